Context: an optimization exercise on an open-source flow, tuned for small area. The choices shown serve that exercise and are no tape-out recipe.
At most, simulation tests tie the RTL to the original design; equivalence was not proved.
Runs are listed by start time; runs that overlapped did not see each other's results, and the first one shown may already differ from the original design.
The series may have gaps, and a smaller design here may also do less where the tests do not look.
Only the layout flow was run in run 12; the RTL was not checked for function there.
Power is estimated from default activity; no workload was simulated.

--- flow/config.mk ---
export PLATFORM = sky130hd
export DESIGN_NAME = fos_tdm_sched
export DESIGN_NICKNAME = fos_tdm_sched
export VERILOG_FILES = /design/flow/design.v
export SDC_FILE = /design/flow/constraint.sdc
export NUM_CORES = 4
export LEC_CHECK = 0
export CAP_MARGIN = 20
export CORE_MARGIN = 2
export CORE_UTILIZATION = 40
export SLEW_MARGIN = 20
--- flow/design.v ---
module fos_tdm_sched #(
    parameter int NCH = 4,
    parameter int DW  = 32,
    parameter int CW  = 11,
    localparam int CHW = $clog2(NCH)
) (
    input  logic              clk,
    input  logic              reset,
    input  logic [NCH-1:0]    in_valid,
    input  logic [NCH*DW-1:0] in_data,
    output logic [NCH-1:0]    in_ready,
    output logic              out_valid,
    output logic [DW-1:0]     out_data,
    output logic [CHW-1:0]    out_ch,
    input  logic              out_ready,
    input  logic              cfg_we,
    input  logic              cfg_clr,
    input  logic [CHW-1:0]    cfg_ch,
    input  logic [CW-1:0]     cfg_a1,
    input  logic [CW-1:0]     cfg_b1
);
    logic [CW-1:0]  a1_q    [NCH];
    logic [CW-1:0]  b1_q    [NCH];
    logic [DW-1:0]  xprev_q [NCH];
    logic [DW-1:0]  yprev_q [NCH];
    logic [CHW-1:0] rr_q, rr_d;
    logic           out_valid_q, out_valid_d;
    logic [DW-1:0]  out_data_q, out_data_d;
    logic [CHW-1:0] out_ch_q, out_ch_d;
    logic           slot_free;
    logic           grant_found;
    logic [CHW-1:0] grant_idx;
    logic [CHW-1:0] idx;
    logic           accept;
    logic [DW-1:0]  x;
    logic [DW-1:0]  y;
    assign slot_free = !out_valid_q || out_ready;
    always_comb begin
        grant_found = 1'b0;
        grant_idx   = '0;
        idx         = '0;
        for (int i = 0; i < NCH; i++) begin
            idx = rr_q + CHW'(i);
            if (!grant_found && in_valid[idx]) begin
                grant_found = 1'b1;
                grant_idx   = idx;
            end
        end
    end
    assign accept   = reset && slot_free && grant_found;
    assign in_ready = accept ? ({{(NCH-1){1'b0}}, 1'b1} << grant_idx) : '0;
    always_comb begin
        x = in_data[int'(grant_idx)*DW +: DW];
        y = x
          + DW'(b1_q[grant_idx]) * xprev_q[grant_idx]
          + DW'(a1_q[grant_idx]) * yprev_q[grant_idx];
    end
    always_comb begin
        rr_d        = rr_q;
        out_valid_d = out_valid_q;
        out_data_d  = out_data_q;
        out_ch_d    = out_ch_q;
        if (accept) begin
            rr_d        = grant_idx + CHW'(1);
            out_valid_d = 1'b1;
            out_data_d  = y;
            out_ch_d    = grant_idx;
        end else if (out_ready) begin
            out_valid_d = 1'b0;
        end
    end
    always_ff @(posedge clk) begin
        if (!reset) begin
            rr_q        <= '0;
            out_valid_q <= 1'b0;
            out_data_q  <= '0;
            out_ch_q    <= '0;
            for (int k = 0; k < NCH; k++) begin
                a1_q[k]    <= '0;
                b1_q[k]    <= '0;
                xprev_q[k] <= '0;
                yprev_q[k] <= '0;
            end
        end else begin
            rr_q        <= rr_d;
            out_valid_q <= out_valid_d;
            out_data_q  <= out_data_d;
            out_ch_q    <= out_ch_d;
            if (accept) begin
                xprev_q[grant_idx] <= x;
                yprev_q[grant_idx] <= y;
            end
            if (cfg_clr) begin
                xprev_q[cfg_ch] <= '0;
                yprev_q[cfg_ch] <= '0;
            end
            if (cfg_we) begin
                a1_q[cfg_ch] <= cfg_a1;
                b1_q[cfg_ch] <= cfg_b1;
            end
        end
    end
    assign out_valid = out_valid_q;
    assign out_data  = out_data_q;
    assign out_ch    = out_ch_q;
endmodule
--- flow/run.sh ---
#!/bin/bash
# synth_recipe.tcl (not shown) runs the flow's synth.tcl, then flattens the netlist and writes it again
# the make line also repeats each setting of config.mk as NAME=value (left out here)
make -C /OpenROAD-flow-scripts/flow DESIGN_CONFIG=/design/flow/config.mk WORK_HOME=/design/flow/orfs CLKGATE_MAP_FILE= SYNTH_SCRIPT=/design/flow/synth_recipe.tcl finish
--- flow/constraint.sdc ---
create_clock -name core_clock -period 11.0 [get_ports {clk}]
set_input_delay 2.2000 -clock core_clock [delete_from_list [all_inputs] [get_ports {clk}]]
set_output_delay 2.2000 -clock core_clock [all_outputs]
set_load 0.01 [all_outputs]
==> results of run 1 <==
-- cells in the mapped netlist, drive strengths merged, types with 12 or more instances --
library cell  instances  share of area [%]
and2                 64                1.1
buf                  75                1.0
dfxtp               293                 16
o21a                 13               0.27
nand4                54               0.95
edfxtp               88                7.4
nor2                418                4.4
and3                 51               0.89
clkbuf              195                2.0
a21o                 16               0.34
nand2               812                8.6
a21oi               268                3.8
xnor2                43                1.1
nand3               212                3.0
a22oi                36               0.85
mux2i               108                3.0
xor2                 12               0.29
a31oi                66                1.2
fa                  523                 29
o21ai                32               0.45
or2                  13               0.23
ha                   86                3.0
inv                 543                5.7
a211oi               28               0.59
nand2b               23               0.40
-- worst min-delay path, stage by stage (launching register included) --
cell	delay [ps]
dfxtp_1	310
nand2_1	50
a21oi_1	50
-- through the flow --
stage          worst slack (ps)  area [um2]
3_3_place_gp               -655       42900
3_5_place_dp               -650       42900
6_report                    241       44500
4_1_cts                    21.9       44400
5_1_grt                   -75.1       44500
2_1_floorplan              1.75       35800
-- sequential cells by signal, indices dropped and copies added (netlist names) --
signal,cells
a1_q,44
xprev_q,128
out_ch_q,2
yprev_q,128
rr_q,2
out_valid_q,1
out_data_q,32
b1_q,44
-- layout make-up --
cell class / instances / area [um2]
Multi-Input combinational cell: 3018 / 24300
Tap cell: 1165 / 1460
Clock inverter: 17 / 183
Sequential cell: 381 / 8510
Inverter: 544 / 2050
Timing Repair Buffer: 720 / 6620
Fill cell: 8461 / 43900
Clock buffer: 64 / 1310
-- logic make-up (layout without fill, tap and decap cells) --
logic type      Yosys count  count (layout)  share of synthesized area [%]
mux                     118             118                           3.36
flops                   381             381                           23.8
xor+xnor                 62              62                           1.81
compound gates          544             544                           9.64
buf+inv                 814            1345                           8.81
simple gates           1685            1685                           20.2
fa+ha+maj               609             609                           32.3
-- per-layer routing --
| layer | wire, um | GRT usage, % |
|---|---|---|
| met1 | 52300 | 37.1 |
| met2 | 62900 | 48.8 |
| met3 | 8490 | 3.62 |
| met4 | 5370 | 10.8 |
| met5 | 0 | 0 |
-- how the worst max path moves through the flow --
stage / to / slack [ps]
floorplan: yprev_q[3][31] / 2
global placement: yprev_q[1][24] / -660
detailed placement: yprev_q[1][24] / -650
CTS: yprev_q[3][28] / 20
global route: yprev_q[1][24] / -80
finish: yprev_q[1][24] / 240
-- repair_timing --
action	in CTS	in global routing
pin swaps	1	5
setup buffers	0	0
gates resized for setup	3	15
setup endpoints to repair	10	53
==> flow_summary_export.csv, run 1 <==
group,metric,value,unit
setup_path,worstPathMaxFanout,33,
finish,final_util,50.3,%
synthesis,synth-async-reset-ratio,0,%
setup_path,crit_family,"adder cells",
sta,min_period,10760,ps
floorplanning,initial_core_util,40.4,%
worst_hold_path,hp-start,"yprev_q[3][1]",
floorplanning,die_h,303,um
synthesis,ys_seq_area_share,23.8,%
worst_hold_path,min_path_type,"flop to flop",
setup_path,cp-end-kind,"flop",
finish,fin_nets,5479,
synthesis,synth_edf_count,88,
clocking,clk_latency,600,ps
sta,fin_crit_sh,97.8,%
synthesis,synth_fp_nets,4983,
detailed_routing,dr.pass1.iters,8,
setup_path,worstSetupPathType,"input pin to flop",
global_routing,grt_max_degree,80,
sta,setup_viol,0,
detailed_routing,drc,0,
clocking,clk_pin_slew,60,ps
setup_path,r2r_slack,1930,ps
place,io_buffers,199,
setup_path,crit_slowest_cell,"or4b_4",
detailed_routing,drt-initial-drc-count,2886,
detailed_routing,vias,31800,
finish,drive_above_1_share,14.3,%
status,outcome,"timing/DRC/antenna clean",
clocking,max-clock-path-buffers,3,
place,hpwl,104000,um
setup_path,reg2regPathDepth,33,
worst_hold_path,min_path_cells,2,
detailed_routing,routed_wirelength,129000,um
worst_hold_path,min_to,"yprev_q[3][1]",
sta,fmax,92.9,MHz
sta,hold_viol,0,
synthesis,synth_area_per_cell,8.48,um2
synthesis,ys_seq_elements,381,
synthesis,postSynthCellCount,4213,
sta,relSlewSlack,25.1,%
finish,final_common_cell,"nand2_1",
global_routing,grt_overflow,0,
detailed_routing,via_per_inst,5.38,
place,placed_cells,5828,
sta,holdWs,452,ps
global_routing,grt_usage,28.6,%
sta,worst_pin_slew,1120,ps
setup_path,cp.arrival,11280,ps
synthesis,synth_area,0.0357,mm2
floorplanning,ios,200,
setup_path,r2r-start,"rr_q[1]",
clocking,cts.sinks,381,
setup_path,crit_cells,36,
setup_path,path_buf_inv,11,
clocking,root_buffer,"clkbuf_16",
floorplanning,die_w,303,um
run,max-cap-violations,0,
synthesis,yosysWarnings,1,
setup_path,required,11520,ps
sta,maxSlewViolCount,0,
sta,skew,18.9,ps
setup_path,crit_start,"in_valid[0]",
floorplanning,core,0.0884,mm2
setup_path,cp_common_cell,"fa_1",
floorplanning,dieArea,0.0917,mm2
clocking,numCtsBuffers,44,
finish,syn_to_final_growth,24.5,%
clocking,cts_tree,"done",
finish,instances_no_fill,5909,
synthesis,yosysUniqueCellTypes,73,
detailed_routing,wl_per_cell,21.9,um
floorplanning,placementRows,109,
setup_path,timing.rr.end,"yprev_q[1][24]",
sta,setup_tns,0,ps
finish,antenna_cells,0,
global_routing,grt_pass1_wl,197000,um
clocking,htreeDepth,2,
detailed_routing,detail-route-antenna-nets,0,
clocking,ctsHoldBuffers,0,
place,place_congestion,0.973,
finish,final_cell_mix,"nand2_1 (809), inv_1 (541), fa_1 (523), buf_4 (463), nor2_1 (411)",
synthesis,ys.flop_type,"dfxtp_1",
global_routing,grt_pass1_vias,32400,
setup_path,crit_path_start_kind,"input pin",
setup_path,slowest_delay,550,ps
global_routing,grt_antenna_before_repair,3,
Power of run 1 is not shown: default switching activity piles up to over one toggle a cycle in this logic, so the estimate is an artifact.
==> inputs of run 2 (changes only) <==
==> flow/design.v (replaced) <==
module fos_tdm_sched #(
    parameter int NCH = 4,
    parameter int DW  = 32,
    parameter int CW  = 11,
    localparam int CHW = $clog2(NCH)
) (
    input  logic              clk,
    input  logic              reset,
    input  logic [NCH-1:0]    in_valid,
    input  logic [NCH*DW-1:0] in_data,
    output logic [NCH-1:0]    in_ready,
    output logic              out_valid,
    output logic [DW-1:0]     out_data,
    output logic [CHW-1:0]    out_ch,
    input  logic              out_ready,
    input  logic              cfg_we,
    input  logic              cfg_clr,
    input  logic [CHW-1:0]    cfg_ch,
    input  logic [CW-1:0]     cfg_a1,
    input  logic [CW-1:0]     cfg_b1
);
    logic [CW-1:0]  a1_q    [NCH];
    logic [CW-1:0]  b1_q    [NCH];
    logic [DW-1:0]  xprev_q [NCH];
    logic [DW-1:0]  yprev_q [NCH];
    logic [NCH-1:0] hz_q, cz_q;
    logic [CHW-1:0] rr_q;
    logic           out_valid_q;
    logic [DW-1:0]  out_data_q;
    logic [CHW-1:0] out_ch_q;
    logic           slot_free;
    logic           grant_found;
    logic [CHW-1:0] grant_idx;
    logic [CHW-1:0] idx;
    logic [NCH-1:0] gsel;
    logic           accept;
    logic [DW-1:0]  x, xp, yp;
    logic [CW-1:0]  a1, b1;
    logic [DW-1:0]  y;
    assign slot_free = !out_valid_q || out_ready;
    always_comb begin
        grant_found = 1'b0;
        grant_idx   = '0;
        idx         = '0;
        for (int i = 0; i < NCH; i++) begin
            idx = rr_q + CHW'(i);
            if (!grant_found && in_valid[idx]) begin
                grant_found = 1'b1;
                grant_idx   = idx;
            end
        end
    end
    assign accept   = reset && slot_free && grant_found;
    assign gsel     = grant_found ? ({{(NCH-1){1'b0}}, 1'b1} << grant_idx) : '0;
    assign in_ready = accept ? gsel : '0;
    always_comb begin
        x  = '0;
        xp = '0;
        yp = '0;
        a1 = '0;
        b1 = '0;
        for (int k = 0; k < NCH; k++) begin
            x  = x  | (in_data[k*DW +: DW] & {DW{gsel[k]}});
            xp = xp | (xprev_q[k] & {DW{gsel[k]}});
            yp = yp | (yprev_q[k] & {DW{gsel[k]}});
            a1 = a1 | (a1_q[k] & {CW{gsel[k] && !hz_q[k] && !cz_q[k]}});
            b1 = b1 | (b1_q[k] & {CW{gsel[k] && !hz_q[k] && !cz_q[k]}});
        end
    end
    wire b1_neg0 = b1[1];
    wire b1_one0 = b1[0] ^ 1'b0;
    wire b1_two0 = (b1[1] & ~b1[0] & ~1'b0) | (~b1[1] & b1[0] & 1'b0);
    wire pp0_0_0 = b1_neg0 ^ (b1_one0 & xp[0]);
    wire pp0_0_1 = b1_neg0 ^ ((b1_one0 & xp[1]) | (b1_two0 & xp[0]));
    wire pp0_0_2 = b1_neg0 ^ ((b1_one0 & xp[2]) | (b1_two0 & xp[1]));
    wire pp0_0_3 = b1_neg0 ^ ((b1_one0 & xp[3]) | (b1_two0 & xp[2]));
    wire pp0_0_4 = b1_neg0 ^ ((b1_one0 & xp[4]) | (b1_two0 & xp[3]));
    wire pp0_0_5 = b1_neg0 ^ ((b1_one0 & xp[5]) | (b1_two0 & xp[4]));
    wire pp0_0_6 = b1_neg0 ^ ((b1_one0 & xp[6]) | (b1_two0 & xp[5]));
    wire pp0_0_7 = b1_neg0 ^ ((b1_one0 & xp[7]) | (b1_two0 & xp[6]));
    wire pp0_0_8 = b1_neg0 ^ ((b1_one0 & xp[8]) | (b1_two0 & xp[7]));
    wire pp0_0_9 = b1_neg0 ^ ((b1_one0 & xp[9]) | (b1_two0 & xp[8]));
    wire pp0_0_10 = b1_neg0 ^ ((b1_one0 & xp[10]) | (b1_two0 & xp[9]));
    wire pp0_0_11 = b1_neg0 ^ ((b1_one0 & xp[11]) | (b1_two0 & xp[10]));
    wire pp0_0_12 = b1_neg0 ^ ((b1_one0 & xp[12]) | (b1_two0 & xp[11]));
    wire pp0_0_13 = b1_neg0 ^ ((b1_one0 & xp[13]) | (b1_two0 & xp[12]));
    wire pp0_0_14 = b1_neg0 ^ ((b1_one0 & xp[14]) | (b1_two0 & xp[13]));
    wire pp0_0_15 = b1_neg0 ^ ((b1_one0 & xp[15]) | (b1_two0 & xp[14]));
    wire pp0_0_16 = b1_neg0 ^ ((b1_one0 & xp[16]) | (b1_two0 & xp[15]));
    wire pp0_0_17 = b1_neg0 ^ ((b1_one0 & xp[17]) | (b1_two0 & xp[16]));
    wire pp0_0_18 = b1_neg0 ^ ((b1_one0 & xp[18]) | (b1_two0 & xp[17]));
    wire pp0_0_19 = b1_neg0 ^ ((b1_one0 & xp[19]) | (b1_two0 & xp[18]));
    wire pp0_0_20 = b1_neg0 ^ ((b1_one0 & xp[20]) | (b1_two0 & xp[19]));
    wire pp0_0_21 = b1_neg0 ^ ((b1_one0 & xp[21]) | (b1_two0 & xp[20]));
    wire pp0_0_22 = b1_neg0 ^ ((b1_one0 & xp[22]) | (b1_two0 & xp[21]));
    wire pp0_0_23 = b1_neg0 ^ ((b1_one0 & xp[23]) | (b1_two0 & xp[22]));
    wire pp0_0_24 = b1_neg0 ^ ((b1_one0 & xp[24]) | (b1_two0 & xp[23]));
    wire pp0_0_25 = b1_neg0 ^ ((b1_one0 & xp[25]) | (b1_two0 & xp[24]));
    wire pp0_0_26 = b1_neg0 ^ ((b1_one0 & xp[26]) | (b1_two0 & xp[25]));
    wire pp0_0_27 = b1_neg0 ^ ((b1_one0 & xp[27]) | (b1_two0 & xp[26]));
    wire pp0_0_28 = b1_neg0 ^ ((b1_one0 & xp[28]) | (b1_two0 & xp[27]));
    wire pp0_0_29 = b1_neg0 ^ ((b1_one0 & xp[29]) | (b1_two0 & xp[28]));
    wire pp0_0_30 = b1_neg0 ^ ((b1_one0 & xp[30]) | (b1_two0 & xp[29]));
    wire pp0_0_31 = b1_neg0 ^ ((b1_one0 & xp[31]) | (b1_two0 & xp[30]));
    wire b1_neg1 = b1[3];
    wire b1_one1 = b1[2] ^ b1[1];
    wire b1_two1 = (b1[3] & ~b1[2] & ~b1[1]) | (~b1[3] & b1[2] & b1[1]);
    wire pp0_1_2 = b1_neg1 ^ (b1_one1 & xp[0]);
    wire pp0_1_3 = b1_neg1 ^ ((b1_one1 & xp[1]) | (b1_two1 & xp[0]));
    wire pp0_1_4 = b1_neg1 ^ ((b1_one1 & xp[2]) | (b1_two1 & xp[1]));
    wire pp0_1_5 = b1_neg1 ^ ((b1_one1 & xp[3]) | (b1_two1 & xp[2]));
    wire pp0_1_6 = b1_neg1 ^ ((b1_one1 & xp[4]) | (b1_two1 & xp[3]));
    wire pp0_1_7 = b1_neg1 ^ ((b1_one1 & xp[5]) | (b1_two1 & xp[4]));
    wire pp0_1_8 = b1_neg1 ^ ((b1_one1 & xp[6]) | (b1_two1 & xp[5]));
    wire pp0_1_9 = b1_neg1 ^ ((b1_one1 & xp[7]) | (b1_two1 & xp[6]));
    wire pp0_1_10 = b1_neg1 ^ ((b1_one1 & xp[8]) | (b1_two1 & xp[7]));
    wire pp0_1_11 = b1_neg1 ^ ((b1_one1 & xp[9]) | (b1_two1 & xp[8]));
    wire pp0_1_12 = b1_neg1 ^ ((b1_one1 & xp[10]) | (b1_two1 & xp[9]));
    wire pp0_1_13 = b1_neg1 ^ ((b1_one1 & xp[11]) | (b1_two1 & xp[10]));
    wire pp0_1_14 = b1_neg1 ^ ((b1_one1 & xp[12]) | (b1_two1 & xp[11]));
    wire pp0_1_15 = b1_neg1 ^ ((b1_one1 & xp[13]) | (b1_two1 & xp[12]));
    wire pp0_1_16 = b1_neg1 ^ ((b1_one1 & xp[14]) | (b1_two1 & xp[13]));
    wire pp0_1_17 = b1_neg1 ^ ((b1_one1 & xp[15]) | (b1_two1 & xp[14]));
    wire pp0_1_18 = b1_neg1 ^ ((b1_one1 & xp[16]) | (b1_two1 & xp[15]));
    wire pp0_1_19 = b1_neg1 ^ ((b1_one1 & xp[17]) | (b1_two1 & xp[16]));
    wire pp0_1_20 = b1_neg1 ^ ((b1_one1 & xp[18]) | (b1_two1 & xp[17]));
    wire pp0_1_21 = b1_neg1 ^ ((b1_one1 & xp[19]) | (b1_two1 & xp[18]));
    wire pp0_1_22 = b1_neg1 ^ ((b1_one1 & xp[20]) | (b1_two1 & xp[19]));
    wire pp0_1_23 = b1_neg1 ^ ((b1_one1 & xp[21]) | (b1_two1 & xp[20]));
    wire pp0_1_24 = b1_neg1 ^ ((b1_one1 & xp[22]) | (b1_two1 & xp[21]));
    wire pp0_1_25 = b1_neg1 ^ ((b1_one1 & xp[23]) | (b1_two1 & xp[22]));
    wire pp0_1_26 = b1_neg1 ^ ((b1_one1 & xp[24]) | (b1_two1 & xp[23]));
    wire pp0_1_27 = b1_neg1 ^ ((b1_one1 & xp[25]) | (b1_two1 & xp[24]));
    wire pp0_1_28 = b1_neg1 ^ ((b1_one1 & xp[26]) | (b1_two1 & xp[25]));
    wire pp0_1_29 = b1_neg1 ^ ((b1_one1 & xp[27]) | (b1_two1 & xp[26]));
    wire pp0_1_30 = b1_neg1 ^ ((b1_one1 & xp[28]) | (b1_two1 & xp[27]));
    wire pp0_1_31 = b1_neg1 ^ ((b1_one1 & xp[29]) | (b1_two1 & xp[28]));
    wire b1_neg2 = b1[5];
    wire b1_one2 = b1[4] ^ b1[3];
    wire b1_two2 = (b1[5] & ~b1[4] & ~b1[3]) | (~b1[5] & b1[4] & b1[3]);
    wire pp0_2_4 = b1_neg2 ^ (b1_one2 & xp[0]);
    wire pp0_2_5 = b1_neg2 ^ ((b1_one2 & xp[1]) | (b1_two2 & xp[0]));
    wire pp0_2_6 = b1_neg2 ^ ((b1_one2 & xp[2]) | (b1_two2 & xp[1]));
    wire pp0_2_7 = b1_neg2 ^ ((b1_one2 & xp[3]) | (b1_two2 & xp[2]));
    wire pp0_2_8 = b1_neg2 ^ ((b1_one2 & xp[4]) | (b1_two2 & xp[3]));
    wire pp0_2_9 = b1_neg2 ^ ((b1_one2 & xp[5]) | (b1_two2 & xp[4]));
    wire pp0_2_10 = b1_neg2 ^ ((b1_one2 & xp[6]) | (b1_two2 & xp[5]));
    wire pp0_2_11 = b1_neg2 ^ ((b1_one2 & xp[7]) | (b1_two2 & xp[6]));
    wire pp0_2_12 = b1_neg2 ^ ((b1_one2 & xp[8]) | (b1_two2 & xp[7]));
    wire pp0_2_13 = b1_neg2 ^ ((b1_one2 & xp[9]) | (b1_two2 & xp[8]));
    wire pp0_2_14 = b1_neg2 ^ ((b1_one2 & xp[10]) | (b1_two2 & xp[9]));
    wire pp0_2_15 = b1_neg2 ^ ((b1_one2 & xp[11]) | (b1_two2 & xp[10]));
    wire pp0_2_16 = b1_neg2 ^ ((b1_one2 & xp[12]) | (b1_two2 & xp[11]));
    wire pp0_2_17 = b1_neg2 ^ ((b1_one2 & xp[13]) | (b1_two2 & xp[12]));
    wire pp0_2_18 = b1_neg2 ^ ((b1_one2 & xp[14]) | (b1_two2 & xp[13]));
    wire pp0_2_19 = b1_neg2 ^ ((b1_one2 & xp[15]) | (b1_two2 & xp[14]));
    wire pp0_2_20 = b1_neg2 ^ ((b1_one2 & xp[16]) | (b1_two2 & xp[15]));
    wire pp0_2_21 = b1_neg2 ^ ((b1_one2 & xp[17]) | (b1_two2 & xp[16]));
    wire pp0_2_22 = b1_neg2 ^ ((b1_one2 & xp[18]) | (b1_two2 & xp[17]));
    wire pp0_2_23 = b1_neg2 ^ ((b1_one2 & xp[19]) | (b1_two2 & xp[18]));
    wire pp0_2_24 = b1_neg2 ^ ((b1_one2 & xp[20]) | (b1_two2 & xp[19]));
    wire pp0_2_25 = b1_neg2 ^ ((b1_one2 & xp[21]) | (b1_two2 & xp[20]));
    wire pp0_2_26 = b1_neg2 ^ ((b1_one2 & xp[22]) | (b1_two2 & xp[21]));
    wire pp0_2_27 = b1_neg2 ^ ((b1_one2 & xp[23]) | (b1_two2 & xp[22]));
    wire pp0_2_28 = b1_neg2 ^ ((b1_one2 & xp[24]) | (b1_two2 & xp[23]));
    wire pp0_2_29 = b1_neg2 ^ ((b1_one2 & xp[25]) | (b1_two2 & xp[24]));
    wire pp0_2_30 = b1_neg2 ^ ((b1_one2 & xp[26]) | (b1_two2 & xp[25]));
    wire pp0_2_31 = b1_neg2 ^ ((b1_one2 & xp[27]) | (b1_two2 & xp[26]));
    wire b1_neg3 = b1[7];
    wire b1_one3 = b1[6] ^ b1[5];
    wire b1_two3 = (b1[7] & ~b1[6] & ~b1[5]) | (~b1[7] & b1[6] & b1[5]);
    wire pp0_3_6 = b1_neg3 ^ (b1_one3 & xp[0]);
    wire pp0_3_7 = b1_neg3 ^ ((b1_one3 & xp[1]) | (b1_two3 & xp[0]));
    wire pp0_3_8 = b1_neg3 ^ ((b1_one3 & xp[2]) | (b1_two3 & xp[1]));
    wire pp0_3_9 = b1_neg3 ^ ((b1_one3 & xp[3]) | (b1_two3 & xp[2]));
    wire pp0_3_10 = b1_neg3 ^ ((b1_one3 & xp[4]) | (b1_two3 & xp[3]));
    wire pp0_3_11 = b1_neg3 ^ ((b1_one3 & xp[5]) | (b1_two3 & xp[4]));
    wire pp0_3_12 = b1_neg3 ^ ((b1_one3 & xp[6]) | (b1_two3 & xp[5]));
    wire pp0_3_13 = b1_neg3 ^ ((b1_one3 & xp[7]) | (b1_two3 & xp[6]));
    wire pp0_3_14 = b1_neg3 ^ ((b1_one3 & xp[8]) | (b1_two3 & xp[7]));
    wire pp0_3_15 = b1_neg3 ^ ((b1_one3 & xp[9]) | (b1_two3 & xp[8]));
    wire pp0_3_16 = b1_neg3 ^ ((b1_one3 & xp[10]) | (b1_two3 & xp[9]));
    wire pp0_3_17 = b1_neg3 ^ ((b1_one3 & xp[11]) | (b1_two3 & xp[10]));
    wire pp0_3_18 = b1_neg3 ^ ((b1_one3 & xp[12]) | (b1_two3 & xp[11]));
    wire pp0_3_19 = b1_neg3 ^ ((b1_one3 & xp[13]) | (b1_two3 & xp[12]));
    wire pp0_3_20 = b1_neg3 ^ ((b1_one3 & xp[14]) | (b1_two3 & xp[13]));
    wire pp0_3_21 = b1_neg3 ^ ((b1_one3 & xp[15]) | (b1_two3 & xp[14]));
    wire pp0_3_22 = b1_neg3 ^ ((b1_one3 & xp[16]) | (b1_two3 & xp[15]));
    wire pp0_3_23 = b1_neg3 ^ ((b1_one3 & xp[17]) | (b1_two3 & xp[16]));
    wire pp0_3_24 = b1_neg3 ^ ((b1_one3 & xp[18]) | (b1_two3 & xp[17]));
    wire pp0_3_25 = b1_neg3 ^ ((b1_one3 & xp[19]) | (b1_two3 & xp[18]));
    wire pp0_3_26 = b1_neg3 ^ ((b1_one3 & xp[20]) | (b1_two3 & xp[19]));
    wire pp0_3_27 = b1_neg3 ^ ((b1_one3 & xp[21]) | (b1_two3 & xp[20]));
    wire pp0_3_28 = b1_neg3 ^ ((b1_one3 & xp[22]) | (b1_two3 & xp[21]));
    wire pp0_3_29 = b1_neg3 ^ ((b1_one3 & xp[23]) | (b1_two3 & xp[22]));
    wire pp0_3_30 = b1_neg3 ^ ((b1_one3 & xp[24]) | (b1_two3 & xp[23]));
    wire pp0_3_31 = b1_neg3 ^ ((b1_one3 & xp[25]) | (b1_two3 & xp[24]));
    wire b1_neg4 = b1[9];
    wire b1_one4 = b1[8] ^ b1[7];
    wire b1_two4 = (b1[9] & ~b1[8] & ~b1[7]) | (~b1[9] & b1[8] & b1[7]);
    wire pp0_4_8 = b1_neg4 ^ (b1_one4 & xp[0]);
    wire pp0_4_9 = b1_neg4 ^ ((b1_one4 & xp[1]) | (b1_two4 & xp[0]));
    wire pp0_4_10 = b1_neg4 ^ ((b1_one4 & xp[2]) | (b1_two4 & xp[1]));
    wire pp0_4_11 = b1_neg4 ^ ((b1_one4 & xp[3]) | (b1_two4 & xp[2]));
    wire pp0_4_12 = b1_neg4 ^ ((b1_one4 & xp[4]) | (b1_two4 & xp[3]));
    wire pp0_4_13 = b1_neg4 ^ ((b1_one4 & xp[5]) | (b1_two4 & xp[4]));
    wire pp0_4_14 = b1_neg4 ^ ((b1_one4 & xp[6]) | (b1_two4 & xp[5]));
    wire pp0_4_15 = b1_neg4 ^ ((b1_one4 & xp[7]) | (b1_two4 & xp[6]));
    wire pp0_4_16 = b1_neg4 ^ ((b1_one4 & xp[8]) | (b1_two4 & xp[7]));
    wire pp0_4_17 = b1_neg4 ^ ((b1_one4 & xp[9]) | (b1_two4 & xp[8]));
    wire pp0_4_18 = b1_neg4 ^ ((b1_one4 & xp[10]) | (b1_two4 & xp[9]));
    wire pp0_4_19 = b1_neg4 ^ ((b1_one4 & xp[11]) | (b1_two4 & xp[10]));
    wire pp0_4_20 = b1_neg4 ^ ((b1_one4 & xp[12]) | (b1_two4 & xp[11]));
    wire pp0_4_21 = b1_neg4 ^ ((b1_one4 & xp[13]) | (b1_two4 & xp[12]));
    wire pp0_4_22 = b1_neg4 ^ ((b1_one4 & xp[14]) | (b1_two4 & xp[13]));
    wire pp0_4_23 = b1_neg4 ^ ((b1_one4 & xp[15]) | (b1_two4 & xp[14]));
    wire pp0_4_24 = b1_neg4 ^ ((b1_one4 & xp[16]) | (b1_two4 & xp[15]));
    wire pp0_4_25 = b1_neg4 ^ ((b1_one4 & xp[17]) | (b1_two4 & xp[16]));
    wire pp0_4_26 = b1_neg4 ^ ((b1_one4 & xp[18]) | (b1_two4 & xp[17]));
    wire pp0_4_27 = b1_neg4 ^ ((b1_one4 & xp[19]) | (b1_two4 & xp[18]));
    wire pp0_4_28 = b1_neg4 ^ ((b1_one4 & xp[20]) | (b1_two4 & xp[19]));
    wire pp0_4_29 = b1_neg4 ^ ((b1_one4 & xp[21]) | (b1_two4 & xp[20]));
    wire pp0_4_30 = b1_neg4 ^ ((b1_one4 & xp[22]) | (b1_two4 & xp[21]));
    wire pp0_4_31 = b1_neg4 ^ ((b1_one4 & xp[23]) | (b1_two4 & xp[22]));
    wire b1_neg5 = 1'b0;
    wire b1_one5 = b1[10] ^ b1[9];
    wire b1_two5 = (1'b0 & ~b1[10] & ~b1[9]) | (~1'b0 & b1[10] & b1[9]);
    wire pp0_5_10 = b1_neg5 ^ (b1_one5 & xp[0]);
    wire pp0_5_11 = b1_neg5 ^ ((b1_one5 & xp[1]) | (b1_two5 & xp[0]));
    wire pp0_5_12 = b1_neg5 ^ ((b1_one5 & xp[2]) | (b1_two5 & xp[1]));
    wire pp0_5_13 = b1_neg5 ^ ((b1_one5 & xp[3]) | (b1_two5 & xp[2]));
    wire pp0_5_14 = b1_neg5 ^ ((b1_one5 & xp[4]) | (b1_two5 & xp[3]));
    wire pp0_5_15 = b1_neg5 ^ ((b1_one5 & xp[5]) | (b1_two5 & xp[4]));
    wire pp0_5_16 = b1_neg5 ^ ((b1_one5 & xp[6]) | (b1_two5 & xp[5]));
    wire pp0_5_17 = b1_neg5 ^ ((b1_one5 & xp[7]) | (b1_two5 & xp[6]));
    wire pp0_5_18 = b1_neg5 ^ ((b1_one5 & xp[8]) | (b1_two5 & xp[7]));
    wire pp0_5_19 = b1_neg5 ^ ((b1_one5 & xp[9]) | (b1_two5 & xp[8]));
    wire pp0_5_20 = b1_neg5 ^ ((b1_one5 & xp[10]) | (b1_two5 & xp[9]));
    wire pp0_5_21 = b1_neg5 ^ ((b1_one5 & xp[11]) | (b1_two5 & xp[10]));
    wire pp0_5_22 = b1_neg5 ^ ((b1_one5 & xp[12]) | (b1_two5 & xp[11]));
    wire pp0_5_23 = b1_neg5 ^ ((b1_one5 & xp[13]) | (b1_two5 & xp[12]));
    wire pp0_5_24 = b1_neg5 ^ ((b1_one5 & xp[14]) | (b1_two5 & xp[13]));
    wire pp0_5_25 = b1_neg5 ^ ((b1_one5 & xp[15]) | (b1_two5 & xp[14]));
    wire pp0_5_26 = b1_neg5 ^ ((b1_one5 & xp[16]) | (b1_two5 & xp[15]));
    wire pp0_5_27 = b1_neg5 ^ ((b1_one5 & xp[17]) | (b1_two5 & xp[16]));
    wire pp0_5_28 = b1_neg5 ^ ((b1_one5 & xp[18]) | (b1_two5 & xp[17]));
    wire pp0_5_29 = b1_neg5 ^ ((b1_one5 & xp[19]) | (b1_two5 & xp[18]));
    wire pp0_5_30 = b1_neg5 ^ ((b1_one5 & xp[20]) | (b1_two5 & xp[19]));
    wire pp0_5_31 = b1_neg5 ^ ((b1_one5 & xp[21]) | (b1_two5 & xp[20]));
    wire a1_neg0 = a1[1];
    wire a1_one0 = a1[0] ^ 1'b0;
    wire a1_two0 = (a1[1] & ~a1[0] & ~1'b0) | (~a1[1] & a1[0] & 1'b0);
    wire pp1_0_0 = a1_neg0 ^ (a1_one0 & yp[0]);
    wire pp1_0_1 = a1_neg0 ^ ((a1_one0 & yp[1]) | (a1_two0 & yp[0]));
    wire pp1_0_2 = a1_neg0 ^ ((a1_one0 & yp[2]) | (a1_two0 & yp[1]));
    wire pp1_0_3 = a1_neg0 ^ ((a1_one0 & yp[3]) | (a1_two0 & yp[2]));
    wire pp1_0_4 = a1_neg0 ^ ((a1_one0 & yp[4]) | (a1_two0 & yp[3]));
    wire pp1_0_5 = a1_neg0 ^ ((a1_one0 & yp[5]) | (a1_two0 & yp[4]));
    wire pp1_0_6 = a1_neg0 ^ ((a1_one0 & yp[6]) | (a1_two0 & yp[5]));
    wire pp1_0_7 = a1_neg0 ^ ((a1_one0 & yp[7]) | (a1_two0 & yp[6]));
    wire pp1_0_8 = a1_neg0 ^ ((a1_one0 & yp[8]) | (a1_two0 & yp[7]));
    wire pp1_0_9 = a1_neg0 ^ ((a1_one0 & yp[9]) | (a1_two0 & yp[8]));
    wire pp1_0_10 = a1_neg0 ^ ((a1_one0 & yp[10]) | (a1_two0 & yp[9]));
    wire pp1_0_11 = a1_neg0 ^ ((a1_one0 & yp[11]) | (a1_two0 & yp[10]));
    wire pp1_0_12 = a1_neg0 ^ ((a1_one0 & yp[12]) | (a1_two0 & yp[11]));
    wire pp1_0_13 = a1_neg0 ^ ((a1_one0 & yp[13]) | (a1_two0 & yp[12]));
    wire pp1_0_14 = a1_neg0 ^ ((a1_one0 & yp[14]) | (a1_two0 & yp[13]));
    wire pp1_0_15 = a1_neg0 ^ ((a1_one0 & yp[15]) | (a1_two0 & yp[14]));
    wire pp1_0_16 = a1_neg0 ^ ((a1_one0 & yp[16]) | (a1_two0 & yp[15]));
    wire pp1_0_17 = a1_neg0 ^ ((a1_one0 & yp[17]) | (a1_two0 & yp[16]));
    wire pp1_0_18 = a1_neg0 ^ ((a1_one0 & yp[18]) | (a1_two0 & yp[17]));
    wire pp1_0_19 = a1_neg0 ^ ((a1_one0 & yp[19]) | (a1_two0 & yp[18]));
    wire pp1_0_20 = a1_neg0 ^ ((a1_one0 & yp[20]) | (a1_two0 & yp[19]));
    wire pp1_0_21 = a1_neg0 ^ ((a1_one0 & yp[21]) | (a1_two0 & yp[20]));
    wire pp1_0_22 = a1_neg0 ^ ((a1_one0 & yp[22]) | (a1_two0 & yp[21]));
    wire pp1_0_23 = a1_neg0 ^ ((a1_one0 & yp[23]) | (a1_two0 & yp[22]));
    wire pp1_0_24 = a1_neg0 ^ ((a1_one0 & yp[24]) | (a1_two0 & yp[23]));
    wire pp1_0_25 = a1_neg0 ^ ((a1_one0 & yp[25]) | (a1_two0 & yp[24]));
    wire pp1_0_26 = a1_neg0 ^ ((a1_one0 & yp[26]) | (a1_two0 & yp[25]));
    wire pp1_0_27 = a1_neg0 ^ ((a1_one0 & yp[27]) | (a1_two0 & yp[26]));
    wire pp1_0_28 = a1_neg0 ^ ((a1_one0 & yp[28]) | (a1_two0 & yp[27]));
    wire pp1_0_29 = a1_neg0 ^ ((a1_one0 & yp[29]) | (a1_two0 & yp[28]));
    wire pp1_0_30 = a1_neg0 ^ ((a1_one0 & yp[30]) | (a1_two0 & yp[29]));
    wire pp1_0_31 = a1_neg0 ^ ((a1_one0 & yp[31]) | (a1_two0 & yp[30]));
    wire a1_neg1 = a1[3];
    wire a1_one1 = a1[2] ^ a1[1];
    wire a1_two1 = (a1[3] & ~a1[2] & ~a1[1]) | (~a1[3] & a1[2] & a1[1]);
    wire pp1_1_2 = a1_neg1 ^ (a1_one1 & yp[0]);
    wire pp1_1_3 = a1_neg1 ^ ((a1_one1 & yp[1]) | (a1_two1 & yp[0]));
    wire pp1_1_4 = a1_neg1 ^ ((a1_one1 & yp[2]) | (a1_two1 & yp[1]));
    wire pp1_1_5 = a1_neg1 ^ ((a1_one1 & yp[3]) | (a1_two1 & yp[2]));
    wire pp1_1_6 = a1_neg1 ^ ((a1_one1 & yp[4]) | (a1_two1 & yp[3]));
    wire pp1_1_7 = a1_neg1 ^ ((a1_one1 & yp[5]) | (a1_two1 & yp[4]));
    wire pp1_1_8 = a1_neg1 ^ ((a1_one1 & yp[6]) | (a1_two1 & yp[5]));
    wire pp1_1_9 = a1_neg1 ^ ((a1_one1 & yp[7]) | (a1_two1 & yp[6]));
    wire pp1_1_10 = a1_neg1 ^ ((a1_one1 & yp[8]) | (a1_two1 & yp[7]));
    wire pp1_1_11 = a1_neg1 ^ ((a1_one1 & yp[9]) | (a1_two1 & yp[8]));
    wire pp1_1_12 = a1_neg1 ^ ((a1_one1 & yp[10]) | (a1_two1 & yp[9]));
    wire pp1_1_13 = a1_neg1 ^ ((a1_one1 & yp[11]) | (a1_two1 & yp[10]));
    wire pp1_1_14 = a1_neg1 ^ ((a1_one1 & yp[12]) | (a1_two1 & yp[11]));
    wire pp1_1_15 = a1_neg1 ^ ((a1_one1 & yp[13]) | (a1_two1 & yp[12]));
    wire pp1_1_16 = a1_neg1 ^ ((a1_one1 & yp[14]) | (a1_two1 & yp[13]));
    wire pp1_1_17 = a1_neg1 ^ ((a1_one1 & yp[15]) | (a1_two1 & yp[14]));
    wire pp1_1_18 = a1_neg1 ^ ((a1_one1 & yp[16]) | (a1_two1 & yp[15]));
    wire pp1_1_19 = a1_neg1 ^ ((a1_one1 & yp[17]) | (a1_two1 & yp[16]));
    wire pp1_1_20 = a1_neg1 ^ ((a1_one1 & yp[18]) | (a1_two1 & yp[17]));
    wire pp1_1_21 = a1_neg1 ^ ((a1_one1 & yp[19]) | (a1_two1 & yp[18]));
    wire pp1_1_22 = a1_neg1 ^ ((a1_one1 & yp[20]) | (a1_two1 & yp[19]));
    wire pp1_1_23 = a1_neg1 ^ ((a1_one1 & yp[21]) | (a1_two1 & yp[20]));
    wire pp1_1_24 = a1_neg1 ^ ((a1_one1 & yp[22]) | (a1_two1 & yp[21]));
    wire pp1_1_25 = a1_neg1 ^ ((a1_one1 & yp[23]) | (a1_two1 & yp[22]));
    wire pp1_1_26 = a1_neg1 ^ ((a1_one1 & yp[24]) | (a1_two1 & yp[23]));
    wire pp1_1_27 = a1_neg1 ^ ((a1_one1 & yp[25]) | (a1_two1 & yp[24]));
    wire pp1_1_28 = a1_neg1 ^ ((a1_one1 & yp[26]) | (a1_two1 & yp[25]));
    wire pp1_1_29 = a1_neg1 ^ ((a1_one1 & yp[27]) | (a1_two1 & yp[26]));
    wire pp1_1_30 = a1_neg1 ^ ((a1_one1 & yp[28]) | (a1_two1 & yp[27]));
    wire pp1_1_31 = a1_neg1 ^ ((a1_one1 & yp[29]) | (a1_two1 & yp[28]));
    wire a1_neg2 = a1[5];
    wire a1_one2 = a1[4] ^ a1[3];
    wire a1_two2 = (a1[5] & ~a1[4] & ~a1[3]) | (~a1[5] & a1[4] & a1[3]);
    wire pp1_2_4 = a1_neg2 ^ (a1_one2 & yp[0]);
    wire pp1_2_5 = a1_neg2 ^ ((a1_one2 & yp[1]) | (a1_two2 & yp[0]));
    wire pp1_2_6 = a1_neg2 ^ ((a1_one2 & yp[2]) | (a1_two2 & yp[1]));
    wire pp1_2_7 = a1_neg2 ^ ((a1_one2 & yp[3]) | (a1_two2 & yp[2]));
    wire pp1_2_8 = a1_neg2 ^ ((a1_one2 & yp[4]) | (a1_two2 & yp[3]));
    wire pp1_2_9 = a1_neg2 ^ ((a1_one2 & yp[5]) | (a1_two2 & yp[4]));
    wire pp1_2_10 = a1_neg2 ^ ((a1_one2 & yp[6]) | (a1_two2 & yp[5]));
    wire pp1_2_11 = a1_neg2 ^ ((a1_one2 & yp[7]) | (a1_two2 & yp[6]));
    wire pp1_2_12 = a1_neg2 ^ ((a1_one2 & yp[8]) | (a1_two2 & yp[7]));
    wire pp1_2_13 = a1_neg2 ^ ((a1_one2 & yp[9]) | (a1_two2 & yp[8]));
    wire pp1_2_14 = a1_neg2 ^ ((a1_one2 & yp[10]) | (a1_two2 & yp[9]));
    wire pp1_2_15 = a1_neg2 ^ ((a1_one2 & yp[11]) | (a1_two2 & yp[10]));
    wire pp1_2_16 = a1_neg2 ^ ((a1_one2 & yp[12]) | (a1_two2 & yp[11]));
    wire pp1_2_17 = a1_neg2 ^ ((a1_one2 & yp[13]) | (a1_two2 & yp[12]));
    wire pp1_2_18 = a1_neg2 ^ ((a1_one2 & yp[14]) | (a1_two2 & yp[13]));
    wire pp1_2_19 = a1_neg2 ^ ((a1_one2 & yp[15]) | (a1_two2 & yp[14]));
    wire pp1_2_20 = a1_neg2 ^ ((a1_one2 & yp[16]) | (a1_two2 & yp[15]));
    wire pp1_2_21 = a1_neg2 ^ ((a1_one2 & yp[17]) | (a1_two2 & yp[16]));
    wire pp1_2_22 = a1_neg2 ^ ((a1_one2 & yp[18]) | (a1_two2 & yp[17]));
    wire pp1_2_23 = a1_neg2 ^ ((a1_one2 & yp[19]) | (a1_two2 & yp[18]));
    wire pp1_2_24 = a1_neg2 ^ ((a1_one2 & yp[20]) | (a1_two2 & yp[19]));
    wire pp1_2_25 = a1_neg2 ^ ((a1_one2 & yp[21]) | (a1_two2 & yp[20]));
    wire pp1_2_26 = a1_neg2 ^ ((a1_one2 & yp[22]) | (a1_two2 & yp[21]));
    wire pp1_2_27 = a1_neg2 ^ ((a1_one2 & yp[23]) | (a1_two2 & yp[22]));
    wire pp1_2_28 = a1_neg2 ^ ((a1_one2 & yp[24]) | (a1_two2 & yp[23]));
    wire pp1_2_29 = a1_neg2 ^ ((a1_one2 & yp[25]) | (a1_two2 & yp[24]));
    wire pp1_2_30 = a1_neg2 ^ ((a1_one2 & yp[26]) | (a1_two2 & yp[25]));
    wire pp1_2_31 = a1_neg2 ^ ((a1_one2 & yp[27]) | (a1_two2 & yp[26]));
    wire a1_neg3 = a1[7];
    wire a1_one3 = a1[6] ^ a1[5];
    wire a1_two3 = (a1[7] & ~a1[6] & ~a1[5]) | (~a1[7] & a1[6] & a1[5]);
    wire pp1_3_6 = a1_neg3 ^ (a1_one3 & yp[0]);
    wire pp1_3_7 = a1_neg3 ^ ((a1_one3 & yp[1]) | (a1_two3 & yp[0]));
    wire pp1_3_8 = a1_neg3 ^ ((a1_one3 & yp[2]) | (a1_two3 & yp[1]));
    wire pp1_3_9 = a1_neg3 ^ ((a1_one3 & yp[3]) | (a1_two3 & yp[2]));
    wire pp1_3_10 = a1_neg3 ^ ((a1_one3 & yp[4]) | (a1_two3 & yp[3]));
    wire pp1_3_11 = a1_neg3 ^ ((a1_one3 & yp[5]) | (a1_two3 & yp[4]));
    wire pp1_3_12 = a1_neg3 ^ ((a1_one3 & yp[6]) | (a1_two3 & yp[5]));
    wire pp1_3_13 = a1_neg3 ^ ((a1_one3 & yp[7]) | (a1_two3 & yp[6]));
    wire pp1_3_14 = a1_neg3 ^ ((a1_one3 & yp[8]) | (a1_two3 & yp[7]));
    wire pp1_3_15 = a1_neg3 ^ ((a1_one3 & yp[9]) | (a1_two3 & yp[8]));
    wire pp1_3_16 = a1_neg3 ^ ((a1_one3 & yp[10]) | (a1_two3 & yp[9]));
    wire pp1_3_17 = a1_neg3 ^ ((a1_one3 & yp[11]) | (a1_two3 & yp[10]));
    wire pp1_3_18 = a1_neg3 ^ ((a1_one3 & yp[12]) | (a1_two3 & yp[11]));
    wire pp1_3_19 = a1_neg3 ^ ((a1_one3 & yp[13]) | (a1_two3 & yp[12]));
    wire pp1_3_20 = a1_neg3 ^ ((a1_one3 & yp[14]) | (a1_two3 & yp[13]));
    wire pp1_3_21 = a1_neg3 ^ ((a1_one3 & yp[15]) | (a1_two3 & yp[14]));
    wire pp1_3_22 = a1_neg3 ^ ((a1_one3 & yp[16]) | (a1_two3 & yp[15]));
    wire pp1_3_23 = a1_neg3 ^ ((a1_one3 & yp[17]) | (a1_two3 & yp[16]));
    wire pp1_3_24 = a1_neg3 ^ ((a1_one3 & yp[18]) | (a1_two3 & yp[17]));
    wire pp1_3_25 = a1_neg3 ^ ((a1_one3 & yp[19]) | (a1_two3 & yp[18]));
    wire pp1_3_26 = a1_neg3 ^ ((a1_one3 & yp[20]) | (a1_two3 & yp[19]));
    wire pp1_3_27 = a1_neg3 ^ ((a1_one3 & yp[21]) | (a1_two3 & yp[20]));
    wire pp1_3_28 = a1_neg3 ^ ((a1_one3 & yp[22]) | (a1_two3 & yp[21]));
    wire pp1_3_29 = a1_neg3 ^ ((a1_one3 & yp[23]) | (a1_two3 & yp[22]));
    wire pp1_3_30 = a1_neg3 ^ ((a1_one3 & yp[24]) | (a1_two3 & yp[23]));
    wire pp1_3_31 = a1_neg3 ^ ((a1_one3 & yp[25]) | (a1_two3 & yp[24]));
    wire a1_neg4 = a1[9];
    wire a1_one4 = a1[8] ^ a1[7];
    wire a1_two4 = (a1[9] & ~a1[8] & ~a1[7]) | (~a1[9] & a1[8] & a1[7]);
    wire pp1_4_8 = a1_neg4 ^ (a1_one4 & yp[0]);
    wire pp1_4_9 = a1_neg4 ^ ((a1_one4 & yp[1]) | (a1_two4 & yp[0]));
    wire pp1_4_10 = a1_neg4 ^ ((a1_one4 & yp[2]) | (a1_two4 & yp[1]));
    wire pp1_4_11 = a1_neg4 ^ ((a1_one4 & yp[3]) | (a1_two4 & yp[2]));
    wire pp1_4_12 = a1_neg4 ^ ((a1_one4 & yp[4]) | (a1_two4 & yp[3]));
    wire pp1_4_13 = a1_neg4 ^ ((a1_one4 & yp[5]) | (a1_two4 & yp[4]));
    wire pp1_4_14 = a1_neg4 ^ ((a1_one4 & yp[6]) | (a1_two4 & yp[5]));
    wire pp1_4_15 = a1_neg4 ^ ((a1_one4 & yp[7]) | (a1_two4 & yp[6]));
    wire pp1_4_16 = a1_neg4 ^ ((a1_one4 & yp[8]) | (a1_two4 & yp[7]));
    wire pp1_4_17 = a1_neg4 ^ ((a1_one4 & yp[9]) | (a1_two4 & yp[8]));
    wire pp1_4_18 = a1_neg4 ^ ((a1_one4 & yp[10]) | (a1_two4 & yp[9]));
    wire pp1_4_19 = a1_neg4 ^ ((a1_one4 & yp[11]) | (a1_two4 & yp[10]));
    wire pp1_4_20 = a1_neg4 ^ ((a1_one4 & yp[12]) | (a1_two4 & yp[11]));
    wire pp1_4_21 = a1_neg4 ^ ((a1_one4 & yp[13]) | (a1_two4 & yp[12]));
    wire pp1_4_22 = a1_neg4 ^ ((a1_one4 & yp[14]) | (a1_two4 & yp[13]));
    wire pp1_4_23 = a1_neg4 ^ ((a1_one4 & yp[15]) | (a1_two4 & yp[14]));
    wire pp1_4_24 = a1_neg4 ^ ((a1_one4 & yp[16]) | (a1_two4 & yp[15]));
    wire pp1_4_25 = a1_neg4 ^ ((a1_one4 & yp[17]) | (a1_two4 & yp[16]));
    wire pp1_4_26 = a1_neg4 ^ ((a1_one4 & yp[18]) | (a1_two4 & yp[17]));
    wire pp1_4_27 = a1_neg4 ^ ((a1_one4 & yp[19]) | (a1_two4 & yp[18]));
    wire pp1_4_28 = a1_neg4 ^ ((a1_one4 & yp[20]) | (a1_two4 & yp[19]));
    wire pp1_4_29 = a1_neg4 ^ ((a1_one4 & yp[21]) | (a1_two4 & yp[20]));
    wire pp1_4_30 = a1_neg4 ^ ((a1_one4 & yp[22]) | (a1_two4 & yp[21]));
    wire pp1_4_31 = a1_neg4 ^ ((a1_one4 & yp[23]) | (a1_two4 & yp[22]));
    wire a1_neg5 = 1'b0;
    wire a1_one5 = a1[10] ^ a1[9];
    wire a1_two5 = (1'b0 & ~a1[10] & ~a1[9]) | (~1'b0 & a1[10] & a1[9]);
    wire pp1_5_10 = a1_neg5 ^ (a1_one5 & yp[0]);
    wire pp1_5_11 = a1_neg5 ^ ((a1_one5 & yp[1]) | (a1_two5 & yp[0]));
    wire pp1_5_12 = a1_neg5 ^ ((a1_one5 & yp[2]) | (a1_two5 & yp[1]));
    wire pp1_5_13 = a1_neg5 ^ ((a1_one5 & yp[3]) | (a1_two5 & yp[2]));
    wire pp1_5_14 = a1_neg5 ^ ((a1_one5 & yp[4]) | (a1_two5 & yp[3]));
    wire pp1_5_15 = a1_neg5 ^ ((a1_one5 & yp[5]) | (a1_two5 & yp[4]));
    wire pp1_5_16 = a1_neg5 ^ ((a1_one5 & yp[6]) | (a1_two5 & yp[5]));
    wire pp1_5_17 = a1_neg5 ^ ((a1_one5 & yp[7]) | (a1_two5 & yp[6]));
    wire pp1_5_18 = a1_neg5 ^ ((a1_one5 & yp[8]) | (a1_two5 & yp[7]));
    wire pp1_5_19 = a1_neg5 ^ ((a1_one5 & yp[9]) | (a1_two5 & yp[8]));
    wire pp1_5_20 = a1_neg5 ^ ((a1_one5 & yp[10]) | (a1_two5 & yp[9]));
    wire pp1_5_21 = a1_neg5 ^ ((a1_one5 & yp[11]) | (a1_two5 & yp[10]));
    wire pp1_5_22 = a1_neg5 ^ ((a1_one5 & yp[12]) | (a1_two5 & yp[11]));
    wire pp1_5_23 = a1_neg5 ^ ((a1_one5 & yp[13]) | (a1_two5 & yp[12]));
    wire pp1_5_24 = a1_neg5 ^ ((a1_one5 & yp[14]) | (a1_two5 & yp[13]));
    wire pp1_5_25 = a1_neg5 ^ ((a1_one5 & yp[15]) | (a1_two5 & yp[14]));
    wire pp1_5_26 = a1_neg5 ^ ((a1_one5 & yp[16]) | (a1_two5 & yp[15]));
    wire pp1_5_27 = a1_neg5 ^ ((a1_one5 & yp[17]) | (a1_two5 & yp[16]));
    wire pp1_5_28 = a1_neg5 ^ ((a1_one5 & yp[18]) | (a1_two5 & yp[17]));
    wire pp1_5_29 = a1_neg5 ^ ((a1_one5 & yp[19]) | (a1_two5 & yp[18]));
    wire pp1_5_30 = a1_neg5 ^ ((a1_one5 & yp[20]) | (a1_two5 & yp[19]));
    wire pp1_5_31 = a1_neg5 ^ ((a1_one5 & yp[21]) | (a1_two5 & yp[20]));
    wire s0, c0;
    assign {c0, s0} = x[6] + a1_neg3 + b1_neg3;
    wire s1, c1;
    assign {c1, s1} = x[7] + pp0_0_7;
    wire s2, c2;
    assign {c2, s2} = x[8] + a1_neg4 + b1_neg4;
    wire s3, c3;
    assign {c3, s3} = pp0_0_8 + pp0_1_8 + pp0_2_8;
    wire s4, c4;
    assign {c4, s4} = pp0_3_8 + pp0_4_8;
    wire s5, c5;
    assign {c5, s5} = x[9] + pp0_0_9 + pp0_1_9;
    wire s6, c6;
    assign {c6, s6} = pp0_2_9 + pp0_3_9 + pp0_4_9;
    wire s7, c7;
    assign {c7, s7} = pp1_0_9 + pp1_1_9;
    wire s8, c8;
    assign {c8, s8} = x[10] + pp0_0_10 + pp0_1_10;
    wire s9, c9;
    assign {c9, s9} = pp0_2_10 + pp0_3_10 + pp0_4_10;
    wire s10, c10;
    assign {c10, s10} = pp0_5_10 + pp1_0_10 + pp1_1_10;
    wire s11, c11;
    assign {c11, s11} = pp1_2_10 + pp1_3_10;
    wire s12, c12;
    assign {c12, s12} = x[11] + pp0_0_11 + pp0_1_11;
    wire s13, c13;
    assign {c13, s13} = pp0_2_11 + pp0_3_11 + pp0_4_11;
    wire s14, c14;
    assign {c14, s14} = pp0_5_11 + pp1_0_11 + pp1_1_11;
    wire s15, c15;
    assign {c15, s15} = pp1_2_11 + pp1_3_11 + pp1_4_11;
    wire s16, c16;
    assign {c16, s16} = x[12] + pp0_0_12 + pp0_1_12;
    wire s17, c17;
    assign {c17, s17} = pp0_2_12 + pp0_3_12 + pp0_4_12;
    wire s18, c18;
    assign {c18, s18} = pp0_5_12 + pp1_0_12 + pp1_1_12;
    wire s19, c19;
    assign {c19, s19} = pp1_2_12 + pp1_3_12 + pp1_4_12;
    wire s20, c20;
    assign {c20, s20} = x[13] + pp0_0_13 + pp0_1_13;
    wire s21, c21;
    assign {c21, s21} = pp0_2_13 + pp0_3_13 + pp0_4_13;
    wire s22, c22;
    assign {c22, s22} = pp0_5_13 + pp1_0_13 + pp1_1_13;
    wire s23, c23;
    assign {c23, s23} = pp1_2_13 + pp1_3_13 + pp1_4_13;
    wire s24, c24;
    assign {c24, s24} = x[14] + pp0_0_14 + pp0_1_14;
    wire s25, c25;
    assign {c25, s25} = pp0_2_14 + pp0_3_14 + pp0_4_14;
    wire s26, c26;
    assign {c26, s26} = pp0_5_14 + pp1_0_14 + pp1_1_14;
    wire s27, c27;
    assign {c27, s27} = pp1_2_14 + pp1_3_14 + pp1_4_14;
    wire s28, c28;
    assign {c28, s28} = x[15] + pp0_0_15 + pp0_1_15;
    wire s29, c29;
    assign {c29, s29} = pp0_2_15 + pp0_3_15 + pp0_4_15;
    wire s30, c30;
    assign {c30, s30} = pp0_5_15 + pp1_0_15 + pp1_1_15;
    wire s31, c31;
    assign {c31, s31} = pp1_2_15 + pp1_3_15 + pp1_4_15;
    wire s32, c32;
    assign {c32, s32} = x[16] + pp0_0_16 + pp0_1_16;
    wire s33, c33;
    assign {c33, s33} = pp0_2_16 + pp0_3_16 + pp0_4_16;
    wire s34, c34;
    assign {c34, s34} = pp0_5_16 + pp1_0_16 + pp1_1_16;
    wire s35, c35;
    assign {c35, s35} = pp1_2_16 + pp1_3_16 + pp1_4_16;
    wire s36, c36;
    assign {c36, s36} = x[17] + pp0_0_17 + pp0_1_17;
    wire s37, c37;
    assign {c37, s37} = pp0_2_17 + pp0_3_17 + pp0_4_17;
    wire s38, c38;
    assign {c38, s38} = pp0_5_17 + pp1_0_17 + pp1_1_17;
    wire s39, c39;
    assign {c39, s39} = pp1_2_17 + pp1_3_17 + pp1_4_17;
    wire s40, c40;
    assign {c40, s40} = x[18] + pp0_0_18 + pp0_1_18;
    wire s41, c41;
    assign {c41, s41} = pp0_2_18 + pp0_3_18 + pp0_4_18;
    wire s42, c42;
    assign {c42, s42} = pp0_5_18 + pp1_0_18 + pp1_1_18;
    wire s43, c43;
    assign {c43, s43} = pp1_2_18 + pp1_3_18 + pp1_4_18;
    wire s44, c44;
    assign {c44, s44} = x[19] + pp0_0_19 + pp0_1_19;
    wire s45, c45;
    assign {c45, s45} = pp0_2_19 + pp0_3_19 + pp0_4_19;
    wire s46, c46;
    assign {c46, s46} = pp0_5_19 + pp1_0_19 + pp1_1_19;
    wire s47, c47;
    assign {c47, s47} = pp1_2_19 + pp1_3_19 + pp1_4_19;
    wire s48, c48;
    assign {c48, s48} = x[20] + pp0_0_20 + pp0_1_20;
    wire s49, c49;
    assign {c49, s49} = pp0_2_20 + pp0_3_20 + pp0_4_20;
    wire s50, c50;
    assign {c50, s50} = pp0_5_20 + pp1_0_20 + pp1_1_20;
    wire s51, c51;
    assign {c51, s51} = pp1_2_20 + pp1_3_20 + pp1_4_20;
    wire s52, c52;
    assign {c52, s52} = x[21] + pp0_0_21 + pp0_1_21;
    wire s53, c53;
    assign {c53, s53} = pp0_2_21 + pp0_3_21 + pp0_4_21;
    wire s54, c54;
    assign {c54, s54} = pp0_5_21 + pp1_0_21 + pp1_1_21;
    wire s55, c55;
    assign {c55, s55} = pp1_2_21 + pp1_3_21 + pp1_4_21;
    wire s56, c56;
    assign {c56, s56} = x[22] + pp0_0_22 + pp0_1_22;
    wire s57, c57;
    assign {c57, s57} = pp0_2_22 + pp0_3_22 + pp0_4_22;
    wire s58, c58;
    assign {c58, s58} = pp0_5_22 + pp1_0_22 + pp1_1_22;
    wire s59, c59;
    assign {c59, s59} = pp1_2_22 + pp1_3_22 + pp1_4_22;
    wire s60, c60;
    assign {c60, s60} = x[23] + pp0_0_23 + pp0_1_23;
    wire s61, c61;
    assign {c61, s61} = pp0_2_23 + pp0_3_23 + pp0_4_23;
    wire s62, c62;
    assign {c62, s62} = pp0_5_23 + pp1_0_23 + pp1_1_23;
    wire s63, c63;
    assign {c63, s63} = pp1_2_23 + pp1_3_23 + pp1_4_23;
    wire s64, c64;
    assign {c64, s64} = x[24] + pp0_0_24 + pp0_1_24;
    wire s65, c65;
    assign {c65, s65} = pp0_2_24 + pp0_3_24 + pp0_4_24;
    wire s66, c66;
    assign {c66, s66} = pp0_5_24 + pp1_0_24 + pp1_1_24;
    wire s67, c67;
    assign {c67, s67} = pp1_2_24 + pp1_3_24 + pp1_4_24;
    wire s68, c68;
    assign {c68, s68} = x[25] + pp0_0_25 + pp0_1_25;
    wire s69, c69;
    assign {c69, s69} = pp0_2_25 + pp0_3_25 + pp0_4_25;
    wire s70, c70;
    assign {c70, s70} = pp0_5_25 + pp1_0_25 + pp1_1_25;
    wire s71, c71;
    assign {c71, s71} = pp1_2_25 + pp1_3_25 + pp1_4_25;
    wire s72, c72;
    assign {c72, s72} = x[26] + pp0_0_26 + pp0_1_26;
    wire s73, c73;
    assign {c73, s73} = pp0_2_26 + pp0_3_26 + pp0_4_26;
    wire s74, c74;
    assign {c74, s74} = pp0_5_26 + pp1_0_26 + pp1_1_26;
    wire s75, c75;
    assign {c75, s75} = pp1_2_26 + pp1_3_26 + pp1_4_26;
    wire s76, c76;
    assign {c76, s76} = x[27] + pp0_0_27 + pp0_1_27;
    wire s77, c77;
    assign {c77, s77} = pp0_2_27 + pp0_3_27 + pp0_4_27;
    wire s78, c78;
    assign {c78, s78} = pp0_5_27 + pp1_0_27 + pp1_1_27;
    wire s79, c79;
    assign {c79, s79} = pp1_2_27 + pp1_3_27 + pp1_4_27;
    wire s80, c80;
    assign {c80, s80} = x[28] + pp0_0_28 + pp0_1_28;
    wire s81, c81;
    assign {c81, s81} = pp0_2_28 + pp0_3_28 + pp0_4_28;
    wire s82, c82;
    assign {c82, s82} = pp0_5_28 + pp1_0_28 + pp1_1_28;
    wire s83, c83;
    assign {c83, s83} = pp1_2_28 + pp1_3_28 + pp1_4_28;
    wire s84, c84;
    assign {c84, s84} = x[29] + pp0_0_29 + pp0_1_29;
    wire s85, c85;
    assign {c85, s85} = pp0_2_29 + pp0_3_29 + pp0_4_29;
    wire s86, c86;
    assign {c86, s86} = pp0_5_29 + pp1_0_29 + pp1_1_29;
    wire s87, c87;
    assign {c87, s87} = pp1_2_29 + pp1_3_29 + pp1_4_29;
    wire s88, c88;
    assign {c88, s88} = x[30] + pp0_0_30 + pp0_1_30;
    wire s89, c89;
    assign {c89, s89} = pp0_2_30 + pp0_3_30 + pp0_4_30;
    wire s90, c90;
    assign {c90, s90} = pp0_5_30 + pp1_0_30 + pp1_1_30;
    wire s91, c91;
    assign {c91, s91} = pp1_2_30 + pp1_3_30 + pp1_4_30;
    wire s92 = x[31] ^ pp0_0_31 ^ pp0_1_31;
    wire s93 = pp0_2_31 ^ pp0_3_31 ^ pp0_4_31;
    wire s94 = pp0_5_31 ^ pp1_0_31 ^ pp1_1_31;
    wire s95 = pp1_2_31 ^ pp1_3_31 ^ pp1_4_31;
    wire s96, c96;
    assign {c96, s96} = x[2] + a1_neg1;
    wire s97, c97;
    assign {c97, s97} = x[4] + a1_neg2 + b1_neg2;
    wire s98, c98;
    assign {c98, s98} = pp0_0_4 + pp0_1_4;
    wire s99, c99;
    assign {c99, s99} = x[5] + pp0_0_5 + pp0_1_5;
    wire s100, c100;
    assign {c100, s100} = pp0_2_5 + pp1_0_5;
    wire s101, c101;
    assign {c101, s101} = pp0_0_6 + pp0_1_6 + pp0_2_6;
    wire s102, c102;
    assign {c102, s102} = pp0_3_6 + pp1_0_6 + pp1_1_6;
    wire s103, c103;
    assign {c103, s103} = pp1_2_6 + pp1_3_6;
    wire s104, c104;
    assign {c104, s104} = pp0_1_7 + pp0_2_7 + pp0_3_7;
    wire s105, c105;
    assign {c105, s105} = pp1_0_7 + pp1_1_7 + pp1_2_7;
    wire s106, c106;
    assign {c106, s106} = pp1_3_7 + c0 + s1;
    wire s107, c107;
    assign {c107, s107} = pp1_0_8 + pp1_1_8 + pp1_2_8;
    wire s108, c108;
    assign {c108, s108} = pp1_3_8 + pp1_4_8 + c1;
    wire s109, c109;
    assign {c109, s109} = s4 + s2 + s3;
    wire s110, c110;
    assign {c110, s110} = pp1_2_9 + pp1_3_9 + pp1_4_9;
    wire s111, c111;
    assign {c111, s111} = c4 + c2 + s7;
    wire s112, c112;
    assign {c112, s112} = c3 + s5 + s6;
    wire s113, c113;
    assign {c113, s113} = pp1_4_10 + pp1_5_10 + c7;
    wire s114, c114;
    assign {c114, s114} = s11 + c5 + c6;
    wire s115, c115;
    assign {c115, s115} = s10 + s8 + s9;
    wire s116, c116;
    assign {c116, s116} = pp1_5_11 + c11 + c10;
    wire s117, c117;
    assign {c117, s117} = c8 + c9 + s12;
    wire s118, c118;
    assign {c118, s118} = s13 + s14 + s15;
    wire s119, c119;
    assign {c119, s119} = pp1_5_12 + c12 + c13;
    wire s120, c120;
    assign {c120, s120} = c14 + c15 + s16;
    wire s121, c121;
    assign {c121, s121} = s17 + s18 + s19;
    wire s122, c122;
    assign {c122, s122} = pp1_5_13 + c16 + c17;
    wire s123, c123;
    assign {c123, s123} = c18 + c19 + s20;
    wire s124, c124;
    assign {c124, s124} = s21 + s22 + s23;
    wire s125, c125;
    assign {c125, s125} = pp1_5_14 + c20 + c21;
    wire s126, c126;
    assign {c126, s126} = c22 + c23 + s24;
    wire s127, c127;
    assign {c127, s127} = s25 + s26 + s27;
    wire s128, c128;
    assign {c128, s128} = pp1_5_15 + c24 + c25;
    wire s129, c129;
    assign {c129, s129} = c26 + c27 + s28;
    wire s130, c130;
    assign {c130, s130} = s29 + s30 + s31;
    wire s131, c131;
    assign {c131, s131} = pp1_5_16 + c28 + c29;
    wire s132, c132;
    assign {c132, s132} = c30 + c31 + s32;
    wire s133, c133;
    assign {c133, s133} = s33 + s34 + s35;
    wire s134, c134;
    assign {c134, s134} = pp1_5_17 + c32 + c33;
    wire s135, c135;
    assign {c135, s135} = c34 + c35 + s36;
    wire s136, c136;
    assign {c136, s136} = s37 + s38 + s39;
    wire s137, c137;
    assign {c137, s137} = pp1_5_18 + c36 + c37;
    wire s138, c138;
    assign {c138, s138} = c38 + c39 + s40;
    wire s139, c139;
    assign {c139, s139} = s41 + s42 + s43;
    wire s140, c140;
    assign {c140, s140} = pp1_5_19 + c40 + c41;
    wire s141, c141;
    assign {c141, s141} = c42 + c43 + s44;
    wire s142, c142;
    assign {c142, s142} = s45 + s46 + s47;
    wire s143, c143;
    assign {c143, s143} = pp1_5_20 + c44 + c45;
    wire s144, c144;
    assign {c144, s144} = c46 + c47 + s48;
    wire s145, c145;
    assign {c145, s145} = s49 + s50 + s51;
    wire s146, c146;
    assign {c146, s146} = pp1_5_21 + c48 + c49;
    wire s147, c147;
    assign {c147, s147} = c50 + c51 + s52;
    wire s148, c148;
    assign {c148, s148} = s53 + s54 + s55;
    wire s149, c149;
    assign {c149, s149} = pp1_5_22 + c52 + c53;
    wire s150, c150;
    assign {c150, s150} = c54 + c55 + s56;
    wire s151, c151;
    assign {c151, s151} = s57 + s58 + s59;
    wire s152, c152;
    assign {c152, s152} = pp1_5_23 + c56 + c57;
    wire s153, c153;
    assign {c153, s153} = c58 + c59 + s60;
    wire s154, c154;
    assign {c154, s154} = s61 + s62 + s63;
    wire s155, c155;
    assign {c155, s155} = pp1_5_24 + c60 + c61;
    wire s156, c156;
    assign {c156, s156} = c62 + c63 + s64;
    wire s157, c157;
    assign {c157, s157} = s65 + s66 + s67;
    wire s158, c158;
    assign {c158, s158} = pp1_5_25 + c64 + c65;
    wire s159, c159;
    assign {c159, s159} = c66 + c67 + s68;
    wire s160, c160;
    assign {c160, s160} = s69 + s70 + s71;
    wire s161, c161;
    assign {c161, s161} = pp1_5_26 + c68 + c69;
    wire s162, c162;
    assign {c162, s162} = c70 + c71 + s72;
    wire s163, c163;
    assign {c163, s163} = s73 + s74 + s75;
    wire s164, c164;
    assign {c164, s164} = pp1_5_27 + c72 + c73;
    wire s165, c165;
    assign {c165, s165} = c74 + c75 + s76;
    wire s166, c166;
    assign {c166, s166} = s77 + s78 + s79;
    wire s167, c167;
    assign {c167, s167} = pp1_5_28 + c76 + c77;
    wire s168, c168;
    assign {c168, s168} = c78 + c79 + s80;
    wire s169, c169;
    assign {c169, s169} = s81 + s82 + s83;
    wire s170, c170;
    assign {c170, s170} = pp1_5_29 + c80 + c81;
    wire s171, c171;
    assign {c171, s171} = c82 + c83 + s84;
    wire s172, c172;
    assign {c172, s172} = s85 + s86 + s87;
    wire s173, c173;
    assign {c173, s173} = pp1_5_30 + c84 + c85;
    wire s174, c174;
    assign {c174, s174} = c86 + c87 + s88;
    wire s175, c175;
    assign {c175, s175} = s89 + s90 + s91;
    wire s176 = pp1_5_31 ^ c88 ^ c89;
    wire s177 = c90 ^ c91 ^ s92;
    wire s178 = s93 ^ s94 ^ s95;
    wire s179, c179;
    assign {c179, s179} = x[0] + a1_neg0;
    wire s180, c180;
    assign {c180, s180} = b1_neg1 + pp0_0_2 + pp0_1_2;
    wire s181, c181;
    assign {c181, s181} = x[3] + pp0_0_3 + pp0_1_3;
    wire s182, c182;
    assign {c182, s182} = pp1_0_3 + pp1_1_3;
    wire s183, c183;
    assign {c183, s183} = pp0_2_4 + pp1_0_4 + pp1_1_4;
    wire s184, c184;
    assign {c184, s184} = pp1_2_4 + s98 + s97;
    wire s185, c185;
    assign {c185, s185} = pp1_1_5 + pp1_2_5 + c98;
    wire s186, c186;
    assign {c186, s186} = c97 + s100 + s99;
    wire s187, c187;
    assign {c187, s187} = c100 + s103 + s0;
    wire s188, c188;
    assign {c188, s188} = c99 + s101 + s102;
    wire s189, c189;
    assign {c189, s189} = c103 + c101 + c102;
    wire s190, c190;
    assign {c190, s190} = s104 + s105 + s106;
    wire s191, c191;
    assign {c191, s191} = c104 + c105 + s107;
    wire s192, c192;
    assign {c192, s192} = c106 + s108 + s109;
    wire s193, c193;
    assign {c193, s193} = c107 + s110 + c108;
    wire s194, c194;
    assign {c194, s194} = s111 + c109 + s112;
    wire s195, c195;
    assign {c195, s195} = c110 + c111 + s113;
    wire s196, c196;
    assign {c196, s196} = c112 + s114 + s115;
    wire s197, c197;
    assign {c197, s197} = c113 + c114 + c115;
    wire s198, c198;
    assign {c198, s198} = s116 + s117 + s118;
    wire s199, c199;
    assign {c199, s199} = c116 + c117 + c118;
    wire s200, c200;
    assign {c200, s200} = s119 + s120 + s121;
    wire s201, c201;
    assign {c201, s201} = c119 + c120 + c121;
    wire s202, c202;
    assign {c202, s202} = s122 + s123 + s124;
    wire s203, c203;
    assign {c203, s203} = c122 + c123 + c124;
    wire s204, c204;
    assign {c204, s204} = s125 + s126 + s127;
    wire s205, c205;
    assign {c205, s205} = c125 + c126 + c127;
    wire s206, c206;
    assign {c206, s206} = s128 + s129 + s130;
    wire s207, c207;
    assign {c207, s207} = c128 + c129 + c130;
    wire s208, c208;
    assign {c208, s208} = s131 + s132 + s133;
    wire s209, c209;
    assign {c209, s209} = c131 + c132 + c133;
    wire s210, c210;
    assign {c210, s210} = s134 + s135 + s136;
    wire s211, c211;
    assign {c211, s211} = c134 + c135 + c136;
    wire s212, c212;
    assign {c212, s212} = s137 + s138 + s139;
    wire s213, c213;
    assign {c213, s213} = c137 + c138 + c139;
    wire s214, c214;
    assign {c214, s214} = s140 + s141 + s142;
    wire s215, c215;
    assign {c215, s215} = c140 + c141 + c142;
    wire s216, c216;
    assign {c216, s216} = s143 + s144 + s145;
    wire s217, c217;
    assign {c217, s217} = c143 + c144 + c145;
    wire s218, c218;
    assign {c218, s218} = s146 + s147 + s148;
    wire s219, c219;
    assign {c219, s219} = c146 + c147 + c148;
    wire s220, c220;
    assign {c220, s220} = s149 + s150 + s151;
    wire s221, c221;
    assign {c221, s221} = c149 + c150 + c151;
    wire s222, c222;
    assign {c222, s222} = s152 + s153 + s154;
    wire s223, c223;
    assign {c223, s223} = c152 + c153 + c154;
    wire s224, c224;
    assign {c224, s224} = s155 + s156 + s157;
    wire s225, c225;
    assign {c225, s225} = c155 + c156 + c157;
    wire s226, c226;
    assign {c226, s226} = s158 + s159 + s160;
    wire s227, c227;
    assign {c227, s227} = c158 + c159 + c160;
    wire s228, c228;
    assign {c228, s228} = s161 + s162 + s163;
    wire s229, c229;
    assign {c229, s229} = c161 + c162 + c163;
    wire s230, c230;
    assign {c230, s230} = s164 + s165 + s166;
    wire s231, c231;
    assign {c231, s231} = c164 + c165 + c166;
    wire s232, c232;
    assign {c232, s232} = s167 + s168 + s169;
    wire s233, c233;
    assign {c233, s233} = c167 + c168 + c169;
    wire s234, c234;
    assign {c234, s234} = s170 + s171 + s172;
    wire s235, c235;
    assign {c235, s235} = c170 + c171 + c172;
    wire s236, c236;
    assign {c236, s236} = s173 + s174 + s175;
    wire s237 = c173 ^ c174 ^ c175;
    wire s238 = s176 ^ s177 ^ s178;
    wire s239, c239;
    assign {c239, s239} = b1_neg0 + pp0_0_0;
    wire s240, c240;
    assign {c240, s240} = x[1] + pp0_0_1 + pp1_0_1;
    wire s241, c241;
    assign {c241, s241} = pp1_0_2 + pp1_1_2 + s96;
    wire s242, c242;
    assign {c242, s242} = c96 + s182 + c180;
    wire s243, c243;
    assign {c243, s243} = c182 + c181 + s183;
    wire s244, c244;
    assign {c244, s244} = c183 + s185 + c184;
    wire s245, c245;
    assign {c245, s245} = c185 + s187 + c186;
    wire s246, c246;
    assign {c246, s246} = c187 + c188 + s189;
    wire s247, c247;
    assign {c247, s247} = c189 + s191 + c190;
    wire s248, c248;
    assign {c248, s248} = c191 + s193 + c192;
    wire s249, c249;
    assign {c249, s249} = c193 + s195 + c194;
    wire s250, c250;
    assign {c250, s250} = c195 + c196 + s197;
    wire s251, c251;
    assign {c251, s251} = c197 + c198 + s199;
    wire s252, c252;
    assign {c252, s252} = c199 + c200 + s201;
    wire s253, c253;
    assign {c253, s253} = c201 + c202 + s203;
    wire s254, c254;
    assign {c254, s254} = c203 + c204 + s205;
    wire s255, c255;
    assign {c255, s255} = c205 + c206 + s207;
    wire s256, c256;
    assign {c256, s256} = c207 + c208 + s209;
    wire s257, c257;
    assign {c257, s257} = c209 + c210 + s211;
    wire s258, c258;
    assign {c258, s258} = c211 + c212 + s213;
    wire s259, c259;
    assign {c259, s259} = c213 + c214 + s215;
    wire s260, c260;
    assign {c260, s260} = c215 + c216 + s217;
    wire s261, c261;
    assign {c261, s261} = c217 + c218 + s219;
    wire s262, c262;
    assign {c262, s262} = c219 + c220 + s221;
    wire s263, c263;
    assign {c263, s263} = c221 + c222 + s223;
    wire s264, c264;
    assign {c264, s264} = c223 + c224 + s225;
    wire s265, c265;
    assign {c265, s265} = c225 + c226 + s227;
    wire s266, c266;
    assign {c266, s266} = c227 + c228 + s229;
    wire s267, c267;
    assign {c267, s267} = c229 + c230 + s231;
    wire s268, c268;
    assign {c268, s268} = c231 + c232 + s233;
    wire s269, c269;
    assign {c269, s269} = c233 + c234 + s235;
    wire s270 = c235 ^ c236 ^ s237;
    wire s271, c271;
    assign {c271, s271} = pp1_0_0 + s179;
    wire s272, c272;
    assign {c272, s272} = c179 + c239 + s240;
    wire s273, c273;
    assign {c273, s273} = c240 + s180 + s241;
    wire s274, c274;
    assign {c274, s274} = s181 + c241 + s242;
    wire s275, c275;
    assign {c275, s275} = s184 + c242 + s243;
    wire s276, c276;
    assign {c276, s276} = c243 + s186 + s244;
    wire s277, c277;
    assign {c277, s277} = s188 + c244 + s245;
    wire s278, c278;
    assign {c278, s278} = s190 + c245 + s246;
    wire s279, c279;
    assign {c279, s279} = c246 + s192 + s247;
    wire s280, c280;
    assign {c280, s280} = s194 + c247 + s248;
    wire s281, c281;
    assign {c281, s281} = s196 + c248 + s249;
    wire s282, c282;
    assign {c282, s282} = s198 + c249 + s250;
    wire s283, c283;
    assign {c283, s283} = s200 + c250 + s251;
    wire s284, c284;
    assign {c284, s284} = s202 + c251 + s252;
    wire s285, c285;
    assign {c285, s285} = s204 + c252 + s253;
    wire s286, c286;
    assign {c286, s286} = s206 + c253 + s254;
    wire s287, c287;
    assign {c287, s287} = s208 + c254 + s255;
    wire s288, c288;
    assign {c288, s288} = s210 + c255 + s256;
    wire s289, c289;
    assign {c289, s289} = s212 + c256 + s257;
    wire s290, c290;
    assign {c290, s290} = s214 + c257 + s258;
    wire s291, c291;
    assign {c291, s291} = s216 + c258 + s259;
    wire s292, c292;
    assign {c292, s292} = s218 + c259 + s260;
    wire s293, c293;
    assign {c293, s293} = s220 + c260 + s261;
    wire s294, c294;
    assign {c294, s294} = s222 + c261 + s262;
    wire s295, c295;
    assign {c295, s295} = s224 + c262 + s263;
    wire s296, c296;
    assign {c296, s296} = s226 + c263 + s264;
    wire s297, c297;
    assign {c297, s297} = s228 + c264 + s265;
    wire s298, c298;
    assign {c298, s298} = s230 + c265 + s266;
    wire s299, c299;
    assign {c299, s299} = s232 + c266 + s267;
    wire s300, c300;
    assign {c300, s300} = s234 + c267 + s268;
    wire s301, c301;
    assign {c301, s301} = s236 + c268 + s269;
    wire s302 = s238 ^ c269 ^ s270;
    wire [31:0] ra = {s302, s301, s300, s299, s298, s297, s296, s295, s294, s293, s292, s291, s290, s289, s288, s287, s286, s285, s284, s283, s282, s281, s280, s279, s278, s277, s276, s275, s274, s273, s272, s271};
    wire [31:0] rb = {c301, c300, c299, c298, c297, c296, c295, c294, c293, c292, c291, c290, c289, c288, c287, c286, c285, c284, c283, c282, c281, c280, c279, c278, c277, c276, c275, c274, c273, c272, c271, s239};
    assign y = ra + rb;
    always_ff @(posedge clk) begin
        if (!reset) begin
            rr_q        <= '0;
            out_valid_q <= 1'b0;
        end else if (accept) begin
            rr_q        <= grant_idx + CHW'(1);
            out_valid_q <= 1'b1;
        end else if (out_ready) begin
            out_valid_q <= 1'b0;
        end
    end
    always_ff @(posedge clk) begin
        if (accept)
            out_ch_q <= grant_idx;
    end
    always_comb begin
        out_data_q = '0;
        for (int k = 0; k < NCH; k++)
            out_data_q = out_data_q | (yprev_q[k] & {DW{out_ch_q == CHW'(k)}});
    end
    always_ff @(posedge clk) begin
        for (int k = 0; k < NCH; k++) begin
            if (!reset) begin
                hz_q[k] <= 1'b1;
                cz_q[k] <= 1'b1;
            end else begin
                if (cfg_clr && cfg_ch == CHW'(k))
                    hz_q[k] <= 1'b1;
                else if (accept && gsel[k])
                    hz_q[k] <= 1'b0;
                if (cfg_we && cfg_ch == CHW'(k))
                    cz_q[k] <= 1'b0;
            end
        end
    end
    always_ff @(posedge clk) begin
        for (int k = 0; k < NCH; k++) begin
            if (accept && gsel[k]) begin
                xprev_q[k] <= x;
                yprev_q[k] <= y;
            end
            if (cfg_we && cfg_ch == CHW'(k)) begin
                a1_q[k] <= cfg_a1;
                b1_q[k] <= cfg_b1;
            end
        end
    end
    assign out_valid = out_valid_q;
    assign out_data  = out_data_q;
    assign out_ch    = out_ch_q;
endmodule
--- a/flow/config.mk
+++ b/flow/config.mk
@@ -6,6 +6,8 @@
 export NUM_CORES = 4
 export LEC_CHECK = 0
+export ABC_AREA = 1
 export CAP_MARGIN = 20
 export CORE_MARGIN = 2
-export CORE_UTILIZATION = 40
+export CORE_UTILIZATION = 65
+export GPL_TIMING_DRIVEN = 0
 export SLEW_MARGIN = 20
==> run 2 against run 1 <==
- now fails the layout checks on negative setup slack
- cell area is 22% lower
- utilization up 28 points
- global-route usage grew 21 points
- setup slack lost 540 ps
- count of clock-buffer cells in the layout is 18 lower
- highest routed layer is now met5
==> flow_summary_export.csv, run 2 <==
group,metric,value,unit
sta,hold_viol,0,
detailed_routing,wl_per_cell,31.5,um
finish,design_area,0.0346,mm2
synthesis,yosysUniqueCellTypes,53,
place,place_congestion,1.04,
global_routing,grt_max_degree,24,
setup_path,crit_slowest_cell,"fa_2",
floorplanning,ios,200,
clocking,clk_pin_slew,60,ps
finish,fillers,2630,
setup_path,slowest_delay,630,ps
sta,fin_crit_sh,103,%
floorplanning,die_w,216,um
clocking,cts.sinks,357,
synthesis,synth_area_per_cell,9.82,um2
synthesis,ys_seq_elements,357,
status,outcome,"finished with violations",
clocking,htreeDepth,2,
detailed_routing,drc,0,
global_routing,grt_pass1_wl,169000,um
synthesis,postSynthCellCount,2969,
global_routing,grt_overflow,0,
finish,final_common_cell,"nand2_1",
finish,instances_no_fill,3874,
sta,worst_slack,-304,ps
place,placed_area,0.0323,mm2
setup_path,cp_common_cell,"nand2_1",
sta,skew,54.3,ps
place,placed_cells,3773,
finish,final_cell_mix,"nand2_1 (485), edfxtp_1 (346), inv_1 (343), xor2_1 (288), fa_1 (279)",
clocking,cts_tree,"done",
sta,relSlewSlack,18.6,%
floorplanning,placementRows,77,
setup_path,worstSetupPathType,"input pin to flop",
status,violatedChecks,"negative setup slack",
place,hpwl,85500,um
floorplanning,core,0.0442,mm2
floorplanning,initial_core_util,65.9,%
synthesis,synth_edf_count,346,
synthesis,synth_fp_nets,3459,
global_routing,grt_antenna_before_repair,2,
clocking,root_buffer,"clkbuf_16",
setup_path,cp-end-kind,"flop",
synthesis,yosysMostFrequentCell,"nand2_1",
synthesis,ys_seq_area_share,36.4,%
clocking,numCtsBuffers,38,
sta,maxSlewViolCount,0,
sta,min_period,11300,ps
run,max-cap-violations,0,
synthesis,synth-async-reset-ratio,0,%
synthesis,yosysWarnings,5,
detailed_routing,dr.pass1.iters,15,
detailed_routing,routed_wirelength,122000,um
floorplanning,die_h,216,um
floorplanning,dieArea,0.0466,mm2
sta,setup_viol,44,
clocking,max-clock-path-buffers,3,
finish,reg.largest.list,"xprev_q: 128 flops, yprev_q: 128 flops",
synthesis,synth_common_cells,"nand2_1 (501), edfxtp_1 (346), inv_1 (345), xor2_1 (289), fa_1 (280)",
global_routing,grt_usage,49.8,%
finish,syn_to_final_growth,18.6,%
sta,worst_pin_slew,1220,ps
setup_path,crit_path_start_kind,"input pin",
finish,final_util,78.2,%
sta,fmax,88.5,MHz
worst_hold_path,min_path_type,"flop to flop",
synthesis,synth.largest_area_cell,"edfxtp_1",
finish,fin_nets,3740,
place,io_buffers,199,
detailed_routing,detail-route-antenna-nets,0,
synthesis,netlist_top_cells_area,"edfxtp_1 (36%), fa_1 (19%), xor2_1 (8.7%), nand2_1 (6.4%), o22ai_1 (6.0%)",
synthesis,synth_top_area_share,35.6,%
finish,drive_above_1_share,11.7,%
setup_path,cp.arrival,11710,ps
place,post-place-ws,-2880,ps
setup_path,required,11410,ps
synthesis,ys.flop_type,"edfxtp_1",
detailed_routing,drt-initial-drc-count,5360,
synthesis,synth_area,0.0292,mm2
clocking,clk_latency,610,ps
detailed_routing,vias,27700,
setup_path,worstPathMaxFanout,10,
detailed_routing,via_per_inst,7.14,
global_routing,grt_pass1_vias,26900,
-- run 2: metrics by stage --
step	hold slack, ps	TNS (ps)
after global placement	452	-134220
after global routing	508	-8790
after floorplan	436	0
final	499	-7430
after CTS	489	0
after detailed placement	463	-170000
-- run 2: final cells by class --
type,instances,area (um2),area share [%]
diodes,2,5.00,0.0145
plain buffers,169,1060,3.07
clock buffers,46,981,2.84
clock inverters,24,284,0.821
inverters,390,1520,4.40
multi-input cells,2050,16800,48.5
flip-flops and latches,357,10600,30.7
well taps,592,741,2.14
repair buffers,244,2610,7.55
-- run 2: path summary, 6_finish.rpt --
check | from | endpoint | slack [ps] | cells past startpoint
hold reg to reg | cz_q[2] | cz_q[2] | 500 | 2
setup / recovery | in_valid[1] | yprev_q[2][27] | -300 | 38
setup reg to reg | rr_q[1] | yprev_q[2][27] | 1150 | 38
hold / removal | cz_q[2] | cz_q[2] | 500 | 2
-- run 2: cell families (layout without fill, tap and decap cells) --
| group | Yosys count | in the layout | synth area share [%] |
|---|---|---|---|
| simple gates | 849 | 849 | 12.9 |
| compound gates | 567 | 567 | 12.4 |
| buf+inv | 562 | 873 | 7.83 |
| flops | 357 | 357 | 36.4 |
| fa+ha+maj | 329 | 329 | 21.3 |
| xor+xnor | 305 | 305 | 9.16 |
| other cells | 0 | 2 | 0 |
-- run 2: what timing repair did --
item                                    CTS  global route
pin swaps                                 7            22
hold endpoints to repair                  0             0
gates resized for setup                 116           152
setup buffers                             8            24
endpoints found under the setup margin   92            72
hold buffers                              0             0
-- run 2: layer usage --
layer | track usage, % | vias to the layer above | routed length (um)
li1 | - | 10700 | -
met1 | 61.2 | 13100 | 38300
met2 | 75.1 | 3024 | 52300
met3 | 15.3 | 841 | 18600
met4 | 35.6 | 2 | 12700
met5 | 0 | - | 13
-- run 2: worst max-delay path: cells and delay by family --
| kind | cells | cell delay (ps) |
|---|---|---|
| adders and majority gates | 7 | 3150 |
| buffers and inverters | 11 | 2840 |
| and+or+nand+nor | 11 | 1720 |
| AOI/OAI and AO/OA | 8 | 1470 |
| xor gates and xnor gates | 1 | 270 |
Power of run 2 is left out for the same reason.
==> inputs of run 3 (changes only) <==
--- a/flow/config.mk
+++ b/flow/config.mk
@@ -10,4 +10,4 @@
 export CORE_MARGIN = 2
 export CORE_UTILIZATION = 65
-export GPL_TIMING_DRIVEN = 0
+export GPL_TIMING_DRIVEN = 1
 export SLEW_MARGIN = 20
==> run 3 against run 2 <==
- now clean on timing, DRC and antenna
- cell count shrank 1.5%
- non-clock buffer count down 56
- worst hold slack worse by 39 ps
- count of clock-buffer cells in the layout is the same
- global-route usage shrank 6.4 points
- wire length fell by 17%
- highest routed layer is now met4
==> flow_summary_export.csv, run 3 <==
group,metric,value,unit
status,outcome,"timing/DRC/antenna clean",
global_routing,grt_overflow,0,
synthesis,ys_seq_elements,357,
finish,syn_to_final_growth,15.1,%
detailed_routing,via_per_inst,6.60,
synthesis,ys_seq_area_share,36.4,%
sta,maxSlewViolCount,0,
global_routing,use_met1,57.2,%
setup_path,crit_slowest_cell,"o21ai_0",
synthesis,synth_common_cells,"nand2_1 (501), edfxtp_1 (346), inv_1 (345), xor2_1 (289), fa_1 (280)",
synthesis,netlist_top_cells_area,"edfxtp_1 (36%), fa_1 (19%), xor2_1 (8.7%), nand2_1 (6.4%), o22ai_1 (6.0%)",
sta,relSlewSlack,24.0,%
sta,setup_viol,0,
clocking,clk_latency,570,ps
place,io_buffers,199,
setup_path,cp-end-kind,"flop",
clocking,max-clock-path-buffers,3,
detailed_routing,drt-initial-drc-count,3944,
sta,skew,25.3,ps
global_routing,grt_pass1_vias,25400,
clocking,cts.sinks,357,
finish,fillers,2918,
global_routing,grt_usage,43.4,%
synthesis,ys.flop_type,"edfxtp_1",
clocking,ctsHoldBuffers,0,
clocking,post_cts_buffers,0,
synthesis,synth_area_per_cell,9.82,um2
finish,drive_above_1_share,9.00,%
synthesis,yosysMostFrequentCell,"nand2_1",
sta,hold_viol,0,
sta,setup_tns,0,ps
synthesis,synth_comb_area_leader,"adder cells",
detailed_routing,dr.pass1.iters,8,
finish,final_cell_mix,"nand2_1 (501), edfxtp_1 (346), inv_1 (345), xor2_1 (289), fa_1 (280)",
finish,final_common_cell,"nand2_1",
clocking,ctsResizeCount,0,
clocking,root_buffer,"clkbuf_16",
finish,design_area,0.0336,mm2
synthesis,yosysWarnings,5,
synthesis,synth_mux_area_share,0,%
detailed_routing,routed_wirelength,101000,um
detailed_routing,drc,0,
synthesis,synth_xor_area_share,9.16,%
clocking,numCtsBuffers,37,
synthesis,synth_top_area_share,35.6,%
floorplanning,core,0.0442,mm2
floorplanning,dieArea,0.0466,mm2
setup_path,crit_path_start_kind,"input pin",
place,placed_area,0.0324,mm2
floorplanning,die_h,216,um
global_routing,grt_max_degree,65,
global_routing,grtUsageMet3,9.87,%
synthesis,synth_edf_count,346,
sta,fmax,94.8,MHz
floorplanning,die_w,216,um
detailed_routing,detail-route-antenna-nets,0,
global_routing,grt_antenna_before_repair,1,
setup_path,cp.arrival,10840,ps
global_routing,grt_pass1_wl,151000,um
clocking,cts_tree,"done",
finish,fin_nets,3683,
synthesis,synth_compound_area_share,12.4,%
place,hpwl,76400,um
setup_path,required,11290,ps
synthesis,yosys.area_share.simple,12.9,%
synthesis,synthAdderAreaFrac,21.3,%
floorplanning,ios,200,
setup_path,slowest_delay,530,ps
floorplanning,initial_core_util,65.9,%
global_routing,met2_usage,67.6,%
sta,fin_crit_sh,95.9,%
sta,rsz0062_at_grt,"no",
synthesis,synth_fp_nets,3459,
synthesis,synth.largest_area_cell,"edfxtp_1",
detailed_routing,wl_per_cell,26.5,um
sta,min_period,10550,ps
synthesis,postSynthCellCount,2969,
finish,reg.largest.list,"xprev_q: 128 flops, yprev_q: 128 flops",
clocking,htreeDepth,2,
floorplanning,placementRows,77,
clocking,clk_pin_slew,60,ps
place,place_congestion,1.03,
setup_path,r2r_slack,1950,ps
synthesis,synth-async-reset-ratio,0,%
synthesis,synth_area,0.0292,mm2
sta,worst_pin_slew,1140,ps
run,max-cap-violations,0,
setup_path,worstPathMaxFanout,19,
setup_path,worstSetupPathType,"input pin to flop",
synthesis,yosysUniqueCellTypes,53,
worst_hold_path,min_path_type,"flop to flop",
detailed_routing,vias,25200,
global_routing,busiest_layer,"met2",
## run 3: area by class of cell
class	instances	area, um2	area share (%)
multi-input combinational	2050	16300	48.7
clock buffer	46	981	2.92
clock inverter	21	195	0.582
inverter	390	1470	4.39
tap	592	741	2.21
antenna	2	5.00	0.0149
timing repair buffer	357	3220	9.58
sequential	357	10600	31.6
## run 3: cell families after synthesis
| kind of cell | count (synthesis) |
|---|---|
| xor gates and xnor gates | 305 |
| buffers and inverters | 562 |
| DFF | 357 |
| AOI/OAI and AO/OA | 567 |
| adders and majority gates | 329 |
| and+or+nand+nor | 849 |
## run 3: metrics by stage
stage	worst slack [ps]	instances	util, %	hold WS (ps)
global placement	364	3746	73.2	445
detailed placement	204	3746	73.2	453
finish	448	3815	75.9	460
floorplan	618	2969	-	436
global route	56.6	3814	75.9	486
CTS	713	3813	75.9	461
## run 3: critical path: cells and delay by family
kind / cells / cell delay [ps]
fa+ha+maj: 7 / 3100
simple gates: 11 / 1170
xor+xnor: 2 / 790
buf+inv: 11 / 2230
compound gates: 6 / 1280
## run 3: layer usage
metal / vias up / share of wire, %
met5: - / 0
li1: 10600 / -
met4: 0 / 6.2
met2: 2075 / 46
met3: 414 / 13
met1: 12100 / 35
## run 3: final timing paths
| kind | start | endpoint | cells past startpoint |
|---|---|---|---|
| setup / recovery | in_valid[3] | yprev_q[3][26] | 37 |
| hold / removal | cz_q[2] | cz_q[2] | 2 |
| setup reg to reg | rr_q[0] | yprev_q[3][26] | 37 |
| hold reg to reg | cz_q[2] | cz_q[2] | 2 |
Power of run 3 is left out for the same reason.
==> inputs of run 4 (changes only) <==
==> flow/flow/run.sh (new file) <==
#!/bin/bash
set -euo pipefail
bash standard.sh RECOVER_POWER=100 "BUFFER_PORTS_ARGS=-buffer_cell sky130_fd_sc_hd__buf_1" finish > standard.log 2>&1
==> flow/standard.sh (new file) <==
#!/bin/bash
# synth_recipe.tcl (not shown) runs the flow's synth.tcl, then flattens the netlist and writes it again
# the make line also repeats each setting of config.mk as NAME=value (left out here)
make -C /OpenROAD-flow-scripts/flow DESIGN_CONFIG=/design/flow/config.mk WORK_HOME=/design/flow/orfs CLKGATE_MAP_FILE= SYNTH_SCRIPT=/design/flow/synth_recipe.tcl "${@:-finish}"
removed: flow/run.sh
==> run 4 against run 3 <==
- now fails the layout checks on max-capacitance violations, max-slew violations
- sequential cell count did not move
- synthesized cell count stayed put
- first-iteration DRC count down 11%
- count of clock-buffer cells in the layout fell by 3
- cell count is 1.3% lower
- register-to-register slack got worse by 330 ps
- sequential share of layout area rose by 1.6 points
- critical endpoint is now yprev_q[2][30]
==> flow_summary_export.csv, run 4 <==
group,metric,value,unit
setup_path,cp.arrival,10810,ps
synthesis,postSynthCellCount,2969,
status,outcome,"finished with violations",
detailed_routing,dr.pass1.iters,7,
clocking,cts_tree,"done",
synthesis,synth_area,0.0292,mm2
sta,relSlewSlack,-210,%
sta,fin_crit_sh,95.7,%
setup_path,cp-end-kind,"flop",
finish,fin_nets,3638,
synthesis,synth_xor_area_share,9.16,%
detailed_routing,vias,24400,
floorplanning,die_w,216,um
synthesis,ys_seq_area_share,36.4,%
clocking,ctsHoldBuffers,0,
synthesis,ys_seq_elements,357,
detailed_routing,via_per_inst,6.48,
sta,holdWs,462,ps
sta,fmax,95.0,MHz
setup_path,worstPathMaxFanout,12,
synthesis,yosysUniqueCellTypes,53,
setup_path,crit_slowest_cell,"fa_1",
run,max-cap-violations,5,
detailed_routing,drt-initial-drc-count,3528,
clocking,post_cts_buffers,0,
clocking,ctsResizeCount,0,
finish,final_cell_mix,"nand2_1 (502), inv_1 (346), edfxtp_1 (346), xor2_1 (289), fa_1 (280)",
synthesis,yosysMostFrequentCell,"nand2_1",
global_routing,grt_pass1_wl,147000,um
setup_path,cp_common_cell,"nand2_1",
floorplanning,ios,200,
detailed_routing,detail-route-antenna-nets,0,
synthesis,synth_compound_area_share,12.4,%
finish,fillers,3233,
synthesis,synthAdderAreaFrac,21.3,%
floorplanning,initial_core_util,65.9,%
clocking,numCtsBuffers,38,
synthesis,synth_common_cells,"nand2_1 (501), edfxtp_1 (346), inv_1 (345), xor2_1 (289), fa_1 (280)",
setup_path,required,11280,ps
floorplanning,placementRows,77,
finish,drive_above_1_share,7.24,%
sta,rsz0062_at_grt,"no",
synthesis,synth_edf_count,346,
synthesis,yosys.area_share.simple,12.9,%
finish,multi_input_area,0.0163,mm2
status,violatedChecks,"max-capacitance violations, max-slew violations",
synthesis,synth_area_per_cell,9.82,um2
synthesis,synth.largest_area_cell,"edfxtp_1",
place,hpwl,74300,um
global_routing,grt_max_degree,65,
sta,setup_viol,0,
synthesis,synth_fp_nets,3459,
global_routing,grt_usage,42.2,%
sta,maxSlewViolCount,263,
clocking,clk_latency,580,ps
sta,worst_pin_slew,4650,ps
place,placed_area,0.0308,mm2
clocking,cts.sinks,357,
setup_path,slowest_delay,680,ps
clocking,max-clock-path-buffers,3,
finish,design_area,0.0319,mm2
setup_path,crit_path_start_kind,"input pin",
clocking,clk_pin_slew,60,ps
floorplanning,dieArea,0.0466,mm2
finish,reg.largest.list,"xprev_q: 128 flops, yprev_q: 128 flops",
setup_path,worstSetupPathType,"input pin to flop",
synthesis,yosysWarnings,5,
clocking,htreeDepth,2,
sta,skew,32.4,ps
sta,min_period,10530,ps
synthesis,ys.flop_type,"edfxtp_1",
global_routing,grt_pass1_vias,23900,
worst_hold_path,min_path_type,"flop to flop",
place,place_congestion,1.06,
floorplanning,core,0.0442,mm2
finish,final_common_cell,"nand2_1",
synthesis,synth_comb_area_leader,"adder cells",
synthesis,synth_mux_area_share,0,%
synthesis,synth-async-reset-ratio,0,%
global_routing,grt_antenna_before_repair,0,
clocking,root_buffer,"clkbuf_16",
finish,syn_to_final_growth,9.39,%
detailed_routing,routed_wirelength,98000,um
global_routing,grt_overflow,0,
sta,setup_tns,0,ps
floorplanning,die_h,216,um
synthesis,synth_top_area_share,35.6,%
place,io_buffers,199,
synthesis,netlist_top_cells_area,"edfxtp_1 (36%), fa_1 (19%), xor2_1 (8.7%), nand2_1 (6.4%), o22ai_1 (6.0%)",
finish,regArea,0.0106,mm2
detailed_routing,wl_per_cell,26.0,um
detailed_routing,drc,0,
sta,hold_viol,0,
finish,antenna_cells,0,
[run 4: per-layer routing]
metal | vias up | track usage [%] | wire length [um]
met2 | 1828 | 67.3 | 45700
met4 | 0 | 19.1 | 5320
met5 | - | 0 | 0
met3 | 312 | 7.19 | 11500
met1 | 11800 | 57.3 | 35500
li1 | 10500 | - | -
[run 4: path summary, 6_finish.rpt]
kind,from,to,slack [ps],depth (start not counted)
worst min register to register,cz_q[2],cz_q[2],460,2
worst max register to register,rr_q[0],yprev_q[1][30],1620,36
worst min-delay path,cz_q[2],cz_q[2],460,2
worst max-delay path,in_valid[3],yprev_q[2][30],470,37
[run 4: critical path, delay by kind of cell]
| family | cells | cell delay, ps |
|---|---|---|
| buffers and inverters | 7 | 1210 |
| adders and majority gates | 7 | 3350 |
| AOI/OAI and AO/OA | 7 | 1420 |
| and+or+nand+nor | 14 | 1820 |
| xor gates and xnor gates | 2 | 770 |
[run 4: area by class of cell]
type,instances,share of cell area (%)
Multi-Input combinational cell,2050,51.1
Sequential cell,357,33.3
Timing Repair Buffer,311,4.91
Inverter,390,4.62
Clock buffer,43,3.04
Tap cell,592,2.32
Clock inverter,24,0.714
[run 4: cells by family after synthesis]
group / count (synthesis)
AO/OA/AOI/OAI: 567
XOR/XNOR: 305
adder cells (fa/ha/maj): 329
buffers and inverters: 562
flip-flops: 357
AND/OR/NAND/NOR: 849
[run 4: metrics by stage]
step / setup WS, ps / util (%) / std cells
after CTS: 802 / 72.3 / 3767
final: 473 / 72.1 / 3767
after floorplan: 618 / - / 2969
after global placement: 271 / 69.6 / 3700
after detailed placement: 229 / 69.6 / 3700
after global routing: 70.9 / 72.1 / 3767
Power of run 4 is left out for the same reason.
==> inputs of run 5 (changes only) <==
--- a/flow/design.v
+++ b/flow/design.v
@@ -32,5 +32,4 @@
     logic           grant_found;
     logic [CHW-1:0] grant_idx;
-    logic [CHW-1:0] idx;
     logic [NCH-1:0] gsel;
     logic           accept;
@@ -40,17 +39,18 @@
     assign slot_free = !out_valid_q || out_ready;
     always_comb begin
-        grant_found = 1'b0;
-        grant_idx   = '0;
-        idx         = '0;
-        for (int i = 0; i < NCH; i++) begin
-            idx = rr_q + CHW'(i);
-            if (!grant_found && in_valid[idx]) begin
-                grant_found = 1'b1;
-                grant_idx   = idx;
-            end
-        end
+        case (rr_q)
+            2'd0: gsel = in_valid[0] ? 4'b0001 : in_valid[1] ? 4'b0010 :
+                         in_valid[2] ? 4'b0100 : in_valid[3] ? 4'b1000 : 4'b0000;
+            2'd1: gsel = in_valid[1] ? 4'b0010 : in_valid[2] ? 4'b0100 :
+                         in_valid[3] ? 4'b1000 : in_valid[0] ? 4'b0001 : 4'b0000;
+            2'd2: gsel = in_valid[2] ? 4'b0100 : in_valid[3] ? 4'b1000 :
+                         in_valid[0] ? 4'b0001 : in_valid[1] ? 4'b0010 : 4'b0000;
+            default: gsel = in_valid[3] ? 4'b1000 : in_valid[0] ? 4'b0001 :
+                         in_valid[1] ? 4'b0010 : in_valid[2] ? 4'b0100 : 4'b0000;
+        endcase
+        grant_found = |in_valid;
+        grant_idx   = {gsel[3] | gsel[2], gsel[3] | gsel[1]};
     end
     assign accept   = reset && slot_free && grant_found;
-    assign gsel     = grant_found ? ({{(NCH-1){1'b0}}, 1'b1} << grant_idx) : '0;
     assign in_ready = accept ? gsel : '0;
     always_comb begin
@@ -1064,5 +1064,5 @@
         for (int k = 0; k < NCH; k++) begin
             if (accept && gsel[k]) begin
-                xprev_q[k] <= x;
+                xprev_q[k] <= in_data[k*DW +: DW];
                 yprev_q[k] <= y;
             end
==> flow/flow/run.sh (replaced) <==
#!/bin/bash
set -euo pipefail
bash standard.sh "BUFFER_PORTS_ARGS=-buffer_cell sky130_fd_sc_hd__buf_1" finish > standard.log 2>&1
--- a/flow/config.mk
+++ b/flow/config.mk
@@ -9,5 +9,6 @@
 export CAP_MARGIN = 20
 export CORE_MARGIN = 2
-export CORE_UTILIZATION = 65
-export GPL_TIMING_DRIVEN = 1
+export CORE_UTILIZATION = 70
+export CTS_BUF_LIST = sky130_fd_sc_hd__clkbuf_4 sky130_fd_sc_hd__clkbuf_8
+export GPL_TIMING_DRIVEN = 0
 export SLEW_MARGIN = 20
==> run 5 against run 4 <==
- the layout fails its checks (negative setup slack)
- fmax shrank 5.2%
- sequential cell count is the same
- worst hold slack gained 2.2 ps
- synthesized cell count shrank 3.5%
- largest cell class unchanged
- clock skew grew 54 ps
- count of clock-buffer cells in the layout grew 30
- cell area shrank 0.33%
- non-clock buffer count grew 78
- cell count shrank 1.4%
==> flow_summary_export.csv, run 5 <==
group,metric,value,unit
power,switching_share,35.6,%
worst_hold_path,hp-start,"cz_q[2]",
finish,regArea,0.0106,mm2
synthesis,synth_compound_area_share,13.3,%
synthesis,synth.largest_area_cell,"edfxtp_1",
synthesis,synth_area,0.0288,mm2
synthesis,synth_area_per_cell,10.1,um2
finish,syn_to_final_growth,10.3,%
finish,fin_nets,3621,
synthesis,netlist_top_cells_area,"edfxtp_1 (36%), fa_1 (19%), xor2_1 (8.6%), nand2_1 (6.2%), o22ai_1 (6.1%)",
detailed_routing,detail-route-antenna-nets,0,
synthesis,postSynthCellCount,2866,
synthesis,synth_xor_area_share,9.25,%
clocking,clk_pin_slew,70,ps
finish,drive_above_1_share,8.40,%
global_routing,grt_max_degree,25,
sta,min_period,11110,ps
setup_path,cp-end-kind,"flop",
worst_hold_path,min_path_type,"flop to flop",
place,placed_area,0.0306,mm2
place,place_congestion,1.09,
synthesis,synth_common_cells,"nand2_1 (477), inv_1 (355), edfxtp_1 (346), xor2_1 (284), o22ai_1 (282)",
floorplanning,dieArea,0.0428,mm2
synthesis,synth_comb_area_leader,"adder cells",
power,power_density,126,mW/mm2
sta,hold_viol,0,
place,post-place-ws,-268,ps
finish,design_area,0.0318,mm2
floorplanning,initial_core_util,70.8,%
sta,fin_crit_sh,101,%
sta,maxSlewViolCount,0,
power,p_switching,0.00143,W
sta,setup_viol,18,
clocking,root_buffer,"clkbuf_8",
synthesis,yosysUniqueCellTypes,56,
synthesis,synth-async-reset-ratio,0,%
setup_path,crit_start,"in_valid[0]",
power,pwr-share-seq,41.1,%
synthesis,synth_mux_area_share,0,%
setup_path,cp.arrival,11500,ps
setup_path,required,11400,ps
clocking,ctsResizeCount,0,
detailed_routing,wl_per_cell,29.0,um
synthesis,ys_seq_elements,357,
clocking,cts_tree,"done",
synthesis,synth_fp_nets,3352,
detailed_routing,routed_wirelength,108000,um
synthesis,synth_top_area_share,36.0,%
setup_path,worstPathMaxFanout,10,
detailed_routing,drc,0,
place,io_buffers,198,
sta,worst_pin_slew,1230,ps
floorplanning,die_w,207,um
setup_path,worstSetupPathType,"input pin to flop",
power,clock_power_share,30.6,%
sta,worst_slack,-105,ps
floorplanning,ios,200,
floorplanning,die_h,207,um
sta,relSlewSlack,17.3,%
finish,reg.largest.list,"xprev_q: 128 flops, yprev_q: 128 flops",
finish,final_cell_mix,"nand2_1 (477), inv_1 (355), edfxtp_1 (346), xor2_1 (284), o22ai_1 (282)",
synthesis,yosysMostFrequentCell,"nand2_1",
status,outcome,"finished with violations",
power,power.internal,0.00258,W
run,max-cap-violations,0,
synthesis,ys_seq_area_share,36.8,%
finish,final_common_cell,"nand2_1",
setup_path,r2r-start,"rr_q[0]",
global_routing,grt_pass1_wl,156000,um
sta,rsz0062_at_grt,"no",
detailed_routing,vias,25700,
clocking,cts.sinks,357,
floorplanning,core,0.0407,mm2
global_routing,grt_usage,51.0,%
synthesis,synthAdderAreaFrac,21.4,%
global_routing,grt_antenna_before_repair,2,
synthesis,ys.flop_type,"edfxtp_1",
global_routing,grt_overflow,0,
status,violatedChecks,"negative setup slack",
global_routing,grt_pass1_vias,25100,
finish,multi_input_area,0.0160,mm2
clocking,htreeDepth,2,
synthesis,synth_edf_count,346,
synthesis,yosys.area_share.simple,11.3,%
floorplanning,placementRows,74,
detailed_routing,via_per_inst,6.91,
detailed_routing,dr.pass1.iters,7,
clocking,max-clock-path-buffers,3,
synthesis,yosysWarnings,5,
clocking,clk_latency,730,ps
clocking,post_cts_buffers,0,
power,leakagePower,11.3,nW
sta,skew,86.3,ps
detailed_routing,drt-initial-drc-count,4468,
sta,fmax,90.0,MHz
finish,fillers,2552,
power,comb_power_share,28.3,%
setup_path,crit_path_start_kind,"input pin",
power,ir_worst_vdd,0.000135,V
clocking,ctsHoldBuffers,0,
place,hpwl,81800,um
clocking,numCtsBuffers,57,
run 5: cells by family after synthesis:
kind of cell    Yosys count
simple gates            754
flops                   357
buf+inv                 554
xor+xnor                303
fa+ha+maj               325
compound gates          573
run 5: cell type report:
class | count | share of cell area [%]
Multi-Input combinational cell | 1955 | 50.4
Sequential cell | 357 | 33.4
Inverter | 375 | 4.44
Timing Repair Buffer | 210 | 3.26
Clock buffer | 73 | 2.90
Buffer | 179 | 2.71
Tap cell | 532 | 2.09
Clock inverter | 29 | 0.811
Antenna cell | 4 | 0.0315
run 5: worst max-delay path: stages:
cell and delay (ps):
buf_1 340, clkbuf_1 570, a21boi_2 520, buf_2 410, buf_2 510, buf_2 370
clkbuf_1 670, a221oi_1 420, fa_1 500, fa_1 480, fa_1 480, fa_1 490
fa_1 530, inv_1 50, ha_1 400, nand2_1 100, nor2_1 130, inv_1 50
o21bai_1 370, a21boi_0 290, o21ai_1 340, a21oi_1 150, o21ai_0 350, xor2_1 750
run 5: worst paths after layout:
path | end | slack, ps | cells after the start
max | yprev_q[1][21] | -110 | 24
min | cz_q[2] | 460 | 2
max reg2reg | yprev_q[1][21] | 1470 | 28
min reg2reg | cz_q[2] | 460 | 2
run 5: metal layers:
metal | vias up | part of all wire [%] | track usage (%)
li1 | 10400 | - | -
met1 | 12000 | 32 | 62.6
met2 | 2647 | 43 | 76.9
met3 | 629 | 17 | 20.3
met4 | 6 | 7.4 | 29.0
met5 | - | 0.19 | 3.46
run 5: per-stage QoR:
step	power (W)	setup TNS (ps)	instances	hold WS [ps]	utilization [%]
floorplan	0.00228	0	2866	436	-
global placement	0.00269	-1160	3596	445	74.2
detailed placement	0.00272	-1910	3608	453	75.1
CTS	0.00391	0	3710	464	78.0
global route	0.00408	0	3710	480	78.0
finish	0.00400	-877	3714	464	78.0
run 5: power groups by stage:
stage	Clock (W)	Combinational [W]	Sequential [W]
after floorplan	0	0.000618	0.00167
after global placement	0	0.00101	0.00167
after detailed placement	0	0.00105	0.00167
after CTS	0.00120	0.00107	0.00164
after global routing	0.00126	0.00117	0.00165
final	0.00123	0.00113	0.00164
==> inputs of run 6 (changes only) <==
--- a/flow/config.mk
+++ b/flow/config.mk
@@ -9,6 +9,6 @@
 export CAP_MARGIN = 20
 export CORE_MARGIN = 2
-export CORE_UTILIZATION = 70
+export CORE_UTILIZATION = 65
 export CTS_BUF_LIST = sky130_fd_sc_hd__clkbuf_4 sky130_fd_sc_hd__clkbuf_8
-export GPL_TIMING_DRIVEN = 0
+export GPL_TIMING_DRIVEN = 1
 export SLEW_MARGIN = 20
==> run 6 against run 5 <==
- now clean on timing, DRC and antenna
- synthesized area stayed put
- critical path depth up 7
- count of clock-buffer cells in the layout down 2
- largest power group unchanged
- global-route usage decreased by 9.9 points
==> flow_summary_export.csv, run 6 <==
group,metric,value,unit
finish,design_area,0.0315,mm2
synthesis,postSynthCellCount,2866,
sta,rsz0062_at_grt,"no",
power,p_switching,0.00130,W
finish,instances_no_fill,3674,
synthesis,synthAdderAreaFrac,21.4,%
clocking,ctsHoldBuffers,0,
detailed_routing,drt-initial-drc-count,3061,
place,placed_area,0.0303,mm2
synthesis,ys_seq_elements,357,
clocking,numCtsBuffers,57,
setup_path,slowest_delay,600,ps
finish,fin_nets,3523,
finish,drive_above_1_share,8.34,%
setup_path,r2r_slack,2560,ps
clocking,ctsResizeCount,0,
place,hpwl,71500,um
synthesis,synth_area_per_cell,10.1,um2
power,pwr-share-seq,42.4,%
power,clock_power_share,31.0,%
power,power.internal,0.00257,W
detailed_routing,via_per_inst,6.46,
floorplanning,dieArea,0.0461,mm2
floorplanning,core,0.0440,mm2
sta,fmax,102,MHz
detailed_routing,dr.pass1.iters,9,
synthesis,synth_compound_area_share,13.3,%
synthesis,netlist_top_cells_area,"edfxtp_1 (36%), fa_1 (19%), xor2_1 (8.6%), nand2_1 (6.2%), o22ai_1 (6.1%)",
synthesis,synth.largest_area_cell,"edfxtp_1",
worst_hold_path,min_path_type,"flop to flop",
finish,reg.largest.list,"xprev_q: 128 flops, yprev_q: 128 flops",
clocking,root_buffer,"clkbuf_8",
global_routing,grt_usage,41.1,%
setup_path,crit_slowest_cell,"nand2_1",
place,placed_cells,3570,
run,max-cap-violations,0,
synthesis,yosysUniqueCellTypes,56,
synthesis,ys.flop_type,"edfxtp_1",
place,place_congestion,1.04,
synthesis,yosys.area_share.simple,11.3,%
synthesis,ys_seq_area_share,36.8,%
clocking,post_cts_buffers,0,
global_routing,grt_max_degree,47,
setup_path,cp_common_cell,"a21oi_1",
synthesis,synth_top_area_share,36.0,%
clocking,cts_tree,"done",
status,outcome,"timing/DRC/antenna clean",
power,switching_share,33.6,%
sta,skew,42.4,ps
setup_path,cp.arrival,10290,ps
detailed_routing,detail-route-antenna-nets,0,
clocking,max-clock-path-buffers,3,
sta,setup_viol,0,
sta,setup_tns,0,ps
synthesis,synth_common_cells,"nand2_1 (477), inv_1 (355), edfxtp_1 (346), xor2_1 (284), o22ai_1 (282)",
synthesis,synth_area,0.0288,mm2
floorplanning,ios,200,
setup_path,cp-end-kind,"flop",
clocking,clk_pin_slew,60,ps
synthesis,synth_comb_area_leader,"adder cells",
floorplanning,placementRows,77,
synthesis,synth_xor_area_share,9.25,%
synthesis,yosysWarnings,5,
sta,min_period,9850,ps
sta,worst_pin_slew,1130,ps
sta,hold_viol,0,
synthesis,synth_mux_area_share,0,%
power,ir_worst_vdd,0.000179,V
setup_path,crit_path_start_kind,"input pin",
place,io_buffers,199,
floorplanning,initial_core_util,65.5,%
global_routing,grt_overflow,0,
global_routing,grt_pass1_wl,141000,um
synthesis,synth-async-reset-ratio,0,%
detailed_routing,wl_per_cell,25.7,um
synthesis,synth_fp_nets,3352,
synthesis,synth_edf_count,346,
setup_path,required,11450,ps
setup_path,worstSetupPathType,"input pin to flop",
power,comb_power_share,26.6,%
finish,antenna_cells,0,
finish,syn_to_final_growth,9.24,%
detailed_routing,drc,0,
floorplanning,die_w,215,um
clocking,htreeDepth,2,
synthesis,yosysMostFrequentCell,"nand2_1",
clocking,clk_latency,680,ps
sta,maxSlewViolCount,0,
power,power_density,123,mW/mm2
detailed_routing,vias,23700,
clocking,cts.sinks,357,
setup_path,worstPathMaxFanout,24,
sta,relSlewSlack,24.1,%
global_routing,grt_antenna_before_repair,2,
global_routing,grt_pass1_vias,23300,
finish,final_cell_mix,"nand2_1 (477), inv_1 (354), edfxtp_1 (346), xor2_1 (284), o22ai_1 (282)",
floorplanning,die_h,215,um
power,leakagePower,11.1,nW
sta,fin_crit_sh,89.5,%
finish,final_common_cell,"nand2_1",
detailed_routing,routed_wirelength,94500,um
run 6: worst max-delay path, delay by kind of cell:
family	cells	cell delay [ps]
compound gates	11	2590
xor+xnor	2	580
fa+ha+maj	4	1860
buf+inv	7	1420
simple gates	7	1630
run 6: cell type report:
type                    instances  area [um2]
flip-flops and latches        357       10600
fillers                      3255       12500
multi-input cells            1955       16100
inverters                     375        1410
well taps                     592         741
clock inverters                33         299
repair buffers                291        1460
clock buffers                  71         896
run 6: per-stage QoR:
step / setup WS (ps) / utilization [%] / hold slack [ps] / power, W
global placement: 959 / 68.8 / 445 / 0.00265
CTS: 1480 / 71.5 / 464 / 0.00386
finish: 1150 / 71.5 / 463 / 0.00387
global route: 831 / 71.5 / 500 / 0.00402
detailed placement: 824 / 68.8 / 454 / 0.00267
floorplan: 2400 / - / 436 / 0.00228
run 6: worst paths after layout:
path          startpoint        endpoint  cells past startpoint
max          in_valid[0]  yprev_q[1][26]                     31
min              cz_q[2]         cz_q[2]                      2
max reg2reg      rr_q[1]  yprev_q[1][26]                     31
min reg2reg      cz_q[2]         cz_q[2]                      2
run 6: per-layer routing:
layer  part of all wire [%]  vias to the layer above  GRT usage (%)  routed length (um)
met4                    4.9                        0           17.7                4620
li1                       -                    10200              -                   -
met5                      0                        -              0                   0
met1                     38                    11500           56.0               35800
met2                     44                     1755           62.8               41800
met3                     13                      308           10.8               12300
run 6: kinds of logic (layout without fill, tap and decap cells):
| kind of cell | count (synthesis) | count (layout) |
|---|---|---|
| AOI/OAI and AO/OA | 573 | 573 |
| xor gates and xnor gates | 303 | 303 |
| adders and majority gates | 325 | 325 |
| buffers and inverters | 554 | 770 |
| DFF | 357 | 357 |
| and+or+nand+nor | 754 | 754 |
run 6: power groups by stage:
stage / combinational [W] / clock [W] / sequential, W
global route: 0.00110 / 0.00127 / 0.00165
finish: 0.00103 / 0.00120 / 0.00164
detailed placement: 0.000999 / 0 / 0.00167
global placement: 0.000980 / 0 / 0.00167
floorplan: 0.000618 / 0 / 0.00167
CTS: 0.00100 / 0.00121 / 0.00164
==> inputs of run 7 (changes only) <==
==> flow/flow/run.sh (replaced) <==
#!/bin/bash
set -euo pipefail
bash standard.sh \
  "BUFFER_PORTS_ARGS=-buffer_cell sky130_fd_sc_hd__buf_1" \
  "CTS_ARGS=-sink_clustering_enable -repair_clock_nets -dont_use_dummy_load -sink_clustering_size 24 -sink_clustering_max_diameter 150 -buf_list {sky130_fd_sc_hd__clkbuf_8 sky130_fd_sc_hd__clkbuf_16}" \
  finish > standard.log 2>&1
--- a/flow/config.mk
+++ b/flow/config.mk
@@ -10,5 +10,4 @@
 export CORE_MARGIN = 2
 export CORE_UTILIZATION = 65
-export CTS_BUF_LIST = sky130_fd_sc_hd__clkbuf_4 sky130_fd_sc_hd__clkbuf_8
 export GPL_TIMING_DRIVEN = 1
 export SLEW_MARGIN = 20
==> run 7 against run 6 <==
- via count fell by 1.3%
- power fell by 13%
- first-iteration DRC count rose by 2.3%
- clock skew fell by 19 ps
- critical path type unchanged
- register-to-register slack barely moved
- largest power group unchanged
- sequential share of layout area rose by 0.82 points
- worst hold slack improved by 4.3 ps
- die area did not move
- critical endpoint is now yprev_q[2][26]
==> flow_summary_export.csv, run 7 <==
group,metric,value,unit
synthesis,ys_seq_elements,357,
floorplanning,dieArea,0.0461,mm2
setup_path,required,11320,ps
global_routing,grt_overflow,0,
finish,fin_nets,3484,
global_routing,grt_antenna_before_repair,0,
global_routing,grt_pass1_wl,140000,um
synthesis,postSynthCellCount,2866,
detailed_routing,vias,23400,
power,power.internal,0.00221,W
setup_path,cp-end-kind,"flop",
setup_path,slowest_delay,600,ps
global_routing,grt_usage,40.5,%
power,ir_worst_vdd,0.000147,V
setup_path,crit_slowest_cell,"nand2_1",
clocking,post_cts_buffers,0,
detailed_routing,drc,0,
synthesis,yosysMostFrequentCell,"nand2_1",
place,hpwl,71500,um
clocking,ctsHoldBuffers,0,
floorplanning,core,0.0440,mm2
synthesis,synth_fp_nets,3352,
finish,antenna_cells,0,
sta,worst_slack,1050,ps
sta,rsz0062_at_grt,"no",
synthesis,yosysWarnings,5,
power,leakagePower,10.7,nW
power,power_density,110,mW/mm2
clocking,numCtsBuffers,18,
floorplanning,placementRows,77,
worst_hold_path,min_path_type,"flop to flop",
synthesis,synth_top_area_share,36.0,%
synthesis,netlist_top_cells_area,"edfxtp_1 (36%), fa_1 (19%), xor2_1 (8.6%), nand2_1 (6.2%), o22ai_1 (6.1%)",
finish,fillers,3365,
sta,hold_viol,0,
clocking,max-clock-path-buffers,3,
synthesis,synth_common_cells,"nand2_1 (477), inv_1 (355), edfxtp_1 (346), xor2_1 (284), o22ai_1 (282)",
sta,skew,23.6,ps
clocking,clk_latency,550,ps
clocking,root_buffer,"clkbuf_16",
detailed_routing,drt-initial-drc-count,3132,
finish,regArea,0.0106,mm2
synthesis,synth.largest_area_cell,"edfxtp_1",
setup_path,r2r_slack,2560,ps
finish,drive_above_1_share,6.14,%
setup_path,crit_path_start_kind,"input pin",
sta,worst_pin_slew,1130,ps
finish,final_common_cell,"nand2_1",
finish,final_cell_mix,"nand2_1 (477), inv_1 (354), edfxtp_1 (346), xor2_1 (284), o22ai_1 (282)",
finish,multi_input_area,0.0161,mm2
run,max-cap-violations,0,
finish,final_util,69.8,%
synthesis,yosysUniqueCellTypes,56,
setup_path,cp_common_cell,"nand2_1",
global_routing,grt_pass1_vias,22800,
floorplanning,die_w,215,um
global_routing,grt_max_degree,47,
synthesis,ys.flop_type,"edfxtp_1",
place,placed_area,0.0303,mm2
power,clock_power_share,20.7,%
power,comb_power_share,30.6,%
clocking,htreeDepth,1,
sta,setup_tns,0,ps
power,p_switching,0.00116,W
synthesis,synth_edf_count,346,
place,post-place-ws,824,ps
setup_path,cp.arrival,10280,ps
floorplanning,initial_core_util,65.5,%
synthesis,ys_seq_area_share,36.8,%
detailed_routing,routed_wirelength,93700,um
synthesis,synth-async-reset-ratio,0,%
clocking,clk_pin_slew,90,ps
power,pwr-share-seq,48.6,%
floorplanning,die_h,215,um
finish,reg.largest.list,"xprev_q: 128 flops, yprev_q: 128 flops",
status,outcome,"timing/DRC/antenna clean",
sta,fin_crit_sh,90.5,%
clocking,cts_tree,"done",
synthesis,synth_area,0.0288,mm2
power,switching_share,34.6,%
clocking,ctsResizeCount,0,
sta,min_period,9950,ps
detailed_routing,dr.pass1.iters,6,
detailed_routing,detail-route-antenna-nets,0,
sta,maxSlewViolCount,0,
floorplanning,ios,200,
sta,fmax,100,MHz
synthesis,synth_area_per_cell,10.1,um2
finish,design_area,0.0307,mm2
sta,setup_viol,0,
sta,relSlewSlack,24.3,%
setup_path,worstSetupPathType,"input pin to flop",
finish,syn_to_final_growth,6.66,%
detailed_routing,wl_per_cell,26.1,um
setup_path,worstPathMaxFanout,24,
place,io_buffers,199,
place,place_congestion,1.04,
clocking,cts.sinks,357,
detailed_routing,via_per_inst,6.52,
power,p_total,0.00337,W
==> run 7: metal layers <==
| layer | vias up | part of all wire (%) | track usage (%) |
|---|---|---|---|
| met5 | - | 0.071 | 1.04 |
| met4 | 2 | 4.6 | 15.2 |
| met3 | 287 | 13 | 9.45 |
| met2 | 1645 | 45 | 63.1 |
| met1 | 11400 | 38 | 55.8 |
| li1 | 10000 | - | - |
==> run 7: layout make-up <==
type	count	share of cell area (%)
Sequential cell	357	34.5
Multi-Input combinational cell	1955	52.3
Clock buffer	18	1.46
Inverter	375	4.59
Tap cell	592	2.41
Timing Repair Buffer	291	4.76
==> run 7: cell families after synthesis <==
family | count (synthesis) | share of synthesized area, %
AO/OA/AOI/OAI | 573 | 13.3
XOR/XNOR | 303 | 9.25
adder cells (fa/ha/maj) | 325 | 21.4
buffers and inverters | 554 | 7.88
flip-flops | 357 | 36.8
AND/OR/NAND/NOR | 754 | 11.3
==> run 7: worst paths after layout <==
kind	from	endpoint	cells past startpoint
max	in_valid[0]	yprev_q[2][26]	32
min	cz_q[2]	cz_q[2]	2
max reg2reg	rr_q[1]	yprev_q[2][26]	32
min reg2reg	cz_q[2]	cz_q[2]	2
==> run 7: power by group through the flow <==
stage,clock network [W],registers [W],logic [W]
floorplan,0,0.00167,0.000618
global placement,0,0.00167,0.000980
detailed placement,0,0.00167,0.000999
CTS,0.000703,0.00164,0.00100
global route,0.000742,0.00164,0.00110
finish,0.000699,0.00164,0.00103
==> run 7: per-stage QoR <==
stage | instances | hold slack, ps
floorplan | 2866 | 436
global placement | 3570 | 445
detailed placement | 3570 | 454
CTS | 3588 | 468
finish | 3588 | 467
global route | 3588 | 506
==> run 7: critical path: cells and delay by family <==
| family | cells | cell delay (ps) |
|---|---|---|
| and+or+nand+nor | 8 | 1660 |
| AOI/OAI and AO/OA | 10 | 2480 |
| buffers and inverters | 8 | 1460 |
| xor gates and xnor gates | 2 | 560 |
| adders and majority gates | 4 | 1890 |
==> inputs of run 8 (changes only) <==
--- a/flow/config.mk
+++ b/flow/config.mk
@@ -7,7 +7,7 @@
 export LEC_CHECK = 0
 export ABC_AREA = 1
-export CAP_MARGIN = 20
+export CAP_MARGIN = 5
 export CORE_MARGIN = 2
 export CORE_UTILIZATION = 65
 export GPL_TIMING_DRIVEN = 1
-export SLEW_MARGIN = 20
+export SLEW_MARGIN = 5
==> run 8 against run 7 <==
- via count unchanged
- clock power about the same
- sequential power about the same
- highest routed layer unchanged
- still clean on timing, DRC and antenna
- global-route usage unchanged
- fmax unchanged
- sequential share of layout area unchanged
- first-iteration DRC count unchanged
- setup slack unchanged
==> flow_summary_export.csv, run 8 <==
group,metric,value,unit
floorplanning,ios,200,
setup_path,crit_slowest_cell,"nand2_1",
synthesis,synth_edf_count,346,
setup_path,worstSetupPathType,"input pin to flop",
synthesis,yosysMostFrequentCell,"nand2_1",
floorplanning,initial_core_util,65.5,%
sta,worst_pin_slew,1130,ps
detailed_routing,wl_per_cell,26.1,um
place,io_buffers,199,
clocking,clk_pin_slew,90,ps
global_routing,grt_usage,40.5,%
synthesis,synth.largest_area_cell,"edfxtp_1",
synthesis,yosysUniqueCellTypes,56,
worst_hold_path,min_path_type,"flop to flop",
global_routing,grt_pass1_vias,22800,
global_routing,grt_overflow,0,
clocking,cts_tree,"done",
floorplanning,core,0.0440,mm2
power,ir_worst_vdd,0.000147,V
synthesis,yosysWarnings,5,
sta,relSlewSlack,24.3,%
synthesis,synth_fp_nets,3352,
finish,syn_to_final_growth,6.66,%
setup_path,path_buf_inv,8,
synthesis,netlist_top_cells_area,"edfxtp_1 (36%), fa_1 (19%), xor2_1 (8.6%), nand2_1 (6.2%), o22ai_1 (6.1%)",
floorplanning,die_h,215,um
global_routing,met2_usage,63.1,%
clocking,post_cts_buffers,0,
global_routing,grt_antenna_before_repair,0,
power,p_total,0.00337,W
finish,multi_input_area,0.0161,mm2
global_routing,busiest_layer,"met2",
clocking,cts.sinks,357,
sta,rsz0062_at_grt,"no",
clocking,htreeDepth,1,
finish,regArea,0.0106,mm2
floorplanning,die_w,215,um
detailed_routing,vias,23400,
setup_path,crit_path_start_kind,"input pin",
finish,reg.largest.list,"xprev_q: 128 flops, yprev_q: 128 flops",
setup_path,required,11320,ps
finish,fin_nets,3484,
detailed_routing,dr.pass1.iters,6,
detailed_routing,via_per_inst,6.52,
power,comb_power_share,30.6,%
synthesis,postSynthCellCount,2866,
power,switching_share,34.6,%
finish,antenna_cells,0,
run,max-cap-violations,0,
clocking,numCtsBuffers,18,
clocking,clk_latency,550,ps
sta,skew,23.6,ps
finish,design_area,0.0307,mm2
floorplanning,placementRows,77,
clocking,root_buffer,"clkbuf_16",
global_routing,use_met1,55.8,%
finish,fillers,3365,
sta,setup_viol,0,
synthesis,synth_area_per_cell,10.1,um2
setup_path,worstPathMaxFanout,24,
detailed_routing,routed_wirelength,93700,um
setup_path,cp_common_cell,"nand2_1",
synthesis,ys.flop_type,"edfxtp_1",
clocking,ctsHoldBuffers,0,
setup_path,cp.arrival,10280,ps
power,clock_power_share,20.7,%
finish,final_cell_mix,"nand2_1 (477), inv_1 (354), edfxtp_1 (346), xor2_1 (284), o22ai_1 (282)",
detailed_routing,drt-initial-drc-count,3132,
clocking,max-clock-path-buffers,3,
sta,fin_crit_sh,90.5,%
finish,final_common_cell,"nand2_1",
setup_path,cp-end-kind,"flop",
place,hpwl,71500,um
detailed_routing,detail-route-antenna-nets,0,
sta,setup_tns,0,ps
synthesis,synth-async-reset-ratio,0,%
place,placed_area,0.0303,mm2
place,place_congestion,1.04,
power,p_switching,0.00116,W
sta,min_period,9950,ps
synthesis,ys_seq_area_share,36.8,%
power,power.internal,0.00221,W
finish,drive_above_1_share,6.14,%
power,leakagePower,10.7,nW
global_routing,grtUsageMet3,9.45,%
sta,maxSlewViolCount,0,
setup_path,slowest_delay,600,ps
synthesis,synth_top_area_share,36.0,%
synthesis,synth_area,0.0288,mm2
sta,hold_viol,0,
global_routing,grt_pass1_wl,140000,um
status,outcome,"timing/DRC/antenna clean",
sta,fmax,100,MHz
clocking,ctsResizeCount,0,
setup_path,crit_family,"compound AO/OA/AOI/OAI gates",
power,pwr-share-seq,48.6,%
power,power_density,110,mW/mm2
synthesis,synth_common_cells,"nand2_1 (477), inv_1 (355), edfxtp_1 (346), xor2_1 (284), o22ai_1 (282)",
synthesis,ys_seq_elements,357,
floorplanning,dieArea,0.0461,mm2
detailed_routing,drc,0,
global_routing,grt_max_degree,47,
## run 8: path summary, 6_finish.rpt
check,depth (start not counted),slack [ps],endpoint,from
max reg2reg,32,2560,yprev_q[2][26],rr_q[1]
min reg2reg,2,470,cz_q[2],cz_q[2]
min,2,470,cz_q[2],cz_q[2]
max,32,1050,yprev_q[2][26],in_valid[0]
## run 8: through the flow
stage | instances | hold WS, ps | utilization [%] | setup WS (ps)
6_report | 3588 | 467 | 69.8 | 1050
3_3_place_gp | 3570 | 445 | 68.8 | 959
2_1_floorplan | 2866 | 436 | - | 2400
4_1_cts | 3588 | 468 | 69.8 | 1300
3_5_place_dp | 3570 | 454 | 68.8 | 824
5_1_grt | 3588 | 506 | 69.8 | 680
## run 8: layer usage
layer / part of all wire [%] / vias to the layer above / wire length, um
li1: - / 10000 / -
met3: 13 / 287 / 11800
met2: 45 / 1645 / 42100
met1: 38 / 11400 / 35400
met5: 0.071 / - / 67
met4: 4.6 / 2 / 4310
## run 8: power by group through the flow
| stage | logic, W | registers [W] | clock network, W |
|---|---|---|---|
| after floorplan | 0.000618 | 0.00167 | 0 |
| after global placement | 0.000980 | 0.00167 | 0 |
| after detailed placement | 0.000999 | 0.00167 | 0 |
| after CTS | 0.00100 | 0.00164 | 0.000703 |
| after global routing | 0.00110 | 0.00164 | 0.000742 |
| final | 0.00103 | 0.00164 | 0.000699 |
## run 8: final cells by class
cell class                      instances  share of cell area (%)
Timing Repair Buffer                  291                    4.76
Multi-Input combinational cell       1955                    52.3
Sequential cell                       357                    34.5
Inverter                              375                    4.59
Tap cell                              592                    2.41
Clock buffer                           18                    1.46
## run 8: cells by family (layout without fill, tap and decap cells)
| group | after synthesis | in the layout | share of synthesized area, % |
|---|---|---|---|
| buf+inv | 554 | 684 | 7.88 |
| xor+xnor | 303 | 303 | 9.25 |
| flops | 357 | 357 | 36.8 |
| compound gates | 573 | 573 | 13.3 |
| simple gates | 754 | 754 | 11.3 |
| fa+ha+maj | 325 | 325 | 21.4 |
## run 8: tightest hold or removal path, cell delays in order, from the launching register on
cell and delay (ps):
dfxtp_1 320, o21ai_0 70, nand2_1 50
==> inputs of run 9 (changes only) <==
==> flow/flow/run.sh (replaced) <==
#!/bin/bash
set -euo pipefail
KNOBS=(
  "BUFFER_PORTS_ARGS=-buffer_cell sky130_fd_sc_hd__buf_1"
  "CTS_ARGS=-sink_clustering_enable -repair_clock_nets -dont_use_dummy_load -sink_clustering_size 24 -sink_clustering_max_diameter 150 -buf_list {sky130_fd_sc_hd__clkbuf_8 sky130_fd_sc_hd__clkbuf_16}"
)
bash standard.sh "${KNOBS[@]}" synth > standard_synth.log 2>&1

RES=orfs/results/sky130hd/fos_tdm_sched/base
LIB=$FLOW_HOME/platforms/sky130hd/lib/sky130_fd_sc_hd__tt_025C_1v80.lib
YOSYS=$FLOW_HOME/../tools/install/yosys/bin/yosys
[[ -x $YOSYS ]] || YOSYS=yosys
cp $RES/1_2_yosys.v $RES/1_2_yosys_standard.v
cat > resyn.ys <<EOF
read_liberty -ignore_miss_func $LIB
read_verilog $RES/1_2_yosys_standard.v
hierarchy -top $FLOW_TOP
setattr -mod -set blackbox 1 sky130_fd_sc_hd__fa_1 sky130_fd_sc_hd__ha_1 sky130_fd_sc_hd__edfxtp_1 sky130_fd_sc_hd__dfxtp_1 sky130_fd_sc_hd__conb_1
flatten
delete t:\$scopeinfo
opt_clean
abc -liberty $LIB -dont_use *lpflow* -dont_use *probe* -script +strash;dch;amap;topo
opt_clean
hilomap -singleton -hicell sky130_fd_sc_hd__conb_1 HI -locell sky130_fd_sc_hd__conb_1 LO
setundef -zero
splitnets
opt_clean -purge
stat -liberty $LIB
write_verilog -noattr -nohex -nodec $RES/1_2_yosys.v
EOF
$YOSYS -l resyn.log resyn.ys > /dev/null 2>&1
rm -f $RES/1_synth.odb $RES/1_synth.sdc
bash standard.sh "${KNOBS[@]}" finish > standard.log 2>&1
--- a/flow/config.mk
+++ b/flow/config.mk
@@ -7,7 +7,7 @@
 export LEC_CHECK = 0
 export ABC_AREA = 1
-export CAP_MARGIN = 5
+export CAP_MARGIN = 20
 export CORE_MARGIN = 2
 export CORE_UTILIZATION = 65
 export GPL_TIMING_DRIVEN = 1
-export SLEW_MARGIN = 5
+export SLEW_MARGIN = 20
==> run 9 against run 8 <==
- power grew 1.9%
- global-route usage shrank 0.82 points
- setup slack lost 470 ps
- wire length shrank 12%
- still clean
==> flow_summary_export.csv, run 9 <==
group,metric,value,unit
status,outcome,"timing/DRC/antenna clean",
synthesis,yosysWarnings,5,
clocking,clk_latency,570,ps
finish,fin_nets,3223,
detailed_routing,vias,23000,
setup_path,required,11370,ps
detailed_routing,drc,0,
global_routing,grt_usage,39.7,%
floorplanning,die_w,205,um
sta,rsz0062_at_grt,"no",
place,placed_area,0.0291,mm2
finish,reg.largest.list,"xprev_q: 128 flops, yprev_q: 128 flops",
global_routing,grt_overflow,0,
setup_path,crit_path_start_kind,"input pin",
power,p_total,0.00344,W
finish,design_area,0.0296,mm2
global_routing,met2_usage,59.5,%
global_routing,grt_max_degree,57,
place,post-place-ws,112,ps
sta,relSlewSlack,26.3,%
setup_path,cp-end-kind,"flop",
floorplanning,die_h,205,um
sta,worst_pin_slew,1110,ps
clocking,htreeDepth,1,
power,power_density,116,mW/mm2
clocking,cts.sinks,357,
detailed_routing,drt-initial-drc-count,3346,
floorplanning,dieArea,0.0419,mm2
sta,worst_slack,574,ps
sta,skew,51.9,ps
clocking,cts_tree,"done",
floorplanning,ios,200,
synthesis,synth_area,0.0262,mm2
finish,fillers,2743,
worst_hold_path,min_path_type,"flop to flop",
place,place_congestion,1.00,
clocking,numCtsBuffers,18,
detailed_routing,routed_wirelength,82600,um
sta,min_period,10430,ps
sta,hold_viol,0,
run,max-cap-violations,0,
clocking,max-clock-path-buffers,3,
setup_path,crit_slowest_cell,"fa_1",
global_routing,grtUsageMet3,11.9,%
detailed_routing,wl_per_cell,25.3,um
finish,syn_to_final_growth,13.2,%
floorplanning,initial_core_util,65.8,%
clocking,clk_pin_slew,90,ps
setup_path,slowest_delay,590,ps
sta,fin_crit_sh,94.8,%
sta,fmax,95.9,MHz
setup_path,cp.arrival,10790,ps
sta,setup_viol,0,
finish,final_common_cell,"edfxtp_1",
finish,final_cell_mix,"edfxtp_1 (346), nor2_1 (340), a21oi_1 (317), o22ai_1 (288), fa_1 (279)",
detailed_routing,via_per_inst,7.04,
power,leakagePower,8.58,nW
setup_path,worstSetupPathType,"input pin to flop",
place,hpwl,60900,um
power,ir_worst_vdd,0.000169,V
global_routing,use_met1,56.7,%
floorplanning,placementRows,73,
detailed_routing,detail-route-antenna-nets,0,
floorplanning,core,0.0397,mm2
global_routing,busiest_layer,"met2",
clocking,root_buffer,"clkbuf_16",
place,io_buffers,199,
setup_path,worstPathMaxFanout,22,
sta,maxSlewViolCount,0,
synthesis,synth_area_per_cell,11.0,um2
detailed_routing,dr.pass1.iters,9,
global_routing,grt_pass1_vias,21800,
finish,drive_above_1_share,8.45,%
synthesis,postSynthCellCount,2377,
global_routing,grt_pass1_wl,126000,um
synthesis,synth_fp_nets,2863,
global_routing,grt_antenna_before_repair,1,
==> run 9: changes by cell type in the layout (fill, tap and decap cells not counted), moves of 40 or more <==
cell      before  now
nand2_1      477   73
inv_1        354    0
xor2_1       284    6
a21oi_1       68  317
nor2_1       105  340
clkinv_1       8  183
nand3_1       62    1
a221oi_1      31   90
buf_4         90  138
nand4_1       53    7
a22o_1        37   80
o22a_1         0   40
==> run 9: report_power, final <==
| part | internal (W) | switching (W) |
|---|---|---|
| combinational | 0.000354 | 0.000737 |
| clock | 0.000294 | 0.000401 |
| sequential | 0.00162 | 0.0000281 |
==> run 9: path summary, 6_finish.rpt <==
path                             startpoint             end  slack (ps)  depth (start not counted)
worst max register to register      rr_q[0]  yprev_q[0][25]        1780                         34
worst max-delay path            in_valid[1]  yprev_q[3][28]         570                         35
worst min-delay path                hz_q[1]         hz_q[1]         510                          2
worst min register to register      hz_q[1]         hz_q[1]         510                          2
==> run 9: layer usage <==
metal  up-vias  routed length, um
li1       9992                  -
met1     11000              31100
met2      1769              36600
met3       215              12400
met4         0               2420
met5         -                  0
==> run 9: worst max-delay path, delay by kind of cell <==
| kind | cells | cell delay (ps) |
|---|---|---|
| fa+ha+maj | 6 | 2860 |
| compound gates | 10 | 2660 |
| buf+inv | 10 | 1870 |
| simple gates | 9 | 1170 |
==> run 9: layout make-up <==
type	instances	area [um2]	area share [%]
repair buffers	340	1830	6.17
flip-flops and latches	357	10600	35.9
diodes	1	2.50	0.00846
clock buffers	18	450	1.52
inverters	196	768	2.60
well taps	525	657	2.22
multi-input cells	1824	15300	51.6
==> run 9: metrics by stage <==
step / utilization, % / cells / hold slack [ps] / TNS (ps)
2_1_floorplan: - / 2377 / 441 / -34550
3_3_place_gp: 73.1 / 3234 / 463 / 0
3_5_place_dp: 73.2 / 3235 / 480 / 0
4_1_cts: 74.3 / 3253 / 504 / 0
5_1_grt: 74.5 / 3260 / 520 / 0
6_report: 74.5 / 3261 / 507 / 0
==> run 9: repair_timing <==
| item | 4_1_cts | 5_1_grt |
|---|---|---|
| hold buffers | 0 | 0 |
| gates resized for setup | 0 | 4 |
| setup buffers | 0 | 6 |
| endpoints found under the setup margin | 0 | 24 |
==> inputs of run 10 (changes only) <==
--- a/flow/config.mk
+++ b/flow/config.mk
@@ -11,3 +11,4 @@
 export CORE_UTILIZATION = 65
 export GPL_TIMING_DRIVEN = 1
+export PLACE_DENSITY = 0.75
 export SLEW_MARGIN = 20
==> run 10 against run 9 <==
- die area is the same
- cell area shrank 0.30%
- sequential power is essentially flat
- critical endpoint is now yprev_q[1][25]
- combinational power is essentially flat
- clock skew shrank 16 ps
- wire length grew 0.47%
- fmax grew 1.0%
- still clean
- power shrank 0.30%
- global-route usage grew 0.33 points
- synthesized cell count is the same
==> flow_summary_export.csv, run 10 <==
group,metric,value,unit
status,outcome,"timing/DRC/antenna clean",
setup_path,r2r_slack,1720,ps
clocking,cts.sinks,357,
sta,fin_crit_sh,93.8,%
detailed_routing,dr.pass1.iters,8,
power,power_density,116,mW/mm2
setup_path,cp_common_cell,"nor2_1",
finish,fin_nets,3214,
sta,rsz0062_at_grt,"no",
setup_path,reg2regPathDepth,32,
global_routing,grt_pass1_vias,21900,
finish,syn_to_final_growth,12.8,%
sta,min_period,10320,ps
finish,instances_no_fill,3252,
setup_path,worstSetupPathType,"input pin to flop",
setup_path,required,11330,ps
setup_path,crit_slowest_cell,"nor3_4",
setup_path,crit_family,"compound AO/OA/AOI/OAI gates",
detailed_routing,detail-route-antenna-nets,0,
global_routing,grt_pass1_wl,127000,um
detailed_routing,via_per_inst,7.04,
setup_path,cp.arrival,10650,ps
setup_path,worstPathMaxFanout,23,
power,leakagePower,8.54,nW
finish,drive_above_1_share,8.07,%
sta,setup_viol,0,
clocking,ctsResizeCount,0,
sta,hold_viol,0,
floorplanning,placementRows,73,
clocking,clk_pin_slew,90,ps
global_routing,grt_antenna_before_repair,0,
setup_path,path_buf_inv,5,
run,max-cap-violations,0,
setup_path,cp-end-kind,"flop",
clocking,clk_latency,550,ps
power,ir_worst_vdd,0.000153,V
sta,skew,35.4,ps
sta,maxSlewViolCount,0,
sta,worst_pin_slew,1100,ps
clocking,htreeDepth,1,
setup_path,timing.rr.end,"yprev_q[1][25]",
floorplanning,die_h,205,um
place,placed_cells,3230,
synthesis,yosysWarnings,5,
place,io_buffers,199,
detailed_routing,vias,22900,
synthesis,synth_area,0.0262,mm2
finish,final_common_cell,"edfxtp_1",
detailed_routing,drc,0,
clocking,ctsHoldBuffers,0,
setup_path,slowest_delay,690,ps
clocking,numCtsBuffers,18,
setup_path,r2r-start,"rr_q[0]",
worst_hold_path,min_to,"hz_q[1]",
setup_path,crit_cells,32,
finish,reg.largest.list,"xprev_q: 128 flops, yprev_q: 128 flops",
detailed_routing,routed_wirelength,82900,um
place,post-place-ws,257,ps
worst_hold_path,hp-start,"hz_q[1]",
detailed_routing,wl_per_cell,25.5,um
floorplanning,core,0.0397,mm2
global_routing,grt_usage,40.0,%
worst_hold_path,min_path_cells,2,
sta,relSlewSlack,26.9,%
global_routing,grt_max_degree,62,
synthesis,synth_area_per_cell,11.0,um2
place,hpwl,60700,um
synthesis,postSynthCellCount,2377,
synthesis,synth_fp_nets,2863,
finish,fillers,2805,
floorplanning,ios,200,
floorplanning,dieArea,0.0419,mm2
floorplanning,initial_core_util,65.8,%
global_routing,grt_overflow,0,
sta,holdWs,488,ps
finish,final_cell_mix,"edfxtp_1 (346), nor2_1 (341), a21oi_1 (317), o22ai_1 (288), fa_1 (279)",
sta,worst_slack,678,ps
place,place_congestion,0.997,
worst_hold_path,min_path_type,"flop to flop",
sta,fmax,96.9,MHz
setup_path,crit_path_start_kind,"input pin",
clocking,cts_tree,"done",
clocking,post_cts_buffers,0,
floorplanning,die_w,205,um
detailed_routing,drt-initial-drc-count,3231,
clocking,root_buffer,"clkbuf_16",
clocking,max-clock-path-buffers,3,
[run 10: per-stage QoR]
stage               TNS [ps]  instance area, um2  power [W]  util, %
floorplan             -34550               26500    0.00231        -
finish                     0               29500    0.00343     74.3
global placement           0               29000    0.00270     73.1
global route               0               29500    0.00355     74.3
CTS                        0               29500    0.00339     74.2
detailed placement         0               29000    0.00273     73.1
[run 10: area by class of cell]
| type | instances | area (um2) | share of cell area, % |
|---|---|---|---|
| antenna | 1 | 2.50 | 0.00848 |
| timing repair buffer | 331 | 1740 | 5.90 |
| clock buffer | 18 | 450 | 1.53 |
| inverter | 196 | 763 | 2.59 |
| multi-input combinational | 1824 | 15300 | 51.8 |
| tap | 525 | 657 | 2.23 |
| sequential | 357 | 10600 | 36.0 |
[run 10: worst max-delay path by stage]
stage	start	endpoint	slack [ps]
floorplan	in_valid[1]	yprev_q[0][30]	-940
global placement	in_valid[1]	yprev_q[0][25]	450
detailed placement	in_valid[1]	yprev_q[0][25]	260
CTS	in_valid[1]	yprev_q[2][30]	790
global route	in_valid[1]	yprev_q[3][25]	0.1
finish	in_valid[1]	yprev_q[1][25]	680
[run 10: metal layers]
metal,track usage [%],up-vias,routed length [um]
met1,57.9,10900,31800
met3,11.0,190,12100
met4,10.3,0,2190
met2,60.5,1767,36800
met5,0,-,0
li1,-,10000,-
[run 10: worst min-delay path: cells and delay by family (launching register included)]
family / cells / cell delay [ps]
DFF: 1 / 340
AOI/OAI and AO/OA: 1 / 60
buffers and inverters: 1 / 40
[run 10: power by group]
part	total, W	switching, W	internal [W]
Combinational	0.00109	0.000734	0.000352
Clock	0.000688	0.000394	0.000294
Sequential	0.00165	0.0000303	0.00162
Total	0.00343	0.00116	0.00227
==> inputs of run 11 (changes only) <==
--- a/flow/config.mk
+++ b/flow/config.mk
@@ -9,6 +9,6 @@
 export CAP_MARGIN = 20
 export CORE_MARGIN = 2
-export CORE_UTILIZATION = 65
+export CORE_UTILIZATION = 72
 export GPL_TIMING_DRIVEN = 1
-export PLACE_DENSITY = 0.75
+export PLACE_DENSITY = 0.82
 export SLEW_MARGIN = 20
==> run 11 against run 10 <==
- global-route usage rose by 5.3 points
- clock skew rose by 25 ps
- highest routed layer is now met5
- combinational power barely moved
- via count rose by 3.7%
- die area fell by 9.5%
- largest cell class unchanged
- cell area fell by 0.21%
- register-to-register slack got worse by 20 ps
- non-clock buffer count rose by 4
- still clean
- utilization rose by 8.3 points
==> flow_summary_export.csv, run 11 <==
group,metric,value,unit
setup_path,cp.arrival,10620,ps
detailed_routing,via_per_inst,7.44,
clocking,numCtsBuffers,18,
synthesis,synth_area_per_cell,11.0,um2
place,hpwl,62300,um
clocking,htreeDepth,1,
sta,hold_viol,0,
finish,antenna_cells,0,
sta,relSlewSlack,26.5,%
clocking,root_buffer,"clkbuf_16",
clocking,clk_latency,560,ps
clocking,cts.sinks,357,
sta,skew,60.9,ps
finish,drive_above_1_share,8.17,%
worst_hold_path,min_path_type,"flop to flop",
finish,syn_to_final_growth,12.6,%
place,place_congestion,1.00,
setup_path,cp-end-kind,"flop",
floorplanning,core,0.0357,mm2
sta,rsz0062_at_grt,"no",
setup_path,path_buf_inv,8,
worst_hold_path,min_path_cells,2,
detailed_routing,wl_per_cell,26.6,um
sta,maxSlewViolCount,0,
detailed_routing,routed_wirelength,85000,um
floorplanning,ios,200,
floorplanning,initial_core_util,73.4,%
synthesis,synth_fp_nets,2863,
sta,worst_slack,612,ps
power,power_density,117,mW/mm2
finish,reg.largest.list,"xprev_q: 128 flops, yprev_q: 128 flops",
detailed_routing,vias,23700,
place,io_buffers,199,
setup_path,crit_cells,36,
global_routing,grt_max_degree,61,
power,ir_worst_vdd,0.000159,V
floorplanning,placementRows,69,
detailed_routing,detail-route-antenna-nets,0,
synthesis,yosysWarnings,5,
finish,final_common_cell,"edfxtp_1",
finish,fin_nets,3218,
setup_path,crit_family,"adder cells",
finish,design_area,0.0294,mm2
setup_path,required,11230,ps
run,max-cap-violations,0,
setup_path,crit_slowest_cell,"fa_1",
sta,worst_pin_slew,1100,ps
sta,min_period,10390,ps
sta,setup_viol,0,
status,outcome,"timing/DRC/antenna clean",
clocking,clk_pin_slew,90,ps
detailed_routing,dr.pass1.iters,11,
clocking,ctsHoldBuffers,0,
clocking,max-clock-path-buffers,3,
sta,fin_crit_sh,94.4,%
setup_path,slowest_delay,570,ps
power,leakagePower,8.54,nW
global_routing,grt_usage,45.3,%
setup_path,crit_path_start_kind,"input pin",
global_routing,grt_overflow,0,
global_routing,grt_antenna_before_repair,1,
finish,final_cell_mix,"edfxtp_1 (346), nor2_1 (341), a21oi_1 (317), o22ai_1 (288), fa_1 (279)",
global_routing,grt_pass1_vias,23100,
floorplanning,die_w,195,um
synthesis,synth_area,0.0262,mm2
synthesis,postSynthCellCount,2377,
clocking,cts_tree,"done",
sta,holdWs,503,ps
global_routing,grt_pass1_wl,132000,um
floorplanning,die_h,195,um
floorplanning,dieArea,0.0379,mm2
setup_path,reg2regPathDepth,35,
setup_path,worstSetupPathType,"input pin to flop",
detailed_routing,drc,0,
sta,fmax,96.3,MHz
place,post-place-ws,133,ps
detailed_routing,drt-initial-drc-count,4107,
setup_path,worstPathMaxFanout,22,
place,placed_area,0.0290,mm2
run 11: final timing paths:
kind,start,end,slack [ps]
setup / recovery,in_valid[1],yprev_q[3][26],610
hold / removal,hz_q[1],hz_q[1],500
setup reg to reg,rr_q[0],yprev_q[3][26],1700
hold reg to reg,hz_q[1],hz_q[1],500
run 11: stage by stage:
step | total power (W) | util (%) | TNS [ps] | instances
2_1_floorplan | 0.00231 | - | -34550 | 2377
3_3_place_gp | 0.00269 | 81.2 | 0 | 3167
3_5_place_dp | 0.00273 | 81.2 | 0 | 3169
4_1_cts | 0.00339 | 82.5 | 0 | 3187
5_1_grt | 0.00356 | 82.6 | 0 | 3191
6_report | 0.00345 | 82.6 | 0 | 3191
run 11: worst min-delay path, cell delays in order (launching register included):
cell and delay (ps):
dfxtp_1 330, clkinv_1 50, o21ai_0 70
run 11: where the power goes:
part	internal [W]	switching (W)
combinational	0.000351	0.000750
sequential	0.00162	0.0000328
clock	0.000293	0.000396
total	0.00227	0.00118
run 11: routing by layer:
metal,up-vias,part of all wire [%],track usage (%)
li1,10000,-,-
met1,11100,35,62.5
met2,2289,44,69.4
met3,327,17,14.8
met4,4,3.9,14.0
met5,-,0.031,0
run 11: timing repair:
action	CTS	global route
endpoints found under the hold margin	0	0
setup buffers	0	3
gates resized for setup	0	2
setup endpoints to repair	0	24
run 11: layout make-up:
class                      instances  area (um2)
timing repair buffer             335        1770
tap                              461         577
fill                            2029        6210
inverter                         196         763
sequential                       357       10600
clock buffer                      18         450
multi-input combinational       1824       15300
==> inputs of run 12 (changes only) <==
--- a/flow/design.v
+++ b/flow/design.v
@@ -25,5 +25,5 @@
     logic [DW-1:0]  yprev_q [NCH];
     logic [NCH-1:0] hz_q, cz_q;
-    logic [CHW-1:0] rr_q;
+    logic [NCH-1:0] rr_q;
     logic           out_valid_q;
     logic [DW-1:0]  out_data_q;
@@ -39,14 +39,10 @@
     assign slot_free = !out_valid_q || out_ready;
     always_comb begin
-        case (rr_q)
-            2'd0: gsel = in_valid[0] ? 4'b0001 : in_valid[1] ? 4'b0010 :
-                         in_valid[2] ? 4'b0100 : in_valid[3] ? 4'b1000 : 4'b0000;
-            2'd1: gsel = in_valid[1] ? 4'b0010 : in_valid[2] ? 4'b0100 :
-                         in_valid[3] ? 4'b1000 : in_valid[0] ? 4'b0001 : 4'b0000;
-            2'd2: gsel = in_valid[2] ? 4'b0100 : in_valid[3] ? 4'b1000 :
-                         in_valid[0] ? 4'b0001 : in_valid[1] ? 4'b0010 : 4'b0000;
-            default: gsel = in_valid[3] ? 4'b1000 : in_valid[0] ? 4'b0001 :
-                         in_valid[1] ? 4'b0010 : in_valid[2] ? 4'b0100 : 4'b0000;
-        endcase
+        gsel = '0;
+        for (int s = 0; s < NCH; s++)
+            if (rr_q[s])
+                for (int i = NCH - 1; i >= 0; i--)
+                    if (in_valid[(s + i) % NCH])
+                        gsel = NCH'(1) << ((s + i) % NCH);
         grant_found = |in_valid;
         grant_idx   = {gsel[3] | gsel[2], gsel[3] | gsel[1]};
@@ -1028,8 +1024,8 @@
     always_ff @(posedge clk) begin
         if (!reset) begin
-            rr_q        <= '0;
+            rr_q        <= NCH'(1);
             out_valid_q <= 1'b0;
         end else if (accept) begin
-            rr_q        <= grant_idx + CHW'(1);
+            rr_q        <= {gsel[NCH-2:0], gsel[NCH-1]};
             out_valid_q <= 1'b1;
         end else if (out_ready) begin
--- a/flow/config.mk
+++ b/flow/config.mk
@@ -9,6 +9,6 @@
 export CAP_MARGIN = 20
 export CORE_MARGIN = 2
-export CORE_UTILIZATION = 72
+export CORE_UTILIZATION = 65
 export GPL_TIMING_DRIVEN = 1
-export PLACE_DENSITY = 0.82
+export PLACE_DENSITY = 0.75
 export SLEW_MARGIN = 20
==> run 12 against run 11 <==
- first-iteration DRC count decreased by 25%
- cell area increased by 1.2%
- via count decreased by 3.4%
- clock power about the same
- register-to-register slack about the same
- synthesized cell count increased by 0.21%
==> flow_summary_export.csv, run 12 <==
group,metric,value,unit
status,outcome,"timing/DRC/antenna clean",
finish,final_common_cell,"edfxtp_1",
finish,final_cell_mix,"edfxtp_1 (346), nor2_1 (333), a21oi_1 (304), o22ai_1 (302), fa_1 (274)",
detailed_routing,vias,22900,
power,ir_worst_vdd,0.000211,V
setup_path,worstPathMaxFanout,20,
sta,fmax,95.7,MHz
sta,worst_pin_slew,1180,ps
detailed_routing,routed_wirelength,83000,um
finish,fillers,2714,
clocking,clk_latency,550,ps
synthesis,postSynthCellCount,2382,
finish,syn_to_final_growth,13.8,%
clocking,clk_pin_slew,90,ps
run,max-cap-violations,0,
finish,fin_nets,3231,
setup_path,required,11260,ps
floorplanning,die_h,205,um
detailed_routing,drt-initial-drc-count,3086,
synthesis,yosysWarnings,5,
sta,min_period,10450,ps
place,hpwl,61900,um
setup_path,slowest_delay,540,ps
sta,hold_viol,0,
finish,reg.largest.list,"xprev_q: 128 flops, yprev_q: 128 flops",
floorplanning,die_w,205,um
sta,setup_viol,0,
sta,worst_slack,552,ps
clocking,cts_tree,"done",
detailed_routing,detail-route-antenna-nets,0,
synthesis,synth_fp_nets,2868,
global_routing,grt_pass1_wl,127000,um
setup_path,crit_path_start_kind,"input pin",
setup_path,path_buf_inv,9,
clocking,max-clock-path-buffers,3,
setup_path,crit_slowest_cell,"fa_1",
sta,relSlewSlack,21.6,%
clocking,root_buffer,"clkbuf_16",
sta,skew,35.1,ps
place,place_congestion,0.992,
worst_hold_path,min_path_type,"flop to flop",
finish,drive_above_1_share,9.22,%
detailed_routing,drc,0,
floorplanning,initial_core_util,65.9,%
power,p_total,0.00353,W
finish,antenna_cells,0,
clocking,cts.sinks,359,
setup_path,cp-end-kind,"flop",
clocking,htreeDepth,1,
clocking,ctsHoldBuffers,0,
place,post-place-ws,-52.0,ps
power,power_density,118,mW/mm2
place,io_buffers,199,
floorplanning,placementRows,73,
global_routing,grt_max_degree,70,
floorplanning,ios,200,
clocking,numCtsBuffers,18,
floorplanning,dieArea,0.0419,mm2
setup_path,worstSetupPathType,"input pin to flop",
setup_path,cp_common_cell,"fa_1",
global_routing,grt_overflow,0,
detailed_routing,via_per_inst,7.02,
detailed_routing,wl_per_cell,25.4,um
floorplanning,core,0.0397,mm2
sta,fin_crit_sh,95.0,%
setup_path,crit_family,"compound AO/OA/AOI/OAI gates",
setup_path,cp.arrival,10710,ps
power,leakagePower,8.65,nW
global_routing,grt_antenna_before_repair,1,
detailed_routing,dr.pass1.iters,10,
global_routing,grt_usage,40.2,%
synthesis,synth_area_per_cell,11.0,um2
sta,maxSlewViolCount,0,
synthesis,synth_area,0.0262,mm2
global_routing,grt_pass1_vias,21900,
run 12: per-stage QoR:
| stage | cells | hold slack, ps | cell area (um2) | setup TNS, ps | util [%] |
|---|---|---|---|---|---|
| 2_1_floorplan | 2382 | 441 | 26700 | -230900 | - |
| 3_3_place_gp | 3250 | 463 | 29300 | 0 | 73.8 |
| 3_5_place_dp | 3250 | 469 | 29300 | -208 | 73.8 |
| 4_1_cts | 3268 | 494 | 29800 | 0 | 74.9 |
| 5_1_grt | 3268 | 512 | 29800 | -94.9 | 75.0 |
| 6_report | 3268 | 497 | 29800 | 0 | 75.0 |
run 12: worst register-to-register path, delay by kind of cell, from the launching register on:
family	cells	cell delay, ps
AO/OA/AOI/OAI	12	2420
adder cells (fa/ha/maj)	6	2910
flip-flops	1	420
buffers and inverters	11	1380
AND/OR/NAND/NOR	9	2010
run 12: per-layer routing:
metal  vias to the layer above  track usage, %  share of wire, %
li1                      10000               -                 -
met1                     11000            57.4                38
met2                      1727            60.4                44
met3                       188            12.3                15
met4                         2            10.6               2.9
met5                         -               0             0.014
run 12: timing repair:
action                     CTS  global route
setup buffers                0             0
setup endpoints to repair    0             7
gates resized for setup      0             9
run 12: path summary, 6_finish.rpt:
kind | startpoint | endpoint | slack, ps | cells after the start
setup / recovery | in_valid[0] | yprev_q[1][26] | 550 | 33
hold reg to reg | hz_q[1] | hz_q[1] | 500 | 2
hold / removal | hz_q[1] | hz_q[1] | 500 | 2
setup reg to reg | rr_q[2] | yprev_q[3][29] | 1690 | 38
run 12: where the power goes:
part | internal [W] | leakage [nW] | switching [W]
combinational | 0.000389 | 5.15 | 0.000797
clock | 0.000294 | 0.222 | 0.000398
sequential | 0.00163 | 3.28 | 0.0000258
total | 0.00231 | 8.65 | 0.00122
run 12: layout make-up:
cell class / count / area, um2 / area share, %
Multi-Input combinational cell: 1811 / 15300 / 51.4
Clock buffer: 18 / 450 / 1.51
Tap cell: 525 / 657 / 2.20
Inverter: 212 / 845 / 2.83
Sequential cell: 359 / 10700 / 35.7
Timing Repair Buffer: 343 / 1900 / 6.37
==> inputs of run 13 (changes only) <==
--- a/flow/design.v
+++ b/flow/design.v
@@ -25,5 +25,5 @@
     logic [DW-1:0]  yprev_q [NCH];
     logic [NCH-1:0] hz_q, cz_q;
-    logic [NCH-1:0] rr_q;
+    logic [CHW-1:0] rr_q;
     logic           out_valid_q;
     logic [DW-1:0]  out_data_q;
@@ -39,10 +39,14 @@
     assign slot_free = !out_valid_q || out_ready;
     always_comb begin
-        gsel = '0;
-        for (int s = 0; s < NCH; s++)
-            if (rr_q[s])
-                for (int i = NCH - 1; i >= 0; i--)
-                    if (in_valid[(s + i) % NCH])
-                        gsel = NCH'(1) << ((s + i) % NCH);
+        case (rr_q)
+            2'd0: gsel = in_valid[0] ? 4'b0001 : in_valid[1] ? 4'b0010 :
+                         in_valid[2] ? 4'b0100 : in_valid[3] ? 4'b1000 : 4'b0000;
+            2'd1: gsel = in_valid[1] ? 4'b0010 : in_valid[2] ? 4'b0100 :
+                         in_valid[3] ? 4'b1000 : in_valid[0] ? 4'b0001 : 4'b0000;
+            2'd2: gsel = in_valid[2] ? 4'b0100 : in_valid[3] ? 4'b1000 :
+                         in_valid[0] ? 4'b0001 : in_valid[1] ? 4'b0010 : 4'b0000;
+            default: gsel = in_valid[3] ? 4'b1000 : in_valid[0] ? 4'b0001 :
+                         in_valid[1] ? 4'b0010 : in_valid[2] ? 4'b0100 : 4'b0000;
+        endcase
         grant_found = |in_valid;
         grant_idx   = {gsel[3] | gsel[2], gsel[3] | gsel[1]};
@@ -1024,8 +1028,8 @@
     always_ff @(posedge clk) begin
         if (!reset) begin
-            rr_q        <= NCH'(1);
+            rr_q        <= '0;
             out_valid_q <= 1'b0;
         end else if (accept) begin
-            rr_q        <= {gsel[NCH-2:0], gsel[NCH-1]};
+            rr_q        <= grant_idx + CHW'(1);
             out_valid_q <= 1'b1;
         end else if (out_ready) begin
--- a/flow/flow/run.sh
+++ b/flow/flow/run.sh
@@ -20,5 +20,5 @@
 delete t:\$scopeinfo
 opt_clean
-abc -liberty $LIB -dont_use *lpflow* -dont_use *probe* -script +strash;dch;amap;topo
+abc -liberty $LIB -dont_use *lpflow* -dont_use *probe* -D 8000 -script +strash;dch;amap;topo;stime,-c;buffer,-c;upsize,-c;dnsize,-c
 opt_clean
 hilomap -singleton -hicell sky130_fd_sc_hd__conb_1 HI -locell sky130_fd_sc_hd__conb_1 LO
==> run 13 against run 12 <==
- cell count up 0.73%
- die area grew 3.9%
- critical path type unchanged
- largest cell class unchanged
- count of clock-buffer cells in the layout is the same
- critical endpoint is now yprev_q[0][25]
- combinational power is 3% lower
- clock power is essentially flat
- non-clock buffer count up 15
- utilization down 3.7 points
==> flow_summary_export.csv, run 13 <==
group,metric,value,unit
global_routing,grt_usage,42.2,%
finish,antenna_cells,0,
floorplanning,dieArea,0.0436,mm2
worst_hold_path,min_path_type,"flop to flop",
synthesis,synth_area,0.0272,mm2
sta,maxSlewViolCount,0,
detailed_routing,routed_wirelength,91400,um
setup_path,reg2regPathDepth,36,
sta,min_period,10400,ps
setup_path,timing.rr.end,"yprev_q[0][25]",
floorplanning,initial_core_util,65.4,%
power,clock_power_share,19.8,%
finish,reg.largest.list,"xprev_q: 128 flops, yprev_q: 128 flops",
status,outcome,"timing/DRC/antenna clean",
synthesis,synth_area_per_cell,10.5,um2
floorplanning,core,0.0417,mm2
sta,skew,45.1,ps
sta,fmax,96.1,MHz
power,leakagePower,9.39,nW
sta,rsz0062_at_grt,"no",
finish,final_common_cell,"edfxtp_1",
setup_path,r2r_slack,1920,ps
power,comb_power_share,33.0,%
detailed_routing,via_per_inst,7.03,
power,ir_worst_vdd,0.000128,V
clocking,clk_latency,560,ps
clocking,clk_pin_slew,80,ps
sta,holdWs,482,ps
place,io_buffers,199,
clocking,htreeDepth,1,
finish,drive_above_1_share,9.23,%
finish,final_util,71.3,%
setup_path,crit_slowest_cell,"a221oi_1",
place,place_congestion,1.04,
power,pwr-share-seq,47.2,%
worst_hold_path,min_path_cells,2,
place,placed_area,0.0292,mm2
finish,final_cell_mix,"edfxtp_1 (346), nor2_1 (339), a21oi_1 (317), o22ai_1 (286), fa_1 (280)",
floorplanning,die_w,209,um
power,power.internal,0.00227,W
sta,setup_viol,0,
setup_path,worstPathMaxFanout,26,
synthesis,synth_fp_nets,3079,
setup_path,cp_common_cell,"nor2_1",
worst_hold_path,hp-start,"hz_q[2]",
power,power_density,118,mW/mm2
power,p_switching,0.00123,W
synthesis,yosysWarnings,5,
finish,design_area,0.0297,mm2
floorplanning,placementRows,75,
global_routing,grt_max_degree,87,
run,max-cap-violations,0,
clocking,cts_tree,"done",
power,p_total,0.00350,W
finish,syn_to_final_growth,9.05,%
sta,fin_crit_sh,94.6,%
global_routing,grt_overflow,0,
synthesis,postSynthCellCount,2593,
sta,worst_pin_slew,1180,ps
setup_path,worstSetupPathType,"input pin to flop",
detailed_routing,drc,0,
setup_path,r2r-start,"rr_q[1]",
detailed_routing,wl_per_cell,27.8,um
sta,relSlewSlack,21.5,%
global_routing,grt_pass1_vias,22800,
clocking,root_buffer,"clkbuf_16",
detailed_routing,detail-route-antenna-nets,0,
detailed_routing,dr.pass1.iters,7,
place,post-place-ws,-62.1,ps
detailed_routing,vias,23200,
setup_path,required,11350,ps
worst_hold_path,min_to,"hz_q[2]",
setup_path,slowest_delay,860,ps
sta,hold_viol,0,
floorplanning,ios,200,
setup_path,cp.arrival,10750,ps
clocking,numCtsBuffers,18,
global_routing,grt_pass1_wl,138000,um
detailed_routing,drt-initial-drc-count,3733,
global_routing,grt_antenna_before_repair,0,
setup_path,crit_path_start_kind,"input pin",
clocking,cts.sinks,357,
sta,worst_slack,596,ps
floorplanning,die_h,209,um
clocking,max-clock-path-buffers,3,
power,switching_share,35.2,%
place,hpwl,69500,um
setup_path,cp-end-kind,"flop",
finish,fin_nets,3241,
[run 13: repair_timing]
item                       4_1_cts  5_1_grt
resized for setup                0        3
setup endpoints to repair        0        8
hold endpoints to repair         0        0
hold buffers                     0        0
setup buffers                    0        3
[run 13: layout make-up]
| cell class | count | area, um2 |
|---|---|---|
| Fill cell | 3078 | 11900 |
| Multi-Input combinational cell | 1824 | 15200 |
| Timing Repair Buffer | 358 | 2020 |
| Clock buffer | 18 | 450 |
| Inverter | 196 | 744 |
| Sequential cell | 357 | 10600 |
| Tap cell | 539 | 674 |
[run 13: worst max-delay path, delay by kind of cell]
kind            cells  cell delay (ps)
fa+ha+maj           6             2680
buf+inv             8             1070
compound gates     11             3400
simple gates       12             1370
[run 13: metrics by stage]
step,std cells,setup TNS (ps)
floorplan,2593,0
global placement,3269,0
detailed placement,3269,-248
CTS,3287,0
global route,3292,0
finish,3292,0
[run 13: power by group through the flow]
stage | clock network [W] | logic, W | registers, W
after detailed placement | 0 | 0.00110 | 0.00168
after CTS | 0.000696 | 0.00111 | 0.00165
final | 0.000694 | 0.00115 | 0.00165
after global routing | 0.000738 | 0.00122 | 0.00166
after floorplan | 0 | 0.000641 | 0.00168
after global placement | 0 | 0.00109 | 0.00168
[run 13: worst max path at each step]
stage / start / endpoint / slack, ps / cells past startpoint
final: in_valid[1] / yprev_q[0][25] / 600 / 37
after global routing: in_valid[3] / yprev_q[1][25] / 90 / 37
after CTS: in_valid[1] / yprev_q[1][25] / 440 / 38
after detailed placement: in_valid[1] / yprev_q[1][25] / -60 / 38
after global placement: in_valid[1] / yprev_q[0][25] / 150 / 38
after floorplan: in_valid[3] / yprev_q[0][30] / 1080 / 38
[run 13: layer usage]
metal | vias to the layer above | share of wire, % | track usage (%)
met2 | 1810 | 44 | 63.3
met5 | - | 0 | 0
met4 | 0 | 6.5 | 21.3
li1 | 10000 | - | -
met1 | 11000 | 35 | 56.3
met3 | 333 | 14 | 12.9
==> inputs of run 14 (changes only) <==
--- a/flow/flow/run.sh
+++ b/flow/flow/run.sh
@@ -20,5 +20,5 @@
 delete t:\$scopeinfo
 opt_clean
-abc -liberty $LIB -dont_use *lpflow* -dont_use *probe* -D 8000 -script +strash;dch;amap;topo;stime,-c;buffer,-c;upsize,-c;dnsize,-c
+abc -liberty $LIB -dont_use *lpflow* -dont_use *probe* -script +strash;dch;amap;topo
 opt_clean
 hilomap -singleton -hicell sky130_fd_sc_hd__conb_1 HI -locell sky130_fd_sc_hd__conb_1 LO
--- a/flow/config.mk
+++ b/flow/config.mk
@@ -11,4 +11,4 @@
 export CORE_UTILIZATION = 65
 export GPL_TIMING_DRIVEN = 1
-export PLACE_DENSITY = 0.75
+export PLACE_DENSITY = 0.9
 export SLEW_MARGIN = 20
==> run 14 against run 13 <==
- combinational power down 5%
- cell area decreased by 0.62%
- via count is 0.63% lower
- cell count down 1.1%
- highest routed layer unchanged
- wire length decreased by 7.8%
==> flow_summary_export.csv, run 14 <==
group,metric,value,unit
status,outcome,"timing/DRC/antenna clean",
setup_path,crit_start,"in_valid[1]",
place,place_congestion,0.994,
sta,rsz0062_at_grt,"no",
worst_hold_path,min_path_type,"flop to flop",
setup_path,path_buf_inv,10,
power,leakagePower,8.55,nW
setup_path,cp.arrival,10870,ps
synthesis,synth_area,0.0262,mm2
place,io_buffers,199,
detailed_routing,vias,23000,
power,power_density,116,mW/mm2
finish,fillers,2646,
sta,fmax,94.8,MHz
detailed_routing,drc,0,
finish,final_util,74.3,%
clocking,cts_tree,"done",
setup_path,cp-end-kind,"flop",
finish,antenna_cells,0,
detailed_routing,via_per_inst,7.07,
setup_path,slowest_delay,620,ps
synthesis,postSynthCellCount,2377,
sta,setup_tns,0,ps
detailed_routing,routed_wirelength,84200,um
finish,final_common_cell,"edfxtp_1",
finish,drive_above_1_share,8.17,%
floorplanning,placementRows,73,
setup_path,r2r_slack,1470,ps
finish,instances_no_fill,3256,
detailed_routing,dr.pass1.iters,9,
clocking,max-clock-path-buffers,3,
global_routing,grt_max_degree,66,
clocking,root_buffer,"clkbuf_16",
setup_path,crit_family,"compound AO/OA/AOI/OAI gates",
place,placed_cells,3229,
setup_path,required,11320,ps
setup_path,reg2regPathDepth,34,
sta,fin_crit_sh,95.9,%
synthesis,yosysWarnings,5,
detailed_routing,drt-initial-drc-count,3615,
sta,relSlewSlack,25.2,%
sta,hold_viol,0,
synthesis,synth_fp_nets,2863,
sta,skew,46.5,ps
power,p_total,0.00344,W
sta,setup_viol,0,
floorplanning,dieArea,0.0419,mm2
setup_path,r2r-start,"rr_q[0]",
clocking,numCtsBuffers,18,
clocking,clk_latency,560,ps
run,max-cap-violations,0,
global_routing,grt_pass1_vias,22500,
floorplanning,die_h,205,um
detailed_routing,wl_per_cell,25.9,um
floorplanning,ios,200,
sta,worst_pin_slew,1120,ps
floorplanning,initial_core_util,65.8,%
setup_path,crit_cells,38,
setup_path,crit_slowest_cell,"a221oi_1",
floorplanning,die_w,205,um
clocking,clk_pin_slew,100,ps
global_routing,grt_pass1_wl,129000,um
sta,min_period,10550,ps
setup_path,worstPathMaxFanout,34,
global_routing,grt_antenna_before_repair,0,
place,hpwl,61900,um
setup_path,crit_end,"yprev_q[0][25]",
finish,final_cell_mix,"edfxtp_1 (346), nor2_1 (340), a21oi_1 (318), o22ai_1 (288), fa_1 (279)",
global_routing,grt_usage,40.6,%
global_routing,grt_overflow,0,
floorplanning,core,0.0397,mm2
setup_path,cp_common_cell,"nor2_1",
sta,maxSlewViolCount,0,
finish,fin_nets,3219,
finish,reg.largest.list,"xprev_q: 128 flops, yprev_q: 128 flops",
setup_path,crit_path_start_kind,"input pin",
clocking,htreeDepth,1,
setup_path,worstSetupPathType,"input pin to flop",
setup_path,timing.rr.end,"yprev_q[0][25]",
detailed_routing,detail-route-antenna-nets,0,
synthesis,synth_area_per_cell,11.0,um2
finish,syn_to_final_growth,12.9,%
clocking,cts.sinks,357,
power,ir_worst_vdd,0.000153,V
-- run 14: worst min path at each step --
| stage | depth (start not counted) | end | slack [ps] | start |
|---|---|---|---|---|
| floorplan | 2 | cz_q[1] | 440 | cz_q[1] |
| global placement | 2 | hz_q[1] | 460 | hz_q[1] |
| detailed placement | 2 | cz_q[1] | 470 | cz_q[1] |
| CTS | 2 | cz_q[1] | 490 | cz_q[1] |
| global route | 2 | cz_q[1] | 510 | cz_q[1] |
| finish | 2 | cz_q[1] | 480 | cz_q[1] |
-- run 14: metrics by stage --
step / area [um2] / worst slack (ps) / hold slack, ps
floorplan: 26500 / -941 / 441
global placement: 29000 / 379 / 462
detailed placement: 29000 / 43.6 / 471
CTS: 29500 / 540 / 485
global route: 29500 / 0.818 / 509
finish: 29500 / 452 / 483
-- run 14: per-layer routing --
metal	global-route usage, %	vias up	wire length, um	share of wire, %
li1	-	9986	-	-
met1	56.6	10800	30600	36
met2	62.0	1895	37500	45
met3	11.7	280	12900	15
met4	13.4	0	3200	3.8
met5	0	-	0	0
-- run 14: worst reg2reg max path, delay by kind of cell (launching register included) --
kind            cells  cell delay, ps
buf+inv             9            1450
fa+ha+maj           6            2700
simple gates        7            1880
compound gates     12            2800
flops               1             420
-- run 14: final cells by class --
class                   count  area (um2)  area share [%]
multi-input cells        1824       15300            51.7
flip-flops and latches    357       10600            35.9
repair buffers            336        1780            6.04
inverters                 196         763            2.58
well taps                 525         657            2.22
clock buffers              18         450            1.53
-- run 14: what timing repair did --
| action | in CTS | in global routing |
|---|---|---|
| gates resized for setup | 0 | 0 |
| setup buffers | 0 | 8 |
| setup endpoints to repair | 0 | 28 |
| hold buffers | 0 | 0 |
-- run 14: power by group --
part	switching [W]	leakage, nW	internal [W]	total (W)
logic	0.000739	5.07	0.000353	0.00109
registers	0.0000297	3.26	0.00162	0.00165
clock network	0.000400	0.222	0.000294	0.000694
==> inputs of run 15 (changes only) <==
--- a/flow/flow/run.sh
+++ b/flow/flow/run.sh
@@ -3,5 +3,5 @@
 KNOBS=(
   "BUFFER_PORTS_ARGS=-buffer_cell sky130_fd_sc_hd__buf_1"
-  "CTS_ARGS=-sink_clustering_enable -repair_clock_nets -dont_use_dummy_load -sink_clustering_size 24 -sink_clustering_max_diameter 150 -buf_list {sky130_fd_sc_hd__clkbuf_8 sky130_fd_sc_hd__clkbuf_16}"
+  "CTS_ARGS=-sink_clustering_enable -repair_clock_nets -dont_use_dummy_load -sink_clustering_size 30 -sink_clustering_max_diameter 180 -buf_list {sky130_fd_sc_hd__clkbuf_8 sky130_fd_sc_hd__clkbuf_16}"
 )
 bash standard.sh "${KNOBS[@]}" synth > standard_synth.log 2>&1
--- a/flow/config.mk
+++ b/flow/config.mk
@@ -11,4 +11,4 @@
 export CORE_UTILIZATION = 65
 export GPL_TIMING_DRIVEN = 1
-export PLACE_DENSITY = 0.9
+export PLACE_DENSITY = 0.75
 export SLEW_MARGIN = 20
==> run 15 against run 14 <==
- die area unchanged
- count of clock-buffer cells in the layout is 3 lower
- sequential share of layout area up 0.12 points
- worst hold slack gained 4.7 ps
- power down 1.9%
- via count decreased by 0.99%
- cell count is 0.21% lower
- global-route usage fell by 0.65 points
- combinational power about the same
- fmax is 2.3% higher
==> flow_summary_export.csv, run 15 <==
group,metric,value,unit
synthesis,synth_area_per_cell,11.0,um2
sta,fmax,97.0,MHz
detailed_routing,drc,0,
power,power_density,115,mW/mm2
clocking,clk_pin_slew,110,ps
run,max-cap-violations,0,
global_routing,grt_pass1_vias,21900,
global_routing,grt_overflow,0,
sta,relSlewSlack,26.4,%
floorplanning,core,0.0397,mm2
finish,fin_nets,3211,
synthesis,postSynthCellCount,2377,
power,ir_worst_vdd,0.000142,V
sta,maxSlewViolCount,0,
power,p_total,0.00337,W
floorplanning,initial_core_util,65.8,%
clocking,ctsHoldBuffers,0,
global_routing,grt_pass1_wl,127000,um
clocking,ctsResizeCount,0,
clocking,cts.sinks,357,
synthesis,yosysWarnings,5,
floorplanning,ios,200,
setup_path,cp-end-kind,"flop",
setup_path,crit_slowest_cell,"nor3_4",
global_routing,grt_antenna_before_repair,0,
detailed_routing,vias,22800,
worst_hold_path,min_path_type,"flop to flop",
setup_path,worstPathMaxFanout,11,
clocking,htreeDepth,1,
floorplanning,dieArea,0.0419,mm2
setup_path,slowest_delay,660,ps
sta,skew,31.0,ps
finish,syn_to_final_growth,12.5,%
clocking,post_cts_buffers,0,
status,outcome,"timing/DRC/antenna clean",
finish,drive_above_1_share,8.01,%
setup_path,cp.arrival,10640,ps
clocking,root_buffer,"clkbuf_16",
finish,reg.largest.list,"xprev_q: 128 flops, yprev_q: 128 flops",
detailed_routing,dr.pass1.iters,9,
finish,fillers,2823,
sta,min_period,10310,ps
sta,rsz0062_at_grt,"no",
sta,hold_viol,0,
floorplanning,placementRows,73,
power,leakagePower,8.50,nW
detailed_routing,wl_per_cell,25.4,um
sta,fin_crit_sh,93.7,%
sta,worst_pin_slew,1100,ps
finish,final_cell_mix,"edfxtp_1 (346), nor2_1 (341), a21oi_1 (317), o22ai_1 (288), fa_1 (279)",
place,io_buffers,199,
clocking,cts_tree,"done",
sta,worst_slack,690,ps
detailed_routing,detail-route-antenna-nets,0,
detailed_routing,routed_wirelength,82700,um
setup_path,worstSetupPathType,"input pin to flop",
place,hpwl,60700,um
global_routing,grt_usage,40.0,%
floorplanning,die_h,205,um
clocking,numCtsBuffers,15,
detailed_routing,drt-initial-drc-count,3362,
clocking,max-clock-path-buffers,3,
sta,holdWs,488,ps
sta,setup_viol,0,
detailed_routing,via_per_inst,7.01,
clocking,clk_latency,540,ps
synthesis,synth_fp_nets,2863,
global_routing,grt_max_degree,62,
floorplanning,die_w,205,um
finish,final_common_cell,"edfxtp_1",
setup_path,crit_path_start_kind,"input pin",
synthesis,synth_area,0.0262,mm2
place,post-place-ws,257,ps
setup_path,cp_common_cell,"nor2_1",
place,place_congestion,0.997,
setup_path,required,11330,ps
run 15: final timing paths:
| kind | slack [ps] | end | depth (start not counted) | from |
|---|---|---|---|---|
| min | 490 | hz_q[1] | 2 | hz_q[1] |
| max | 690 | yprev_q[2][27] | 34 | in_valid[1] |
| max reg2reg | 1720 | yprev_q[2][27] | 34 | rr_q[0] |
| min reg2reg | 490 | hz_q[1] | 2 | hz_q[1] |
run 15: cell type report:
type,count,area (um2),area share (%)
sequential,357,10600,36.0
multi-input combinational,1824,15300,51.9
inverter,196,763,2.59
timing repair buffer,331,1740,5.91
clock buffer,15,375,1.28
antenna,1,2.50,0.00850
tap,525,657,2.23
run 15: power by group:
group	total, W	switching [W]	internal (W)	leakage [nW]
clock	0.000635	0.000387	0.000248	0.185
combinational	0.00108	0.000733	0.000351	5.05
sequential	0.00165	0.0000303	0.00162	3.26
total	0.00337	0.00115	0.00222	8.50
run 15: per-stage QoR:
step                      cell area (um2)  setup TNS, ps  cells  utilization (%)
after CTS                           29400              0   3245             74.0
after floorplan                     26500         -34550   2377                -
after global routing                29400              0   3248             74.1
after detailed placement            29000              0   3230             73.1
after global placement              29000              0   3229             73.1
final                               29400              0   3249             74.1
run 15: per-layer routing:
metal	vias to the layer above	routed length, um	GRT usage (%)
met5	-	0	0
met4	0	2310	10.1
met3	208	12400	11.3
met2	1758	36700	60.3
met1	10800	31300	57.8
li1	9973	-	-
run 15: critical path, delay by kind of cell:
kind,cells,cell delay (ps)
buffers and inverters,6,710
AND/OR/NAND/NOR,10,1900
AO/OA/AOI/OAI,12,3040
adder cells (fa/ha/maj),6,2780

[port drivers added, routing unchanged]
In the flow no input, the clock included, has a driving cell. The finished layouts below were timed again as built, in two steps. Step 1 assumes that a clkbuf_16 drives the clock port and a buf_2 every other input. Step 2 also shifts input and output timing later by t, the mid clock arrival at the registers, as if the neighbouring blocks saw the same clock. Three values: ideal ports, drivers, drivers and shift; two values: the first two.
| run | t (ns) | slack for setup (ns) | cell pins on the clock port's net |
|---|---|---|---|
| run 1 | 0.652 | 0.241 / 0.285 / -0.367 | 1 |
| run 2 | 0.653 | -0.304 / -0.269 / -0.922 | 1 |
| run 3 | 0.615 | 0.448 / 0.487 / -0.128 | 1 |
| run 4 | 0.626 | 0.473 / 0.514 / -0.112 | 1 |
| run 5 | 0.745 | -0.105 / -0.070 / -0.815 | 1 |
| run 6 | 0.718 | 1.153 / 1.190 / 0.471 | 1 |
| run 7 | 0.595 | 1.045 / 1.081 / 0.486 | 1 |
| run 8 | 0.595 | 1.045 / 1.081 / 0.486 | 1 |
| run 9 | 0.603 | 0.574 / 0.609 / 0.006 | 1 |
| run 10 | 0.585 | 0.678 / 0.713 / 0.128 | 1 |
| run 11 | 0.589 | 0.612 / 0.650 / 0.061 | 1 |
| run 12 | 0.592 | 0.552 / 0.576 / -0.016 | 1 |
| run 13 | 0.595 | 0.596 / 0.623 / 0.029 | 1 |
| run 14 | 0.595 | 0.452 / 0.482 / -0.112 | 1 |
| run 15 | 0.587 | 0.690 / 0.726 / 0.139 | 1 |
The setup slack of run 5, which loses most, moves by +0.035 ns with the drivers and by -0.710 ns with both steps.
